Background: an optimization exercise with open tools, aiming at small area, a short achievable clock period and few clock cycles. Do not read the settings as production practice. RTL that was checked went through simulation tests only; none was proved equivalent to the original. Order is by start time. A run may have started before the one above it ended, and the first run may already hold edits. The series may have gaps, and a smaller design here may also do less where the tests do not look. The RTL of runs 1 to 4, 11, 14 and 17 was laid out without a check of its function. Power is estimated from default activity; no workload was simulated.

==> design/flow/design.v <==
package stt_pkg;
    localparam logic [5:0] K_STRING  = 6'd31;
    localparam logic [5:0] K_NUMBER  = 6'd32;
    localparam logic [5:0] K_CPP     = 6'd47;
    localparam logic [5:0] K_ERROR   = 6'd62;
    localparam logic [5:0] K_END     = 6'd63;
    localparam int TOK_W = 6 + 20 + 20 + 16 + 16 + 1;
    localparam logic [3:0] M_IDLE    = 4'd0;   
    localparam logic [3:0] M_HELD    = 4'd1;   
    localparam logic [3:0] M_PEND    = 4'd2;   
    localparam logic [3:0] M_ENDT    = 4'd3;   
    localparam logic [3:0] M_COMMENT = 4'd4;
    localparam logic [3:0] M_STRING  = 4'd5;
    localparam logic [3:0] M_WORD    = 4'd6;
    localparam logic [3:0] M_NUMBER  = 4'd7;
    localparam logic [3:0] M_CPP     = 4'd8;
    localparam int TRIE_W = 7;
    localparam logic [TRIE_W-1:0] TRIE_CPP = 7'd57;
    function automatic logic [TRIE_W-1:0] trie_first(input logic [7:0] c);
        logic [TRIE_W-1:0] t;
        case (c)
            8'h66: t = 7'd1;   
            8'h63: t = 7'd3;   
            8'h62: t = 7'd11;   
            8'h6c: t = 7'd16;   
            8'h74: t = 7'd19;   
            8'h69: t = 7'd27;   
            8'h65: t = 7'd29;   
            8'h72: t = 7'd33;   
            8'h73: t = 7'd41;   
            8'h6e: t = 7'd47;   
            8'h75: t = 7'd65;   
            8'h76: t = 7'd83;   
            default: t = '0;
        endcase
        trie_first = t;
    endfunction
    function automatic logic [TRIE_W-1:0] trie_step(input logic [TRIE_W-1:0] s, input logic [7:0] c);
        logic [TRIE_W-1:0] t;
        t = '0;
        case (s)
            7'd1: begin if (c == 8'h6e) t = 7'd2; if (c == 8'h61) t = 7'd23; if (c == 8'h6f) t = 7'd39; if (c == 8'h33) t = 7'd73; if (c == 8'h36) t = 7'd75; end   
            7'd3: begin if (c == 8'h6f) t = 7'd4; if (c == 8'h70) t = 7'd56; if (c == 8'h68) t = 7'd77; end   
            7'd4: begin if (c == 8'h6e) t = 7'd5; end   
            7'd5: begin if (c == 8'h74) t = 7'd6; end   
            7'd6: begin if (c == 8'h69) t = 7'd7; end   
            7'd7: begin if (c == 8'h6e) t = 7'd8; end   
            7'd8: begin if (c == 8'h75) t = 7'd9; end   
            7'd9: begin if (c == 8'h65) t = 7'd10; end   
            7'd11: begin if (c == 8'h72) t = 7'd12; if (c == 8'h6f) t = 7'd80; end   
            7'd12: begin if (c == 8'h65) t = 7'd13; end   
            7'd13: begin if (c == 8'h61) t = 7'd14; end   
            7'd14: begin if (c == 8'h6b) t = 7'd15; end   
            7'd16: begin if (c == 8'h65) t = 7'd17; end   
            7'd17: begin if (c == 8'h74) t = 7'd18; end   
            7'd19: begin if (c == 8'h72) t = 7'd20; end   
            7'd20: begin if (c == 8'h75) t = 7'd21; end   
            7'd21: begin if (c == 8'h65) t = 7'd22; end   
            7'd23: begin if (c == 8'h6c) t = 7'd24; end   
            7'd24: begin if (c == 8'h73) t = 7'd25; end   
            7'd25: begin if (c == 8'h65) t = 7'd26; end   
            7'd27: begin if (c == 8'h66) t = 7'd28; if (c == 8'h38) t = 7'd58; if (c == 8'h31) t = 7'd59; if (c == 8'h33) t = 7'd61; if (c == 8'h36) t = 7'd63; end   
            7'd29: begin if (c == 8'h6c) t = 7'd30; if (c == 8'h78) t = 7'd51; end   
            7'd30: begin if (c == 8'h73) t = 7'd31; end   
            7'd31: begin if (c == 8'h65) t = 7'd32; end   
            7'd33: begin if (c == 8'h65) t = 7'd34; end   
            7'd34: begin if (c == 8'h74) t = 7'd35; end   
            7'd35: begin if (c == 8'h75) t = 7'd36; end   
            7'd36: begin if (c == 8'h72) t = 7'd37; end   
            7'd37: begin if (c == 8'h6e) t = 7'd38; end   
            7'd39: begin if (c == 8'h72) t = 7'd40; end   
            7'd41: begin if (c == 8'h74) t = 7'd42; end   
            7'd42: begin if (c == 8'h72) t = 7'd43; end   
            7'd43: begin if (c == 8'h75) t = 7'd44; end   
            7'd44: begin if (c == 8'h63) t = 7'd45; end   
            7'd45: begin if (c == 8'h74) t = 7'd46; end   
            7'd47: begin if (c == 8'h75) t = 7'd48; end   
            7'd48: begin if (c == 8'h6c) t = 7'd49; end   
            7'd49: begin if (c == 8'h6c) t = 7'd50; end   
            7'd51: begin if (c == 8'h74) t = 7'd52; end   
            7'd52: begin if (c == 8'h65) t = 7'd53; end   
            7'd53: begin if (c == 8'h72) t = 7'd54; end   
            7'd54: begin if (c == 8'h6e) t = 7'd55; end   
            7'd56: begin if (c == 8'h70) t = 7'd57; end   
            7'd59: begin if (c == 8'h36) t = 7'd60; end   
            7'd61: begin if (c == 8'h32) t = 7'd62; end   
            7'd63: begin if (c == 8'h34) t = 7'd64; end   
            7'd65: begin if (c == 8'h38) t = 7'd66; if (c == 8'h31) t = 7'd67; if (c == 8'h33) t = 7'd69; if (c == 8'h36) t = 7'd71; end   
            7'd67: begin if (c == 8'h36) t = 7'd68; end   
            7'd69: begin if (c == 8'h32) t = 7'd70; end   
            7'd71: begin if (c == 8'h34) t = 7'd72; end   
            7'd73: begin if (c == 8'h32) t = 7'd74; end   
            7'd75: begin if (c == 8'h34) t = 7'd76; end   
            7'd77: begin if (c == 8'h61) t = 7'd78; end   
            7'd78: begin if (c == 8'h72) t = 7'd79; end   
            7'd80: begin if (c == 8'h6f) t = 7'd81; end   
            7'd81: begin if (c == 8'h6c) t = 7'd82; end   
            7'd83: begin if (c == 8'h6f) t = 7'd84; end   
            7'd84: begin if (c == 8'h69) t = 7'd85; end   
            7'd85: begin if (c == 8'h64) t = 7'd86; end   
            default: t = '0;
        endcase
        trie_step = t;
    endfunction
    function automatic logic [5:0] trie_kind(input logic [TRIE_W-1:0] s);
        logic [5:0] k;
        case (s)
            7'd2: k = 6'd34;   
            7'd10: k = 6'd35;   
            7'd15: k = 6'd36;   
            7'd18: k = 6'd37;   
            7'd22: k = 6'd38;   
            7'd26: k = 6'd39;   
            7'd28: k = 6'd40;   
            7'd32: k = 6'd41;   
            7'd38: k = 6'd42;   
            7'd40: k = 6'd43;   
            7'd46: k = 6'd44;   
            7'd50: k = 6'd45;   
            7'd55: k = 6'd46;   
            7'd57: k = 6'd47;   
            7'd58: k = 6'd48;   
            7'd60: k = 6'd49;   
            7'd62: k = 6'd50;   
            7'd64: k = 6'd51;   
            7'd66: k = 6'd52;   
            7'd68: k = 6'd53;   
            7'd70: k = 6'd54;   
            7'd72: k = 6'd55;   
            7'd74: k = 6'd56;   
            7'd76: k = 6'd57;   
            7'd79: k = 6'd58;   
            7'd82: k = 6'd59;   
            7'd43: k = 6'd60;   
            7'd86: k = 6'd61;   
            default: k = 6'd33;
        endcase
        trie_kind = k;
    endfunction
    function automatic logic is_alpha(input logic [7:0] c);
        is_alpha = (c >= 8'h61 && c <= 8'h7A) || (c >= 8'h41 && c <= 8'h5A);
    endfunction
    function automatic logic is_digit(input logic [7:0] c);
        is_digit = c >= 8'h30 && c <= 8'h39;
    endfunction
    function automatic logic is_space(input logic [7:0] c);
        is_space = c == 8'h20 || (c >= 8'h09 && c <= 8'h0D);
    endfunction
    function automatic logic is_num_byte(input logic [7:0] c);
        is_num_byte = is_digit(c) || (c >= 8'h61 && c <= 8'h66) || (c >= 8'h41 && c <= 8'h46) ||
               c == 8'h5F || c == 8'h2E || c == 8'h78 || c == 8'h58 ||
               c == 8'h6F || c == 8'h4F;
    endfunction
    function automatic logic [5:0] single_kind(input logic [7:0] c);
        logic [5:0] k;
        case (c)
            8'h2B:   k = 6'd0;
            8'h2D:   k = 6'd1;
            8'h2A:   k = 6'd2;
            8'h25:   k = 6'd4;
            8'h5C:   k = 6'd6;
            8'h2F:   k = 6'd7;
            8'h28:   k = 6'd9;
            8'h29:   k = 6'd10;
            8'h3D:   k = 6'd11;
            8'h21:   k = 6'd13;
            8'h3E:   k = 6'd15;
            8'h3C:   k = 6'd17;
            8'h26:   k = 6'd20;
            8'h7C:   k = 6'd22;
            8'h7E:   k = 6'd23;
            8'h5E:   k = 6'd24;
            8'h2C:   k = 6'd25;
            8'h2E:   k = 6'd26;
            8'h3B:   k = 6'd27;
            8'h3A:   k = 6'd28;
            8'h7B:   k = 6'd29;
            8'h7D:   k = 6'd30;
            default: k = K_ERROR;
        endcase
        single_kind = k;
    endfunction
    function automatic logic pairable(input logic [7:0] c);
        pairable = c == 8'h2A || c == 8'h25 || c == 8'h2F || c == 8'h3D || c == 8'h21 ||
               c == 8'h3E || c == 8'h3C || c == 8'h26 || c == 8'h7C;
    endfunction
    function automatic logic [5:0] pair_kind(input logic [5:0] h, input logic [7:0] n);
        logic [5:0] k;
        k = K_ERROR;
        case (h)
            6'd2:  if (n == 8'h2A) k = 6'd2; else if (n == 8'h3D) k = 6'd3;
            6'd4:  if (n == 8'h3D) k = 6'd5;
            6'd7:  if (n == 8'h2F) k = K_END; else if (n == 8'h3D) k = 6'd8;
            6'd11: if (n == 8'h3D) k = 6'd12;
            6'd13: if (n == 8'h3D) k = 6'd14;
            6'd15: if (n == 8'h3D) k = 6'd16;
            6'd17: if (n == 8'h3D) k = 6'd18;
            6'd20: if (n == 8'h26) k = 6'd19;
            6'd22: if (n == 8'h7C) k = 6'd21;
            default: ;
        endcase
        pair_kind = k;
    endfunction
endpackage
module stt_queue #(
    parameter int N = 3
) (
    input  logic        clk,
    input  logic        rst_n,
    input  logic        push,
    input  logic [stt_pkg::TOK_W-1:0] wr_data,
    input  logic        out_stall,
    output logic        out_valid,
    output logic [stt_pkg::TOK_W-1:0] head,
    output logic        full,
    output logic        full_next
);
    localparam int CW = $clog2(N + 1);
    logic [stt_pkg::TOK_W-1:0] mem_reg [0:N-1];
    logic [CW-1:0] count_reg, count_next;
    logic          pop;
    assign out_valid = count_reg != '0;
    assign head      = mem_reg[0];
    assign full      = count_reg == CW'(N);
    assign pop       = out_valid && !out_stall;
    assign count_next = count_reg + CW'(push) - CW'(pop);
    assign full_next = count_next == CW'(N);
    always_ff @(posedge clk or negedge rst_n)
    begin
        if (!rst_n) count_reg <= '0;
        else        count_reg <= count_next;
    end
    for (genvar i = 0; i < N; i++)
    begin : g_ent
        logic [stt_pkg::TOK_W-1:0] held, shifted;
        assign held = (push && count_reg == CW'(i)) ? wr_data : mem_reg[i];
        if (i < N - 1)
        begin : g_sh
            assign shifted = (push && count_reg == CW'(i + 1)) ? wr_data : mem_reg[i + 1];
        end
        else
        begin : g_last
            assign shifted = wr_data;
        end
        always_ff @(posedge clk)
            mem_reg[i] <= pop ? shifted : held;
    end
endmodule
module stt_front (
    input  logic        clk,
    input  logic        rst_n,
    input  logic        ib_v,
    input  logic [7:0]  c,
    input  logic        eot,
    input  logic        full,
    output logic        consume,
    output logic        push,
    output logic [stt_pkg::TOK_W-1:0] tok,
    output logic        fl_next
);
    logic [3:0]  mode_r, mode_n;
    logic        fl_r, fl_n;
    logic [5:0]  hk_r, hk_n;
    logic [stt_pkg::TRIE_W-1:0] trie_r, trie_n;
    logic        pts_r, pts_n;
    logic [7:0]  depth_r, depth_n, depth_v;
    logic [15:0] span_r, span_n, span_inc;
    logic [19:0] off_r, off_n, off_inc;
    logic [19:0] line_r, line_n, line_inc;
    logic [15:0] col_r, col_n, col_inc;
    logic [19:0] ooff_r, ooff_n;
    logic [19:0] oline_r, oline_n;
    logic [15:0] ocol_r, ocol_n;
    logic        step_byte, step_fl, step_idle, step;
    logic        emit, relex, endpos, last, lf, flushable, prev;
    logic [5:0]  kind, pk;
    logic [15:0] len;
    assign step_byte = !fl_r && ib_v && !full;
    assign step_fl   = fl_r && !full;
    assign step_idle = !fl_r && !ib_v && !full && (mode_r == stt_pkg::M_PEND || mode_r == stt_pkg::M_ENDT);
    assign step      = step_byte || step_fl || step_idle;
    assign consume   = step_byte;
    assign span_inc = (span_r == 16'hFFFF) ? span_r : span_r + 16'd1;
    assign off_inc  = (off_r == 20'hFFFFF) ? off_r : off_r + 20'd1;
    assign line_inc = (line_r == 20'hFFFFF) ? line_r : line_r + 20'd1;
    assign col_inc  = (col_r == 16'hFFFF) ? col_r : col_r + 16'd1;
    assign lf       = c == 8'h0A;
    always_comb
    begin
        mode_n  = mode_r;
        fl_n    = 1'b0;
        hk_n    = hk_r;
        trie_n  = trie_r;
        pts_n   = pts_r;
        depth_n = depth_r;
        span_n  = span_r;
        ooff_n  = ooff_r;
        oline_n = oline_r;
        ocol_n  = ocol_r;
        off_n   = off_r;
        line_n  = line_r;
        col_n   = col_r;
        emit    = 1'b0;
        relex   = 1'b0;
        endpos  = 1'b0;
        kind    = hk_r;
        len     = '0;
        last    = 1'b1;
        depth_v = depth_r;
        pk      = stt_pkg::pair_kind(hk_r, c);
        flushable = 1'b0;
        prev    = 1'b0;
        if (fl_r)
        begin
            emit = 1'b1;
            last = 1'b0;
            case (mode_r)
                stt_pkg::M_STRING: begin kind = stt_pkg::K_STRING; len = span_r; end
                stt_pkg::M_WORD:   begin kind = stt_pkg::trie_kind(trie_r);
                                         len = (trie_r == stt_pkg::TRIE_CPP) ? 16'd0 : span_r; end
                stt_pkg::M_NUMBER: begin kind = stt_pkg::K_NUMBER; len = span_r; end
                stt_pkg::M_CPP:    begin kind = stt_pkg::K_CPP; len = span_r; end
                default:           kind = hk_r;
            endcase
            mode_n = stt_pkg::M_ENDT;
            ooff_n = off_r;
            off_n  = '0;
            line_n = 20'd1;
            col_n  = '0;
        end
        else if (!ib_v)
        begin
            emit   = 1'b1;
            endpos = (mode_r == stt_pkg::M_ENDT);
            kind   = endpos ? stt_pkg::K_END : hk_r;
            mode_n = stt_pkg::M_IDLE;
        end
        else
        begin
            off_n  = off_inc;
            col_n  = col_inc;
            if (lf)
            begin
                line_n = line_inc;
                col_n  = '0;
            end
            case (mode_r)
                stt_pkg::M_ENDT:
                begin
                    emit   = 1'b1;
                    endpos = 1'b1;
                    kind   = stt_pkg::K_END;
                    relex  = 1'b1;
                    prev   = 1'b1;
                end
                stt_pkg::M_PEND:
                begin
                    emit  = 1'b1;
                    relex = 1'b1;
                    prev  = 1'b1;
                end
                stt_pkg::M_HELD:
                begin
                    mode_n = stt_pkg::M_IDLE;
                    if (pk == stt_pkg::K_END)
                        mode_n = stt_pkg::M_COMMENT;
                    else if (pk != stt_pkg::K_ERROR)
                    begin
                        emit = 1'b1;
                        kind = pk;
                    end
                    else
                    begin
                        emit  = 1'b1;
                        relex = 1'b1;
                    end
                end
                stt_pkg::M_COMMENT:
                begin
                    if (lf) mode_n = stt_pkg::M_IDLE;
                end
                stt_pkg::M_STRING:
                begin
                    if (c == 8'h22 || lf)
                    begin
                        emit   = 1'b1;
                        kind   = stt_pkg::K_STRING;
                        len    = span_r;
                        mode_n = stt_pkg::M_IDLE;
                    end
                    else
                        span_n = span_inc;
                end
                stt_pkg::M_WORD:
                begin
                    if (stt_pkg::is_alpha(c) || stt_pkg::is_digit(c))
                    begin
                        trie_n = stt_pkg::trie_step(trie_r, c);
                        span_n = span_inc;
                    end
                    else if (trie_r == stt_pkg::TRIE_CPP)
                    begin
                        mode_n  = stt_pkg::M_CPP;
                        depth_n = 8'd1;
                        span_n  = '0;
                    end
                    else
                    begin
                        emit  = 1'b1;
                        kind  = stt_pkg::trie_kind(trie_r);
                        len   = span_r;
                        relex = 1'b1;
                    end
                end
                stt_pkg::M_NUMBER:
                begin
                    if (stt_pkg::is_num_byte(c))
                    begin
                        span_n = span_inc;
                        if (c == 8'h2E)
                        begin
                            pts_n = 1'b1;
                            if (pts_r)
                            begin
                                emit   = 1'b1;
                                kind   = stt_pkg::K_NUMBER;
                                len    = span_inc;
                                mode_n = stt_pkg::M_IDLE;
                            end
                        end
                    end
                    else
                    begin
                        emit  = 1'b1;
                        kind  = stt_pkg::K_NUMBER;
                        len   = span_r;
                        relex = 1'b1;
                    end
                end
                stt_pkg::M_CPP:
                begin
                    span_n = span_inc;
                    if (c == 8'h7B)
                    begin
                        if (depth_v < 8'd255) depth_v = depth_v + 8'd1;
                    end
                    else if (c == 8'h7D)
                    begin
                        if (depth_v > 8'd0) depth_v = depth_v - 8'd1;
                        if (depth_v == 8'd1) depth_v = 8'd0;
                    end
                    depth_n = depth_v;
                    if (depth_v == 8'd0)
                    begin
                        emit   = 1'b1;
                        kind   = stt_pkg::K_CPP;
                        len    = span_inc;
                        mode_n = stt_pkg::M_IDLE;
                    end
                end
                default:
                    relex = 1'b1;
            endcase
            if (relex)
            begin
                mode_n  = stt_pkg::M_IDLE;
                ooff_n  = off_r;
                oline_n = line_r;
                ocol_n  = col_r;
                if (stt_pkg::is_space(c))
                begin
                end
                else if (stt_pkg::pairable(c))
                begin
                    hk_n   = stt_pkg::single_kind(c);
                    mode_n = stt_pkg::M_HELD;
                end
                else if (c == 8'h22)
                begin
                    span_n = '0;
                    mode_n = stt_pkg::M_STRING;
                end
                else if (stt_pkg::is_alpha(c))
                begin
                    trie_n = stt_pkg::trie_first(c);
                    span_n = 16'd1;
                    mode_n = stt_pkg::M_WORD;
                end
                else if (stt_pkg::is_digit(c))
                begin
                    span_n = 16'd1;
                    pts_n  = 1'b0;
                    mode_n = stt_pkg::M_NUMBER;
                end
                else
                begin
                    hk_n   = stt_pkg::single_kind(c);
                    mode_n = stt_pkg::M_PEND;
                    last   = prev;
                end
            end
            if (eot)
            begin
                last = prev;
                flushable = mode_n != stt_pkg::M_IDLE && mode_n != stt_pkg::M_COMMENT;
                if (flushable)
                    fl_n = 1'b1;
                else
                begin
                    mode_n = stt_pkg::M_ENDT;
                    ooff_n = off_inc;
                    off_n  = '0;
                    line_n = 20'd1;
                    col_n  = '0;
                end
            end
        end
    end
    assign push    = step && emit;
    assign fl_next = step ? fl_n : fl_r;
    assign tok = {kind, ooff_r, endpos ? 20'd0 : oline_r, endpos ? 16'd0 : ocol_r, len, last};
    always_ff @(posedge clk or negedge rst_n)
    begin
        if (!rst_n)
        begin
            mode_r <= stt_pkg::M_IDLE;
            fl_r   <= 1'b0;
            off_r  <= '0;
            line_r <= 20'd1;
            col_r  <= '0;
        end
        else if (step)
        begin
            mode_r <= mode_n;
            fl_r   <= fl_n;
            off_r  <= off_n;
            line_r <= line_n;
            col_r  <= col_n;
        end
    end
    always_ff @(posedge clk)
    begin
        if (step)
        begin
            hk_r    <= hk_n;
            trie_r  <= trie_n;
            pts_r   <= pts_n;
            depth_r <= depth_n;
            span_r  <= span_n;
            ooff_r  <= ooff_n;
            oline_r <= oline_n;
            ocol_r  <= ocol_n;
        end
    end
endmodule
module stt_back (
    input  logic       clk,
    input  logic       rst_n,
    input  logic       in_valid,
    input  logic [7:0] ch,
    input  logic       end_of_text,
    input  logic       consume,
    input  logic       stall_next,
    output logic       in_stall,
    output logic       ib_v,
    output logic [7:0] ib_ch,
    output logic       ib_eot
);
    logic accept;
    assign accept = in_valid && !in_stall;
    always_ff @(posedge clk or negedge rst_n)
    begin
        if (!rst_n)
        begin
            ib_v     <= 1'b0;
            in_stall <= 1'b0;
        end
        else
        begin
            ib_v     <= accept || (ib_v && !consume);
            in_stall <= stall_next;
        end
    end
    always_ff @(posedge clk)
    begin
        if (accept)
        begin
            ib_ch  <= ch;
            ib_eot <= end_of_text;
        end
    end
endmodule
module source_text_tokenizer (
    input  logic        clk,
    input  logic        rst_n,
    input  logic        in_valid,
    output logic        in_stall,
    input  logic [7:0]  ch,
    input  logic        end_of_text,
    output logic        out_valid,
    input  logic        out_stall,
    output logic [5:0]  token_kind,
    output logic [19:0] start_offset,
    output logic [19:0] start_line,
    output logic [15:0] start_column,
    output logic [15:0] span_length,
    output logic        last_of_run
);
    logic        ib_v, ib_eot, consume, push, full, full_next, fl_next;
    logic [7:0]  ib_ch;
    logic [stt_pkg::TOK_W-1:0] tok, head;
    stt_back u_in (
        .clk         (clk),
        .rst_n       (rst_n),
        .in_valid    (in_valid),
        .ch          (ch),
        .end_of_text (end_of_text),
        .consume     (consume),
        .stall_next  (fl_next || full_next),
        .in_stall    (in_stall),
        .ib_v        (ib_v),
        .ib_ch       (ib_ch),
        .ib_eot      (ib_eot)
    );
    stt_front u_front (
        .clk     (clk),
        .rst_n   (rst_n),
        .ib_v    (ib_v),
        .c       (ib_ch),
        .eot     (ib_eot),
        .full    (full),
        .consume (consume),
        .push    (push),
        .tok     (tok),
        .fl_next (fl_next)
    );
    stt_queue u_queue (
        .clk       (clk),
        .rst_n     (rst_n),
        .push      (push),
        .wr_data   (tok),
        .out_stall (out_stall),
        .out_valid (out_valid),
        .head      (head),
        .full      (full),
        .full_next (full_next)
    );
    assign {token_kind, start_offset, start_line, start_column, span_length, last_of_run} = head;
endmodule
==> design/flow/run.sh <==
#!/bin/bash
# synth_recipe.tcl (not shown) runs the flow's synth.tcl, then flattens the netlist and writes it again
# the make line also repeats each setting of config.mk as NAME=value (left out here)
make -C /OpenROAD-flow-scripts/flow DESIGN_CONFIG=/design/flow/config.mk WORK_HOME=/design/flow/orfs CLKGATE_MAP_FILE= SYNTH_SCRIPT=/design/flow/synth_recipe.tcl finish
==> design/flow/config.mk <==
export PLATFORM = sky130hd
export DESIGN_NAME = source_text_tokenizer
export DESIGN_NICKNAME = source_text_tokenizer
export VERILOG_FILES = /design/flow/design.v
export SDC_FILE = /design/flow/constraint.sdc
export NUM_CORES = 4
export LEC_CHECK = 0
export CAP_MARGIN = 20
export CORE_MARGIN = 2
export CORE_UTILIZATION = 40
export SLEW_MARGIN = 20
==> design/flow/constraint.sdc <==
create_clock -name core_clock -period 10.0 [get_ports {clk}]
set_input_delay 2.0000 -clock core_clock [delete_from_list [all_inputs] [get_ports {clk}]]
set_output_delay 2.0000 -clock core_clock [all_outputs]
set_load 0.01 [all_outputs]
==> results of run 1 <==
## worst paths after layout
kind	start	endpoint	slack, ps	cells after the start
max in group asynchronous	rst_n	u_in.in_stall	7760	2
worst max-delay path	u_in.ib_ch[4]	u_queue.mem_reg[0][68]	4460	12
min in group asynchronous	rst_n	u_front.line_r[11]	1640	2
worst max register to register	u_in.ib_ch[4]	u_queue.mem_reg[0][68]	4460	12
worst min register to register	u_queue.mem_reg[2][59]	u_queue.mem_reg[2][59]	440	2
worst min-delay path	u_queue.mem_reg[2][59]	u_queue.mem_reg[2][59]	440	2
## layout by cell type, fill, tap and decap left out, types with 26 or more instances in the layout
cell type and instances:
nor2b_1 29, a21oi_1 259, nand3_1 102, buf_4 63, mux2i_1 26, o21ai_0 165, dfrtp_1 64, a22oi_1 26
edfxtp_1 182, o21ai_1 65, a31oi_1 36, a211oi_1 68, inv_1 46, o22ai_1 46, nor3_1 58, nor2_1 353
nand4_1 43, and3_1 27, dfxtp_1 163, nand2_1 433, clkdlybuf4s50_1 92, clkbuf_16 46, o211ai_1 26
## worst min-delay path, stage by stage (launching register included)
cell     delay, ps
dfxtp_1        310
nand2_1         50
nand2_1         40
## cells by family (layout without fill, tap and decap cells)
group	count (synthesis)	count (layout)	share of synthesized area (%)
AOI/OAI and AO/OA	910	910	24.1
xor gates and xnor gates	24	24	0.877
adders and majority gates	14	14	0.731
buffers and inverters	288	287	5.01
DFF	410	410	43.2
muxes	36	36	1.55
and+or+nand+nor	1239	1239	24.5
## area by class of cell
class                           count  area, um^2  area share [%]
Clock buffer                       66        1280            4.74
Clock inverter                     16         169           0.628
Inverter                           48         180           0.670
Multi-Input combinational cell   2223       12500            46.6
Sequential cell                   410       10400            38.5
Tap cell                          773         967            3.60
Timing Repair Buffer              157        1410            5.24
## routing by layer
layer,up-vias,part of all wire [%],wire length (um),GRT usage [%]
li1,10677,-,-,-
met1,10846,45,34400,33.6
met2,860,45,34500,37.4
met3,160,6.3,4810,3.59
met4,0,3.3,2500,8.94
met5,-,0,0,0
## power by group through the flow
stage                     Clock [mW]  Sequential, mW  Combinational [mW]
after floorplan                    0            3.14                2.91
after global placement             0            3.26                4.13
after detailed placement           0            3.29                4.22
after CTS                       1.68            3.26                4.24
after global routing            1.75            3.36                4.68
final                           1.64            3.27                4.24
## cells in the mapped netlist, drive strengths merged (15+ instances only)
cell type,number,area (um^2)
nand2,436,1640
nor2,355,1340
a21oi,261,1320
o21ai,234,1180
edfxtp,182,5470
dfxtp,163,3260
clkbuf,156,587
nand3,102,510
buf,84,433
a211oi,69,531
dfrtp,64,1600
nor3,62,320
inv,48,180
o22ai,46,288
nand4,43,269
a31oi,36,225
nor2b,29,181
and3,27,169
mux2i,27,270
a22oi,26,195
o211ai,26,195
nand2b,23,144
nor4,21,146
or2,17,106
and2,16,100
a22o,15,131
## per-stage QoR
stage	util [%]	cell area, um^2	std cells	hold slack (ps)	power, mW
6_report	45.5	26900	3693	440	9.16
5_1_grt	45.5	26900	3693	458	9.80
4_1_cts	45.5	26900	3693	441	9.18
3_5_place_dp	43.0	25400	3611	434	7.51
3_3_place_gp	43.0	25400	3611	424	7.39
2_1_floorplan	-	24000	2921	416	6.05
==> results_dict.tcl, run 1 <==
set metrics [dict create \
    status "no timing/DRC/antenna violations" \
    floorplan.initialDensity_pct 40.5 \
    cts_tree "done" \
    critPathTopFamily "compound AO/OA/AOI/OAI gates" \
    peakVddDrop_mv 0.178 \
    num_io_pins 94 \
    antenna_found_initial 0 \
    endpoint_kind "register" \
    gp_congestion 0.946 \
    wl_mm 76.1 \
    syn-instance-count 2921 \
    die_area_um2 61900 \
    timing.critical_path.required_ps 10220 \
    fillerInstances 5639 \
    route.antenna.remaining_nets 0 \
    cts_root_buf "clkbuf_16" \
    synth_sequential_area_ratio_pct 43.2 \
    critical-path-slowest-cell "edfxtp_1" \
    synth.distinct_cells 101 \
    dr_total_vias 22543 \
    power.density_cell_area_nw_per_um2 340 \
    internal-power_mw 5.17 \
    num_rows 89 \
    cp-start-kind "register" \
    final_layout_size_suffix_gt1_share_pct 7.23 \
    globalRouteOverflowTotal 0 \
    first_iter_violations 2366 \
    tritoncts.num_buffers 44 \
    criticalPathCategory "register to register" \
    cts_htree_levels 2 \
    largest_reg_flops 237 \
    netlist_area_um2 24000 \
    timing.max_cap.violations 0 \
    setup_violations 0 \
    timing.critical_path.cells "nand4b_2 -> a211oi_1 -> a21boi_0 -> o21ai_1 -> nand2_1 -> or4_4 -> a211oi_4 -> buf_4 -> o21bai_1 -> o21ai_4 -> buf_4 -> buf_4" \
    crit_path_max_fanout 54 \
    areaGrowthSynthToFinish_pct 12.2 \
    sequential_fraction_of_design_power_pct 35.7 \
    power.switching_mw 3.98 \
    antenna_cells 0 \
    timing.hold.worst.class "register to register" \
    remaining_drc_errors 0 \
    worst-slew-pin-transition_ps 1100 \
    synth-edff-count 182 \
    worstPathArrival_ps 5750 \
    coreArea_um2 59100 \
    fin_setup_tns_ps 0 \
    io_buffer_count 93 \
    yosys_warnings 4 \
    layout_min_cycle_time_ps 5540 \
    grt_first_pass_wirelength_mm 121 \
    routedWlPerCell_um 20.6 \
    postCtsResizedCells 0 \
    dieWidth_um 249 \
    number_of_global_route_vias_before_repair 21013 \
    maxSlewHeadroom_pct 26.0 \
    vias_per_cell 6.10 \
    hold_fix_buffers_at_cts 0 \
    postCtsSetupBuffers 0 \
    worstSkewPairLatency_ps 590 \
    clk_path_buf_depth 3 \
    finish.net_count 2911 \
    synthesis.area_per_instance_um2 8.21 \
    clock_skew_ps 31.7 \
    switching_share_pct 43.5 \
    fp.dieH_um 249 \
    power.share.combinational_pct 46.3 \
    finalHoldViolCount 0 \
    cts_num_sinks 410 \
    drt_pass1_iterations 6 \
    dp_worst_setup_slack_ps 4510 \
    maximum_number_of_pins_on_one_net_before_global_route_repair 97 \
    setup_repair_after_global_routing_missed_its_margin "false" \
    maxSlewViolCount 0 \
    critical_path.n_buffers_inverters 3 \
    critical-path-max-stage-delay_ps 790 \
    power_frac_clock_pct 18.0 \
    period_share_pct 55.4 \
    leakagePower_nw 9.73 \
    async_reset_ff_share_pct 15.9 \
    setup_slack_ps 4460 \
    synth_top_flop_cell "edfxtp_1" \
    synthesis.nets 2948 \
    critPathMostFrequentCell "buf_4" \
    yosys_register_bits 410 \
    detailed_place_hpwl_mm 50.9 \
    global_route.usage.total_pct 24.0 \
    fmaxAchievable_mhz 181 \
    clk_pin_slew_ps 60 \
]
==> run 2, diff against run 1 <==
--- a/design/flow/design.v
+++ b/design/flow/design.v
@@ -201,9 +201,22 @@
         endcase
         pair_kind = k;
     endfunction
+    localparam int F_LF = 0, F_QUOTE = 1, F_ALNUM = 2, F_NUMB = 3, F_DOT = 4, F_RBRACE = 5, F_SLASH = 6;
+    localparam int F_W = 7;
+    function automatic logic [F_W-1:0] byte_flags(input logic [7:0] c);
+        logic [F_W-1:0] f;
+        f[F_LF]     = c == 8'h0A;
+        f[F_QUOTE]  = c == 8'h22;
+        f[F_ALNUM]  = is_alpha(c) || is_digit(c);
+        f[F_NUMB]   = is_num_byte(c);
+        f[F_DOT]    = c == 8'h2E;
+        f[F_RBRACE] = c == 8'h7D;
+        f[F_SLASH]  = c == 8'h2F;
+        byte_flags = f;
+    endfunction
 endpackage
 module stt_queue #(
-    parameter int N = 3
+    parameter int N = 1
 ) (
     input  logic        clk,
     input  logic        rst_n,
@@ -212,8 +225,7 @@
     input  logic        out_stall,
     output logic        out_valid,
     output logic [stt_pkg::TOK_W-1:0] head,
-    output logic        full,
-    output logic        full_next
+    output logic        full
 );
     localparam int CW = $clog2(N + 1);
     logic [stt_pkg::TOK_W-1:0] mem_reg [0:N-1];
@@ -221,10 +233,9 @@
     logic          pop;
     assign out_valid = count_reg != '0;
     assign head      = mem_reg[0];
-    assign full      = count_reg == CW'(N);
+    assign full      = count_reg == CW'(N) && !pop;
     assign pop       = out_valid && !out_stall;
     assign count_next = count_reg + CW'(push) - CW'(pop);
-    assign full_next = count_next == CW'(N);
     always_ff @(posedge clk or negedge rst_n)
     begin
         if (!rst_n) count_reg <= '0;
@@ -252,11 +263,11 @@
     input  logic        ib_v,
     input  logic [7:0]  c,
     input  logic        eot,
+    input  logic [stt_pkg::F_W-1:0] f,
     input  logic        full,
     output logic        consume,
     output logic        push,
-    output logic [stt_pkg::TOK_W-1:0] tok,
-    output logic        fl_next
+    output logic [stt_pkg::TOK_W-1:0] tok
 );
     logic [3:0]  mode_r, mode_n;
     logic        fl_r, fl_n;
@@ -271,20 +282,18 @@
     logic [19:0] ooff_r, ooff_n;
     logic [19:0] oline_r, oline_n;
     logic [15:0] ocol_r, ocol_n;
-    logic        step_byte, step_fl, step_idle, step;
+    logic        idle_emit, step;
     logic        emit, relex, endpos, last, lf, flushable, prev;
     logic [5:0]  kind, pk;
     logic [15:0] len;
-    assign step_byte = !fl_r && ib_v && !full;
-    assign step_fl   = fl_r && !full;
-    assign step_idle = !fl_r && !ib_v && !full && (mode_r == stt_pkg::M_PEND || mode_r == stt_pkg::M_ENDT);
-    assign step      = step_byte || step_fl || step_idle;
-    assign consume   = step_byte;
+    assign idle_emit = mode_r == stt_pkg::M_PEND || mode_r == stt_pkg::M_ENDT;
+    assign step      = (fl_r || ib_v || idle_emit) && !(emit && full);
+    assign consume   = step && !fl_r && ib_v;
     assign span_inc = (span_r == 16'hFFFF) ? span_r : span_r + 16'd1;
     assign off_inc  = (off_r == 20'hFFFFF) ? off_r : off_r + 20'd1;
     assign line_inc = (line_r == 20'hFFFFF) ? line_r : line_r + 20'd1;
     assign col_inc  = (col_r == 16'hFFFF) ? col_r : col_r + 16'd1;
-    assign lf       = c == 8'h0A;
+    assign lf       = f[stt_pkg::F_LF];
     always_comb
     begin
         mode_n  = mode_r;
@@ -330,7 +339,7 @@
         end
         else if (!ib_v)
         begin
-            emit   = 1'b1;
+            emit   = idle_emit;
             endpos = (mode_r == stt_pkg::M_ENDT);
             kind   = endpos ? stt_pkg::K_END : hk_r;
             mode_n = stt_pkg::M_IDLE;
@@ -362,7 +371,7 @@
                 stt_pkg::M_HELD:
                 begin
                     mode_n = stt_pkg::M_IDLE;
-                    if (pk == stt_pkg::K_END)
+                    if (hk_r == 6'd7 && f[stt_pkg::F_SLASH])
                         mode_n = stt_pkg::M_COMMENT;
                     else if (pk != stt_pkg::K_ERROR)
                     begin
@@ -381,7 +390,7 @@
                 end
                 stt_pkg::M_STRING:
                 begin
-                    if (c == 8'h22 || lf)
+                    if (f[stt_pkg::F_QUOTE] || lf)
                     begin
                         emit   = 1'b1;
                         kind   = stt_pkg::K_STRING;
@@ -393,7 +402,7 @@
                 end
                 stt_pkg::M_WORD:
                 begin
-                    if (stt_pkg::is_alpha(c) || stt_pkg::is_digit(c))
+                    if (f[stt_pkg::F_ALNUM])
                     begin
                         trie_n = stt_pkg::trie_step(trie_r, c);
                         span_n = span_inc;
@@ -414,10 +423,10 @@
                 end
                 stt_pkg::M_NUMBER:
                 begin
-                    if (stt_pkg::is_num_byte(c))
+                    if (f[stt_pkg::F_NUMB])
                     begin
                         span_n = span_inc;
-                        if (c == 8'h2E)
+                        if (f[stt_pkg::F_DOT])
                         begin
                             pts_n = 1'b1;
                             if (pts_r)
@@ -444,7 +453,7 @@
                     begin
                         if (depth_v < 8'd255) depth_v = depth_v + 8'd1;
                     end
-                    else if (c == 8'h7D)
+                    else if (f[stt_pkg::F_RBRACE])
                     begin
                         if (depth_v > 8'd0) depth_v = depth_v - 8'd1;
                         if (depth_v == 8'd1) depth_v = 8'd0;
@@ -517,7 +526,6 @@
         end
     end
     assign push    = step && emit;
-    assign fl_next = step ? fl_n : fl_r;
     assign tok = {kind, ooff_r, endpos ? 20'd0 : oline_r, endpos ? 16'd0 : ocol_r, len, last};
     always_ff @(posedge clk or negedge rst_n)
     begin
@@ -560,13 +568,15 @@
     input  logic [7:0] ch,
     input  logic       end_of_text,
     input  logic       consume,
-    input  logic       stall_next,
     output logic       in_stall,
     output logic       ib_v,
     output logic [7:0] ib_ch,
-    output logic       ib_eot
+    output logic       ib_eot,
+    output logic [stt_pkg::F_W-1:0] ib_f
 );
-    logic accept;
+    logic       accept;
+    logic [7:0] s_ch;
+    logic       s_eot;
     assign accept = in_valid && !in_stall;
     always_ff @(posedge clk or negedge rst_n)
     begin
@@ -577,16 +587,22 @@
         end
         else
         begin
-            ib_v     <= accept || (ib_v && !consume);
-            in_stall <= stall_next;
+            ib_v     <= accept || in_stall || (ib_v && !consume);
+            in_stall <= (in_stall || (accept && ib_v)) && !consume;
         end
     end
     always_ff @(posedge clk)
     begin
+        if (!ib_v || consume)
+        begin
+            ib_ch  <= in_stall ? s_ch : ch;
+            ib_f   <= stt_pkg::byte_flags(in_stall ? s_ch : ch);
+            ib_eot <= in_stall ? s_eot : end_of_text;
+        end
         if (accept)
         begin
-            ib_ch  <= ch;
-            ib_eot <= end_of_text;
+            s_ch  <= ch;
+            s_eot <= end_of_text;
         end
     end
 endmodule
@@ -606,8 +622,9 @@
     output logic [15:0] span_length,
     output logic        last_of_run
 );
-    logic        ib_v, ib_eot, consume, push, full, full_next, fl_next;
+    logic        ib_v, ib_eot, consume, push, full;
     logic [7:0]  ib_ch;
+    logic [stt_pkg::F_W-1:0] ib_f;
     logic [stt_pkg::TOK_W-1:0] tok, head;
     stt_back u_in (
         .clk         (clk),
@@ -616,11 +633,11 @@
         .ch          (ch),
         .end_of_text (end_of_text),
         .consume     (consume),
-        .stall_next  (fl_next || full_next),
         .in_stall    (in_stall),
         .ib_v        (ib_v),
         .ib_ch       (ib_ch),
-        .ib_eot      (ib_eot)
+        .ib_eot      (ib_eot),
+        .ib_f        (ib_f)
     );
     stt_front u_front (
         .clk     (clk),
@@ -628,11 +645,11 @@
         .ib_v    (ib_v),
         .c       (ib_ch),
         .eot     (ib_eot),
+        .f       (ib_f),
         .full    (full),
         .consume (consume),
         .push    (push),
-        .tok     (tok),
-        .fl_next (fl_next)
+        .tok     (tok)
     );
     stt_queue u_queue (
         .clk       (clk),
@@ -642,8 +659,7 @@
         .out_stall (out_stall),
         .out_valid (out_valid),
         .head      (head),
-        .full      (full),
-        .full_next (full_next)
+        .full      (full)
     );
     assign {token_kind, start_offset, start_line, start_column, span_length, last_of_run} = head;
 endmodule
==> run 2 against run 1 <==
Still clean on timing, DRC and antenna. Global-route usage decreased by 1.9 points. Via count decreased by 31%. Core utilization increased by 0.27 points.
==> results_dict.tcl, run 2 <==
set metrics [dict create \
    floorplan.initialDensity_pct 40.2 \
    wl_mm 50.6 \
    synthAdderAreaFrac_pct 1.00 \
    fp.dieH_um 212 \
    global_route.usage.total_pct 22.0 \
    critical-path-slowest-cell "nor2_1" \
    power_frac_clock_pct 17.3 \
    synth.distinct_cells 100 \
    post_synth_mux_area_share_pct 2.64 \
    setup_violations 0 \
    synth_largest_area_cell "edfxtp_1" \
    synthesis.area_per_instance_um2 8.95 \
    sequential_fraction_of_design_power_pct 34.3 \
    synthesis.nets 1950 \
    route.antenna.remaining_nets 0 \
    place.detailed.instances 2456 \
    endpoint_kind "register" \
    synth_top_flop_cell "edfxtp_1" \
    timing.max_cap.violations 0 \
    internal-power_mw 3.66 \
    netlist_area_um2 17200 \
    grt_first_pass_wirelength_mm 80.2 \
    clk_pin_slew_ps 60 \
    io_buffer_count 93 \
    dieWidth_um 212 \
    areaGrowthSynthToFinish_pct 13.7 \
    cts_root_buf "clkbuf_16" \
    worstPathArrival_ps 5880 \
    yosys_register_bits 267 \
    yosys.area_share.simple_pct 24.5 \
    maxSlewHeadroom_pct 30.3 \
    number_of_global_route_vias_before_repair 14376 \
    finalHoldViolCount 0 \
    hold_fix_buffers_at_cts 0 \
    finish.net_count 1967 \
    postCtsResizedCells 0 \
    die_area_um2 44700 \
    num_io_pins 94 \
    cts_tree "done" \
    most_used_cells_in_the_layout_excluding_fill_and_tap_cells "edfxtp_1 (198), nor2_1 (182), nand2_1 (176)" \
    clk_path_buf_depth 3 \
    fin_worst_hold_slack_ps 454 \
    final_layout_size_suffix_gt1_share_pct 7.34 \
    synth_top_cells_by_count "edfxtp_1 (198), nor2_1 (182), nand2_1 (176)" \
    antenna_cells 0 \
    vias_per_cell 6.24 \
    synth-edff-count 198 \
    fmaxAchievable_mhz 185 \
    cts_num_sinks 267 \
    clock_skew_ps 13.8 \
    yosys.cell_count.top_type "edfxtp_1" \
    cts_htree_levels 1 \
    first_iter_violations 1945 \
    remaining_drc_errors 0 \
    peakVddDrop_mv 0.174 \
    setup_repair_after_global_routing_missed_its_margin "false" \
    final_cell_count_no_fill 2509 \
    status "no timing/DRC/antenna violations" \
    yosys-top-cells-area "edfxtp_1 (35%), dfrtp_1 (9.2%), o21ai_0 (5.0%)" \
    timing.critical_path.required_ps 10480 \
    power.share.combinational_pct 48.4 \
    critical-path-max-stage-delay_ps 830 \
    period_share_pct 54.0 \
    crit_path_max_fanout 44 \
    detailed_place_hpwl_mm 34.2 \
    maximum_number_of_pins_on_one_net_before_global_route_repair 65 \
    layout_min_cycle_time_ps 5400 \
    post_synthesis_share_of_cell_area_spent_on_xor_and_xnor_gates_pct 1.02 \
    routedWlPerCell_um 20.2 \
    power.density_cell_area_nw_per_um2 332 \
    critPathMostFrequentCell "buf_4" \
    drt_pass1_iterations 6 \
    coreArea_um2 42800 \
    fin_setup_tns_ps 0 \
    antenna_found_initial 0 \
    syn-instance-count 1924 \
    power.switching_mw 2.84 \
    tritoncts.num_buffers 29 \
    worstSkewPairLatency_ps 560 \
    criticalPathCategory "register to register" \
    cp-start-kind "register" \
    leakagePower_nw 6.89 \
    most_common_library_cell_in_the_layout_ignoring_fill_and_taps "edfxtp_1" \
    area_fraction_in_compound_gates_after_synthesis_pct 21.9 \
    synth_sequential_area_ratio_pct 44.4 \
    switching_share_pct 43.7 \
    num_rows 76 \
    timing.critical_path.cells "nor4b_4 -> a2111oi_0 -> a31oi_1 -> nand4_1 -> a311oi_2 -> buf_4 -> mux2i_1 -> or4_1 -> buf_4 -> nand2_2 -> buf_4 -> nor2_1 -> and2_1 -> nand3_1 -> o21ai_0" \
    yosys_warnings 4 \
    gp_congestion 0.972 \
    synth_largest_type_area_fraction_pct 34.5 \
    async_reset_ff_share_pct 24.0 \
    dr_total_vias 15650 \
    combinational_family_with_the_most_area_after_synthesis "simple AND/OR/NAND/NOR gates" \
    largest_reg_flops 79 \
    worst-slew-pin-transition_ps 1040 \
    timing.hold.worst.class "register to register" \
    globalRouteOverflowTotal 0 \
    maxSlewViolCount 0 \
    postCtsSetupBuffers 0 \
]
==> run 2: changes by cell type after synthesis, sizes merged, moves of 11 or more <==
cell and change:
nor2 -171, nor2b +25, o22ai -25, a21oi -126
nand2 -259, nand4 -11, nor3 -14, o31ai +11
a211oi -53, clkbuf -52, dfxtp -158, o21ai -50
edfxtp +16, buf -39
==> run 2: logic make-up after synthesis <==
group                    Yosys count
AO/OA/AOI/OAI                    592
XOR/XNOR                          20
adder cells (fa/ha/maj)           14
buffers and inverters            192
flip-flops                       267
multiplexers                      42
AND/OR/NAND/NOR                  797
==> run 2: critical path: cells and delay by family, from the launching register on <==
family          cells  cell delay (ps)
mux                 1              230
flops               1              600
simple gates        7             2490
buf+inv             3              910
compound gates      4             1050
==> run 2: final timing paths <==
kind                                    start                      to  slack (ps)  depth (start not counted)
max                             u_in.ib_ch[6]        u_front.col_r[9]        4600                         15
min                        u_front.ooff_r[10]  u_queue.mem_reg[0][63]         450                          0
max reg2reg                     u_in.ib_ch[6]        u_front.col_r[9]        4600                         15
min reg2reg                u_front.ooff_r[10]  u_queue.mem_reg[0][63]         450                          0
max in group asynchronous               rst_n       u_front.col_r[15]        7740                          2
min in group asynchronous               rst_n       u_front.off_r[12]        1630                          2
==> run 2: cell type report <==
type | instances | area [um^2]
fillers | 4111 | 23200
clock inverters | 13 | 165
inverters | 43 | 161
multi-input cells | 1465 | 8860
well taps | 546 | 683
flip-flops and latches | 267 | 7650
repair buffers | 135 | 1240
clock buffers | 40 | 827
==> run 2: layer usage <==
metal  part of all wire (%)  GRT usage (%)  routed length (um)  vias up
met5                      0              0                   0        -
met4                    2.1           5.95                1080        0
li1                       -              -                   -     7336
met2                     46           34.8               23100      718
met1                     45           31.7               22900     7511
met3                    6.8           2.95                3460       85
==> run 2: metrics by stage <==
step	total power [mW]	worst slack [ps]	utilization (%)	instance area [um^2]
after floorplan	4.27	3340	-	17200
after global placement	5.32	4840	43.4	18600
after detailed placement	5.35	4710	43.5	18600
after CTS	6.50	4700	45.8	19600
after global routing	6.91	4250	45.8	19600
final	6.49	4600	45.8	19600
==> run 2: power groups by stage <==
stage | combinational, mW | sequential [mW] | clock (mW)
global placement | 3.09 | 2.23 | 0
floorplan | 2.19 | 2.09 | 0
global route | 3.43 | 2.29 | 1.19
detailed placement | 3.11 | 2.24 | 0
CTS | 3.12 | 2.22 | 1.15
finish | 3.14 | 2.23 | 1.12
==> run 3, diff against run 2 <==
--- a/design/flow/config.mk
+++ b/design/flow/config.mk
@@ -5,7 +5,9 @@
 export SDC_FILE = /design/flow/constraint.sdc
 export NUM_CORES = 4
 export LEC_CHECK = 0
+export ABC_CLOCK_PERIOD_IN_PS = 2500
 export CAP_MARGIN = 20
 export CORE_MARGIN = 2
 export CORE_UTILIZATION = 40
+export SETUP_SLACK_MARGIN = 5
 export SLEW_MARGIN = 20
==> run 3 against run 2 <==
Core utilization grew 0.37 points. Register-to-register slack gained 650 ps. Setup slack better by 650 ps. Wire length increased by 4.0%. Power is 1.4% higher. Still clean on timing, DRC and antenna. Synthesized area is the same. Critical path type unchanged. Global-route usage up 0.60 points. Clock power barely moved. Non-clock buffer count grew 12. Via count increased by 0.83%. Sequential share of layout area fell by 0.30 points.
==> results_dict.tcl, run 3 <==
set metrics [dict create \
    tritoncts.num_buffers 30 \
    coreArea_um2 42800 \
    yosys-top-cells-area "edfxtp_1 (35%), dfrtp_1 (9.2%), o21ai_0 (5.0%)" \
    fin_setup_tns_ps 0 \
    critical-path-slowest-cell "or4_4" \
    maxSlewHeadroom_pct 27.6 \
    worstSkewPairLatency_ps 570 \
    worstPathArrival_ps 5240 \
    synth_sequential_area_ratio_pct 44.4 \
    yosys_register_bits 267 \
    antenna_found_initial 0 \
    synthesis.area_per_instance_um2 8.95 \
    peakVddDrop_mv 0.179 \
    async_reset_ff_share_pct 24.0 \
    clk_pin_slew_ps 60 \
    num_io_pins 94 \
    timing.max_cap.violations 0 \
    drt_pass1_iterations 6 \
    detailed_place_hpwl_mm 35.8 \
    areaGrowthSynthToFinish_pct 14.6 \
    crit_path_max_fanout 38 \
    finalHoldViolCount 0 \
    cts_htree_levels 1 \
    synth_top_cells_by_count "edfxtp_1 (198), nor2_1 (182), nand2_1 (176)" \
    maxSlewViolCount 0 \
    power.density_cell_area_nw_per_um2 334 \
    floorplan.initialDensity_pct 40.2 \
    setup_violations 0 \
    most_used_cells_in_the_layout_excluding_fill_and_tap_cells "edfxtp_1 (198), nor2_1 (181), nand2_1 (176)" \
    antenna_cells 0 \
    setup_repair_after_global_routing_missed_its_margin "false" \
    timing.critical_path.cells "or4_4 -> nor4_1 -> a211oi_1 -> a311oi_1 -> nor3_1 -> and4_1 -> o21ai_4 -> buf_12 -> mux2_2 -> inv_1 -> ha_2 -> inv_1 -> or2_0 -> o22ai_1 -> o211ai_1 -> o211ai_1" \
    synth_largest_area_cell "edfxtp_1" \
    period_share_pct 47.6 \
    vias_per_cell 6.25 \
    global_route.usage.total_pct 22.6 \
    synth_top_flop_cell "edfxtp_1" \
    number_of_global_route_vias_before_repair 14257 \
    num_rows 76 \
    cts_root_buf "clkbuf_16" \
    syn-instance-count 1924 \
    cts_tree "done" \
    criticalPathCategory "register to register" \
    die_area_um2 44700 \
    wl_mm 52.6 \
    remaining_drc_errors 0 \
    layout_min_cycle_time_ps 4760 \
    maximum_number_of_pins_on_one_net_before_global_route_repair 65 \
    final_layout_size_suffix_gt1_share_pct 8.49 \
    timing.critical_path.required_ps 10480 \
    gp_congestion 0.935 \
    design_power_total_mw 6.59 \
    fp.dieH_um 212 \
    routedWlPerCell_um 20.8 \
    clock_skew_ps 18.3 \
    leakagePower_nw 6.97 \
    first_iter_violations 1805 \
    synthesis.nets 1950 \
    largest_reg_flops 79 \
    fillerInstances 4094 \
    yosys_warnings 4 \
    io_buffer_count 93 \
    endpoint_kind "register" \
    cts_num_sinks 267 \
    worst-slew-pin-transition_ps 1080 \
    route.antenna.remaining_nets 0 \
    yosys.cell_count.top_type "edfxtp_1" \
    finish.net_count 1980 \
    grt_first_pass_wirelength_mm 81.1 \
    critical-path-max-stage-delay_ps 640 \
    dr_total_vias 15780 \
    clk_path_buf_depth 3 \
    status "no timing/DRC/antenna violations" \
    synth-edff-count 198 \
    dieWidth_um 212 \
    globalRouteOverflowTotal 0 \
    fmaxAchievable_mhz 210 \
    netlist_area_um2 17200 \
    cp-start-kind "register" \
    synth_largest_type_area_fraction_pct 34.5 \
    most_common_library_cell_in_the_layout_ignoring_fill_and_taps "edfxtp_1" \
    hold_fix_buffers_at_cts 0 \
    timing.hold.worst.class "register to register" \
    synth.distinct_cells 100 \
]
## run 3: cell counts after synthesis
No cell type changed its count.
## run 3: worst paths after layout
| path | slack (ps) | endpoint | from | cells past startpoint |
|---|---|---|---|---|
| hold reg to reg | 460 | u_queue.mem_reg[0][67] | u_front.ooff_r[14] | 0 |
| max in group asynchronous | 7740 | u_front.mode_r[0] | rst_n | 2 |
| min in group asynchronous | 1620 | u_front.off_r[15] | rst_n | 2 |
| setup / recovery | 5240 | register | u_front.depth_r[4] | 16 |
| setup reg to reg | 5240 | register | u_front.depth_r[4] | 16 |
| hold / removal | 460 | u_queue.mem_reg[0][67] | u_front.ooff_r[14] | 0 |
## run 3: repair_timing
item / in CTS / in global routing
pin swaps: 1 / 0
resized for setup: 1 / 12
endpoints found under the setup margin: 6 / 100
setup buffers: 1 / 10
## run 3: per-layer routing
metal,up-vias,wire [um],GRT usage (%)
li1,7347,-,-
met1,7665,24300,33.5
met2,680,23600,35.1
met3,88,3650,3.01
met4,0,1060,5.12
met5,-,0,0
## run 3: cells by family (layout without fill, tap and decap cells)
logic type | after synthesis | count (layout) | synth area share, %
multiplexers | 42 | 42 | 2.64
flip-flops | 267 | 267 | 44.4
XOR/XNOR | 20 | 20 | 1.02
buffers and inverters | 192 | 246 | 4.46
AND/OR/NAND/NOR | 797 | 797 | 24.5
AO/OA/AOI/OAI | 592 | 592 | 21.9
adder cells (fa/ha/maj) | 14 | 14 | 1.00
## run 3: layout make-up
type	count	area (um^2)	area share (%)
inverters	43	161	0.818
clock inverters	17	183	0.925
repair buffers	147	1350	6.85
clock buffers	39	826	4.18
flip-flops and latches	267	7650	38.8
multi-input cells	1465	8890	45.0
well taps	546	683	3.46
## run 3: stage by stage
step | utilization, % | area [um^2] | setup slack (ps) | std cells | hold slack, ps
after floorplan | - | 17200 | 5010 | 1924 | 427
after global placement | 43.5 | 18600 | 4840 | 2457 | 443
after detailed placement | 43.5 | 18600 | 4830 | 2457 | 448
after CTS | 45.9 | 19600 | 5020 | 2514 | 462
after global routing | 46.1 | 19700 | 5010 | 2524 | 476
final | 46.1 | 19700 | 5240 | 2524 | 464
## run 3: report_power, final
| group | internal [mW] | switching (mW) | total (mW) | leakage (nW) |
|---|---|---|---|---|
| clock network | 0.663 | 0.460 | 1.12 | 0.495 |
| registers | 1.81 | 0.381 | 2.19 | 2.88 |
| logic | 1.21 | 2.06 | 3.27 | 3.60 |
| total | 3.68 | 2.91 | 6.59 | 6.97 |
## run 3: worst max-delay path, delay by kind of cell (launching register included)
family / cells / cell delay (ps)
and+or+nand+nor: 5 / 1680
AOI/OAI and AO/OA: 6 / 1130
DFF: 1 / 590
buffers and inverters: 3 / 550
muxes: 1 / 410
adders and majority gates: 1 / 300
==> run 4, diff against run 3 <==
==> design/flow/flow/run.sh (new file) <==
#!/bin/bash
# Standard layout, with repair_timing aiming further below the clock period
# (the SDC and clock period are the design's, unchanged)
bash standard.sh SETUP_SLACK_MARGIN=7 finish > standard.log 2>&1
==> design/flow/standard.sh (new file) <==
#!/bin/bash
# synth_recipe.tcl (not shown) runs the flow's synth.tcl, then flattens the netlist and writes it again
# the make line also repeats each setting of config.mk as NAME=value (left out here)
make -C /OpenROAD-flow-scripts/flow DESIGN_CONFIG=/design/flow/config.mk WORK_HOME=/design/flow/orfs CLKGATE_MAP_FILE= SYNTH_SCRIPT=/design/flow/synth_recipe.tcl "${@:-finish}"
removed: design/flow/run.sh
==> run 4 against run 3 <==
Still clean on timing, DRC and antenna. Synthesized area unchanged. Register-to-register slack gained 680 ps. Global-route usage rose by 2.7 points. Design area rose by 20%. First-iteration DRC count increased by 22%. Die area did not move. Setup slack better by 680 ps. Critical path depth rose by 2. Non-clock buffer count grew 221. Combinational power is 61% higher. Core utilization up 9.4 points. Flip-flop and latch count unchanged.
==> results_dict.tcl, run 4 <==
set metrics [dict create \
    setup_violations 0 \
    finalHoldViolCount 0 \
    num_io_pins 94 \
    timing.critical_path.cells "buf_12 -> and4bb_2 -> a2111oi_4 -> o211ai_1 -> a31oi_2 -> a311oi_2 -> buf_6 -> or2_4 -> a211oi_2 -> a31oi_1 -> buf_4 -> mux2_4 -> ha_4 -> buf_4 -> mux2i_1 -> nor2_1 -> o221ai_1 -> nand3_1" \
    final_area_um2 23700 \
    synth_largest_area_cell "edfxtp_1" \
    grt_first_pass_wirelength_mm 90.1 \
    netlist_area_um2 17200 \
    cp-start-kind "register" \
    synth_top_flop_cell "edfxtp_1" \
    setup_repair_after_global_routing_missed_its_margin "true" \
    post_synthesis_share_of_cell_area_spent_on_xor_and_xnor_gates_pct 1.02 \
    fp.dieH_um 212 \
    crit_path_max_fanout 7 \
    design_power_total_mw 8.52 \
    tritoncts.num_buffers 29 \
    gp_congestion 0.937 \
    yosys.area_share.simple_pct 24.5 \
    layout_min_cycle_time_ps 4080 \
    most_used_cells_in_the_layout_excluding_fill_and_tap_cells "edfxtp_1 (198), buf_4 (181), nand2_1 (166)" \
    final_cell_count_no_fill 2763 \
    clk_path_buf_depth 3 \
    worstSkewPairLatency_ps 580 \
    hold_fix_buffers_at_cts 0 \
    most_common_library_cell_in_the_layout_ignoring_fill_and_taps "edfxtp_1" \
    synth-edff-count 198 \
    worst-slew-pin-transition_ps 1080 \
    worstPathArrival_ps 4500 \
    die_area_um2 44700 \
    vias_per_cell 6.38 \
    wl_mm 61.7 \
    dieWidth_um 212 \
    synthesis.area_per_instance_um2 8.95 \
    criticalPathCategory "register to register" \
    timing.hold.worst.class "register to register" \
    synthesis.nets 1950 \
    async_reset_ff_share_pct 24.0 \
    yosys_register_bits 267 \
    period_share_pct 40.8 \
    cts_tree "done" \
    fillerInstances 3655 \
    place.detailed.instances 2448 \
    drt_pass1_iterations 8 \
    largest_reg_flops 79 \
    dr_total_vias 17631 \
    global_route.usage.total_pct 25.3 \
    status "no timing/DRC/antenna violations" \
    cts_root_buf "clkbuf_16" \
    synth_largest_type_area_fraction_pct 34.5 \
    globalRouteOverflowTotal 0 \
    final_layout_size_suffix_gt1_share_pct 32.9 \
    finish.net_count 2219 \
    io_buffer_count 93 \
    timing.max_cap.violations 0 \
    maximum_number_of_pins_on_one_net_before_global_route_repair 65 \
    critical-path-slowest-cell "edfxtp_1" \
    area_fraction_in_compound_gates_after_synthesis_pct 21.9 \
    clock_skew_ps 18.6 \
    maxSlewViolCount 0 \
    number_of_global_route_vias_before_repair 15896 \
    critical-path-max-stage-delay_ps 450 \
    synthAdderAreaFrac_pct 1.00 \
    fin_setup_tns_ps 0 \
    leakagePower_nw 8.84 \
    yosys.cell_count.top_type "edfxtp_1" \
    remaining_drc_errors 0 \
    cts_num_sinks 267 \
    maxSlewHeadroom_pct 27.6 \
    synth_sequential_area_ratio_pct 44.4 \
    combinational_family_with_the_most_area_after_synthesis "simple AND/OR/NAND/NOR gates" \
    power.density_cell_area_nw_per_um2 359 \
    detailed_place_hpwl_mm 34.6 \
    clk_pin_slew_ps 60 \
    post_synth_mux_area_share_pct 2.64 \
    critPathMostFrequentCell "buf_4" \
    synth_top_cells_by_count "edfxtp_1 (198), nor2_1 (182), nand2_1 (176)" \
    fmaxAchievable_mhz 245 \
    placed_area_um2 18700 \
    syn-instance-count 1924 \
    areaGrowthSynthToFinish_pct 37.9 \
    route.antenna.remaining_nets 0 \
    endpoint_kind "register" \
    floorplan.initialDensity_pct 40.2 \
    timing.critical_path.required_ps 10430 \
    cts_htree_levels 1 \
    num_rows 76 \
    yosys-top-cells-area "edfxtp_1 (35%), dfrtp_1 (9.2%), o21ai_0 (5.0%)" \
    coreArea_um2 42800 \
    yosys_warnings 4 \
    first_iter_violations 2208 \
    peakVddDrop_mv 0.257 \
    routedWlPerCell_um 22.3 \
    synth.distinct_cells 100 \
    antenna_found_initial 1 \
]
run 4: cell counts after synthesis:
No cell type changed its count.
run 4: routing by layer:
layer / GRT usage [%] / wire length (um) / vias up
met5: 0 / 0 / -
met4: 7.21 / 2010 / 0
met3: 4.18 / 5750 / 166
met2: 38.9 / 27800 / 1061
met1: 36.8 / 26200 / 8487
li1: - / - / 7917
run 4: what timing repair did:
action	4_1_cts	5_1_grt
gates resized for setup	582	235
cloned	24	21
setup buffers	149	66
pin swaps	63	82
setup endpoints to repair	411	419
run 4: worst paths after layout:
kind | start | to | slack, ps | cells past startpoint
max | u_in.ib_ch[1] | register | 5920 | 18
min | u_front.ooff_r[16] | u_queue.mem_reg[0][69] | 460 | 0
max reg2reg | u_in.ib_ch[1] | register | 5920 | 18
min reg2reg | u_front.ooff_r[16] | u_queue.mem_reg[0][69] | 460 | 0
max in group asynchronous | rst_n | u_in.in_stall | 7670 | 2
min in group asynchronous | rst_n | u_front.col_r[9] | 1620 | 2
run 4: critical path, delay by kind of cell (launching register included):
kind            cells  cell delay [ps]
compound gates      7             1480
simple gates        4              740
buf+inv             4              630
flops               1              450
mux                 2              420
fa+ha+maj           1              200
run 4: logic make-up (layout without fill, tap and decap cells):
logic type	count (synthesis)	after routing
AO/OA/AOI/OAI	592	594
adder cells (fa/ha/maj)	14	14
AND/OR/NAND/NOR	797	814
other	0	1
buffers and inverters	192	465
multiplexers	42	42
flip-flops	267	267
XOR/XNOR	20	20
run 4: area by class of cell:
class / instances / area [um^2] / area share (%)
multi-input combinational: 1484 / 10700 / 44.9
clock buffer: 40 / 817 / 3.44
clock inverter: 14 / 203 / 0.853
tap: 546 / 683 / 2.88
antenna: 1 / 2.50 / 0.0105
inverter: 43 / 183 / 0.769
timing repair buffer: 368 / 3550 / 14.9
sequential: 267 / 7660 / 32.3
run 4: report_power, final:
part	internal, mW	leakage [nW]	switching (mW)
Clock	0.679	0.489	0.456
Sequential	1.81	2.87	0.333
Combinational	2.30	5.48	2.95
run 4: stage by stage:
step                      setup WS [ps]  util [%]  hold WS [ps]
after floorplan                    5980         -           427
after global routing               5810      55.5           463
after detailed placement           4510      43.8           446
final                              5920      55.5           459
after CTS                          6080      51.2           452
after global placement             4590      43.8           440
==> run 5, diff against run 4 <==
--- a/design/flow/design.v
+++ b/design/flow/design.v
@@ -15,22 +15,22 @@
     localparam logic [3:0] M_NUMBER  = 4'd7;
     localparam logic [3:0] M_CPP     = 4'd8;
     localparam int TRIE_W = 7;
-    localparam logic [TRIE_W-1:0] TRIE_CPP = 7'd57;
+    localparam logic [TRIE_W-1:0] TRIE_CPP = 7'd111;
     function automatic logic [TRIE_W-1:0] trie_first(input logic [7:0] c);
         logic [TRIE_W-1:0] t;
         case (c)
             8'h66: t = 7'd1;   
-            8'h63: t = 7'd3;   
-            8'h62: t = 7'd11;   
-            8'h6c: t = 7'd16;   
-            8'h74: t = 7'd19;   
-            8'h69: t = 7'd27;   
-            8'h65: t = 7'd29;   
-            8'h72: t = 7'd33;   
-            8'h73: t = 7'd41;   
-            8'h6e: t = 7'd47;   
-            8'h75: t = 7'd65;   
-            8'h76: t = 7'd83;   
+            8'h63: t = 7'd2;   
+            8'h62: t = 7'd9;   
+            8'h6c: t = 7'd13;   
+            8'h74: t = 7'd15;   
+            8'h69: t = 7'd21;   
+            8'h65: t = 7'd22;   
+            8'h72: t = 7'd25;   
+            8'h73: t = 7'd31;   
+            8'h6e: t = 7'd35;   
+            8'h75: t = 7'd46;   
+            8'h76: t = 7'd56;   
             default: t = '0;
         endcase
         trie_first = t;
@@ -39,103 +39,71 @@
         logic [TRIE_W-1:0] t;
         t = '0;
         case (s)
-            7'd1: begin if (c == 8'h6e) t = 7'd2; if (c == 8'h61) t = 7'd23; if (c == 8'h6f) t = 7'd39; if (c == 8'h33) t = 7'd73; if (c == 8'h36) t = 7'd75; end   
-            7'd3: begin if (c == 8'h6f) t = 7'd4; if (c == 8'h70) t = 7'd56; if (c == 8'h68) t = 7'd77; end   
-            7'd4: begin if (c == 8'h6e) t = 7'd5; end   
-            7'd5: begin if (c == 8'h74) t = 7'd6; end   
-            7'd6: begin if (c == 8'h69) t = 7'd7; end   
-            7'd7: begin if (c == 8'h6e) t = 7'd8; end   
-            7'd8: begin if (c == 8'h75) t = 7'd9; end   
-            7'd9: begin if (c == 8'h65) t = 7'd10; end   
-            7'd11: begin if (c == 8'h72) t = 7'd12; if (c == 8'h6f) t = 7'd80; end   
-            7'd12: begin if (c == 8'h65) t = 7'd13; end   
-            7'd13: begin if (c == 8'h61) t = 7'd14; end   
-            7'd14: begin if (c == 8'h6b) t = 7'd15; end   
-            7'd16: begin if (c == 8'h65) t = 7'd17; end   
-            7'd17: begin if (c == 8'h74) t = 7'd18; end   
-            7'd19: begin if (c == 8'h72) t = 7'd20; end   
-            7'd20: begin if (c == 8'h75) t = 7'd21; end   
-            7'd21: begin if (c == 8'h65) t = 7'd22; end   
-            7'd23: begin if (c == 8'h6c) t = 7'd24; end   
-            7'd24: begin if (c == 8'h73) t = 7'd25; end   
+            7'd1: begin if (c == 8'h6e) t = 7'd98; if (c == 8'h61) t = 7'd18; if (c == 8'h6f) t = 7'd30; if (c == 8'h33) t = 7'd50; if (c == 8'h36) t = 7'd51; end   
+            7'd2: begin if (c == 8'h6f) t = 7'd3; if (c == 8'h70) t = 7'd42; if (c == 8'h68) t = 7'd52; end   
+            7'd3: begin if (c == 8'h6e) t = 7'd4; end   
+            7'd4: begin if (c == 8'h74) t = 7'd5; end   
+            7'd5: begin if (c == 8'h69) t = 7'd6; end   
+            7'd6: begin if (c == 8'h6e) t = 7'd7; end   
+            7'd7: begin if (c == 8'h75) t = 7'd8; end   
+            7'd8: begin if (c == 8'h65) t = 7'd99; end   
+            7'd9: begin if (c == 8'h72) t = 7'd10; if (c == 8'h6f) t = 7'd54; end   
+            7'd10: begin if (c == 8'h65) t = 7'd11; end   
+            7'd11: begin if (c == 8'h61) t = 7'd12; end   
+            7'd12: begin if (c == 8'h6b) t = 7'd100; end   
+            7'd13: begin if (c == 8'h65) t = 7'd14; end   
+            7'd14: begin if (c == 8'h74) t = 7'd101; end   
+            7'd15: begin if (c == 8'h72) t = 7'd16; end   
+            7'd16: begin if (c == 8'h75) t = 7'd17; end   
+            7'd17: begin if (c == 8'h65) t = 7'd102; end   
+            7'd18: begin if (c == 8'h6c) t = 7'd19; end   
+            7'd19: begin if (c == 8'h73) t = 7'd20; end   
+            7'd20: begin if (c == 8'h65) t = 7'd103; end   
+            7'd21: begin if (c == 8'h66) t = 7'd104; if (c == 8'h38) t = 7'd112; if (c == 8'h31) t = 7'd43; if (c == 8'h33) t = 7'd44; if (c == 8'h36) t = 7'd45; end   
+            7'd22: begin if (c == 8'h6c) t = 7'd23; if (c == 8'h78) t = 7'd38; end   
+            7'd23: begin if (c == 8'h73) t = 7'd24; end   
+            7'd24: begin if (c == 8'h65) t = 7'd105; end   
             7'd25: begin if (c == 8'h65) t = 7'd26; end   
-            7'd27: begin if (c == 8'h66) t = 7'd28; if (c == 8'h38) t = 7'd58; if (c == 8'h31) t = 7'd59; if (c == 8'h33) t = 7'd61; if (c == 8'h36) t = 7'd63; end   
-            7'd29: begin if (c == 8'h6c) t = 7'd30; if (c == 8'h78) t = 7'd51; end   
-            7'd30: begin if (c == 8'h73) t = 7'd31; end   
-            7'd31: begin if (c == 8'h65) t = 7'd32; end   
-            7'd33: begin if (c == 8'h65) t = 7'd34; end   
-            7'd34: begin if (c == 8'h74) t = 7'd35; end   
+            7'd26: begin if (c == 8'h74) t = 7'd27; end   
+            7'd27: begin if (c == 8'h75) t = 7'd28; end   
+            7'd28: begin if (c == 8'h72) t = 7'd29; end   
+            7'd29: begin if (c == 8'h6e) t = 7'd106; end   
+            7'd30: begin if (c == 8'h72) t = 7'd107; end   
+            7'd31: begin if (c == 8'h74) t = 7'd32; end   
+            7'd32: begin if (c == 8'h72) t = 7'd124; end   
+            7'd124: begin if (c == 8'h75) t = 7'd33; end   
+            7'd33: begin if (c == 8'h63) t = 7'd34; end   
+            7'd34: begin if (c == 8'h74) t = 7'd108; end   
             7'd35: begin if (c == 8'h75) t = 7'd36; end   
-            7'd36: begin if (c == 8'h72) t = 7'd37; end   
-            7'd37: begin if (c == 8'h6e) t = 7'd38; end   
-            7'd39: begin if (c == 8'h72) t = 7'd40; end   
-            7'd41: begin if (c == 8'h74) t = 7'd42; end   
-            7'd42: begin if (c == 8'h72) t = 7'd43; end   
-            7'd43: begin if (c == 8'h75) t = 7'd44; end   
-            7'd44: begin if (c == 8'h63) t = 7'd45; end   
-            7'd45: begin if (c == 8'h74) t = 7'd46; end   
-            7'd47: begin if (c == 8'h75) t = 7'd48; end   
-            7'd48: begin if (c == 8'h6c) t = 7'd49; end   
-            7'd49: begin if (c == 8'h6c) t = 7'd50; end   
-            7'd51: begin if (c == 8'h74) t = 7'd52; end   
-            7'd52: begin if (c == 8'h65) t = 7'd53; end   
-            7'd53: begin if (c == 8'h72) t = 7'd54; end   
-            7'd54: begin if (c == 8'h6e) t = 7'd55; end   
-            7'd56: begin if (c == 8'h70) t = 7'd57; end   
-            7'd59: begin if (c == 8'h36) t = 7'd60; end   
-            7'd61: begin if (c == 8'h32) t = 7'd62; end   
-            7'd63: begin if (c == 8'h34) t = 7'd64; end   
-            7'd65: begin if (c == 8'h38) t = 7'd66; if (c == 8'h31) t = 7'd67; if (c == 8'h33) t = 7'd69; if (c == 8'h36) t = 7'd71; end   
-            7'd67: begin if (c == 8'h36) t = 7'd68; end   
-            7'd69: begin if (c == 8'h32) t = 7'd70; end   
-            7'd71: begin if (c == 8'h34) t = 7'd72; end   
-            7'd73: begin if (c == 8'h32) t = 7'd74; end   
-            7'd75: begin if (c == 8'h34) t = 7'd76; end   
-            7'd77: begin if (c == 8'h61) t = 7'd78; end   
-            7'd78: begin if (c == 8'h72) t = 7'd79; end   
-            7'd80: begin if (c == 8'h6f) t = 7'd81; end   
-            7'd81: begin if (c == 8'h6c) t = 7'd82; end   
-            7'd83: begin if (c == 8'h6f) t = 7'd84; end   
-            7'd84: begin if (c == 8'h69) t = 7'd85; end   
-            7'd85: begin if (c == 8'h64) t = 7'd86; end   
+            7'd36: begin if (c == 8'h6c) t = 7'd37; end   
+            7'd37: begin if (c == 8'h6c) t = 7'd109; end   
+            7'd38: begin if (c == 8'h74) t = 7'd39; end   
+            7'd39: begin if (c == 8'h65) t = 7'd40; end   
+            7'd40: begin if (c == 8'h72) t = 7'd41; end   
+            7'd41: begin if (c == 8'h6e) t = 7'd110; end   
+            7'd42: begin if (c == 8'h70) t = 7'd111; end   
+            7'd43: begin if (c == 8'h36) t = 7'd113; end   
+            7'd44: begin if (c == 8'h32) t = 7'd114; end   
+            7'd45: begin if (c == 8'h34) t = 7'd115; end   
+            7'd46: begin if (c == 8'h38) t = 7'd116; if (c == 8'h31) t = 7'd47; if (c == 8'h33) t = 7'd48; if (c == 8'h36) t = 7'd49; end   
+            7'd47: begin if (c == 8'h36) t = 7'd117; end   
+            7'd48: begin if (c == 8'h32) t = 7'd118; end   
+            7'd49: begin if (c == 8'h34) t = 7'd119; end   
+            7'd50: begin if (c == 8'h32) t = 7'd120; end   
+            7'd51: begin if (c == 8'h34) t = 7'd121; end   
+            7'd52: begin if (c == 8'h61) t = 7'd53; end   
+            7'd53: begin if (c == 8'h72) t = 7'd122; end   
+            7'd54: begin if (c == 8'h6f) t = 7'd55; end   
+            7'd55: begin if (c == 8'h6c) t = 7'd123; end   
+            7'd56: begin if (c == 8'h6f) t = 7'd57; end   
+            7'd57: begin if (c == 8'h69) t = 7'd58; end   
+            7'd58: begin if (c == 8'h64) t = 7'd125; end   
             default: t = '0;
         endcase
         trie_step = t;
     endfunction
     function automatic logic [5:0] trie_kind(input logic [TRIE_W-1:0] s);
-        logic [5:0] k;
-        case (s)
-            7'd2: k = 6'd34;   
-            7'd10: k = 6'd35;   
-            7'd15: k = 6'd36;   
-            7'd18: k = 6'd37;   
-            7'd22: k = 6'd38;   
-            7'd26: k = 6'd39;   
-            7'd28: k = 6'd40;   
-            7'd32: k = 6'd41;   
-            7'd38: k = 6'd42;   
-            7'd40: k = 6'd43;   
-            7'd46: k = 6'd44;   
-            7'd50: k = 6'd45;   
-            7'd55: k = 6'd46;   
-            7'd57: k = 6'd47;   
-            7'd58: k = 6'd48;   
-            7'd60: k = 6'd49;   
-            7'd62: k = 6'd50;   
-            7'd64: k = 6'd51;   
-            7'd66: k = 6'd52;   
-            7'd68: k = 6'd53;   
-            7'd70: k = 6'd54;   
-            7'd72: k = 6'd55;   
-            7'd74: k = 6'd56;   
-            7'd76: k = 6'd57;   
-            7'd79: k = 6'd58;   
-            7'd82: k = 6'd59;   
-            7'd43: k = 6'd60;   
-            7'd86: k = 6'd61;   
-            default: k = 6'd33;
-        endcase
-        trie_kind = k;
+        trie_kind = s[6] ? s[5:0] : 6'd33;
     endfunction
     function automatic logic is_alpha(input logic [7:0] c);
         is_alpha = (c >= 8'h61 && c <= 8'h7A) || (c >= 8'h41 && c <= 8'h5A);
@@ -201,8 +169,8 @@
         endcase
         pair_kind = k;
     endfunction
-    localparam int F_LF = 0, F_QUOTE = 1, F_ALNUM = 2, F_NUMB = 3, F_DOT = 4, F_RBRACE = 5, F_SLASH = 6;
-    localparam int F_W = 7;
+    localparam int F_LF = 0, F_QUOTE = 1, F_ALNUM = 2, F_NUMB = 3, F_DOT = 4, F_RBRACE = 5, F_SLASH = 6, F_SPACE = 7;
+    localparam int F_W = 8;
     function automatic logic [F_W-1:0] byte_flags(input logic [7:0] c);
         logic [F_W-1:0] f;
         f[F_LF]     = c == 8'h0A;
@@ -212,6 +180,7 @@
         f[F_DOT]    = c == 8'h2E;
         f[F_RBRACE] = c == 8'h7D;
         f[F_SLASH]  = c == 8'h2F;
+        f[F_SPACE]  = is_space(c);
         byte_flags = f;
     endfunction
 endpackage
@@ -274,7 +243,8 @@
     logic [5:0]  hk_r, hk_n;
     logic [stt_pkg::TRIE_W-1:0] trie_r, trie_n;
     logic        pts_r, pts_n;
-    logic [7:0]  depth_r, depth_n, depth_v;
+    logic [7:0]  depth_r, depth_n;
+    logic        dlow_r;
     logic [15:0] span_r, span_n, span_inc;
     logic [19:0] off_r, off_n, off_inc;
     logic [19:0] line_r, line_n, line_inc;
@@ -315,7 +285,6 @@
         kind    = hk_r;
         len     = '0;
         last    = 1'b1;
-        depth_v = depth_r;
         pk      = stt_pkg::pair_kind(hk_r, c);
         flushable = 1'b0;
         prev    = 1'b0;
@@ -451,15 +420,11 @@
                     span_n = span_inc;
                     if (c == 8'h7B)
                     begin
-                        if (depth_v < 8'd255) depth_v = depth_v + 8'd1;
+                        if (depth_r != 8'd255) depth_n = depth_r + 8'd1;
                     end
                     else if (f[stt_pkg::F_RBRACE])
-                    begin
-                        if (depth_v > 8'd0) depth_v = depth_v - 8'd1;
-                        if (depth_v == 8'd1) depth_v = 8'd0;
-                    end
-                    depth_n = depth_v;
-                    if (depth_v == 8'd0)
+                        depth_n = depth_r - 8'd1;
+                    if (f[stt_pkg::F_RBRACE] && dlow_r)
                     begin
                         emit   = 1'b1;
                         kind   = stt_pkg::K_CPP;
@@ -476,7 +441,7 @@
                 ooff_n  = off_r;
                 oline_n = line_r;
                 ocol_n  = col_r;
-                if (stt_pkg::is_space(c))
+                if (f[stt_pkg::F_SPACE])
                 begin
                 end
                 else if (stt_pkg::pairable(c))
@@ -554,6 +519,7 @@
             trie_r  <= trie_n;
             pts_r   <= pts_n;
             depth_r <= depth_n;
+            dlow_r  <= depth_n <= 8'd2;
             span_r  <= span_n;
             ooff_r  <= ooff_n;
             oline_r <= oline_n;
==> design/flow/run.sh (new file) <==
#!/bin/bash
# synth_recipe.tcl (not shown) runs the flow's synth.tcl, then flattens the netlist and writes it again
# the make line also repeats each setting of config.mk as NAME=value (left out here)
make -C /OpenROAD-flow-scripts/flow DESIGN_CONFIG=/design/flow/config.mk WORK_HOME=/design/flow/orfs CLKGATE_MAP_FILE= SYNTH_SCRIPT=/design/flow/synth_recipe.tcl finish
removed: design/flow/flow/run.sh
removed: design/flow/standard.sh
==> run 5 against run 4 <==
Still clean. Global-route usage shrank 1.5 points. Sequential power grew 7%. Synthesized cell count fell by 8.1%. Synthesized area fell by 4.6%. Critical path type unchanged. Largest power group unchanged.
==> results_dict.tcl, run 5 <==
set metrics [dict create \
    status "no timing/DRC/antenna violations" \
    placed_area_um2 17800 \
    maximum_number_of_pins_on_one_net_before_global_route_repair 74 \
    internal-power_mw 3.45 \
    antenna_found_initial 0 \
    fillerInstances 3812 \
    num_io_pins 94 \
    fin_setup_tns_ps 0 \
    setup_repair_after_global_routing_missed_its_margin "false" \
    clk_path_buf_depth 3 \
    synth_top_cells_by_count "edfxtp_1 (200), nand2_1 (163), nor2_1 (138)" \
    power_frac_clock_pct 17.8 \
    cts_num_sinks 264 \
    yosys.cell_count.top_type "edfxtp_1" \
    clk_pin_slew_ps 60 \
    synthesis.nets 1787 \
    criticalPathCategory "register to register" \
    yosys_register_bits 264 \
    tritoncts.num_buffers 29 \
    finish.net_count 1808 \
    first_iter_violations 1607 \
    synth_sequential_area_ratio_pct 46.3 \
    fp.dieH_um 207 \
    critical-path-max-stage-delay_ps 850 \
    timing.hold.worst.class "register to register" \
    critical-path-slowest-cell "dfrtp_1" \
    grt_first_pass_wirelength_mm 80.3 \
    drt_pass1_iterations 6 \
    global_route.usage.total_pct 23.8 \
    route.antenna.remaining_nets 0 \
    maxSlewViolCount 0 \
    coreArea_um2 40600 \
    setup_violations 0 \
    sequential_fraction_of_design_power_pct 37.2 \
    fmaxAchievable_mhz 231 \
    cp-start-kind "register" \
    floorplan.initialDensity_pct 40.4 \
    worstSkewPairLatency_ps 580 \
    routedWlPerCell_um 22.0 \
    period_share_pct 43.3 \
    maxSlewHeadroom_pct 25.1 \
    worst_hold_path.endpoint "u_queue.mem_reg[0][58]" \
    area_of_the_multi_input_gates_um2 8230 \
    endpoint_kind "register" \
    layout_min_cycle_time_ps 4330 \
    number_of_global_route_vias_before_repair 13650 \
    largest_reg_flops 79 \
    vias_per_cell 6.35 \
    cts_tree "done" \
    depth_of_the_worst_register_to_register_path 7 \
    worst-slew-pin-transition_ps 1120 \
    r2r-end "u_front.ooff_r[8]" \
    critical_path.n_buffers_inverters 0 \
    synth-edff-count 200 \
    worstPathArrival_ps 4760 \
    cts_htree_levels 1 \
    power.share.combinational_pct 45.1 \
    fin_worst_hold_slack_ps 464 \
    yosys-top-cells-area "edfxtp_1 (37%), dfrtp_1 (9.6%), nand2_1 (3.7%)" \
    clock_skew_ps 21.3 \
    final_layout_size_suffix_gt1_share_pct 7.12 \
    power.switching_mw 2.68 \
    gp_congestion 0.972 \
    synth_largest_area_cell "edfxtp_1" \
    synth_largest_type_area_fraction_pct 36.5 \
    areaGrowthSynthToFinish_pct 14.2 \
    wl_mm 51.6 \
    syn-instance-count 1768 \
    leakagePower_nw 6.56 \
    antenna_cells 0 \
    worstHoldPathCells 0 \
    switching_share_pct 43.7 \
    die_area_um2 42700 \
    detailed_place_hpwl_mm 35.8 \
    dr_total_vias 14882 \
    sequential_cell_area_um2 7610 \
    final_area_um2 18800 \
    postCtsSetupBuffers 0 \
    power.density_cell_area_nw_per_um2 327 \
    synth.distinct_cells 101 \
    async_reset_ff_share_pct 24.2 \
    most_used_cells_in_the_layout_excluding_fill_and_tap_cells "edfxtp_1 (200), nand2_1 (163), nor2_1 (137)" \
    io_buffer_count 93 \
    cts_root_buf "clkbuf_16" \
    critPathTopFamily "compound AO/OA/AOI/OAI gates" \
    dieWidth_um 207 \
    finalHoldViolCount 0 \
    synthesis.area_per_instance_um2 9.30 \
    timing.max_cap.violations 0 \
    yosys_warnings 4 \
    min-delay-start "u_front.ooff_r[5]" \
    hold_fix_buffers_at_cts 0 \
    most_common_library_cell_in_the_layout_ignoring_fill_and_taps "edfxtp_1" \
    num_rows 74 \
    timing.critical_path.cells "or4b_1 -> a31oi_1 -> o211ai_1 -> o21ai_2 -> o21ai_1 -> or4_1 -> nand4_1" \
    reg2reg_setup_slack_ps 5670 \
    peakVddDrop_mv 0.218 \
    crit_path_max_fanout 25 \
    synth_top_flop_cell "edfxtp_1" \
    globalRouteOverflowTotal 0 \
    reg2reg_from "u_front.mode_r[0]" \
    netlist_area_um2 16400 \
    timing.critical_path.required_ps 10430 \
    postCtsResizedCells 0 \
    remaining_drc_errors 0 \
]
[run 5: worst max-delay path by stage]
| stage | start | end | slack (ps) | cells after the start |
|---|---|---|---|---|
| after floorplan | out_stall | u_front.ocol_r[0] | 5720 | 4 |
| after global placement | out_stall | u_front.col_r[14] | 5050 | 9 |
| after detailed placement | out_stall | u_front.col_r[14] | 5000 | 9 |
| after CTS | out_stall | u_front.col_r[12] | 5600 | 9 |
| after global routing | u_front.hk_r[2] | u_front.ooff_r[7] | 5460 | 8 |
| final | u_front.mode_r[0] | u_front.ooff_r[8] | 5670 | 7 |
[run 5: cells by family (layout without fill, tap and decap cells)]
| group | Yosys count | in the layout | synth area share [%] |
|---|---|---|---|
| AND/OR/NAND/NOR | 775 | 775 | 25.8 |
| XOR/XNOR | 14 | 14 | 0.746 |
| buffers and inverters | 167 | 210 | 4.11 |
| AO/OA/AOI/OAI | 524 | 524 | 21.5 |
| adder cells (fa/ha/maj) | 6 | 6 | 0.457 |
| flip-flops | 264 | 264 | 46.3 |
| multiplexers | 18 | 18 | 1.15 |
[run 5: worst reg2reg max path, cell delays in order (launching register included)]
cell      delay [ps]
dfrtp_1          850
or4b_1           630
a31oi_1          490
o211ai_1         310
o21ai_2          680
o21ai_1          560
or4_1            600
nand4_1           90
[run 5: stage by stage]
stage                     total power, mW  util [%]  worst slack (ps)  std cells
final                                6.13      46.2              5670       2343
after global placement               4.97      43.7              5050       2289
after CTS                            6.10      46.1              5600       2342
after detailed placement             4.99      43.7              5000       2289
after global routing                 6.49      46.2              5460       2343
after floorplan                      3.94         -              5720       1768
[run 5: final cells by class]
class / count / share of cell area [%]
clock buffers: 36 / 4.06
clock inverters: 17 / 1.08
inverters: 34 / 0.680
multi-input cells: 1337 / 43.8
flip-flops and latches: 264 / 40.5
well taps: 532 / 3.55
repair buffers: 123 / 6.24
[run 5: layer usage]
metal / track usage, % / vias to the layer above / share of wire, %
li1: - / 6889 / -
met1: 35.3 / 7259 / 46
met2: 36.6 / 651 / 45
met3: 3.23 / 83 / 7.1
met4: 5.98 / 0 / 2.3
met5: 0 / - / 0
[run 5: power groups by stage]
stage	clock, mW	combinational, mW	sequential (mW)
2_1_floorplan	0	1.83	2.11
4_1_cts	1.11	2.72	2.27
6_report	1.09	2.76	2.28
5_1_grt	1.15	3.00	2.34
3_3_place_gp	0	2.69	2.28
3_5_place_dp	0	2.70	2.29
Testbench counts for the RTL of run 5, summed over its fixed seeds: cycles 18,522.
==> run 6, diff against run 5 <==
--- a/design/flow/config.mk
+++ b/design/flow/config.mk
@@ -5,7 +5,7 @@
 export SDC_FILE = /design/flow/constraint.sdc
 export NUM_CORES = 4
 export LEC_CHECK = 0
-export ABC_CLOCK_PERIOD_IN_PS = 2500
+export ABC_AREA = 1
 export CAP_MARGIN = 20
 export CORE_MARGIN = 2
 export CORE_UTILIZATION = 40
==> run 6 against run 5 <==
Power down 0.90%. Clock skew down 12 ps. Register-to-register slack worse by 350 ps. First-iteration DRC count down 7.2%. Setup slack worse by 350 ps. Sequential power down 4%. Clock-buffer cell count up 2. Critical endpoint is now u_front.line_r[18].
==> results_dict.tcl, run 6 <==
set metrics [dict create \
    syn-instance-count 2140 \
    number_of_global_route_vias_before_repair 14708 \
    postCtsResizedCells 0 \
    global_route.usage.total_pct 23.7 \
    final_layout_size_suffix_gt1_share_pct 5.92 \
    most_used_cells_in_the_layout_excluding_fill_and_tap_cells "nand2_1 (466), inv_1 (328), nor2_1 (229)" \
    synth_largest_area_cell "edfxtp_1" \
    place.detailed.instances 2723 \
    finalHoldViolCount 0 \
    die_area_um2 43000 \
    maximum_number_of_pins_on_one_net_before_global_route_repair 74 \
    antenna_found_initial 3 \
    post_synthesis_share_of_cell_area_spent_on_xor_and_xnor_gates_pct 1.80 \
    dr_wl_met2_mm 23.5 \
    remaining_drc_errors 0 \
    synthesis.nets 2159 \
    route.antenna.remaining_nets 0 \
    worstHoldPathCells 0 \
    yosys.area_share.simple_pct 27.7 \
    clk_path_buf_depth 3 \
    cts_num_sinks 264 \
    areaGrowthSynthToFinish_pct 14.9 \
    status "no timing/DRC/antenna violations" \
    netlist_area_um2 16500 \
    num_io_pins 94 \
    setup_violations 0 \
    async_reset_ff_share_pct 24.2 \
    clock_skew_ps 9.71 \
    final_core_utilization_pct 46.6 \
    fmaxAchievable_mhz 214 \
    depth_of_the_worst_register_to_register_path 15 \
    setup_slack_ps 5320 \
    most_common_library_cell_in_the_layout_ignoring_fill_and_taps "nand2_1" \
    yosys_warnings 4 \
    grt_first_pass_wirelength_mm 82.1 \
    crit_path_end "u_front.line_r[18]" \
    critPathTopFamily "simple AND/OR/NAND/NOR gates" \
    peakVddDrop_mv 0.206 \
    critical_path.startpoint "u_front.trie_r[3]" \
    largest_reg_flops 79 \
    crit_path_max_fanout 45 \
    synth_top_cells_by_count "nand2_1 (466), inv_1 (329), nor2_1 (230)" \
    final_cell_count_no_fill 2780 \
    hold_fix_buffers_at_cts 0 \
    finish.net_count 2242 \
    maxSlewViolCount 0 \
    cts_root_buf "clkbuf_16" \
    maxSlewHeadroom_pct 29.3 \
    synthAdderAreaFrac_pct 0.454 \
    dr.max_layer_used "met5" \
    fin_setup_tns_ps 0 \
    globalRouteOverflowTotal 0 \
    reg2reg_setup_slack_ps 5320 \
    timing.critical_path.required_ps 10470 \
    reg2reg_from "u_front.trie_r[3]" \
    synth_sequential_area_ratio_pct 46.0 \
    r2r-end "u_front.line_r[18]" \
    detailed_place_hpwl_mm 38.0 \
    combinational_family_with_the_most_area_after_synthesis "simple AND/OR/NAND/NOR gates" \
    yosys-top-cells-area "edfxtp_1 (36%), nand2_1 (11%), dfrtp_1 (9.5%)" \
    postCtsSetupBuffers 0 \
    synth_top_flop_cell "edfxtp_1" \
    critical-path-max-stage-delay_ps 810 \
    sequential_cell_area_um2 7610 \
    yosys.cell_count.top_type "nand2_1" \
    endpoint_kind "register" \
    dp_worst_setup_slack_ps 5400 \
    critical_path_depth 15 \
    route.layer.met1.wl_mm 23.3 \
    worstSkewPairLatency_ps 580 \
    area_of_the_multi_input_gates_um2 7390 \
    timing.hold.worst.class "register to register" \
    dieWidth_um 207 \
    timing.max_cap.violations 0 \
    wl_mm 52.1 \
    clk_pin_slew_ps 60 \
    post_synth_mux_area_share_pct 0.0681 \
    critical-path-slowest-cell "nor2_1" \
    setup_repair_after_global_routing_missed_its_margin "false" \
    timing.critical_path.cells "nand2_1 -> nor2_2 -> inv_2 -> nor3_4 -> inv_2 -> nand2_1 -> nor2_1 -> nor2_1 -> nand3_1 -> nand2_1 -> a21oi_4 -> nor2_4 -> buf_4 -> nand2_2 -> o21ai_0" \
    floorplan.initialDensity_pct 40.5 \
    drt_pass1_iterations 7 \
    gp_congestion 0.968 \
    criticalPathCategory "register to register" \
    fp.dieH_um 207 \
    fillerInstances 3967 \
    coreArea_um2 40800 \
    critPathMostFrequentCell "nand2_1" \
    io_buffer_count 93 \
    synthesis.area_per_instance_um2 7.73 \
    num_rows 74 \
    worst-slew-pin-transition_ps 1050 \
    period_share_pct 46.8 \
    cp-start-kind "register" \
    cts_htree_levels 1 \
    tritoncts.num_buffers 29 \
    layout_min_cycle_time_ps 4680 \
    cts_tree "done" \
    vias_per_cell 5.55 \
    synth_largest_type_area_fraction_pct 36.3 \
    power.density_cell_area_nw_per_um2 320 \
    synth.distinct_cells 62 \
    area_fraction_in_compound_gates_after_synthesis_pct 14.5 \
    first_iter_violations 1492 \
    synth-edff-count 200 \
    leakagePower_nw 8.18 \
    dr_total_vias 15432 \
    yosys_register_bits 264 \
    worstPathArrival_ps 5160 \
    critical_path.n_buffers_inverters 3 \
    routedWlPerCell_um 18.7 \
    dr_wl_met3_mm 3.53 \
]
-- run 6: cell count changes in the layout (fill, tap and decap cells not counted), moves of 28 or more --
cell / delta
nor2_1: +92
nand2_1: +303
inv_1: +296
nand3_1: +43
and3_1: -35
o21ai_0: +49
nor2b_1: -49
nor3_1: +29
o22ai_1: +30
xor2_1: +28
a21oi_1: -46
-- run 6: layout make-up --
type / instances / area share, %
Sequential cell: 264 / 40.0
Multi-Input combinational cell: 1472 / 38.9
Tap cell: 532 / 3.50
Antenna cell: 2 / 0.0263
Clock buffer: 38 / 4.21
Clock inverter: 16 / 1.03
Timing Repair Buffer: 103 / 5.37
Inverter: 353 / 6.98
-- run 6: metrics by stage --
step	area (um^2)	total power, mW	hold WS [ps]
after global routing	19000	6.52	458
after floorplan	16500	3.92	421
after CTS	19000	6.07	450
after global placement	18000	4.91	442
final	19000	6.08	449
after detailed placement	18000	4.92	433
-- run 6: logic make-up after synthesis --
logic type | after synthesis
buffers and inverters | 404
XOR/XNOR | 34
AO/OA/AOI/OAI | 398
flip-flops | 264
adder cells (fa/ha/maj) | 6
multiplexers | 1
AND/OR/NAND/NOR | 1033
-- run 6: worst min path at each step --
| stage | startpoint | to | slack (ps) |
|---|---|---|---|
| 2_1_floorplan | u_front.ooff_r[0] | u_queue.mem_reg[0][53] | 420 |
| 3_3_place_gp | u_front.ooff_r[4] | u_queue.mem_reg[0][57] | 440 |
| 3_5_place_dp | u_front.ooff_r[17] | u_queue.mem_reg[0][70] | 430 |
| 4_1_cts | u_front.ooff_r[7] | u_queue.mem_reg[0][60] | 450 |
| 5_1_grt | u_front.ooff_r[4] | u_queue.mem_reg[0][57] | 460 |
| 6_report | u_front.ooff_r[7] | u_queue.mem_reg[0][60] | 450 |
-- run 6: worst reg2reg max path: cells and delay by family, from the launching register on --
family          cells  cell delay, ps
simple gates       10            2950
buf+inv             3             690
flops               1             410
compound gates      2             520
-- run 6: power by group --
group          internal (mW)  total (mW)  leakage (nW)  switching [mW]
sequential              1.86        2.18          2.87           0.316
clock                  0.667        1.12         0.487           0.454
combinational          0.872        2.78          4.82            1.91
-- run 6: metal layers --
metal | up-vias | GRT usage [%]
li1 | 7454 | -
met1 | 7295 | 32.9
met2 | 583 | 37.4
met3 | 98 | 3.75
met4 | 2 | 8.74
met5 | - | 0
==> run 7, diff against run 6 <==
--- a/design/flow/config.mk
+++ b/design/flow/config.mk
@@ -5,7 +5,7 @@
 export SDC_FILE = /design/flow/constraint.sdc
 export NUM_CORES = 4
 export LEC_CHECK = 0
-export ABC_AREA = 1
+export ABC_CLOCK_PERIOD_IN_PS = 4000
 export CAP_MARGIN = 20
 export CORE_MARGIN = 2
 export CORE_UTILIZATION = 40
==> run 7 against run 6 <==
Still clean. Setup slack better by 350 ps. First-iteration DRC count grew 7.7%. Synthesized area down 0.68%. Synthesized cell count shrank 17%. Wire length fell by 0.99%. Final cell count down 16%. Power up 0.90%. Global-route usage up 0.11 points. Hold slack better by 15 ps. Clock-buffer cell count is 2 lower.
==> results_dict.tcl, run 7 <==
set metrics [dict create \
    use_met2_pct 36.6 \
    coreArea_um2 40600 \
    timing.hold.worst.class "register to register" \
    yosys.cell_count.top_type "edfxtp_1" \
    synth.distinct_cells 101 \
    area_fraction_in_compound_gates_after_synthesis_pct 21.5 \
    post_synthesis_share_of_cell_area_spent_on_xor_and_xnor_gates_pct 0.746 \
    synth_largest_area_cell "edfxtp_1" \
    gr-max-usage-layer "met2" \
    antenna_cells 0 \
    period_share_pct 43.3 \
    place.detailed.instances 2289 \
    cts_num_sinks 264 \
    setup_violations 0 \
    timing.critical_path.required_ps 10430 \
    sequential_cell_area_um2 7610 \
    globalRouteOverflowTotal 0 \
    yosys-top-cells-area "edfxtp_1 (37%), dfrtp_1 (9.6%), nand2_1 (3.7%)" \
    antenna_found_initial 0 \
    clk_pin_slew_ps 60 \
    finalHoldViolCount 0 \
    synth_largest_type_area_fraction_pct 36.5 \
    yosys_warnings 4 \
    power.share.combinational_pct 45.1 \
    grt_util_met3_pct 3.23 \
    syn-instance-count 1768 \
    die_area_um2 42700 \
    finish.net_count 1808 \
    vias_per_cell 6.35 \
    io_buffer_count 93 \
    yosys_register_bits 264 \
    routedWlPerCell_um 22.0 \
    yosys.area_share.simple_pct 25.8 \
    setup_slack_ps 5670 \
    drt_pass1_iterations 6 \
    cts_tree "done" \
    combinational_family_with_the_most_area_after_synthesis "simple AND/OR/NAND/NOR gates" \
    areaGrowthSynthToFinish_pct 14.2 \
    route.antenna.remaining_nets 0 \
    postCtsSetupBuffers 0 \
    synth-edff-count 200 \
    synthesis.area_per_instance_um2 9.30 \
    floorplan.initialDensity_pct 40.4 \
    synth_sequential_area_ratio_pct 46.3 \
    peakVddDrop_mv 0.218 \
    setup_repair_after_global_routing_missed_its_margin "false" \
    post_synth_mux_area_share_pct 1.15 \
    clock_skew_ps 21.3 \
    maxSlewViolCount 0 \
    most_common_library_cell_in_the_layout_ignoring_fill_and_taps "edfxtp_1" \
    postCtsResizedCells 0 \
    maxSlewHeadroom_pct 25.1 \
    wl_mm 51.6 \
    worstPathArrival_ps 4760 \
    grt_first_pass_wirelength_mm 80.3 \
    fmaxAchievable_mhz 231 \
    gp_congestion 0.972 \
    timing.max_cap.violations 0 \
    fp.dieH_um 207 \
    power.density_cell_area_nw_per_um2 327 \
    power.switching_mw 2.68 \
    global_route.usage.total_pct 23.8 \
    synthesis.nets 1787 \
    endpoint_kind "register" \
    synth_top_cells_by_count "edfxtp_1 (200), nand2_1 (163), nor2_1 (138)" \
    leakagePower_nw 6.56 \
    worst-slew-pin-transition_ps 1120 \
    cts_root_buf "clkbuf_16" \
    async_reset_ff_share_pct 24.2 \
    clk_path_buf_depth 3 \
    fillerInstances 3812 \
    dieWidth_um 207 \
    switching_share_pct 43.7 \
    criticalPathCategory "register to register" \
    design_power_total_mw 6.13 \
    cts_htree_levels 1 \
    area_of_the_multi_input_gates_um2 8230 \
    worstSkewPairLatency_ps 580 \
    detailed_place_hpwl_mm 35.8 \
    worstHoldPathCells 0 \
    netlist_area_um2 16400 \
    internal-power_mw 3.45 \
    status "no timing/DRC/antenna violations" \
    num_io_pins 94 \
    tritoncts.num_buffers 29 \
    grt_met1_use_pct 35.3 \
    fin_setup_tns_ps 0 \
    final_layout_size_suffix_gt1_share_pct 7.12 \
    cp-start-kind "register" \
    power_frac_clock_pct 17.8 \
    number_of_global_route_vias_before_repair 13650 \
    maximum_number_of_pins_on_one_net_before_global_route_repair 74 \
    depth_of_the_worst_register_to_register_path 7 \
    largest_reg_flops 79 \
    most_used_cells_in_the_layout_excluding_fill_and_tap_cells "edfxtp_1 (200), nand2_1 (163), nor2_1 (137)" \
    crit_path_max_fanout 25 \
    final_cell_count_no_fill 2343 \
    hold_fix_buffers_at_cts 0 \
    dp_worst_setup_slack_ps 5000 \
    remaining_drc_errors 0 \
    sequential_fraction_of_design_power_pct 37.2 \
    first_iter_violations 1607 \
    synth_top_flop_cell "edfxtp_1" \
    num_rows 74 \
    layout_min_cycle_time_ps 4330 \
    placed_area_um2 17800 \
    final_area_um2 18800 \
    dr_total_vias 14882 \
    synthAdderAreaFrac_pct 0.457 \
]
-- run 7: power by group through the flow --
stage | Combinational [mW] | Sequential [mW] | Clock, mW
after detailed placement | 2.70 | 2.29 | 0
after floorplan | 1.83 | 2.11 | 0
after CTS | 2.72 | 2.27 | 1.11
after global routing | 3.00 | 2.34 | 1.15
after global placement | 2.69 | 2.28 | 0
final | 2.76 | 2.28 | 1.09
-- run 7: per-layer routing --
layer	part of all wire, %	wire, um
met5	0	0
met1	46	23700
met4	2.3	1180
met3	7.1	3660
met2	45	23100
-- run 7: layout make-up --
class,instances,area share (%)
Sequential cell,264,40.5
Clock inverter,17,1.08
Multi-Input combinational cell,1337,43.8
Tap cell,532,3.55
Timing Repair Buffer,123,6.24
Clock buffer,36,4.06
Inverter,34,0.680
-- run 7: cells by family after synthesis --
family	count (synthesis)
AO/OA/AOI/OAI	524
adder cells (fa/ha/maj)	6
AND/OR/NAND/NOR	775
multiplexers	18
flip-flops	264
XOR/XNOR	14
buffers and inverters	167
-- run 7: worst max-delay path, cell delays in order (launching register included) --
cell and delay, ps:
dfrtp_1 850, or4b_1 620, a31oi_1 490, o211ai_1 310, o21ai_2 680, o21ai_1 550
or4_1 600, nand4_1 90
-- run 7: path summary, 6_finish.rpt --
path | start | slack [ps] | endpoint
hold reg to reg | u_front.ooff_r[5] | 460 | u_queue.mem_reg[0][58]
setup / recovery | u_front.mode_r[0] | 5670 | u_front.ooff_r[8]
setup reg to reg | u_front.mode_r[0] | 5670 | u_front.ooff_r[8]
max in group asynchronous | rst_n | 7790 | u_front.off_r[5]
hold / removal | u_front.ooff_r[5] | 460 | u_queue.mem_reg[0][58]
min in group asynchronous | rst_n | 1630 | u_front.line_r[9]
-- run 7: metrics by stage --
stage               util [%]  hold slack (ps)
global placement        43.7              439
finish                  46.2              464
detailed placement      43.7              437
floorplan                  -              420
CTS                     46.1              464
global route            46.2              476
==> run 8, diff against run 7 <==
--- a/design/flow/config.mk
+++ b/design/flow/config.mk
@@ -5,7 +5,7 @@
 export SDC_FILE = /design/flow/constraint.sdc
 export NUM_CORES = 4
 export LEC_CHECK = 0
-export ABC_CLOCK_PERIOD_IN_PS = 4000
+export ABC_CLOCK_PERIOD_IN_PS = 1500
 export CAP_MARGIN = 20
 export CORE_MARGIN = 2
 export CORE_UTILIZATION = 40
==> run 8 against run 7 <==
Register-to-register slack hardly changed. Wire length unchanged. Setup slack did not move. Critical endpoint unchanged. Largest cell class unchanged.
==> results_dict.tcl, run 8 <==
set metrics [dict create \
    synth_largest_area_cell "edfxtp_1" \
    yosys_register_bits 264 \
    maxSlewHeadroom_pct 25.1 \
    areaGrowthSynthToFinish_pct 14.2 \
    global_route.usage.total_pct 23.8 \
    cts_num_sinks 264 \
    worstPathArrival_ps 4760 \
    postCtsSetupBuffers 0 \
    tritoncts.num_buffers 29 \
    grt_first_pass_wirelength_mm 80.3 \
    coreArea_um2 40600 \
    number_of_global_route_vias_before_repair 13650 \
    design_power_total_mw 6.13 \
    wl_mm 51.6 \
    most_used_cells_in_the_layout_excluding_fill_and_tap_cells "edfxtp_1 (200), nand2_1 (163), nor2_1 (137)" \
    yosys.cell_count.top_type "edfxtp_1" \
    synth_top_flop_cell "edfxtp_1" \
    internal-power_mw 3.45 \
    synthesis.nets 1787 \
    power.switching_mw 2.68 \
    setup_slack_ps 5670 \
    reg2reg_setup_slack_ps 5670 \
    dr_total_vias 14882 \
    yosys_warnings 4 \
    r2r-end "u_front.ooff_r[8]" \
    critical_path.startpoint "u_front.mode_r[0]" \
    netlist_area_um2 16400 \
    worst-slew-pin-transition_ps 1120 \
    status "no timing/DRC/antenna violations" \
    dp_worst_setup_slack_ps 5000 \
    first_iter_violations 1607 \
    crit_path_max_fanout 25 \
    criticalPathCategory "register to register" \
    cp-start-kind "register" \
    largest_reg_flops 79 \
    fin_setup_tns_ps 0 \
    worst_hold_path.endpoint "u_queue.mem_reg[0][58]" \
    setup_repair_after_global_routing_missed_its_margin "false" \
    synth_top_cells_by_count "edfxtp_1 (200), nand2_1 (163), nor2_1 (138)" \
    drt_pass1_iterations 6 \
    antenna_cells 0 \
    synthesis.area_per_instance_um2 9.30 \
    final_cell_count_no_fill 2343 \
    postCtsResizedCells 0 \
    routedWlPerCell_um 22.0 \
    timing.hold.worst.class "register to register" \
    detailed_place_hpwl_mm 35.8 \
    leakagePower_nw 6.56 \
    final_area_um2 18800 \
    layout_min_cycle_time_ps 4330 \
    placed_area_um2 17800 \
    sequential_cell_area_um2 7610 \
    final_core_utilization_pct 46.2 \
    syn-instance-count 1768 \
    setup_violations 0 \
    fp.dieH_um 207 \
    synth.distinct_cells 101 \
    cts_tree "done" \
    dieWidth_um 207 \
    synth-edff-count 200 \
    reg2reg_from "u_front.mode_r[0]" \
    num_rows 74 \
    power.density_cell_area_nw_per_um2 327 \
    peakVddDrop_mv 0.218 \
    worstSkewPairLatency_ps 580 \
    io_buffer_count 93 \
    period_share_pct 43.3 \
    async_reset_ff_share_pct 24.2 \
    maximum_number_of_pins_on_one_net_before_global_route_repair 74 \
    globalRouteOverflowTotal 0 \
    endpoint_kind "register" \
    clk_path_buf_depth 3 \
    floorplan.initialDensity_pct 40.4 \
    depth_of_the_worst_register_to_register_path 7 \
    timing.max_cap.violations 0 \
    critical-path-max-stage-delay_ps 850 \
    die_area_um2 42700 \
    finish.net_count 1808 \
    fin_worst_hold_slack_ps 464 \
    gp_congestion 0.972 \
    hold_fix_buffers_at_cts 0 \
    cts_root_buf "clkbuf_16" \
    critical-path-slowest-cell "dfrtp_1" \
    synth_sequential_area_ratio_pct 46.3 \
    finalHoldViolCount 0 \
    min-delay-start "u_front.ooff_r[5]" \
    maxSlewViolCount 0 \
    cts_htree_levels 1 \
    timing.critical_path.required_ps 10430 \
    clock_skew_ps 21.3 \
    synth_largest_type_area_fraction_pct 36.5 \
    yosys-top-cells-area "edfxtp_1 (37%), dfrtp_1 (9.6%), nand2_1 (3.7%)" \
    vias_per_cell 6.35 \
    timing.critical_path.cells "or4b_1 -> a31oi_1 -> o211ai_1 -> o21ai_2 -> o21ai_1 -> or4_1 -> nand4_1" \
    most_common_library_cell_in_the_layout_ignoring_fill_and_taps "edfxtp_1" \
    power_frac_clock_pct 17.8 \
    clk_pin_slew_ps 60 \
    place.detailed.instances 2289 \
    final_layout_size_suffix_gt1_share_pct 7.12 \
    power.share.combinational_pct 45.1 \
    worstHoldPathCells 0 \
    remaining_drc_errors 0 \
    sequential_fraction_of_design_power_pct 37.2 \
    route.antenna.remaining_nets 0 \
    switching_share_pct 43.7 \
    antenna_found_initial 0 \
    fillerInstances 3812 \
    area_of_the_multi_input_gates_um2 8230 \
    fmaxAchievable_mhz 231 \
    num_io_pins 94 \
]
[run 8: kinds of logic after synthesis]
logic type                 count (synthesis)  synth area share [%]
muxes                                     18                  1.15
buffers and inverters                    167                  4.11
xor gates and xnor gates                  14                 0.746
and+or+nand+nor                          775                  25.8
DFF                                      264                  46.3
AOI/OAI and AO/OA                        524                  21.5
adders and majority gates                  6                 0.457
[run 8: worst max path at each step]
stage / cells after the start / endpoint / slack (ps)
after CTS: 9 / u_front.col_r[12] / 5600
after detailed placement: 9 / u_front.col_r[14] / 5000
final: 7 / u_front.ooff_r[8] / 5670
after global routing: 8 / u_front.ooff_r[7] / 5460
after global placement: 9 / u_front.col_r[14] / 5050
after floorplan: 4 / u_front.ocol_r[0] / 5720
[run 8: cell type report]
class | instances | area share (%)
Clock buffer | 36 | 4.06
Tap cell | 532 | 3.55
Multi-Input combinational cell | 1337 | 43.8
Timing Repair Buffer | 123 | 6.24
Inverter | 34 | 0.680
Sequential cell | 264 | 40.5
Clock inverter | 17 | 1.08
[run 8: power by group through the flow]
stage                     registers [mW]  logic (mW)  clock network [mW]
after global routing                2.34        3.00                1.15
after floorplan                     2.11        1.83                   0
after CTS                           2.27        2.72                1.11
after global placement              2.28        2.69                   0
after detailed placement            2.29        2.70                   0
final                               2.28        2.76                1.09
[run 8: worst max-delay path, delay by kind of cell, from the launching register on]
kind / cells / cell delay (ps)
compound gates: 4 / 2030
flops: 1 / 850
simple gates: 3 / 1310
[run 8: layer usage]
layer	up-vias	GRT usage [%]	share of wire, %
li1	6889	-	-
met1	7259	35.3	46
met2	651	36.6	45
met3	83	3.23	7.1
met4	0	5.98	2.3
met5	-	0	0
==> run 9, diff against run 8 <==
==> design/flow/flow/run.sh (new file) <==
#!/bin/bash
# Standard layout; ports are buffered with the smallest buffer instead of the default choice
bash standard.sh "BUFFER_PORTS_ARGS=-buffer_cell sky130_fd_sc_hd__buf_1" finish > standard.log 2>&1
==> design/flow/standard.sh (new file) <==
#!/bin/bash
# synth_recipe.tcl (not shown) runs the flow's synth.tcl, then flattens the netlist and writes it again
# the make line also repeats each setting of config.mk as NAME=value (left out here)
make -C /OpenROAD-flow-scripts/flow DESIGN_CONFIG=/design/flow/config.mk WORK_HOME=/design/flow/orfs CLKGATE_MAP_FILE= SYNTH_SCRIPT=/design/flow/synth_recipe.tcl "${@:-finish}"
--- a/design/flow/config.mk
+++ b/design/flow/config.mk
@@ -5,9 +5,9 @@
 export SDC_FILE = /design/flow/constraint.sdc
 export NUM_CORES = 4
 export LEC_CHECK = 0
-export ABC_CLOCK_PERIOD_IN_PS = 1500
 export CAP_MARGIN = 20
 export CORE_MARGIN = 2
-export CORE_UTILIZATION = 40
+export CORE_UTILIZATION = 65
+export CTS_BUF_LIST = sky130_fd_sc_hd__clkbuf_8
 export SETUP_SLACK_MARGIN = 5
 export SLEW_MARGIN = 20
removed: design/flow/run.sh
==> run 9 against run 8 <==
Hold slack got worse by 12 ps. Global-route usage is 13 points higher. Setup slack better by 20 ps. Clock power shrank 14%. Via count increased by 6.1%. Wire length shrank 3.7%. Critical path depth is 4 higher. Final cell count down 7.6%. Synthesized area unchanged. Register-to-register slack better by 20 ps. First-iteration DRC count grew 72%. Largest cell class unchanged. Largest power group unchanged.
==> results_dict.tcl, run 9 <==
set metrics [dict create \
    antenna_found_initial 0 \
    critical-path-max-stage-delay_ps 970 \
    synth-edff-count 200 \
    worstSkewPairLatency_ps 590 \
    maxSlewViolCount 0 \
    leakagePower_nw 6.30 \
    timing.critical_path.cells "and4_1 -> a211oi_1 -> nor2_1 -> a41o_1 -> nand2_1 -> inv_1 -> buf_4 -> o211ai_4 -> buf_4 -> or4_1 -> o21ai_1" \
    worst-slew-pin-transition_ps 1040 \
    postCtsSetupBuffers 0 \
    cts_root_buf "clkbuf_8" \
    antenna_cells 0 \
    critical-path-slowest-cell "edfxtp_1" \
    number_of_global_route_vias_before_repair 14407 \
    coreArea_um2 25000 \
    routedWlPerCell_um 22.9 \
    fin_setup_tns_ps 0 \
    vias_per_cell 7.30 \
    crit_path_max_fanout 45 \
    num_io_pins 94 \
    criticalPathCategory "register to register" \
    place.detailed.instances 2087 \
    cp-start-kind "register" \
    netlist_area_um2 16400 \
    drt_pass1_iterations 8 \
    worstPathArrival_ps 4790 \
    tritoncts.num_buffers 42 \
    yosys-top-cells-area "edfxtp_1 (37%), dfrtp_1 (9.6%), nand2_1 (3.7%)" \
    synth_top_cells_by_count "edfxtp_1 (200), nand2_1 (163), nor2_1 (138)" \
    timing.max_cap.violations 0 \
    largest_reg_flops 79 \
    cts_num_sinks 264 \
    setup_slack_ps 5690 \
    power.density_cell_area_nw_per_um2 326 \
    synth_top_flop_cell "edfxtp_1" \
    fp.dieH_um 163 \
    setup_repair_after_global_routing_missed_its_margin "false" \
    synthesis.area_per_instance_um2 9.30 \
    dieWidth_um 163 \
    maximum_number_of_pins_on_one_net_before_global_route_repair 80 \
    remaining_drc_errors 0 \
    endpoint_kind "register" \
    fmaxAchievable_mhz 232 \
    reg2reg_from "u_front.trie_r[3]" \
    route.antenna.remaining_nets 0 \
    finish.net_count 1820 \
    most_common_library_cell_in_the_layout_ignoring_fill_and_taps "edfxtp_1" \
    final_cell_count_no_fill 2164 \
    status "no timing/DRC/antenna violations" \
    setup_violations 0 \
    synthesis.nets 1787 \
    finalHoldViolCount 0 \
    yosys_warnings 4 \
    async_reset_ff_share_pct 24.2 \
    synth_largest_type_area_fraction_pct 36.5 \
    globalRouteOverflowTotal 0 \
    maxSlewHeadroom_pct 30.4 \
    first_iter_violations 2762 \
    yosys_register_bits 264 \
    dr_total_vias 15796 \
    hold_fix_buffers_at_cts 0 \
    syn-instance-count 1768 \
    period_share_pct 43.1 \
    fin_worst_hold_slack_ps 452 \
    num_rows 58 \
    fillerInstances 1784 \
    gp_congestion 0.997 \
    yosys.cell_count.top_type "edfxtp_1" \
    wl_mm 49.6 \
    detailed_place_hpwl_mm 33.5 \
    postCtsResizedCells 0 \
    floorplan.initialDensity_pct 65.6 \
    io_buffer_count 93 \
    timing.critical_path.required_ps 10480 \
    layout_min_cycle_time_ps 4310 \
    critPathMostFrequentCell "buf_4" \
    cts_tree "done" \
    grt_first_pass_wirelength_mm 78.3 \
    clk_pin_slew_ps 70 \
    min-delay-start "u_front.ooff_r[4]" \
    clk_path_buf_depth 3 \
    areaGrowthSynthToFinish_pct 8.17 \
    global_route.usage.total_pct 36.9 \
    timing.hold.worst.class "register to register" \
    clock_skew_ps 53.8 \
    cts_htree_levels 2 \
    synth.distinct_cells 101 \
    most_used_cells_in_the_layout_excluding_fill_and_tap_cells "edfxtp_1 (200), nand2_1 (163), nor2_1 (137)" \
    dp_worst_setup_slack_ps 5080 \
    synth_largest_area_cell "edfxtp_1" \
    synth_sequential_area_ratio_pct 46.3 \
    peakVddDrop_mv 0.340 \
    critical_path.startpoint "u_front.trie_r[3]" \
    final_layout_size_suffix_gt1_share_pct 7.91 \
    die_area_um2 26600 \
]
==> run 9: through the flow <==
step	utilization (%)	area (um^2)	power, mW
5_1_grt	71.0	17800	6.08
2_1_floorplan	-	16400	3.94
3_3_place_gp	67.6	16900	4.67
4_1_cts	71.0	17800	5.70
6_report	71.0	17800	5.79
3_5_place_dp	67.6	16900	4.75
==> run 9: per-layer routing <==
layer	wire length [um]	part of all wire [%]	track usage [%]	vias to the layer above
met3	5540	11	5.92	248
met4	2530	5.1	16.4	0
met5	0	0	0	-
li1	-	-	-	6926
met1	19300	39	51.9	7342
met2	22300	45	56.8	1280
==> run 9: layout make-up <==
| cell class | count | area, um^2 | area share [%] |
|---|---|---|---|
| Tap cell | 330 | 413 | 2.32 |
| Sequential cell | 264 | 7610 | 42.8 |
| Timing Repair Buffer | 122 | 568 | 3.20 |
| Multi-Input combinational cell | 1337 | 8220 | 46.2 |
| Clock buffer | 46 | 633 | 3.56 |
| Clock inverter | 31 | 209 | 1.18 |
| Inverter | 34 | 128 | 0.718 |
==> run 9: final timing paths <==
path | end | slack (ps) | cells after the start
max | u_front.col_r[11] | 5690 | 11
min | u_queue.mem_reg[0][57] | 450 | 0
max reg2reg | u_front.col_r[11] | 5690 | 11
min reg2reg | u_queue.mem_reg[0][57] | 450 | 0
max in group asynchronous | u_in.ib_v | 7740 | 2
min in group asynchronous | u_front.line_r[8] | 1640 | 2
==> run 9: worst max-delay path: cells and delay by family, from the launching register on <==
kind,cells,cell delay (ps)
DFF,1,970
buffers and inverters,3,1180
AOI/OAI and AO/OA,4,630
and+or+nand+nor,4,1410
==> run 9: cell families (layout without fill, tap and decap cells) <==
kind of cell	Yosys count	count (layout)	synth area share, %
and+or+nand+nor	775	775	25.8
DFF	264	264	46.3
AOI/OAI and AO/OA	524	524	21.5
xor gates and xnor gates	14	14	0.746
adders and majority gates	6	6	0.457
buffers and inverters	167	233	4.11
muxes	18	18	1.15
==> run 9: power by group <==
| part | switching (mW) | total, mW | internal, mW |
|---|---|---|---|
| logic | 1.79 | 2.57 | 0.782 |
| registers | 0.461 | 2.29 | 1.83 |
| clock network | 0.452 | 0.935 | 0.483 |
==> run 10, diff against run 9 <==
==> design/flow/run.sh (new file) <==
#!/bin/bash
# synth_recipe.tcl (not shown) runs the flow's synth.tcl, then flattens the netlist and writes it again
# the make line also repeats each setting of config.mk as NAME=value (left out here)
make -C /OpenROAD-flow-scripts/flow DESIGN_CONFIG=/design/flow/config.mk WORK_HOME=/design/flow/orfs CLKGATE_MAP_FILE= SYNTH_SCRIPT=/design/flow/synth_recipe.tcl finish
removed: design/flow/flow/run.sh
removed: design/flow/standard.sh
==> run 10 against run 9 <==
Still clean. Setup slack better by 63 ps. First-iteration DRC count up 15%. Synthesized cell count did not move. Wire length rose by 1.5%. Register-to-register slack better by 60 ps. Power is 4.1% higher. Maximum frequency grew 1.5%.
==> results_dict.tcl, run 10 <==
set metrics [dict create \
    number_of_global_route_vias_before_repair 14631 \
    first_iter_violations 3181 \
    gp_congestion 0.987 \
    postCtsSetupBuffers 0 \
    synth.distinct_cells 101 \
    floorplan.initialDensity_pct 65.6 \
    timing.critical_path.cells "nand4bb_1 -> nor4_1 -> nor2_1 -> a31oi_1 -> o21ai_2 -> nor2_1 -> mux2_2" \
    period_share_pct 42.5 \
    min-delay-start "u_front.ooff_r[2]" \
    finalHoldViolCount 0 \
    area_of_the_multi_input_gates_um2 8210 \
    clock_skew_ps 40.2 \
    peakVddDrop_mv 0.235 \
    power.switching_mw 2.72 \
    critical_path.startpoint "u_front.mode_r[1]" \
    synth_top_cells_by_count "edfxtp_1 (200), nand2_1 (163), nor2_1 (138)" \
    synth_largest_area_cell "edfxtp_1" \
    cts_num_sinks 264 \
    vias_per_cell 7.29 \
    worst-slew-pin-transition_ps 1010 \
    critical_path.n_buffers_inverters 0 \
    fp.dieH_um 163 \
    remaining_drc_errors 0 \
    critPathTopFamily "simple AND/OR/NAND/NOR gates" \
    cts_htree_levels 2 \
    synth_top_flop_cell "edfxtp_1" \
    timing.hold.worst.class "register to register" \
    power.density_cell_area_nw_per_um2 327 \
    design_power_total_mw 6.03 \
    critical-path-max-stage-delay_ps 820 \
    die_area_um2 26600 \
    dieWidth_um 163 \
    endpoint_kind "register" \
    worstSkewPairLatency_ps 590 \
    drt_pass1_iterations 7 \
    routedWlPerCell_um 23.2 \
    most_common_library_cell_in_the_layout_ignoring_fill_and_taps "edfxtp_1" \
    fin_worst_hold_slack_ps 458 \
    final_layout_size_suffix_gt1_share_pct 8.48 \
    sequential_fraction_of_design_power_pct 37.2 \
    postCtsResizedCells 0 \
    largest_reg_flops 79 \
    worstPathArrival_ps 4570 \
    fin_setup_tns_ps 0 \
    coreArea_um2 25000 \
    fillerInstances 1711 \
    io_buffer_count 93 \
    layout_min_cycle_time_ps 4250 \
    synth-edff-count 200 \
    power_frac_clock_pct 16.2 \
    antenna_cells 0 \
    internal-power_mw 3.31 \
    timing.max_cap.violations 0 \
    cts_root_buf "clkbuf_8" \
    num_io_pins 94 \
    syn-instance-count 1768 \
    setup_repair_after_global_routing_missed_its_margin "false" \
    clk_pin_slew_ps 70 \
    yosys_register_bits 264 \
    globalRouteOverflowTotal 0 \
    critical-path-slowest-cell "dfrtp_1" \
    yosys.cell_count.top_type "edfxtp_1" \
    leakagePower_nw 6.59 \
    criticalPathCategory "register to register" \
    areaGrowthSynthToFinish_pct 12.1 \
    grt_first_pass_wirelength_mm 79.0 \
    timing.critical_path.required_ps 10330 \
    maximum_number_of_pins_on_one_net_before_global_route_repair 65 \
    placed_area_um2 17500 \
    cp-start-kind "register" \
    synth_largest_type_area_fraction_pct 36.5 \
    detailed_place_hpwl_mm 33.4 \
    maxSlewViolCount 0 \
    most_used_cells_in_the_layout_excluding_fill_and_tap_cells "edfxtp_1 (200), nand2_1 (163), nor2_1 (137)" \
    antenna_found_initial 0 \
    finish.net_count 1824 \
    power.share.combinational_pct 46.5 \
    global_route.usage.total_pct 37.1 \
    synthesis.nets 1787 \
    maxSlewHeadroom_pct 32.2 \
    crit_path_max_fanout 24 \
    route.antenna.remaining_nets 0 \
    switching_share_pct 45.2 \
    async_reset_ff_share_pct 24.2 \
    dr_total_vias 15829 \
    wl_mm 50.4 \
    critPathMostFrequentCell "nor2_1" \
    num_rows 58 \
    cts_tree "done" \
    reg2reg_from "u_front.mode_r[1]" \
    synthesis.area_per_instance_um2 9.30 \
    fmaxAchievable_mhz 235 \
    synth_sequential_area_ratio_pct 46.3 \
    yosys_warnings 4 \
    clk_path_buf_depth 3 \
    status "no timing/DRC/antenna violations" \
    netlist_area_um2 16400 \
    hold_fix_buffers_at_cts 0 \
    final_area_um2 18400 \
    setup_violations 0 \
    yosys-top-cells-area "edfxtp_1 (37%), dfrtp_1 (9.6%), nand2_1 (3.7%)" \
    sequential_cell_area_um2 7610 \
    tritoncts.num_buffers 43 \
]
-- run 10: cell count changes in the layout (fill, tap and decap cells not counted), sizes merged --
| cell | delta |
|---|---|
| inv | -1 |
| buf | -89 |
| clkdlybuf4s50 | +92 |
| clkinv | +5 |
| clkinvlp | -1 |
| clkbuf | -1 |
| bufinv | +1 |
-- run 10: metrics by stage --
step | util [%] | setup slack [ps] | instances
6_report | 73.6 | 5750 | 2170
5_1_grt | 73.6 | 5650 | 2170
4_1_cts | 73.5 | 5660 | 2169
3_5_place_dp | 69.9 | 5410 | 2089
3_3_place_gp | 69.9 | 5510 | 2089
2_1_floorplan | - | 5720 | 1768
-- run 10: path summary, 6_finish.rpt --
check	to	slack [ps]	depth (start not counted)
min in group asynchronous	u_front.line_r[6]	1640	2
min reg2reg	u_queue.mem_reg[0][55]	460	0
min	u_queue.mem_reg[0][55]	460	0
max	u_front.ooff_r[12]	5750	7
max in group asynchronous	u_front.col_r[13]	7780	2
max reg2reg	u_front.ooff_r[12]	5750	7
-- run 10: kinds of logic after synthesis --
kind of cell	synth area share [%]
adder cells (fa/ha/maj)	0.457
AND/OR/NAND/NOR	25.8
flip-flops	46.3
XOR/XNOR	0.746
multiplexers	1.15
buffers and inverters	4.11
AO/OA/AOI/OAI	21.5
-- run 10: final cells by class --
| cell class | count | share of cell area, % |
|---|---|---|
| inverters | 34 | 0.693 |
| multi-input cells | 1337 | 44.6 |
| well taps | 330 | 2.24 |
| clock buffers | 45 | 3.36 |
| clock inverters | 35 | 1.47 |
| repair buffers | 125 | 6.37 |
| flip-flops and latches | 264 | 41.3 |
-- run 10: routing by layer --
| layer | vias to the layer above | wire [um] | share of wire [%] | track usage (%) |
|---|---|---|---|---|
| met5 | - | 0 | 0 | 0 |
| met4 | 0 | 2600 | 5.2 | 16.3 |
| met3 | 252 | 5620 | 11 | 6.91 |
| met2 | 1317 | 23100 | 46 | 58.3 |
| met1 | 7334 | 19100 | 38 | 50.7 |
| li1 | 6926 | - | - | - |
-- run 10: worst register-to-register path: cells and delay by family (launching register included) --
family | cells | cell delay, ps
flip-flops | 1 | 820
AO/OA/AOI/OAI | 2 | 600
multiplexers | 1 | 420
AND/OR/NAND/NOR | 4 | 2190
-- run 10: power groups by stage --
stage / registers (mW) / logic (mW) / clock network (mW)
CTS: 2.23 / 2.71 / 0.982
global route: 2.29 / 2.99 / 1.03
global placement: 2.21 / 2.61 / 0
finish: 2.25 / 2.81 / 0.980
detailed placement: 2.24 / 2.69 / 0
floorplan: 2.11 / 1.83 / 0
==> run 11, diff against run 10 <==
--- a/design/flow/design.v
+++ b/design/flow/design.v
@@ -253,7 +253,7 @@
     logic [19:0] oline_r, oline_n;
     logic [15:0] ocol_r, ocol_n;
     logic        idle_emit, step;
-    logic        emit, relex, endpos, last, lf, flushable, prev;
+    logic        emit, relex, endpos, last, lf, prev;
     logic [5:0]  kind, pk;
     logic [15:0] len;
     assign idle_emit = mode_r == stt_pkg::M_PEND || mode_r == stt_pkg::M_ENDT;
@@ -286,11 +286,10 @@
         len     = '0;
         last    = 1'b1;
         pk      = stt_pkg::pair_kind(hk_r, c);
-        flushable = 1'b0;
         prev    = 1'b0;
         if (fl_r)
         begin
-            emit = 1'b1;
+            emit = mode_r != stt_pkg::M_IDLE && mode_r != stt_pkg::M_COMMENT;
             last = 1'b0;
             case (mode_r)
                 stt_pkg::M_STRING: begin kind = stt_pkg::K_STRING; len = span_r; end
@@ -476,17 +475,7 @@
             if (eot)
             begin
                 last = prev;
-                flushable = mode_n != stt_pkg::M_IDLE && mode_n != stt_pkg::M_COMMENT;
-                if (flushable)
-                    fl_n = 1'b1;
-                else
-                begin
-                    mode_n = stt_pkg::M_ENDT;
-                    ooff_n = off_inc;
-                    off_n  = '0;
-                    line_n = 20'd1;
-                    col_n  = '0;
-                end
+                fl_n = 1'b1;
             end
         end
     end
==> design/flow/flow/run.sh (new file) <==
#!/bin/bash
# Standard layout; ports are buffered with the smallest buffer instead of the default choice
bash standard.sh "BUFFER_PORTS_ARGS=-buffer_cell sky130_fd_sc_hd__buf_1" finish > standard.log 2>&1
==> design/flow/standard.sh (new file) <==
#!/bin/bash
# synth_recipe.tcl (not shown) runs the flow's synth.tcl, then flattens the netlist and writes it again
# the make line also repeats each setting of config.mk as NAME=value (left out here)
make -C /OpenROAD-flow-scripts/flow DESIGN_CONFIG=/design/flow/config.mk WORK_HOME=/design/flow/orfs CLKGATE_MAP_FILE= SYNTH_SCRIPT=/design/flow/synth_recipe.tcl "${@:-finish}"
removed: design/flow/run.sh
==> run 11 against run 10 <==
Clock-buffer cell count increased by 4. Synthesized area decreased by 5.3%. Clock power decreased by 3.3%. Clock skew grew 2.1 ps. Hold slack lost 47 ps. Die area down 5.2%. Maximum frequency down 1.7%. Critical path depth did not move. Critical endpoint is now u_front.span_r[0]. Largest power group unchanged.
==> results_dict.tcl, run 11 <==
set metrics [dict create \
    status "no timing/DRC/antenna violations" \
    power.switching_mw 2.47 \
    antenna_found_initial 0 \
    power.density_cell_area_nw_per_um2 325 \
    die_area_um2 25200 \
    most_common_library_cell_in_the_layout_ignoring_fill_and_taps "edfxtp_1" \
    worst-slew-pin-transition_ps 1150 \
    power_frac_clock_pct 17.1 \
    detailed_place_hpwl_mm 30.8 \
    synth.distinct_cells 91 \
    synth_top_flop_cell "edfxtp_1" \
    syn-instance-count 1641 \
    routedWlPerCell_um 22.6 \
    postCtsResizedCells 0 \
    worstSkewPairLatency_ps 570 \
    number_of_global_route_vias_before_repair 13238 \
    synth_sequential_area_ratio_pct 48.9 \
    tritoncts.num_buffers 42 \
    areaGrowthSynthToFinish_pct 9.62 \
    final_layout_size_suffix_gt1_share_pct 7.11 \
    finalHoldViolCount 0 \
    num_io_pins 94 \
    antenna_cells 0 \
    criticalPathCategory "register to register" \
    clock_skew_ps 42.2 \
    setup_repair_after_global_routing_missed_its_margin "false" \
    power.share.combinational_pct 42.4 \
    gp_congestion 0.980 \
    postCtsSetupBuffers 0 \
    yosys_warnings 4 \
    wl_mm 46.3 \
    timing.hold.worst.class "register to register" \
    cp-start-kind "register" \
    timing.critical_path.required_ps 10250 \
    critical_path.n_buffers_inverters 0 \
    cts_htree_levels 2 \
    synth-edff-count 200 \
    critical-path-slowest-cell "dfrtp_1" \
    dieWidth_um 159 \
    switching_share_pct 44.6 \
    route.antenna.remaining_nets 0 \
    synthesis.nets 1660 \
    timing.max_cap.violations 0 \
    yosys_register_bits 264 \
    yosys-top-cells-area "edfxtp_1 (39%), dfrtp_1 (10%), o21ai_0 (4.0%)" \
    coreArea_um2 23500 \
    critPathTopFamily "compound AO/OA/AOI/OAI gates" \
    synthesis.area_per_instance_um2 9.48 \
    finish.net_count 1715 \
    cts_tree "done" \
    endpoint_kind "register" \
    maximum_number_of_pins_on_one_net_before_global_route_repair 80 \
    globalRouteOverflowTotal 0 \
    floorplan.initialDensity_pct 66.3 \
    fmaxAchievable_mhz 232 \
    global_route.usage.total_pct 35.5 \
    synth_largest_type_area_fraction_pct 38.6 \
    hold_fix_buffers_at_cts 0 \
    timing.critical_path.cells "or3b_2 -> a21oi_1 -> o221ai_1 -> nor2_1 -> o21ai_0 -> a21oi_1 -> a22oi_1" \
    sequential_fraction_of_design_power_pct 40.5 \
    cts_num_sinks 264 \
    peakVddDrop_mv 0.299 \
    layout_min_cycle_time_ps 4320 \
    synth_largest_area_cell "edfxtp_1" \
    vias_per_cell 7.06 \
    synth_top_cells_by_count "edfxtp_1 (200), nand2_1 (158), nor2_1 (136)" \
    clk_pin_slew_ps 60 \
    final_core_utilization_pct 72.7 \
    internal-power_mw 3.07 \
    dr_total_vias 14473 \
    leakagePower_nw 6.07 \
    largest_reg_flops 79 \
    period_share_pct 43.2 \
    fin_setup_tns_ps 0 \
    clk_path_buf_depth 3 \
    fp.dieH_um 159 \
    setup_violations 0 \
    async_reset_ff_share_pct 24.2 \
    critPathMostFrequentCell "a21oi_1" \
    netlist_area_um2 15600 \
    worstPathArrival_ps 4570 \
    critical-path-max-stage-delay_ps 640 \
    most_used_cells_in_the_layout_excluding_fill_and_tap_cells "edfxtp_1 (200), nand2_1 (158), nor2_1 (134)" \
    maxSlewViolCount 0 \
    yosys.cell_count.top_type "edfxtp_1" \
    remaining_drc_errors 0 \
    crit_path_max_fanout 22 \
    first_iter_violations 2218 \
    io_buffer_count 93 \
    num_rows 56 \
    maxSlewHeadroom_pct 23.2 \
    cts_root_buf "clkbuf_8" \
    grt_first_pass_wirelength_mm 72.5 \
    drt_pass1_iterations 6 \
]
==> run 11: cell count changes in the layout (fill, tap and decap cells not counted), sizes merged, moves of 11 or more <==
| cell | before | now |
|---|---|---|
| a211oi | 31 | 20 |
| a22o | 22 | 2 |
| o211ai | 22 | 8 |
| and3 | 38 | 20 |
| clkdlybuf4s50 | 92 | 0 |
| o31ai | 13 | 25 |
| buf | 33 | 122 |
| nand3 | 88 | 63 |
| nand4 | 44 | 29 |
==> run 11: area by class of cell <==
class                           instances  area (um^2)
Clock inverter                         29          198
Tap cell                              319          399
Inverter                               33          124
Clock buffer                           49          674
Fill cell                            1662         6420
Multi-Input combinational cell       1233         7460
Sequential cell                       264         7610
Timing Repair Buffer                  122          588
==> run 11: kinds of logic after synthesis <==
logic type,synth area share (%)
AO/OA/AOI/OAI,20.1
XOR/XNOR,1.29
adder cells (fa/ha/maj),0.483
buffers and inverters,3.64
flip-flops,48.9
multiplexers,1.25
AND/OR/NAND/NOR,24.3
==> run 11: per-stage QoR <==
stage | setup slack (ps) | total power [mW] | hold slack (ps) | instances | cell area, um^2
final | 5680 | 5.54 | 411 | 2049 | 17100
after global routing | 5610 | 5.83 | 420 | 2049 | 17100
after CTS | 5670 | 5.43 | 414 | 2048 | 17000
after detailed placement | 5070 | 4.47 | 405 | 1970 | 16100
after global placement | 5240 | 4.38 | 401 | 1970 | 16100
after floorplan | 5050 | 3.72 | 400 | 1641 | 15600
==> run 11: final timing paths <==
check	slack (ps)	cells after the start	from	to
max	5680	7	u_front.mode_r[0]	u_front.span_r[0]
min	410	0	u_front.ooff_r[4]	u_queue.mem_reg[0][57]
max reg2reg	5680	7	u_front.mode_r[0]	u_front.span_r[0]
min reg2reg	410	0	u_front.ooff_r[4]	u_queue.mem_reg[0][57]
max in group asynchronous	7760	2	rst_n	u_front.off_r[1]
min in group asynchronous	1610	2	rst_n	u_front.col_r[8]
==> run 11: worst register-to-register path, delay by kind of cell, from the launching register on <==
kind             cells  cell delay (ps)
AND/OR/NAND/NOR      2             1220
AO/OA/AOI/OAI        5             2140
flip-flops           1              640
==> run 11: layer usage <==
| layer | global-route usage, % | up-vias | wire length (um) |
|---|---|---|---|
| met5 | 0 | - | 0 |
| met4 | 12.4 | 0 | 1700 |
| met3 | 6.56 | 180 | 5340 |
| met2 | 56.5 | 1105 | 21400 |
| met1 | 49.4 | 6778 | 17800 |
| li1 | - | 6410 | - |
==> run 11: power by group through the flow <==
| stage | logic, mW | registers (mW) | clock network [mW] |
|---|---|---|---|
| CTS | 2.25 | 2.23 | 0.951 |
| detailed placement | 2.23 | 2.24 | 0 |
| global route | 2.52 | 2.30 | 1.00 |
| finish | 2.35 | 2.24 | 0.948 |
| floorplan | 1.57 | 2.15 | 0 |
| global placement | 2.17 | 2.21 | 0 |
==> run 12, diff against run 11 <==
--- a/design/flow/design.v
+++ b/design/flow/design.v
@@ -14,6 +14,7 @@
     localparam logic [3:0] M_WORD    = 4'd6;
     localparam logic [3:0] M_NUMBER  = 4'd7;
     localparam logic [3:0] M_CPP     = 4'd8;
+    localparam logic [3:0] M_RESET   = 4'd9;   
     localparam int TRIE_W = 7;
     localparam logic [TRIE_W-1:0] TRIE_CPP = 7'd111;
     function automatic logic [TRIE_W-1:0] trie_first(input logic [7:0] c);
@@ -289,7 +290,7 @@
         prev    = 1'b0;
         if (fl_r)
         begin
-            emit = mode_r != stt_pkg::M_IDLE && mode_r != stt_pkg::M_COMMENT;
+            emit = mode_r != stt_pkg::M_IDLE && mode_r != stt_pkg::M_COMMENT && mode_r != stt_pkg::M_RESET;
             last = 1'b0;
             case (mode_r)
                 stt_pkg::M_STRING: begin kind = stt_pkg::K_STRING; len = span_r; end
@@ -299,8 +300,10 @@
                 stt_pkg::M_CPP:    begin kind = stt_pkg::K_CPP; len = span_r; end
                 default:           kind = hk_r;
             endcase
-            mode_n = stt_pkg::M_ENDT;
-            ooff_n = off_r;
+            mode_n = (mode_r == stt_pkg::M_RESET) ? stt_pkg::M_IDLE : stt_pkg::M_ENDT;
+            ooff_n  = off_r;
+            oline_n = '0;
+            ocol_n  = '0;
             off_n  = '0;
             line_n = 20'd1;
             col_n  = '0;
@@ -314,6 +317,11 @@
         end
         else
         begin
+            hk_n    = stt_pkg::single_kind(c);
+            trie_n  = stt_pkg::trie_step(trie_r, c);
+            pts_n   = pts_r | f[stt_pkg::F_DOT];
+            span_n  = span_inc;
+            depth_n = 8'd1;
             off_n  = off_inc;
             col_n  = col_inc;
             if (lf)
@@ -372,13 +380,10 @@
                 begin
                     if (f[stt_pkg::F_ALNUM])
                     begin
-                        trie_n = stt_pkg::trie_step(trie_r, c);
-                        span_n = span_inc;
                     end
                     else if (trie_r == stt_pkg::TRIE_CPP)
                     begin
                         mode_n  = stt_pkg::M_CPP;
-                        depth_n = 8'd1;
                         span_n  = '0;
                     end
                     else
@@ -416,7 +421,7 @@
                 end
                 stt_pkg::M_CPP:
                 begin
-                    span_n = span_inc;
+                    depth_n = depth_r;
                     if (c == 8'h7B)
                     begin
                         if (depth_r != 8'd255) depth_n = depth_r + 8'd1;
@@ -480,30 +485,27 @@
         end
     end
     assign push    = step && emit;
-    assign tok = {kind, ooff_r, endpos ? 20'd0 : oline_r, endpos ? 16'd0 : ocol_r, len, last};
+    assign tok = {kind, ooff_r, oline_r, ocol_r, len, last};
     always_ff @(posedge clk or negedge rst_n)
     begin
         if (!rst_n)
         begin
-            mode_r <= stt_pkg::M_IDLE;
-            fl_r   <= 1'b0;
-            off_r  <= '0;
-            line_r <= 20'd1;
-            col_r  <= '0;
+            mode_r <= stt_pkg::M_RESET;
+            fl_r   <= 1'b1;
         end
         else if (step)
         begin
             mode_r <= mode_n;
             fl_r   <= fl_n;
-            off_r  <= off_n;
-            line_r <= line_n;
-            col_r  <= col_n;
         end
     end
     always_ff @(posedge clk)
     begin
         if (step)
         begin
+            off_r   <= off_n;
+            line_r  <= line_n;
+            col_r   <= col_n;
             hk_r    <= hk_n;
             trie_r  <= trie_n;
             pts_r   <= pts_n;
==> run 12 against run 11 <==
Synthesized cell count shrank 9.6%. Clock power shrank 13%. Via count shrank 12%. Die area shrank 3.1%. Still clean. Setup slack lost 40 ps. Combinational power shrank 15%. Largest cell class unchanged. Register-to-register slack lost 40 ps. First-iteration DRC count shrank 35%. Maximum frequency shrank 0.93%. Clock skew shrank 2.2 ps. Final cell count shrank 9.4%. Hold slack gained 4.7 ps.
==> results_dict.tcl, run 12 <==
set metrics [dict create \
    hold_fix_buffers_at_cts 0 \
    setup_slack_ps 5640 \
    crit_path_end "u_front.oline_r[19]" \
    timing.max_cap.violations 0 \
    yosys.cell_count.top_type "edfxtp_1" \
    synth_top_flop_cell "edfxtp_1" \
    wl_mm 39.2 \
    fillerInstances 1625 \
    synthesis.area_per_instance_um2 10.1 \
    postCtsSetupBuffers 0 \
    synth.distinct_cells 83 \
    global_route.usage.total_pct 31.8 \
    power.share.combinational_pct 36.5 \
    areaGrowthSynthToFinish_pct 8.43 \
    synthesis.nets 1503 \
    globalRouteOverflowTotal 0 \
    cts_root_buf "clkbuf_8" \
    depth_of_the_worst_register_to_register_path 8 \
    largest_reg_flops 79 \
    dp_worst_setup_slack_ps 5440 \
    remaining_drc_errors 0 \
    critical_path.startpoint "u_in.ib_ch[2]" \
    number_of_global_route_vias_before_repair 11929 \
    tritoncts.num_buffers 41 \
    leakagePower_nw 5.55 \
    antenna_cells 0 \
    final_core_utilization_pct 71.9 \
    syn-instance-count 1484 \
    synth_largest_area_cell "edfxtp_1" \
    power_frac_clock_pct 15.0 \
    power.density_cell_area_nw_per_um2 336 \
    first_iter_violations 1432 \
    dr_total_vias 12725 \
    final_layout_size_suffix_gt1_share_pct 7.57 \
    criticalPathCategory "register to register" \
    floorplan.initialDensity_pct 66.3 \
    fp.dieH_um 156 \
    critical-path-max-stage-delay_ps 960 \
    dieWidth_um 156 \
    peakVddDrop_mv 0.305 \
    endpoint_kind "register" \
    timing.hold.worst.class "register to register" \
    cts_htree_levels 2 \
    place.detailed.instances 1785 \
    r2r-end "u_front.oline_r[19]" \
    yosys_warnings 4 \
    antenna_found_initial 0 \
    fmaxAchievable_mhz 229 \
    fin_worst_hold_slack_ps 416 \
    finalHoldViolCount 0 \
    num_rows 55 \
    most_used_cells_in_the_layout_excluding_fill_and_tap_cells "edfxtp_1 (256), nor2_1 (144), nand2_1 (129)" \
    synth_largest_type_area_fraction_pct 51.0 \
    synth-edff-count 256 \
    area_of_the_multi_input_gates_um2 6720 \
    finish.net_count 1563 \
    fin_setup_tns_ps 0 \
    yosys_register_bits 264 \
    routedWlPerCell_um 21.1 \
    status "no timing/DRC/antenna violations" \
    async_reset_ff_share_pct 3.03 \
    coreArea_um2 22700 \
    worst-slew-pin-transition_ps 1160 \
    clock_skew_ps 40.0 \
    reg2reg_setup_slack_ps 5640 \
    gp_congestion 1.05 \
    timing.critical_path.cells "nor2b_1 -> a311o_1 -> a31oi_1 -> a2bb2oi_1 -> o21ai_1 -> or2_2 -> a31oi_4 -> buf_4" \
    die_area_um2 24400 \
    critical-path-slowest-cell "edfxtp_1" \
    power.switching_mw 2.31 \
    most_common_library_cell_in_the_layout_ignoring_fill_and_taps "edfxtp_1" \
    num_io_pins 94 \
    drt_pass1_iterations 7 \
    cp-start-kind "register" \
    maxSlewViolCount 0 \
    maximum_number_of_pins_on_one_net_before_global_route_repair 92 \
    setup_repair_after_global_routing_missed_its_margin "false" \
    netlist_area_um2 15100 \
    clk_pin_slew_ps 60 \
    grt_first_pass_wirelength_mm 62.0 \
    setup_violations 0 \
    detailed_place_hpwl_mm 27.0 \
    cts_num_sinks 264 \
    postCtsResizedCells 0 \
    reg2reg_from "u_in.ib_ch[2]" \
    sequential_cell_area_um2 7890 \
    worstPathArrival_ps 4550 \
    synth_top_cells_by_count "edfxtp_1 (256), nor2_1 (145), nand2_1 (129)" \
    period_share_pct 43.6 \
    switching_share_pct 42.0 \
    layout_min_cycle_time_ps 4360 \
    timing.critical_path.required_ps 10190 \
    sequential_fraction_of_design_power_pct 48.5 \
    yosys-top-cells-area "edfxtp_1 (51%), nor2_1 (3.6%), nand2_1 (3.2%)" \
    io_buffer_count 93 \
    worstSkewPairLatency_ps 570 \
    clk_path_buf_depth 3 \
    synth_sequential_area_ratio_pct 52.4 \
    route.antenna.remaining_nets 0 \
    crit_path_max_fanout 34 \
    cts_tree "done" \
    internal-power_mw 3.18 \
    final_cell_count_no_fill 1856 \
    maxSlewHeadroom_pct 21.8 \
    vias_per_cell 6.86 \
]
## run 12: cells by family after synthesis
logic type / share of synthesized area [%]
buffers and inverters: 3.32
adders and majority gates: 0.498
and+or+nand+nor: 23.5
DFF: 52.4
xor gates and xnor gates: 3.43
AOI/OAI and AO/OA: 15.8
muxes: 1.06
## run 12: how the worst min path moves through the flow
stage,cells after the start,to,slack (ps),startpoint
after global routing,0,u_queue.mem_reg[0][19],420,u_front.ocol_r[2]
after floorplan,0,u_queue.mem_reg[0][17],400,u_front.ocol_r[0]
after CTS,0,u_queue.mem_reg[0][32],420,u_front.ocol_r[15]
after global placement,0,u_queue.mem_reg[0][65],400,u_front.ooff_r[12]
final,0,u_queue.mem_reg[0][19],420,u_front.ocol_r[2]
after detailed placement,0,u_queue.mem_reg[0][18],400,u_front.ocol_r[1]
## run 12: power by group through the flow
| stage | combinational [mW] | sequential, mW | clock, mW |
|---|---|---|---|
| 5_1_grt | 2.19 | 2.73 | 0.882 |
| 4_1_cts | 1.96 | 2.64 | 0.838 |
| 3_5_place_dp | 1.95 | 2.66 | 0 |
| 6_report | 2.00 | 2.66 | 0.824 |
| 3_3_place_gp | 1.90 | 2.62 | 0 |
| 2_1_floorplan | 1.49 | 2.44 | 0 |
## run 12: final cells by class
cell class                 instances  share of cell area, %
inverter                          30                  0.689
multi-input combinational       1094                   41.1
clock buffer                      42                   3.54
clock inverter                    28                  0.950
timing repair buffer             113                   3.18
sequential                       264                   48.3
tap                              285                   2.18
## run 12: critical path, delay by kind of cell (launching register included)
kind	cells	cell delay, ps
AO/OA/AOI/OAI	5	1790
buffers and inverters	1	480
flip-flops	1	960
AND/OR/NAND/NOR	2	740
## run 12: per-stage QoR
stage	total power, mW	cell area (um^2)
floorplan	3.93	15100
global placement	4.52	15600
detailed placement	4.61	15600
CTS	5.44	16300
global route	5.81	16300
finish	5.48	16300
## run 12: per-layer routing
metal / GRT usage (%) / wire length [um] / share of wire, % / up-vias
met3: 6.56 / 3720 / 9.5 / 190
met5: 0 / 0 / 0 / -
met2: 49.9 / 18000 / 46 / 793
met4: 14.1 / 1860 / 4.8 / 0
li1: - / - / - / 5789
met1: 43.3 / 15600 / 40 / 5953
Testbench counts for the RTL of run 12, summed over its fixed seeds: cycles 18,569.
==> run 13, diff against run 12 <==
==> design/flow/flow/run.sh (replaced) <==
#!/bin/bash
# Standard layout; ports are buffered with the smallest buffer, and timing
# repair aims 6 ns below the clock period (the SDC is unchanged)
bash standard.sh "BUFFER_PORTS_ARGS=-buffer_cell sky130_fd_sc_hd__buf_1" SETUP_SLACK_MARGIN=6 finish > standard.log 2>&1
--- a/design/flow/config.mk
+++ b/design/flow/config.mk
@@ -7,7 +7,7 @@
 export LEC_CHECK = 0
 export CAP_MARGIN = 20
 export CORE_MARGIN = 2
-export CORE_UTILIZATION = 65
+export CORE_UTILIZATION = 60
 export CTS_BUF_LIST = sky130_fd_sc_hd__clkbuf_8
 export SETUP_SLACK_MARGIN = 5
 export SLEW_MARGIN = 20
==> run 13 against run 12 <==
Maximum frequency increased by 13%. Wire length up 4.0%. Final cell count grew 2.9%. Largest power group unchanged. Highest routed layer unchanged.
==> results_dict.tcl, run 13 <==
set metrics [dict create \
    status "no timing/DRC/antenna violations" \
    fin_worst_hold_slack_ps 408 \
    fmaxAchievable_mhz 259 \
    largest_reg_flops 79 \
    period_share_pct 38.5 \
    yosys.cell_count.top_type "edfxtp_1" \
    async_reset_ff_share_pct 3.03 \
    areaGrowthSynthToFinish_pct 9.86 \
    design_power_total_mw 5.62 \
    cp-start-kind "register" \
    number_of_global_route_vias_before_repair 11820 \
    final_area_um2 16500 \
    worstSkewPairLatency_ps 580 \
    global_route.usage.total_pct 30.4 \
    critical-path-slowest-cell "or4b_1" \
    syn-instance-count 1484 \
    maxSlewViolCount 0 \
    cts_htree_levels 2 \
    remaining_drc_errors 0 \
    endpoint_kind "register" \
    maxSlewHeadroom_pct 30.3 \
    setup_slack_ps 6150 \
    tritoncts.num_buffers 43 \
    most_common_library_cell_in_the_layout_ignoring_fill_and_taps "edfxtp_1" \
    num_io_pins 94 \
    leakagePower_nw 5.64 \
    detailed_place_hpwl_mm 28.1 \
    critical-path-max-stage-delay_ps 830 \
    synth.distinct_cells 83 \
    min-delay-start "u_front.ocol_r[6]" \
    most_used_cells_in_the_layout_excluding_fill_and_tap_cells "edfxtp_1 (256), nor2_1 (144), nand2_1 (128)" \
    route.antenna.remaining_nets 0 \
    dieWidth_um 162 \
    setup_repair_after_global_routing_missed_its_margin "false" \
    hold_fix_buffers_at_cts 0 \
    worst_hold_path.endpoint "u_queue.mem_reg[0][23]" \
    grt_first_pass_wirelength_mm 63.9 \
    maximum_number_of_pins_on_one_net_before_global_route_repair 78 \
    power.density_cell_area_nw_per_um2 340 \
    vias_per_cell 6.73 \
    crit_path_max_fanout 60 \
    timing.max_cap.violations 0 \
    yosys_register_bits 264 \
    clock_skew_ps 32.4 \
    first_iter_violations 1769 \
    clk_pin_slew_ps 70 \
    floorplan.initialDensity_pct 61.6 \
    reg2reg_setup_slack_ps 6150 \
    place.detailed.instances 1832 \
    reg2reg_from "u_front.mode_r[1]" \
    clk_path_buf_depth 3 \
    cts_tree "done" \
    num_rows 57 \
    coreArea_um2 24500 \
    synth_largest_area_cell "edfxtp_1" \
    critPathTopFamily "compound AO/OA/AOI/OAI gates" \
    worst-slew-pin-transition_ps 1030 \
    drt_pass1_iterations 8 \
    wl_mm 40.7 \
    timing.critical_path.required_ps 10190 \
    criticalPathCategory "register to register" \
    io_buffer_count 93 \
    synth_top_cells_by_count "edfxtp_1 (256), nor2_1 (145), nand2_1 (129)" \
    critical_path.n_buffers_inverters 1 \
    routedWlPerCell_um 21.3 \
    yosys_warnings 4 \
    synthesis.area_per_instance_um2 10.1 \
    layout_min_cycle_time_ps 3850 \
    dr_total_vias 12845 \
    synth_largest_type_area_fraction_pct 51.0 \
    final_layout_size_suffix_gt1_share_pct 8.77 \
    synthesis.nets 1503 \
    die_area_um2 26400 \
    finish.net_count 1575 \
    final_cell_count_no_fill 1909 \
    gp_congestion 1.00 \
    setup_violations 0 \
    placed_area_um2 15700 \
    synth_sequential_area_ratio_pct 52.4 \
    worstPathArrival_ps 4040 \
    synth-edff-count 256 \
    r2r-end "u_queue.mem_reg[0][50]" \
    depth_of_the_worst_register_to_register_path 6 \
    antenna_found_initial 0 \
    yosys-top-cells-area "edfxtp_1 (51%), nor2_1 (3.6%), nand2_1 (3.2%)" \
    sequential_cell_area_um2 7890 \
    final_core_utilization_pct 67.6 \
    cts_root_buf "clkbuf_8" \
    fp.dieH_um 162 \
    fillerInstances 1840 \
    fin_setup_tns_ps 0 \
    finalHoldViolCount 0 \
    worstHoldPathCells 0 \
    synth_top_flop_cell "edfxtp_1" \
    netlist_area_um2 15100 \
    globalRouteOverflowTotal 0 \
    cts_num_sinks 264 \
    antenna_cells 0 \
    dp_worst_setup_slack_ps 6070 \
    peakVddDrop_mv 0.207 \
    area_of_the_multi_input_gates_um2 6730 \
    timing.critical_path.cells "or4b_1 -> o22ai_1 -> a2111oi_4 -> o32ai_1 -> o21a_4 -> buf_6" \
    timing.hold.worst.class "register to register" \
]
-- run 13: cell types whose count changed in the layout (fill, tap and decap cells not counted), sizes merged --
cell    before  now
clkbuf      42   45
bufinv       1    2
inv         39   40
buf        113  122
-- run 13: final cells by class --
cell class / instances / area share (%)
clock inverter: 30 / 1.27
tap: 324 / 2.45
inverter: 30 / 0.681
clock buffer: 44 / 3.66
timing repair buffer: 123 / 3.55
multi-input combinational: 1094 / 40.7
sequential: 264 / 47.7
-- run 13: how the worst max path moves through the flow --
stage                       from                endpoint  slack, ps  cells after the start
2_1_floorplan          out_stall         u_front.hk_r[0]       5910                      4
3_3_place_gp           out_stall      u_front.span_r[10]       6050                      6
3_5_place_dp           out_stall       u_front.span_r[6]       6070                      6
4_1_cts        u_front.mode_r[1]  u_queue.mem_reg[0][70]       6030                      6
5_1_grt        u_front.mode_r[1]  u_queue.mem_reg[0][50]       6010                      6
6_report       u_front.mode_r[1]  u_queue.mem_reg[0][50]       6150                      6
-- run 13: cells by family (layout without fill, tap and decap cells) --
logic type	after synthesis	after routing	share of synthesized area, %
flops	264	264	52.4
fa+ha+maj	6	6	0.498
compound gates	353	353	15.8
simple gates	661	661	23.5
buf+inv	126	227	3.32
mux	15	15	1.06
xor+xnor	59	59	3.43
-- run 13: routing by layer --
| metal | vias to the layer above | track usage, % | routed length, um |
|---|---|---|---|
| li1 | 5819 | - | - |
| met1 | 6045 | 42.7 | 16500 |
| met2 | 830 | 47.2 | 18700 |
| met3 | 151 | 4.76 | 3790 |
| met4 | 0 | 13.4 | 1810 |
| met5 | - | 0 | 0 |
-- run 13: power breakdown --
group / internal [mW] / switching, mW
Clock: 0.468 / 0.442
Combinational: 0.705 / 1.39
Sequential: 2.08 / 0.539
-- run 13: repair_timing --
item	CTS	global route
resized for setup	0	1
setup endpoints to repair	0	117
setup buffers	0	3
==> run 14, diff against run 13 <==
--- a/design/flow/design.v
+++ b/design/flow/design.v
@@ -170,8 +170,9 @@
         endcase
         pair_kind = k;
     endfunction
-    localparam int F_LF = 0, F_QUOTE = 1, F_ALNUM = 2, F_NUMB = 3, F_DOT = 4, F_RBRACE = 5, F_SLASH = 6, F_SPACE = 7;
-    localparam int F_W = 8;
+    localparam int F_LF = 0, F_QUOTE = 1, F_ALNUM = 2, F_NUMB = 3, F_DOT = 4, F_RBRACE = 5, F_SLASH = 6, F_SPACE = 7,
+                   F_EQ = 8, F_STAR = 9, F_AMP = 10, F_BAR = 11;
+    localparam int F_W = 12;
     function automatic logic [F_W-1:0] byte_flags(input logic [7:0] c);
         logic [F_W-1:0] f;
         f[F_LF]     = c == 8'h0A;
@@ -182,8 +183,19 @@
         f[F_RBRACE] = c == 8'h7D;
         f[F_SLASH]  = c == 8'h2F;
         f[F_SPACE]  = is_space(c);
+        f[F_EQ]     = c == 8'h3D;
+        f[F_STAR]   = c == 8'h2A;
+        f[F_AMP]    = c == 8'h26;
+        f[F_BAR]    = c == 8'h7C;
         byte_flags = f;
     endfunction
+    function automatic logic pairs(input logic [5:0] h, input logic [F_W-1:0] f);
+        logic eq_ok;
+        eq_ok = h == 6'd2 || h == 6'd4 || h == 6'd7 || h == 6'd11 || h == 6'd13 ||
+                h == 6'd15 || h == 6'd17;
+        pairs = (eq_ok && f[F_EQ]) || (h == 6'd2 && f[F_STAR]) || (h == 6'd20 && f[F_AMP]) ||
+                (h == 6'd22 && f[F_BAR]);
+    endfunction
 endpackage
 module stt_queue #(
     parameter int N = 1
@@ -349,7 +361,7 @@
                     mode_n = stt_pkg::M_IDLE;
                     if (hk_r == 6'd7 && f[stt_pkg::F_SLASH])
                         mode_n = stt_pkg::M_COMMENT;
-                    else if (pk != stt_pkg::K_ERROR)
+                    else if (stt_pkg::pairs(hk_r, f))
                     begin
                         emit = 1'b1;
                         kind = pk;
==> design/flow/flow/run.sh (replaced) <==
#!/bin/bash
# Standard layout; ports are buffered with the smallest buffer, and timing
# repair aims 7 ns below the clock period (the SDC is unchanged)
bash standard.sh "BUFFER_PORTS_ARGS=-buffer_cell sky130_fd_sc_hd__buf_1" SETUP_SLACK_MARGIN=7 finish > standard.log 2>&1
==> run 14 against run 13 <==
First-iteration DRC count rose by 9.9%. Largest cell class unchanged. Sequential share of layout area fell by 4.0 points. Critical path type is now register to primary output. Flip-flop and latch count grew 4. Die area grew 3.7%. Combinational power increased by about 40%. Maximum frequency grew 22%. Final cell count rose by 5.8%. Core utilization grew 3.4 points.
==> results_dict.tcl, run 14 <==
set metrics [dict create \
    synth_largest_area_cell "edfxtp_1" \
    gp_congestion 0.989 \
    power.density_cell_area_nw_per_um2 347 \
    yosys-top-cells-area "edfxtp_1 (50%), nor2_1 (3.6%), nand2_1 (2.8%)" \
    wl_mm 44.2 \
    floorplan.initialDensity_pct 60.5 \
    setup_slack_ps 6840 \
    detailed_place_hpwl_mm 28.3 \
    worstSkewPairLatency_ps 570 \
    timing.critical_path.cells "buf_6" \
    largest_reg_flops 79 \
    remaining_drc_errors 0 \
    maxSlewViolCount 0 \
    most_used_cells_in_the_layout_excluding_fill_and_tap_cells "edfxtp_1 (260), nor2_1 (140), nand2_1 (113)" \
    critical-path-max-stage-delay_ps 480 \
    synth.distinct_cells 99 \
    route.antenna.remaining_nets 0 \
    routedWlPerCell_um 21.9 \
    antenna_found_initial 1 \
    vias_per_cell 6.62 \
    timing.critical_path.required_ps 8000 \
    number_of_global_route_vias_before_repair 12014 \
    synthesis.nets 1538 \
    synth_largest_type_area_fraction_pct 50.0 \
    cts_htree_levels 2 \
    period_share_pct 31.6 \
    synth_sequential_area_ratio_pct 51.3 \
    power_frac_clock_pct 13.1 \
    clock_skew_ps 32.4 \
    num_io_pins 94 \
    antenna_cells 0 \
    sequential_fraction_of_design_power_pct 40.6 \
    tritoncts.num_buffers 44 \
    worst-slew-pin-transition_ps 1050 \
    worstPathArrival_ps 1160 \
    most_common_library_cell_in_the_layout_ignoring_fill_and_taps "edfxtp_1" \
    power.switching_mw 2.68 \
    coreArea_um2 25800 \
    critPathTopFamily "flip-flops" \
    maximum_number_of_pins_on_one_net_before_global_route_repair 79 \
    peakVddDrop_mv 0.252 \
    globalRouteOverflowTotal 0 \
    finish.net_count 1672 \
    yosys_register_bits 268 \
    setup_repair_after_global_routing_missed_its_margin "true" \
    maxSlewHeadroom_pct 29.0 \
    async_reset_ff_share_pct 2.99 \
    place.detailed.instances 1860 \
    switching_share_pct 42.0 \
    synthesis.area_per_instance_um2 10.3 \
    hold_fix_buffers_at_cts 0 \
    design_power_total_mw 6.37 \
    crit_path_max_fanout 2 \
    first_iter_violations 1944 \
    final_area_um2 18300 \
    areaGrowthSynthToFinish_pct 17.4 \
    timing.max_cap.violations 0 \
    timing.hold.worst.class "register to register" \
    fmaxAchievable_mhz 316 \
    synth_top_cells_by_count "edfxtp_1 (260), nor2_1 (148), nand2_1 (118)" \
    setup_violations 0 \
    clk_path_buf_depth 3 \
    yosys.cell_count.top_type "edfxtp_1" \
    layout_min_cycle_time_ps 3160 \
    placed_area_um2 16300 \
    dieWidth_um 165 \
    dp_worst_setup_slack_ps 5920 \
    synth-edff-count 260 \
    grt_first_pass_wirelength_mm 65.3 \
    global_route.usage.total_pct 30.6 \
    syn-instance-count 1519 \
    cts_root_buf "clkbuf_8" \
    yosys_warnings 4 \
    critical_path.n_buffers_inverters 1 \
    fp.dieH_um 165 \
    power.share.combinational_pct 46.3 \
    critical-path-slowest-cell "dfrtp_4" \
    cts_num_sinks 268 \
    leakagePower_nw 6.52 \
    drt_pass1_iterations 6 \
    internal-power_mw 3.69 \
    num_rows 59 \
    cp-start-kind "register" \
    fin_setup_tns_ps 0 \
    cts_tree "done" \
    netlist_area_um2 15600 \
    finalHoldViolCount 0 \
    criticalPathCategory "register to primary output" \
    status "no timing/DRC/antenna violations" \
    final_layout_size_suffix_gt1_share_pct 21.5 \
    die_area_um2 27400 \
    dr_total_vias 13373 \
    final_core_utilization_pct 71.0 \
    endpoint_kind "primary output" \
    io_buffer_count 93 \
    synth_top_flop_cell "edfxtp_1" \
    clk_pin_slew_ps 60 \
    fin_worst_hold_slack_ps 406 \
    final_cell_count_no_fill 2019 \
]
==> run 14: final cells by class <==
class                      instances  area, um^2
clock buffer                      44         606
fill                            1825        7490
tap                              335         419
clock inverter                    33         145
multi-input combinational       1115        7540
sequential                       268        8030
timing repair buffer             193        1500
inverter                          31         116
==> run 14: routing by layer <==
metal | vias up | GRT usage, % | wire (um)
met5 | - | 0 | 0
met4 | 0 | 11.4 | 1470
met3 | 141 | 6.44 | 4320
met2 | 781 | 46.6 | 20300
met1 | 6333 | 43.2 | 18100
li1 | 6118 | - | -
==> run 14: final timing paths <==
kind                                        start                     end  slack, ps  cells after the start
worst max register to register    u_front.hk_r[4]       u_front.ocol_r[4]       6890                     10
worst min register to register  u_front.ooff_r[5]  u_queue.mem_reg[0][58]        410                      0
max in group asynchronous                   rst_n           u_in.in_stall       8110                      1
min in group asynchronous                   rst_n       u_front.mode_r[1]       1420                      1
worst max-delay path                u_in.in_stall                in_stall       6840                      1
worst min-delay path            u_front.ooff_r[5]  u_queue.mem_reg[0][58]        410                      0
==> run 14: repair_timing <==
action / CTS / global route
resized for setup: 49 / 140
cloned: 4 / 8
setup buffers: 38 / 32
endpoints found under the setup margin: 379 / 306
pin swaps: 2 / 17
==> run 14: power groups by stage <==
| stage | logic [mW] | clock network, mW | registers (mW) |
|---|---|---|---|
| floorplan | 1.68 | 0 | 2.51 |
| global placement | 2.16 | 0 | 2.68 |
| detailed placement | 2.19 | 0 | 2.71 |
| CTS | 2.55 | 0.845 | 2.57 |
| global route | 3.18 | 0.897 | 2.65 |
| finish | 2.95 | 0.833 | 2.59 |
==> run 14: logic make-up after synthesis <==
kind of cell,Yosys count,synth area share [%]
adders and majority gates,6,0.480
AOI/OAI and AO/OA,357,15.5
muxes,22,1.47
buffers and inverters,138,3.93
xor gates and xnor gates,59,3.31
DFF,268,51.3
and+or+nand+nor,669,24.0
==> run 15, diff against run 14 <==
--- a/design/flow/design.v
+++ b/design/flow/design.v
@@ -170,9 +170,8 @@
         endcase
         pair_kind = k;
     endfunction
-    localparam int F_LF = 0, F_QUOTE = 1, F_ALNUM = 2, F_NUMB = 3, F_DOT = 4, F_RBRACE = 5, F_SLASH = 6, F_SPACE = 7,
-                   F_EQ = 8, F_STAR = 9, F_AMP = 10, F_BAR = 11;
-    localparam int F_W = 12;
+    localparam int F_LF = 0, F_QUOTE = 1, F_ALNUM = 2, F_NUMB = 3, F_DOT = 4, F_RBRACE = 5, F_SLASH = 6, F_SPACE = 7;
+    localparam int F_W = 8;
     function automatic logic [F_W-1:0] byte_flags(input logic [7:0] c);
         logic [F_W-1:0] f;
         f[F_LF]     = c == 8'h0A;
@@ -183,19 +182,8 @@
         f[F_RBRACE] = c == 8'h7D;
         f[F_SLASH]  = c == 8'h2F;
         f[F_SPACE]  = is_space(c);
-        f[F_EQ]     = c == 8'h3D;
-        f[F_STAR]   = c == 8'h2A;
-        f[F_AMP]    = c == 8'h26;
-        f[F_BAR]    = c == 8'h7C;
         byte_flags = f;
     endfunction
-    function automatic logic pairs(input logic [5:0] h, input logic [F_W-1:0] f);
-        logic eq_ok;
-        eq_ok = h == 6'd2 || h == 6'd4 || h == 6'd7 || h == 6'd11 || h == 6'd13 ||
-                h == 6'd15 || h == 6'd17;
-        pairs = (eq_ok && f[F_EQ]) || (h == 6'd2 && f[F_STAR]) || (h == 6'd20 && f[F_AMP]) ||
-                (h == 6'd22 && f[F_BAR]);
-    endfunction
 endpackage
 module stt_queue #(
     parameter int N = 1
@@ -361,7 +349,7 @@
                     mode_n = stt_pkg::M_IDLE;
                     if (hk_r == 6'd7 && f[stt_pkg::F_SLASH])
                         mode_n = stt_pkg::M_COMMENT;
-                    else if (stt_pkg::pairs(hk_r, f))
+                    else if (pk != stt_pkg::K_ERROR)
                     begin
                         emit = 1'b1;
                         kind = pk;
==> run 15 against run 14 <==
Core utilization increased by 2.5 points. Hold slack improved by 2.5 ps. Sequential power decreased by 2%. Via count increased by 3.6%. Maximum frequency increased by 0.30%.
==> results_dict.tcl, run 15 <==
set metrics [dict create \
    first_iter_violations 2537 \
    detailed_place_hpwl_mm 27.9 \
    reg2reg_setup_slack_ps 6990 \
    finalHoldViolCount 0 \
    worstHoldPathCells 0 \
    number_of_global_route_vias_before_repair 12586 \
    wl_mm 46.0 \
    switching_share_pct 42.4 \
    yosys.area_share.simple_pct 23.5 \
    clk_path_buf_depth 3 \
    yosys_register_bits 264 \
    synth_largest_type_area_fraction_pct 51.0 \
    endpoint_kind "primary output" \
    critical_path.n_buffers_inverters 1 \
    final_layout_size_suffix_gt1_share_pct 22.4 \
    synthesis.nets 1503 \
    reg2reg_from "u_front.mode_r[2]" \
    remaining_drc_errors 0 \
    num_io_pins 94 \
    depth_of_the_worst_register_to_register_path 7 \
    worst-slew-pin-transition_ps 961 \
    yosys-top-cells-area "edfxtp_1 (51%), nor2_1 (3.6%), nand2_1 (3.2%)" \
    gp_congestion 1.00 \
    setup_violations 0 \
    areaGrowthSynthToFinish_pct 19.4 \
    route.antenna.remaining_nets 0 \
    power_frac_clock_pct 13.4 \
    period_share_pct 31.5 \
    syn-instance-count 1484 \
    min-delay-start "u_front.oline_r[14]" \
    dieWidth_um 162 \
    cts_tree "done" \
    final_area_um2 18000 \
    status "no timing/DRC/antenna violations" \
    maxSlewHeadroom_pct 35.8 \
    power.share.combinational_pct 46.0 \
    worstPathArrival_ps 1150 \
    synth_top_flop_cell "edfxtp_1" \
    grt_first_pass_wirelength_mm 68.8 \
    sequential_fraction_of_design_power_pct 40.5 \
    timing.max_cap.violations 0 \
    area_fraction_in_compound_gates_after_synthesis_pct 15.8 \
    antenna_cells 0 \
    cts_num_sinks 264 \
    fillerInstances 1612 \
    synthesis.area_per_instance_um2 10.1 \
    r2r-end "u_front.oline_r[13]" \
    maxSlewViolCount 0 \
    synthAdderAreaFrac_pct 0.498 \
    placed_area_um2 15700 \
    criticalPathCategory "register to primary output" \
    netlist_area_um2 15100 \
    most_common_library_cell_in_the_layout_ignoring_fill_and_taps "edfxtp_1" \
    timing.critical_path.required_ps 8000 \
    design_power_total_mw 6.24 \
    critical-path-max-stage-delay_ps 480 \
    layout_min_cycle_time_ps 3150 \
    floorplan.initialDensity_pct 61.6 \
    finish.net_count 1675 \
    globalRouteOverflowTotal 0 \
    cts_root_buf "clkbuf_8" \
    timing.critical_path.cells "buf_6" \
    internal-power_mw 3.59 \
    maximum_number_of_pins_on_one_net_before_global_route_repair 75 \
    num_rows 57 \
    timing.hold.worst.class "register to register" \
    routedWlPerCell_um 22.9 \
    fmaxAchievable_mhz 317 \
    power.switching_mw 2.65 \
    yosys.cell_count.top_type "edfxtp_1" \
    drt_pass1_iterations 7 \
    dr_total_vias 13855 \
    largest_reg_flops 79 \
    async_reset_ff_share_pct 3.03 \
    synth_largest_area_cell "edfxtp_1" \
    yosys_warnings 4 \
    synth_sequential_area_ratio_pct 52.4 \
    clock_skew_ps 40.4 \
    clk_pin_slew_ps 60 \
    synth-edff-count 256 \
    post_synthesis_share_of_cell_area_spent_on_xor_and_xnor_gates_pct 3.43 \
    synth_top_cells_by_count "edfxtp_1 (256), nor2_1 (145), nand2_1 (129)" \
    setup_repair_after_global_routing_missed_its_margin "true" \
    antenna_found_initial 0 \
    worst_hold_path.endpoint "u_queue.mem_reg[0][47]" \
    cts_htree_levels 2 \
    hold_fix_buffers_at_cts 0 \
    synth.distinct_cells 83 \
    die_area_um2 26400 \
    critPathTopFamily "flip-flops" \
    global_route.usage.total_pct 33.2 \
    vias_per_cell 6.91 \
    power.density_cell_area_nw_per_um2 347 \
    tritoncts.num_buffers 42 \
    cp-start-kind "register" \
    coreArea_um2 24500 \
    peakVddDrop_mv 0.205 \
    most_used_cells_in_the_layout_excluding_fill_and_tap_cells "edfxtp_1 (256), nor2_1 (138), nand2_1 (125)" \
    crit_path_max_fanout 2 \
    leakagePower_nw 6.47 \
    worstSkewPairLatency_ps 570 \
    critical-path-slowest-cell "dfrtp_4" \
    combinational_family_with_the_most_area_after_synthesis "simple AND/OR/NAND/NOR gates" \
    fin_setup_tns_ps 0 \
    post_synth_mux_area_share_pct 1.05 \
    fp.dieH_um 162 \
    io_buffer_count 93 \
]
## run 15: area by class of cell
type                       instances  area (um^2)  share of cell area [%]
clock buffer                      43          592                    3.29
timing repair buffer             220         1560                    8.66
sequential                       264         7910                    44.0
tap                              324          405                    2.25
clock inverter                    27          141                   0.786
inverter                          30          119                   0.661
multi-input combinational       1098         7270                    40.4
## run 15: kinds of logic after synthesis
family	count (synthesis)
flops	264
compound gates	353
fa+ha+maj	6
mux	15
buf+inv	126
xor+xnor	59
simple gates	661
## run 15: worst max-delay path by stage
stage                              from                  to  slack [ps]  cells after the start
after CTS                 u_in.in_stall            in_stall        6840                      1
after global routing      u_in.in_stall            in_stall        6830                      1
after detailed placement      out_stall  u_front.span_r[11]        5990                      6
final                     u_in.in_stall            in_stall        6850                      1
after floorplan               out_stall   u_front.ocol_r[0]        6090                      5
after global placement        out_stall  u_front.span_r[11]        6050                      6
## run 15: routing by layer
layer | up-vias | track usage [%] | wire length [um] | share of wire (%)
li1 | 6024 | - | - | -
met1 | 6473 | 44.7 | 17500 | 38
met2 | 1108 | 52.3 | 21200 | 46
met3 | 250 | 6.09 | 4840 | 11
met4 | 0 | 15.8 | 2420 | 5.3
met5 | - | 0 | 0 | 0
## run 15: what timing repair did
action,4_1_cts,5_1_grt
gates resized for setup,63,113
pin swaps,11,13
cloned,7,2
endpoints found under the hold margin,0,0
setup buffers,55,47
setup endpoints to repair,384,275
## run 15: per-stage QoR
stage               util, %  hold slack [ps]  setup WS [ps]  std cells
floorplan                 -              400           6090       1484
global placement       64.4              401           6050       1825
detailed placement     64.4              405           5990       1825
CTS                    70.7              409           6840       1957
global route           73.5              413           6830       2006
finish                 73.5              408           6850       2006
## run 15: power by group through the flow
stage,Sequential [mW],Combinational (mW),Clock (mW)
floorplan,2.43,1.53,0
global placement,2.64,1.93,0
detailed placement,2.68,1.97,0
CTS,2.53,2.49,0.838
global route,2.59,3.04,0.886
finish,2.53,2.87,0.837
Testbench counts for the RTL of run 15, summed over its fixed seeds: cycles 18,569.
==> run 16, diff against run 15 <==
==> design/flow/flow/run.sh (replaced) <==
#!/bin/bash
# Standard layout; ports are buffered with the smallest buffer, and timing
# repair aims 8 ns below the clock period (the SDC is unchanged)
bash standard.sh "BUFFER_PORTS_ARGS=-buffer_cell sky130_fd_sc_hd__buf_1" SETUP_SLACK_MARGIN=8 finish > standard.log 2>&1
==> run 16 against run 15 <==
The flow now stops in 5_1_grt. Synthesized area stayed put. Synthesized cell count unchanged.
==> results_dict.tcl, run 16 <==
set metrics [dict create \
    status "stopped before the end" \
    failed_stage "5_1_grt" \
    error "[ERROR GRT-0232] Routing congestion too high. Check the congestion heatmap in the GUI." \
    maximum_number_of_pins_on_one_net_before_global_route_repair 46 \
    synth-edff-count 256 \
    worst-endpoint-pin-kind "output port" \
    yosys.cell_count.top_type "edfxtp_1" \
    syn-instance-count 1484 \
    tritoncts.num_buffers 43 \
    cts_num_sinks 264 \
    synth_largest_type_area_fraction_pct 51.0 \
    cts_root_buf "clkbuf_8" \
    globalRouteOverflowTotal 173 \
    floorplan.initialDensity_pct 61.6 \
    yosys_warnings 4 \
    placed_area_um2 16000 \
    dieWidth_um 162 \
    synthesis.area_per_instance_um2 10.1 \
    netlist_area_um2 15100 \
    synth_sequential_area_ratio_pct 52.4 \
    synth_top_flop_cell "edfxtp_1" \
    synth_top_cells_by_count "edfxtp_1 (256), nor2_1 (145), nand2_1 (129)" \
    synth_largest_area_cell "edfxtp_1" \
    synth.distinct_cells 83 \
    synthesis.nets 1503 \
    yosys_register_bits 264 \
    detailed_place_hpwl_mm 28.2 \
    io_buffer_count 93 \
    global_route.usage.total_pct 72.5 \
    async_reset_ff_share_pct 3.03 \
    yosys-top-cells-area "edfxtp_1 (51%), nor2_1 (3.6%), nand2_1 (3.2%)" \
    globalroute.repair_timing.worst_endpoint "in_stall" \
    place.detailed.instances 1824 \
    cts_htree_levels 2 \
    clk_path_buf_depth 3 \
    dp_worst_setup_slack_ps 6000 \
    gp_congestion 0.994 \
    num_io_pins 94 \
    num_rows 57 \
    fp.dieH_um 162 \
]
[run 16: cell families after synthesis]
logic type,Yosys count,share of synthesized area [%]
xor+xnor,59,3.43
buf+inv,126,3.32
flops,264,52.4
fa+ha+maj,6,0.498
compound gates,353,15.8
simple gates,661,23.5
mux,15,1.06
[run 16: how the worst max path moves through the flow]
stage	from	to	slack, ps	depth (start not counted)
after CTS	u_queue.mem_reg[0][75]	token_kind[2]	6780	1
after detailed placement	out_stall	u_front.hk_r[3]	6000	6
after global placement	out_stall	u_front.hk_r[3]	6070	6
after floorplan	out_stall	u_front.ocol_r[0]	6100	5
[run 16: power groups by stage]
stage | logic (mW) | clock network (mW) | registers [mW]
after detailed placement | 2.07 | 0 | 2.66
after global placement | 2.02 | 0 | 2.62
after CTS | 3.47 | 0.880 | 2.48
after floorplan | 1.63 | 0 | 2.44
[run 16: per-stage QoR]
stage                     util, %  power, mW
after floorplan                 -       4.07
after global placement       65.6       4.64
after detailed placement     65.6       4.73
after CTS                    82.1       6.83
[run 16: per-layer routing]
metal,GRT overflow,track usage [%]
met1,0,71.5
met2,91,90.8
met3,2,55.7
met4,80,73.2
met5,0,25.4
[run 16: timing repair]
item	4_1_cts
setup endpoints to repair	451
gates resized for setup	291
setup buffers	190
pin swaps	82
endpoints found under the hold margin	0
cloned	33
hold buffers	0
==> run 17, diff against run 16 <==
--- a/design/flow/design.v
+++ b/design/flow/design.v
@@ -535,6 +535,7 @@
     logic [7:0] s_ch;
     logic       s_eot;
     assign accept = in_valid && !in_stall;
+    assign ib_f   = stt_pkg::byte_flags(ib_ch);
     always_ff @(posedge clk or negedge rst_n)
     begin
         if (!rst_n)
@@ -553,7 +554,6 @@
         if (!ib_v || consume)
         begin
             ib_ch  <= in_stall ? s_ch : ch;
-            ib_f   <= stt_pkg::byte_flags(in_stall ? s_ch : ch);
             ib_eot <= in_stall ? s_eot : end_of_text;
         end
         if (accept)
==> design/flow/flow/run.sh (replaced) <==
#!/bin/bash
# Standard layout; ports are buffered with the smallest buffer, and timing
# repair aims 7 ns below the clock period (the SDC is unchanged)
bash standard.sh "BUFFER_PORTS_ARGS=-buffer_cell sky130_fd_sc_hd__buf_1" SETUP_SLACK_MARGIN=7 finish > standard.log 2>&1
==> run 17 against run 16 <==
Synthesized area increased by 0.59%. The run now finishes clean. Synthesized cell count decreased by 0.13%.
==> results_dict.tcl, run 17 <==
set metrics [dict create \
    status "no timing/DRC/antenna violations" \
    worstHoldPathCells 0 \
    final_layout_size_suffix_gt1_share_pct 25.5 \
    clk_pin_slew_ps 60 \
    yosys_warnings 4 \
    synth_largest_area_cell "edfxtp_1" \
    detailed_place_hpwl_mm 29.0 \
    cts_tree "done" \
    route.antenna.remaining_nets 0 \
    timing.critical_path.required_ps 10290 \
    tritoncts.num_buffers 42 \
    power.share.combinational_pct 53.1 \
    netlist_area_um2 15200 \
    use_met2_pct 57.8 \
    syn-instance-count 1482 \
    num_rows 58 \
    most_used_cells_in_the_layout_excluding_fill_and_tap_cells "edfxtp_1 (248), nor2_1 (127), nand2_1 (111)" \
    r2r-end "u_front.line_r[18]" \
    dr_total_vias 14821 \
    antenna_found_initial 0 \
    coreArea_um2 25000 \
    power_frac_clock_pct 12.3 \
    yosys-top-cells-area "edfxtp_1 (49%), nor2_1 (3.3%), nand2_1 (2.9%)" \
    timing.critical_path.cells "buf_4 -> buf_2 -> or4_1 -> or3_1 -> nand2_4 -> inv_1 -> a311oi_4 -> buf_6 -> buf_6" \
    synthesis.area_per_instance_um2 10.2 \
    largest_reg_flops 79 \
    worst-slew-pin-transition_ps 1070 \
    clk_path_buf_depth 3 \
    critPathMostFrequentCell "buf_6" \
    synth_sequential_area_ratio_pct 50.5 \
    internal-power_mw 4.09 \
    leakagePower_nw 6.74 \
    critPathTopFamily "simple AND/OR/NAND/NOR gates" \
    areaGrowthSynthToFinish_pct 25.0 \
    critical-path-slowest-cell "or3_1" \
    sequential_fraction_of_design_power_pct 34.5 \
    timing.hold.worst.class "register to register" \
    critical_path_depth 9 \
    depth_of_the_worst_register_to_register_path 9 \
    reg2reg_setup_slack_ps 6770 \
    clock_skew_ps 40.2 \
    number_of_global_route_vias_before_repair 13352 \
    fp.dieH_um 163 \
    fmaxAchievable_mhz 310 \
    critical_path.startpoint "u_in.ib_ch[6]" \
    yosys.cell_count.top_type "edfxtp_1" \
    final_cell_count_no_fill 2035 \
    timing.max_cap.violations 0 \
    finalHoldViolCount 0 \
    first_iter_violations 2943 \
    gp_congestion 0.998 \
    power.switching_mw 3.11 \
    floorplan.initialDensity_pct 60.7 \
    grt_util_met3_pct 7.05 \
    cts_root_buf "clkbuf_8" \
    worstPathArrival_ps 3520 \
    most_common_library_cell_in_the_layout_ignoring_fill_and_taps "edfxtp_1" \
    power.density_cell_area_nw_per_um2 380 \
    maximum_number_of_pins_on_one_net_before_global_route_repair 58 \
    drt_pass1_iterations 13 \
    vias_per_cell 7.28 \
    criticalPathCategory "register to register" \
    yosys_register_bits 256 \
    fillerInstances 1506 \
    synth_largest_type_area_fraction_pct 49.2 \
    cp-start-kind "register" \
    crit_path_end "u_front.line_r[18]" \
    synthesis.nets 1501 \
    worstSkewPairLatency_ps 580 \
    wl_mm 52.3 \
    grt_met1_use_pct 46.9 \
    routedWlPerCell_um 25.7 \
    critical_path.n_buffers_inverters 5 \
    synth_top_flop_cell "edfxtp_1" \
    peakVddDrop_mv 0.247 \
    dieWidth_um 163 \
    maxSlewViolCount 0 \
    crit_path_max_fanout 16 \
    synth_top_cells_by_count "edfxtp_1 (248), nor2_1 (134), nand2_1 (117)" \
    place.detailed.instances 1816 \
    cts_htree_levels 2 \
    gr-max-usage-layer "met2" \
    layout_min_cycle_time_ps 3230 \
    endpoint_kind "register" \
    hold_fix_buffers_at_cts 0 \
    critical-path-max-stage-delay_ps 550 \
    period_share_pct 32.3 \
    globalRouteOverflowTotal 0 \
    synth-edff-count 248 \
    antenna_cells 0 \
    reg2reg_from "u_in.ib_ch[6]" \
    fin_setup_tns_ps 0 \
    remaining_drc_errors 0 \
    cts_num_sinks 256 \
    switching_share_pct 43.2 \
    grt_first_pass_wirelength_mm 74.7 \
    async_reset_ff_share_pct 3.13 \
    num_io_pins 94 \
    synth.distinct_cells 102 \
    io_buffer_count 93 \
    die_area_um2 26500 \
    setup_repair_after_global_routing_missed_its_margin "true" \
    finish.net_count 1694 \
    setup_violations 0 \
    global_route.usage.total_pct 36.2 \
    maxSlewHeadroom_pct 28.6 \
]
-- run 17: cell count changes after synthesis, moves of 11 or more --
cell     change
nand2_1     -12
a22oi_1     -11
nor3_2      +11
nor2_1      -11
or2_2       -13
o31ai_1     +13
buf_2       +11
nor3_1      -16
-- run 17: stage by stage --
| step | setup slack (ps) | util [%] | total power, mW | hold WS [ps] | area (um^2) |
|---|---|---|---|---|---|
| after floorplan | 6030 | - | 4.09 | 400 | 15200 |
| after global placement | 5650 | 62.9 | 4.74 | 400 | 15700 |
| after detailed placement | 5520 | 62.9 | 4.83 | 405 | 15700 |
| after CTS | 6880 | 72.2 | 6.60 | 404 | 18000 |
| after global routing | 6730 | 75.9 | 7.46 | 402 | 18900 |
| final | 6770 | 75.9 | 7.20 | 407 | 18900 |
-- run 17: area by class of cell --
type,count,area (um^2),share of cell area [%]
clock inverters,31,196,1.04
repair buffers,255,2240,11.8
well taps,330,413,2.18
flip-flops and latches,256,7670,40.5
inverters,23,88.8,0.469
multi-input cells,1097,7740,40.9
clock buffers,43,592,3.13
-- run 17: metal layers --
layer  wire length (um)  part of all wire [%]
met1              17800                    34
met2              23600                    45
met3               6840                    13
met4               4030                   7.7
met5                  0                     0
-- run 17: repair_timing --
action                                  in CTS  in global routing
endpoints found under the setup margin     396                354
setup buffers                               84                 32
gates cloned                                22                  7
gates resized for setup                    107                154
pin swaps                                   33                 20
-- run 17: worst min-delay path by stage --
stage	start	to
floorplan	u_front.ocol_r[0]	u_queue.mem_reg[0][17]
global placement	u_front.ocol_r[13]	u_queue.mem_reg[0][30]
detailed placement	u_front.ocol_r[3]	u_queue.mem_reg[0][20]
CTS	u_front.ocol_r[15]	u_queue.mem_reg[0][32]
global route	u_front.ocol_r[15]	u_queue.mem_reg[0][32]
finish	u_front.ocol_r[15]	u_queue.mem_reg[0][32]
-- run 17: logic make-up (layout without fill, tap and decap cells) --
group | count (synthesis) | count (layout) | synth area share (%)
compound gates | 370 | 380 | 16.7
xor+xnor | 56 | 56 | 3.24
fa+ha+maj | 6 | 6 | 0.495
buf+inv | 139 | 352 | 3.96
flops | 256 | 256 | 50.5
mux | 16 | 16 | 1.15
simple gates | 639 | 639 | 23.9
-- run 17: worst reg2reg max path, cell delays in order, from the launching register on --
cell and delay [ps]:
edfxtp_1 480, buf_4 220, buf_2 200, or4_1 480, or3_1 550, nand2_4 280, inv_1 120, a311oi_4 300
buf_6 190, buf_6 140
-- run 17: power by group through the flow --
stage | sequential, mW | clock (mW) | combinational [mW]
floorplan | 2.37 | 0 | 1.72
detailed placement | 2.55 | 0 | 2.28
finish | 2.49 | 0.888 | 3.83
CTS | 2.44 | 0.876 | 3.28
global route | 2.54 | 0.936 | 3.98
global placement | 2.51 | 0 | 2.24
==> run 18, diff against run 17 <==
--- a/design/flow/design.v
+++ b/design/flow/design.v
@@ -535,7 +535,6 @@
     logic [7:0] s_ch;
     logic       s_eot;
     assign accept = in_valid && !in_stall;
-    assign ib_f   = stt_pkg::byte_flags(ib_ch);
     always_ff @(posedge clk or negedge rst_n)
     begin
         if (!rst_n)
@@ -554,6 +553,7 @@
         if (!ib_v || consume)
         begin
             ib_ch  <= in_stall ? s_ch : ch;
+            ib_f   <= stt_pkg::byte_flags(in_stall ? s_ch : ch);
             ib_eot <= in_stall ? s_eot : end_of_text;
         end
         if (accept)
==> design/flow/flow/run.sh (replaced) <==
#!/bin/bash
# Standard layout; ports are buffered with the smallest buffer, and timing
# repair aims 7.3 ns below the clock period (the SDC is unchanged)
bash standard.sh "BUFFER_PORTS_ARGS=-buffer_cell sky130_fd_sc_hd__buf_1" SETUP_SLACK_MARGIN=7.3 finish > standard.log 2>&1
==> run 18 against run 17 <==
Synthesized cell count increased by 0.13%. Clock power increased by 3.7%. Maximum frequency increased by 0.65%. Largest cell class is now sequential cells. Critical path depth decreased by 8. Design area increased by 3.8%. Flip-flop and latch count increased by 8. Global-route usage decreased by 0.13 points. Highest routed layer unchanged. Power decreased by 2.1%. Clock-buffer cell count unchanged. Synthesized area decreased by 0.59%.
==> results_dict.tcl, run 18 <==
set metrics [dict create \
    status "no timing/DRC/antenna violations" \
    areaGrowthSynthToFinish_pct 30.5 \
    fmaxAchievable_mhz 312 \
    num_io_pins 94 \
    yosys-top-cells-area "edfxtp_1 (51%), nor2_1 (3.6%), nand2_1 (3.2%)" \
    routedWlPerCell_um 24.6 \
    clk_path_buf_depth 3 \
    endpoint_kind "primary output" \
    maximum_number_of_pins_on_one_net_before_global_route_repair 74 \
    post_synthesis_share_of_cell_area_spent_on_xor_and_xnor_gates_pct 3.43 \
    synth_top_flop_cell "edfxtp_1" \
    fillerInstances 1322 \
    async_reset_ff_share_pct 3.03 \
    floorplan.initialDensity_pct 61.6 \
    yosys.cell_count.top_type "edfxtp_1" \
    most_common_library_cell_in_the_layout_ignoring_fill_and_taps "edfxtp_1" \
    clk_pin_slew_ps 60 \
    final_layout_size_suffix_gt1_share_pct 30.6 \
    globalRouteOverflowTotal 0 \
    cp-start-kind "register" \
    synth.distinct_cells 83 \
    finalHoldViolCount 0 \
    grt_first_pass_wirelength_mm 74.5 \
    placed_area_um2 15800 \
    remaining_drc_errors 0 \
    num_rows 57 \
    synthAdderAreaFrac_pct 0.498 \
    coreArea_um2 24500 \
    cts_root_buf "clkbuf_8" \
    yosys_register_bits 264 \
    timing.critical_path.required_ps 8000 \
    antenna_found_initial 0 \
    setup_repair_after_global_routing_missed_its_margin "true" \
    critical-path-max-stage-delay_ps 490 \
    route.antenna.remaining_nets 0 \
    cts_tree "done" \
    synth-edff-count 256 \
    vias_per_cell 7.07 \
    yosys.area_share.simple_pct 23.5 \
    timing.critical_path.cells "buf_6" \
    first_iter_violations 2529 \
    finish.net_count 1753 \
    min-delay-start "u_front.ooff_r[7]" \
    syn-instance-count 1484 \
    final_core_utilization_pct 80.3 \
    synth_sequential_area_ratio_pct 52.4 \
    fin_setup_tns_ps 0 \
    critPathTopFamily "flip-flops" \
    synth_largest_area_cell "edfxtp_1" \
    power.density_cell_area_nw_per_um2 359 \
    maxSlewHeadroom_pct 35.3 \
    timing.max_cap.violations 0 \
    critical-path-slowest-cell "dfrtp_4" \
    dr_total_vias 14758 \
    hold_fix_buffers_at_cts 0 \
    worstSkewPairLatency_ps 580 \
    worst-slew-pin-transition_ps 958 \
    clock_skew_ps 29.4 \
    period_share_pct 32.0 \
    combinational_family_with_the_most_area_after_synthesis "simple AND/OR/NAND/NOR gates" \
    largest_reg_flops 79 \
    peakVddDrop_mv 0.248 \
    grt_util_met3_pct 7.44 \
    tritoncts.num_buffers 43 \
    synthesis.area_per_instance_um2 10.1 \
    worstPathArrival_ps 1200 \
    setup_slack_ps 6800 \
    timing.hold.worst.class "register to register" \
    crit_path_max_fanout 2 \
    dp_worst_setup_slack_ps 5990 \
    dieWidth_um 162 \
    setup_violations 0 \
    synthesis.nets 1503 \
    reg2reg_from "u_front.trie_r[0]" \
    die_area_um2 26400 \
    synth_top_cells_by_count "edfxtp_1 (256), nor2_1 (145), nand2_1 (129)" \
    depth_of_the_worst_register_to_register_path 10 \
    antenna_cells 0 \
    reg2reg_setup_slack_ps 6870 \
    global_route.usage.total_pct 36.1 \
    worst_hold_path.endpoint "u_queue.mem_reg[0][60]" \
    fin_worst_hold_slack_ps 418 \
    wl_mm 51.4 \
    synth_largest_type_area_fraction_pct 51.0 \
    maxSlewViolCount 0 \
    worstHoldPathCells 0 \
    detailed_place_hpwl_mm 27.9 \
    final_area_um2 19700 \
    cts_num_sinks 264 \
    most_used_cells_in_the_layout_excluding_fill_and_tap_cells "edfxtp_1 (256), buf_4 (125), nand2_1 (122)" \
    fp.dieH_um 162 \
    leakagePower_nw 7.18 \
    cts_htree_levels 2 \
    area_fraction_in_compound_gates_after_synthesis_pct 15.8 \
    netlist_area_um2 15100 \
    number_of_global_route_vias_before_repair 13649 \
    layout_min_cycle_time_ps 3200 \
    grt_met1_use_pct 46.6 \
    gr-max-usage-layer "met2" \
    use_met2_pct 57.5 \
    gp_congestion 1.02 \
    post_synth_mux_area_share_pct 1.05 \
    drt_pass1_iterations 10 \
    io_buffer_count 93 \
    r2r-end "u_front.line_r[7]" \
    criticalPathCategory "register to primary output" \
    critical_path.n_buffers_inverters 1 \
    yosys_warnings 4 \
]
## run 18: cells by family (layout without fill, tap and decap cells)
kind of cell             after synthesis  count (layout)
adder cells (fa/ha/maj)                6               6
AO/OA/AOI/OAI                        353             356
XOR/XNOR                              59              59
AND/OR/NAND/NOR                      661             663
multiplexers                          15              15
buffers and inverters                126             399
flip-flops                           264             264
## run 18: cell type report
class	instances	area, um^2	share of cell area (%)
flip-flops and latches	264	7910	40.3
multi-input cells	1099	7870	40.0
repair buffers	296	2530	12.9
clock buffers	43	592	3.01
well taps	324	405	2.06
clock inverters	30	220	1.12
inverters	30	124	0.630
## run 18: worst max-delay path by stage
stage | to | depth (start not counted) | from | slack [ps]
after floorplan | u_front.ocol_r[0] | 5 | out_stall | 6090
after global placement | u_front.span_r[11] | 6 | out_stall | 6020
after detailed placement | u_front.span_r[11] | 6 | out_stall | 5990
after CTS | in_stall | 1 | u_in.in_stall | 6790
after global routing | in_stall | 1 | u_in.in_stall | 6770
final | in_stall | 1 | u_in.in_stall | 6800
## run 18: stage by stage
step / total power [mW] / instances
floorplan: 3.97 / 1484
global placement: 4.58 / 1827
detailed placement: 4.67 / 1827
CTS: 6.50 / 2040
global route: 7.31 / 2086
finish: 7.05 / 2086
## run 18: where the power goes
part           switching (mW)  internal, mW
combinational            2.08          1.52
clock                   0.441         0.480
sequential              0.454          2.08
## run 18: per-layer routing
metal	up-vias	share of wire (%)
met5	-	0
met4	0	6.9
met3	384	12
met2	1391	46
met1	6803	35
li1	6180	-
## run 18: repair_timing
action | in CTS | in global routing
pin swaps | 44 | 59
setup endpoints to repair | 398 | 391
setup buffers | 121 | 44
cloned | 19 | 2
gates resized for setup | 190 | 199
Testbench counts for the RTL of run 18, summed over its fixed seeds: cycles 18,569.

[re-timing with driven ports]
The results above use ideal ports. As a check the final layouts listed here were re-extracted and re-timed, cells and wires unchanged. Step 1: set_driving_cell puts a clkbuf_16 on clk and a buf_2 on each other input, an assumption about the parent block. Step 2 adds t to the input delays and takes it off the output delays; t is the mean of the earliest and latest rising clock arrival at the registers after step 1. Input paths then give back, and output paths get back, about the clock's delay inside the block. Three values: no drivers, after step 1, after step 2; two values: the first two.
| run | t, ns | setup slack, ns | worst setup path after step 2 |
|---|---|---|---|
| run 1 | 0.635 | 4.464 / 4.464 / 4.464 | register to register |
| run 2 | 0.605 | 4.598 / 4.598 / 4.598 | register to register |
| run 3 | 0.619 | 5.245 / 5.245 / 5.102 | input to register |
| run 4 | 0.623 | 5.924 / 5.924 / 5.631 | input to register |
| run 5 | 0.621 | 5.670 / 5.670 / 5.221 | input to register |
| run 6 | 0.631 | 5.318 / 5.318 / 5.318 | register to register |
| run 7 | 0.621 | 5.670 / 5.670 / 5.221 | input to register |
| run 8 | 0.621 | 5.670 / 5.670 / 5.221 | input to register |
| run 9 | 0.612 | 5.690 / 5.690 / 5.349 | input to register |
| run 10 | 0.613 | 5.753 / 5.753 / 5.375 | input to register |
| run 11 | 0.597 | 5.680 / 5.680 / 5.327 | input to register |
| run 12 | 0.590 | 5.640 / 5.640 / 5.487 | input to register |
| run 13 | 0.609 | 6.145 / 6.145 / 6.029 | input to register |
| run 14 | 0.595 | 6.838 / 6.794 / 6.330 | input to register |
| run 15 | 0.598 | 6.847 / 6.804 / 6.367 | input to register |
| run 17 | 0.609 | 6.775 / 6.775 / 6.286 | input to register |
| run 18 | 0.613 | 6.796 / 6.750 / 6.194 | input to register |
After both steps every run listed still meets setup and hold. The setup slack of run 18, which loses most, moves by -0.046 ns with the drivers and by -0.602 ns with both steps.
